This is an optimization exercise on Yosys and OpenROAD, whose aim is small area, a short achievable clock period and few clock cycles, not a production implementation.
Only simulation tests tie the RTL to the original design; equivalence was not proved.
The runs stand in the order in which they began. Some may have run side by side, so a run need not build on the results above it, and the first need not be the original design.
The series may have gaps, and a smaller design here may also do less where the tests do not look.

<file path="run.sh">
#!/bin/bash
# synth_recipe.tcl (not shown) runs the flow's synth.tcl, then flattens the netlist and writes it again
# the make line also repeats each setting of config.mk as NAME=value (left out here)
make -C /OpenROAD-flow-scripts/flow DESIGN_CONFIG=/design/flow/config.mk WORK_HOME=/design/flow/orfs CLKGATE_MAP_FILE= SYNTH_SCRIPT=/design/flow/synth_recipe.tcl finish
</file>
<file path="config.mk">
export PLATFORM = sky130hd
export DESIGN_NAME = viterbi_four_state_tagger_top
export DESIGN_NICKNAME = viterbi_four_state_tagger_top
export VERILOG_FILES = /design/flow/design.v
export SDC_FILE = /design/flow/constraint.sdc
export NUM_CORES = 4
export LEC_CHECK = 0
export CAP_MARGIN = 20
export CORE_MARGIN = 2
export CORE_UTILIZATION = 40
export PLACE_DENSITY = 0.6
export SLEW_MARGIN = 20
</file>
<file path="constraint.sdc">
create_clock -name core_clock -period 15.0 [get_ports {clk}]
set_input_delay 3.0000 -clock core_clock [delete_from_list [all_inputs] [get_ports {clk}]]
set_output_delay 3.0000 -clock core_clock [all_outputs]
set_load 0.01 [all_outputs]
</file>
<file path="design.v">
package vft_pkg;
	localparam int MAX_LEN_DEF     = 64;
	localparam int SCORE_WIDTH_DEF = 16;
	localparam int NSTATE  = 4;
	localparam int ACC_W   = 34;
	localparam int SCORE_W = 32;
	localparam logic signed [ACC_W-1:0] SCORE_FLOOR = -34'sd25599744;
	localparam logic signed [ACC_W-1:0] SAT_MAX     = 34'sd2147483647;
	localparam logic signed [ACC_W-1:0] SAT_MIN     = -34'sd2147483648;
	localparam logic [2:0] REG_START_BEGIN  = 3'd0;
	localparam logic [2:0] REG_START_SINGLE = 3'd3;
	localparam logic [2:0] REG_TRANS_BEGIN  = 3'd4;
	localparam logic [2:0] REG_TRANS_SINGLE = 3'd7;
	typedef struct packed {
		logic [NSTATE-1:0][15:0] start;
		logic [NSTATE-1:0][63:0] trans;
	} vft_cfg_t;
	typedef enum logic [3:0] {
		ST_IDLE,
		ST_DISPATCH,
		ST_ACS,
		ST_COMMIT,
		ST_PICK,
		ST_BT_RD,
		ST_BT_STEP,
		ST_OUT_RD,
		ST_OUT
	} vft_state_t;
	typedef struct packed {
		logic       ld_in;
		logic       init;
		logic       set_ovf;
		logic       acs;
		logic [1:0] acs_idx;
		logic       commit;
		logic       pick;
		logic       bt_rd;
		logic       bt_step;
		logic       out_rd;
		logic       out_next;
	} vft_cmd_t;
	typedef struct packed {
		logic first;
		logic last;
		logic open;
		logic full;
		logic bt_zero;
		logic out_last;
	} vft_sts_t;
endpackage
module vft_ram #(
	parameter int WIDTH = 8,
	parameter int DEPTH = 64
) (
	input  logic                     clk,
	input  logic                     we,
	input  logic [$clog2(DEPTH)-1:0] waddr,
	input  logic [WIDTH-1:0]         wdata,
	input  logic                     re,
	input  logic [$clog2(DEPTH)-1:0] raddr,
	output logic [WIDTH-1:0]         rdata
);
	logic [WIDTH-1:0] mem [DEPTH];
	always_ff @(posedge clk) begin
		if (we) begin
			mem[waddr] <= wdata;
		end
	end
	always_ff @(posedge clk) begin
		if (re) begin
			rdata <= mem[raddr];
		end
	end
endmodule
module vft_regs (
	input  logic               clk,
	input  logic               arst_n,
	input  logic               psel,
	input  logic               penable,
	input  logic               pwrite,
	input  logic [5:0]         paddr,
	input  logic [63:0]        pwdata,
	output logic [63:0]        prdata,
	output logic               pready,
	output vft_pkg::vft_cfg_t  cfg
);
	logic [2:0]  widx;
	logic        wr_en;
	vft_pkg::vft_cfg_t    cfg_q;
	assign pready = 1'b1;
	assign widx   = paddr[5:3];
	assign wr_en  = psel & penable & pwrite;
	assign cfg    = cfg_q;
	always_ff @(posedge clk or negedge arst_n) begin
		if (!arst_n) begin
			cfg_q <= '0;
		end else if (wr_en) begin
			if (!widx[2]) begin
				cfg_q.start[widx[1:0]] <= pwdata[15:0];
			end else begin
				cfg_q.trans[widx[1:0]] <= pwdata;
			end
		end
	end
	always_comb begin
		if (!widx[2]) begin
			prdata = 64'(cfg_q.start[widx[1:0]]);
		end else begin
			prdata = cfg_q.trans[widx[1:0]];
		end
	end
endmodule
module vft_ctrl (
	input  logic              clk,
	input  logic              arst_n,
	input  logic              in_valid,
	output logic              in_ready,
	output logic              out_valid,
	input  logic              out_ready,
	input  vft_pkg::vft_sts_t sts,
	output vft_pkg::vft_cmd_t cmd
);
	vft_pkg::vft_state_t state_q, state_d;
	logic [1:0] acs_cnt_q;
	always_ff @(posedge clk or negedge arst_n) begin
		if (!arst_n) begin
			state_q   <= vft_pkg::ST_IDLE;
			acs_cnt_q <= '0;
		end else begin
			state_q <= state_d;
			if (state_q == vft_pkg::ST_ACS) begin
				acs_cnt_q <= acs_cnt_q + 2'd1;
			end else begin
				acs_cnt_q <= '0;
			end
		end
	end
	always_comb begin
		state_d     = state_q;
		cmd         = '0;
		cmd.acs_idx = acs_cnt_q;
		in_ready    = 1'b0;
		out_valid   = 1'b0;
		case (state_q)
			vft_pkg::ST_IDLE: begin
				in_ready = 1'b1;
				if (in_valid) begin
					cmd.ld_in = 1'b1;
					state_d   = vft_pkg::ST_DISPATCH;
				end
			end
			vft_pkg::ST_DISPATCH: begin
				if (sts.open) begin
					cmd.init = 1'b1;
					state_d  = sts.last ? vft_pkg::ST_PICK : vft_pkg::ST_IDLE;
				end else if (sts.full) begin
					cmd.set_ovf = 1'b1;
					state_d     = sts.last ? vft_pkg::ST_PICK : vft_pkg::ST_IDLE;
				end else begin
					state_d = vft_pkg::ST_ACS;
				end
			end
			vft_pkg::ST_ACS: begin
				cmd.acs = 1'b1;
				if (acs_cnt_q == 2'd3) begin
					state_d = vft_pkg::ST_COMMIT;
				end
			end
			vft_pkg::ST_COMMIT: begin
				cmd.commit = 1'b1;
				state_d    = sts.last ? vft_pkg::ST_PICK : vft_pkg::ST_IDLE;
			end
			vft_pkg::ST_PICK: begin
				cmd.pick = 1'b1;
				state_d  = vft_pkg::ST_BT_RD;
			end
			vft_pkg::ST_BT_RD: begin
				if (sts.bt_zero) begin
					state_d = vft_pkg::ST_OUT_RD;
				end else begin
					cmd.bt_rd = 1'b1;
					state_d   = vft_pkg::ST_BT_STEP;
				end
			end
			vft_pkg::ST_BT_STEP: begin
				cmd.bt_step = 1'b1;
				state_d     = vft_pkg::ST_BT_RD;
			end
			vft_pkg::ST_OUT_RD: begin
				cmd.out_rd = 1'b1;
				state_d    = vft_pkg::ST_OUT;
			end
			vft_pkg::ST_OUT: begin
				out_valid = 1'b1;
				if (out_ready) begin
					if (sts.out_last) begin
						state_d = vft_pkg::ST_IDLE;
					end else begin
						cmd.out_next = 1'b1;
						state_d      = vft_pkg::ST_OUT_RD;
					end
				end
			end
			default: begin
				state_d = vft_pkg::ST_IDLE;
			end
		endcase
	end
endmodule
module vft_dp #(
	parameter int MAX_LEN     = vft_pkg::MAX_LEN_DEF,
	parameter int SCORE_WIDTH = vft_pkg::SCORE_WIDTH_DEF
) (
	input  logic              clk,
	input  logic              arst_n,
	input  vft_pkg::vft_cmd_t cmd,
	output vft_pkg::vft_sts_t sts,
	input  vft_pkg::vft_cfg_t cfg,
	input  logic [63:0]       in_data,
	input  logic              in_first,
	input  logic              in_last,
	output logic [39:0]       out_data,
	output logic              out_trunc,
	output logic              out_last
);
	localparam int NSTATE = vft_pkg::NSTATE;
	localparam int ACC_W  = vft_pkg::ACC_W;
	localparam int SCORE_W = vft_pkg::SCORE_W;
	localparam logic signed [ACC_W-1:0] SCORE_FLOOR = vft_pkg::SCORE_FLOOR;
	localparam logic signed [ACC_W-1:0] SAT_MAX     = vft_pkg::SAT_MAX;
	localparam logic signed [ACC_W-1:0] SAT_MIN     = vft_pkg::SAT_MIN;
	localparam int AW = $clog2(MAX_LEN);
	localparam int CW = $clog2(MAX_LEN + 1);
	function automatic logic signed [ACC_W-1:0] sext_op(input logic [15:0] v);
		sext_op = ACC_W'($signed(v));
	endfunction
	function automatic logic signed [SCORE_W-1:0] sat32(input logic signed [ACC_W-1:0] v);
		logic signed [SCORE_W-1:0] r;
		if (v > SAT_MAX) begin
			r = SAT_MAX[SCORE_W-1:0];
		end else if (v < SAT_MIN) begin
			r = SAT_MIN[SCORE_W-1:0];
		end else begin
			r = v[SCORE_W-1:0];
		end
		sat32 = r;
	endfunction
	logic [15:0]               emit_q [NSTATE];
	logic                      first_q, last_q;
	logic signed [SCORE_W-1:0] path_q [NSTATE];
	logic signed [SCORE_W-1:0] nxt_q  [NSTATE];
	logic [7:0]                bp_q;
	logic [CW-1:0]             count_q;
	logic                      ovf_q;
	logic [1:0]                tcur_q;
	logic signed [SCORE_W-1:0] bscore_q;
	logic [AW-1:0]             lastidx_q, bt_idx_q, out_idx_q;
	logic signed [ACC_W-1:0]   e_sel;
	logic signed [ACC_W-1:0]   cand [NSTATE];
	logic signed [ACC_W-1:0]   acs_best;
	logic [1:0]                acs_pred;
	logic [1:0]                pick_st;
	logic signed [SCORE_W-1:0] pick_val;
	logic [CW-1:0]             cnt_m1;
	logic [7:0]                bp_rdata;
	logic                      tag_we;
	logic [AW-1:0]             tag_waddr;
	logic [1:0]                tag_wdata, tag_rdata, bt_tag;
	assign cnt_m1 = count_q - CW'(1);
	assign bt_tag = bp_rdata[2*tcur_q +: 2];
	always_comb begin
		e_sel    = sext_op(emit_q[cmd.acs_idx]);
		acs_best = SCORE_FLOOR;
		acs_pred = '0;
		for (int k = 0; k < NSTATE; k++) begin
			cand[k] = ACC_W'(path_q[k]) + sext_op(cfg.trans[k][16*cmd.acs_idx +: 16]) + e_sel;
		end
		for (int k = 0; k < NSTATE; k++) begin
			if (cand[k] > acs_best) begin
				acs_best = cand[k];
				acs_pred = 2'(k);
			end
		end
	end
	always_comb begin
		pick_st  = '0;
		pick_val = path_q[0];
		for (int j = 1; j < NSTATE; j++) begin
			if (path_q[j] > pick_val) begin
				pick_val = path_q[j];
				pick_st  = 2'(j);
			end
		end
	end
	always_ff @(posedge clk) begin
		if (cmd.ld_in) begin
			for (int j = 0; j < NSTATE; j++) begin
				emit_q[j] <= in_data[16*j +: 16];
			end
			first_q <= in_first;
			last_q  <= in_last;
		end
		if (cmd.init) begin
			for (int j = 0; j < NSTATE; j++) begin
				path_q[j] <= sat32(sext_op(cfg.start[j]) + sext_op(emit_q[j]));
			end
		end
		if (cmd.acs) begin
			nxt_q[cmd.acs_idx]       <= sat32(acs_best);
			bp_q[2*cmd.acs_idx +: 2] <= acs_pred;
		end
		if (cmd.commit) begin
			for (int j = 0; j < NSTATE; j++) begin
				path_q[j] <= nxt_q[j];
			end
		end
		if (cmd.pick) begin
			bscore_q <= pick_val;
		end
	end
	always_ff @(posedge clk or negedge arst_n) begin
		if (!arst_n) begin
			count_q   <= '0;
			ovf_q     <= 1'b0;
			tcur_q    <= '0;
			lastidx_q <= '0;
			bt_idx_q  <= '0;
			out_idx_q <= '0;
		end else begin
			if (cmd.init) begin
				count_q <= CW'(1);
				ovf_q   <= 1'b0;
			end
			if (cmd.set_ovf) begin
				ovf_q <= 1'b1;
			end
			if (cmd.commit) begin
				count_q <= count_q + CW'(1);
			end
			if (cmd.pick) begin
				tcur_q    <= pick_st;
				lastidx_q <= cnt_m1[AW-1:0];
				bt_idx_q  <= cnt_m1[AW-1:0];
				out_idx_q <= '0;
				count_q   <= '0;
			end
			if (cmd.bt_step) begin
				tcur_q   <= bt_tag;
				bt_idx_q <= bt_idx_q - AW'(1);
			end
			if (cmd.out_next) begin
				out_idx_q <= out_idx_q + AW'(1);
			end
		end
	end
	always_comb begin
		tag_we    = cmd.pick | cmd.bt_step;
		tag_waddr = cmd.pick ? cnt_m1[AW-1:0] : bt_idx_q - AW'(1);
		tag_wdata = cmd.pick ? pick_st : bt_tag;
	end
	vft_ram #(
		.WIDTH (8),
		.DEPTH (MAX_LEN)
	) u_bp_ram (
		.clk   (clk),
		.we    (cmd.commit),
		.waddr (count_q[AW-1:0]),
		.wdata (bp_q),
		.re    (cmd.bt_rd),
		.raddr (bt_idx_q),
		.rdata (bp_rdata)
	);
	vft_ram #(
		.WIDTH (2),
		.DEPTH (MAX_LEN)
	) u_tag_ram (
		.clk   (clk),
		.we    (tag_we),
		.waddr (tag_waddr),
		.wdata (tag_wdata),
		.re    (cmd.out_rd),
		.raddr (out_idx_q),
		.rdata (tag_rdata)
	);
	always_comb begin
		sts.first    = first_q;
		sts.last     = last_q;
		sts.open     = first_q | (count_q == '0);
		sts.full     = (count_q >= CW'(MAX_LEN));
		sts.bt_zero  = (bt_idx_q == '0);
		sts.out_last = (out_idx_q == lastidx_q);
	end
	assign out_data  = {bscore_q, 6'(out_idx_q), tag_rdata};
	assign out_trunc = ovf_q;
	assign out_last  = (out_idx_q == lastidx_q);
endmodule
module viterbi_four_state_tagger_top #(
	parameter int MAX_LEN     = vft_pkg::MAX_LEN_DEF,
	parameter int SCORE_WIDTH = vft_pkg::SCORE_WIDTH_DEF
) (
	input  logic        clk,
	input  logic        arst_n,
	input  logic        s_tvalid,
	output logic        s_tready,
	input  logic [63:0] s_tdata,    
	input  logic        s_tuser,    
	input  logic        s_tlast,    
	output logic        m_tvalid,
	input  logic        m_tready,
	output logic [39:0] m_tdata,    
	output logic        m_tuser,    
	output logic        m_tlast,    
	input  logic        psel,
	input  logic        penable,
	input  logic        pwrite,
	input  logic [5:0]  paddr,
	input  logic [63:0] pwdata,
	output logic [63:0] prdata,
	output logic        pready
);
	vft_pkg::vft_cfg_t cfg;
	vft_pkg::vft_cmd_t cmd;
	vft_pkg::vft_sts_t sts;
	vft_regs u_regs (
		.clk     (clk),
		.arst_n  (arst_n),
		.psel    (psel),
		.penable (penable),
		.pwrite  (pwrite),
		.paddr   (paddr),
		.pwdata  (pwdata),
		.prdata  (prdata),
		.pready  (pready),
		.cfg     (cfg)
	);
	vft_ctrl u_ctrl (
		.clk       (clk),
		.arst_n    (arst_n),
		.in_valid  (s_tvalid),
		.in_ready  (s_tready),
		.out_valid (m_tvalid),
		.out_ready (m_tready),
		.sts       (sts),
		.cmd       (cmd)
	);
	vft_dp #(
		.MAX_LEN     (MAX_LEN),
		.SCORE_WIDTH (SCORE_WIDTH)
	) u_dp (
		.clk       (clk),
		.arst_n    (arst_n),
		.cmd       (cmd),
		.sts       (sts),
		.cfg       (cfg),
		.in_data   (s_tdata),
		.in_first  (s_tuser),
		.in_last   (s_tlast),
		.out_data  (m_tdata),
		.out_trunc (m_tuser),
		.out_last  (m_tlast)
	);
endmodule
</file>
==> flow_summary.yaml, run 1 <==
layout:
  drive_gt1_share_pct: 14.3
  layout_commonest_cell: "edfxtp_1"
  layout_common_cells: "edfxtp_1, ha_1, nand2_1"
  fill_cells: 16500
  syn_to_final_growth_pct: 14.8
  finalNetCount: 6578
sta:
  tns_ns: 0
  rsz0062_at_grt: "no"
  final.period_utilization_pct: 95.2
  drv_slew: 0
  max_freq_ghz: 0.0700
  worst_slew_pin_slew_ns: 1.22
  relSlewSlack_pct: 18.4
  post-route-min-period_ns: 14.29
  setup_viol: 0
  finalHoldViolations: 0
  clock_skew_ns: 0.0841
worst_hold_path:
  hold_path_depth: 2
  hold_path_class: "register to register"
cts:
  path_clk_slew_ns: 0.06
  cts_hold_buffers: 0
  cts-root-buf: "clkbuf_16"
  clockBufferDepth: 3
  numCtsBuffers: 147
  clkSinkCount: 1366
  cts_tree: "done"
  postCtsSetupBuffers: 0
  htreeDepth: 4
  clock_insertion_delay_worst_skew_ns: 0.84
  cts_resized: 0
logic_synthesis:
  synth_enable_flop_cells: 1012
  synth.distinct_cells: 96
  netlist_area_um2: 74600
  ys_seq_area_share_pct: 52.6
  synth.avg_cell_area_um2: 13.3
  syn-instance-count: 5613
  ys_ff_latch: 1366
  ys.flop_type: "edfxtp_1"
  ys_warn_count: 8
  async_flop_share_pct: 25.9
  syn_nets: 6296
worst_setup_path:
  cp_common_cell: "buf_4"
  start_kind: "register"
  slowest_stage: "or4b_1"
  crit_end: "u_dp.nxt_q[0][6]$_DFFE_PP_"
  r2r_cells: 57
  critPathKind: "register to register"
  r2r_slack_ns: 0.71
  critPathMaxFanout: 45
  worstPathRequired_ns: 15.63
  worstReg2RegEnd: "u_dp.nxt_q[0][6]$_DFFE_PP_"
  cp-startpoint: "u_ctrl.acs_cnt_q[0]$_DFF_PN0_"
  worstPathArrival_ns: 14.92
  crit_path_end_kind: "register"
  r2r-start: "u_ctrl.acs_cnt_q[0]$_DFF_PN0_"
  max_stage_delay_ns: 0.61
run_status:
  status: "complete, no violations"
placed_design:
  gp_congestion: 0.955
  port_buffers: 247
  dp_hpwl_mm: 177
floorplanning:
  core-area_um2: 185000
  ios: 252
  chipHeight_um: 436
  start_util_pct: 40.2
  rows: 158
  die_w_um: 436
  die_area_um2: 190000
grt:
  grtUsageTotal_pct: 24.9
  grt_max_degree: 129
  grt_pass1_vias: 49900
  grt_first_pass_wirelength_mm: 347
  grt_overflow_total: 0
  antenna_found_initial: 17
drt:
  drtAntennaViolNets: 0
  drt_wl_total_mm: 241
  viasPerCell: 5.95
  drc: 0
  wire_per_inst_um: 28.3
  drt-initial-drc-count: 5287
  vias: 50600
  dr.pass1.iters: 8
run:
  drv_cap: 0
-- sequential cells by signal, summed over array words and instances, names as in the netlist, 4 cells and up --
register,cells
u_dp.bp_q,8
u_dp.path_q,128
u_dp.count_q,7
u_dp.u_bp_ram.rdata,8
u_dp.u_bp_ram.mem,512
u_dp.bt_idx_q,6
u_ctrl.state_q,4
u_dp.out_idx_q,6
u_dp.u_tag_ram.mem,128
u_dp.lastidx_q,6
u_dp.emit_q,64
u_regs.cfg_q,320
u_dp.nxt_q,128
u_dp.bscore_q,32
-- metal layers --
| layer | wire length, um | GRT usage [%] | up-vias |
|---|---|---|---|
| li1 | - | - | 22200 |
| met1 | 101000 | 34.4 | 25900 |
| met2 | 109000 | 38.3 | 2112 |
| met3 | 19300 | 4.99 | 417 |
| met4 | 11200 | 10.6 | 24 |
| met5 | 131 | 0 | - |
-- synth_stat cells (9+ instances only) --
cell,count,area (um^2)
a211o_1,9,78.8
a211oi_1,28,210
a21boi_0,27,203
a21o_1,117,878
a21oi_1,313,1570
a222oi_1,13,130
a22o_1,321,2810
a31oi_1,20,125
and2_1,73,457
and3_1,13,81.3
buf_1,45,169
buf_2,15,75.1
clkbuf_1,202,758
dfrtp_1,354,8860
edfxtp_1,1012,30400
fa_1,136,2720
ha_1,404,5050
inv_1,245,920
mux2_2,46,518
mux2i_1,107,1070
mux4_2,332,7480
nand2_1,358,1340
nand2b_1,44,275
nand3_1,62,310
nand4_1,55,344
nor2_1,339,1270
nor2b_1,64,400
nor3_1,35,175
nor3b_1,16,120
nor4_1,9,56.3
o211ai_1,12,90.1
o21a_1,76,571
o21ai_0,252,1260
o21ai_1,40,200
o21bai_1,26,195
o221ai_1,17,149
o22ai_1,25,156
o31ai_1,38,285
or3_1,12,75.1
xnor2_1,102,893
xor2_1,50,438
-- critical path: cells and delay by family (launching register included) --
family / cells / cell delay [ns]
buffers and inverters: 12 / 2.39
flip-flops: 1 / 0.49
AND/OR/NAND/NOR: 14 / 3.56
XOR/XNOR: 1 / 0.34
multiplexers: 2 / 0.54
adder cells (fa/ha/maj): 6 / 2.17
AO/OA/AOI/OAI: 22 / 4.53
-- cells by family after synthesis --
| kind of cell | after synthesis | synth area share, % |
|---|---|---|
| and+or+nand+nor | 1121 | 7.05 |
| other | 1 | 0.00502 |
| muxes | 493 | 12.3 |
| DFF | 1366 | 52.6 |
| xor gates and xnor gates | 154 | 1.83 |
| buffers and inverters | 524 | 2.75 |
| adders and majority gates | 540 | 10.4 |
| AOI/OAI and AO/OA | 1414 | 13.0 |
-- worst min-delay path by stage --
stage | startpoint | to
after floorplan | u_dp.first_q$_DFFE_PP_ | u_dp.ovf_q$_DFFE_PN0P_
after global routing | u_dp.nxt_q[1][8]$_DFFE_PP_ | u_dp.path_q[1][8]$_DFFE_PP_
final | u_dp.nxt_q[1][8]$_DFFE_PP_ | u_dp.path_q[1][8]$_DFFE_PP_
after detailed placement | u_regs.cfg_q[232]$_DFFE_PN0P_ | u_regs.cfg_q[232]$_DFFE_PN0P_
after global placement | u_dp.lastidx_q[1]$_DFFE_PN0P_ | u_dp.lastidx_q[1]$_DFFE_PN0P_
after CTS | u_dp.nxt_q[1][8]$_DFFE_PP_ | u_dp.path_q[1][8]$_DFFE_PP_
-- per-stage QoR --
| stage | utilization [%] | instance area (um^2) | instances | worst slack [ns] | hold slack [ns] |
|---|---|---|---|---|---|
| 6_report | 46.2 | 85700 | 8505 | 0.713 | 0.488 |
| 3_3_place_gp | 43.5 | 80700 | 8226 | 0.516 | 0.484 |
| 2_1_floorplan | - | 74700 | 5613 | 0.0310 | 0.464 |
| 4_1_cts | 46.2 | 85600 | 8495 | 0.286 | 0.484 |
| 3_5_place_dp | 43.5 | 80700 | 8226 | 0.357 | 0.502 |
| 5_1_grt | 46.2 | 85700 | 8497 | 0.0308 | 0.499 |
-- final cells by class --
cell class	count	area (um^2)	share of cell area, %
clock buffer	204	4050	4.73
clock inverter	65	858	1.00
sequential	1366	39300	45.8
tap	2480	3100	3.62
multi-input combinational	3723	33600	39.2
inverter	248	931	1.09
timing repair buffer	409	3840	4.48
antenna	10	25.0	0.0292
Testbench counts, summed over its fixed seeds: cycles 123,413.
Power of run 1 is not shown: default switching activity piles up to over one toggle a cycle in this logic, so the estimate is an artifact.
==> inputs of run 2 (changes only) <==
==> design.v (replaced) <==
package vft_pkg;
	localparam int MAX_LEN_DEF     = 64;
	localparam int SCORE_WIDTH_DEF = 16;
	localparam int NSTATE = 4;
	localparam int PW     = 23;
	typedef struct packed {
		logic [NSTATE-1:0][15:0] start;
		logic [NSTATE-1:0][63:0] trans;
	} vft_cfg_t;
endpackage
module vft_ram (
	input  logic        clk,
	input  logic        we,
	input  logic [5:0]  waddr,    
	input  logic [7:0]  wdata,
	input  logic [2:0]  rrow,
	output logic [63:0] rdata
);
	logic [63:0] mem [8];
	always_ff @(posedge clk) begin
		for (int r = 0; r < 8; r++) begin
			for (int o = 0; o < 8; o++) begin
				if (we && waddr == 6'(8 * r + o)) begin
					mem[r][8*o +: 8] <= wdata;
				end
			end
		end
	end
	assign rdata = mem[rrow];
endmodule
module vft_regs (
	input  logic               clk,
	input  logic               arst_n,
	input  logic               psel,
	input  logic               penable,
	input  logic               pwrite,
	input  logic [5:0]         paddr,
	input  logic [63:0]        pwdata,
	output logic [63:0]        prdata,
	output logic               pready,
	output vft_pkg::vft_cfg_t  cfg
);
	logic [2:0]  widx;
	logic        wr_en;
	vft_pkg::vft_cfg_t    cfg_q;
	assign pready = 1'b1;
	assign widx   = paddr[5:3];
	assign wr_en  = psel & penable & pwrite;
	assign cfg    = cfg_q;
	always_ff @(posedge clk or negedge arst_n) begin
		if (!arst_n) begin
			cfg_q <= '0;
		end else if (wr_en) begin
			if (!widx[2]) begin
				cfg_q.start[widx[1:0]] <= pwdata[15:0];
			end else begin
				cfg_q.trans[widx[1:0]] <= pwdata;
			end
		end
	end
	always_comb begin
		if (!widx[2]) begin
			prdata = 64'(cfg_q.start[widx[1:0]]);
		end else begin
			prdata = cfg_q.trans[widx[1:0]];
		end
	end
endmodule
module vft_ctrl (
	input  logic                          clk,
	input  logic                          arst_n,
	input  logic                          pend,
	input  logic [5:0]                    cnt,
	input  logic                          trunc,
	input  logic                          dir,
	input  logic signed [vft_pkg::PW-1:0] best_score,
	input  logic [1:0]                    best_state,
	output logic                          pick_go,
	output logic                          in_ready,
	output logic [2:0]                    bp_rrow,
	input  logic [63:0]                   bp_rdata,
	output logic                          out_valid,
	input  logic                          out_ready,
	output logic [39:0]                   out_data,
	output logic                          out_trunc,
	output logic                          out_last
);
	localparam int PW = vft_pkg::PW;
	logic       busy_q, bdir_q;
	logic [1:0] cur_q, eidx_q;
	logic [2:0] lrow_q, off_q;
	logic [3:0] wrow_q;
	logic [15:0]          tmem [16];
	logic signed [PW-1:0] q_score [4];
	logic                 q_trunc [4];
	logic [5:0]           q_last  [4];
	logic [1:0]           qw_q, qr_q;
	logic [2:0]           qn_q;
	logic [4:0]           urows_q;
	logic [3:0]           wbase_q, rbase_q;
	logic [5:0]           pos_q;
	logic [3:0] nrows_new, nrows_head;
	logic       can_pick, eng_free;
	logic [1:0] t [8];
	logic [1:0] cur_d;
	logic [15:0] trow;
	logic       head_ok, out_fire, pop;
	logic [3:0] orow;
	logic [15:0] orow_data;
	assign nrows_new  = {1'b0, cnt[5:3]} + 4'd1;
	assign eng_free   = ~busy_q | (lrow_q == 3'd0);
	assign can_pick   = eng_free & (qn_q != 3'd4) & ({1'b0, urows_q} + {2'b0, nrows_new} <= 6'd16);
	assign pick_go    = pend & can_pick;
	assign in_ready   = ~pend | can_pick;
	assign bp_rrow = lrow_q ^ {3{bdir_q}};
	always_comb begin
		t[7] = cur_q;
		for (int o = 6; o >= 0; o--) begin
			if (off_q == 3'(o)) begin
				t[o] = cur_q;
			end else begin
				t[o] = bp_rdata[8*(o+1) + 2*t[o+1] +: 2];
			end
		end
		cur_d = bp_rdata[2*t[0] +: 2];
		for (int o = 0; o < 8; o++) begin
			trow[2*o +: 2] = t[o];
		end
	end
	always_ff @(posedge clk) begin
		if (busy_q) begin
			tmem[wrow_q] <= trow;
		end
		if (pick_go) begin
			q_score[qw_q] <= best_score;
			q_trunc[qw_q] <= trunc;
			q_last[qw_q]  <= cnt;
		end
	end
	assign head_ok    = (qn_q != 3'd0) & ~(busy_q & (eidx_q == qr_q));
	assign out_valid  = head_ok;
	assign out_fire   = head_ok & out_ready;
	assign out_last   = (pos_q == q_last[qr_q]);
	assign pop        = out_fire & out_last;
	assign nrows_head = {1'b0, q_last[qr_q][5:3]} + 4'd1;
	assign orow       = rbase_q + {1'b0, pos_q[5:3]};
	assign orow_data  = tmem[orow];
	assign out_data   = {32'($signed(q_score[qr_q])), pos_q, orow_data[2*pos_q[2:0] +: 2]};
	assign out_trunc  = q_trunc[qr_q];
	always_ff @(posedge clk or negedge arst_n) begin
		if (!arst_n) begin
			busy_q  <= 1'b0;
			bdir_q  <= 1'b0;
			cur_q   <= '0;
			eidx_q  <= '0;
			lrow_q  <= '0;
			off_q   <= '0;
			wrow_q  <= '0;
			qw_q    <= '0;
			qr_q    <= '0;
			qn_q    <= '0;
			urows_q <= '0;
			wbase_q <= '0;
			rbase_q <= '0;
			pos_q   <= '0;
		end else begin
			if (busy_q) begin
				cur_q  <= cur_d;
				off_q  <= 3'd7;
				lrow_q <= lrow_q - 3'd1;
				wrow_q <= wrow_q - 4'd1;
				if (lrow_q == 3'd0) begin
					busy_q <= 1'b0;
				end
			end
			if (pick_go) begin
				busy_q  <= 1'b1;
				bdir_q  <= ~dir;
				cur_q   <= best_state;
				eidx_q  <= qw_q;
				lrow_q  <= cnt[5:3];
				off_q   <= cnt[2:0];
				wrow_q  <= wbase_q + {1'b0, cnt[5:3]};
				wbase_q <= wbase_q + nrows_new;
				qw_q    <= qw_q + 2'd1;
			end
			if (out_fire) begin
				pos_q <= pop ? 6'd0 : pos_q + 6'd1;
			end
			if (pop) begin
				qr_q    <= qr_q + 2'd1;
				rbase_q <= rbase_q + nrows_head;
			end
			qn_q    <= qn_q + {2'b0, pick_go} - {2'b0, pop};
			urows_q <= urows_q + (pick_go ? {1'b0, nrows_new} : 5'd0) - (pop ? {1'b0, nrows_head} : 5'd0);
		end
	end
endmodule
module vft_dp (
	input  logic                   clk,
	input  logic                   arst_n,
	input  vft_pkg::vft_cfg_t      cfg,
	input  logic                   fire,       
	input  logic [63:0]            in_data,
	input  logic                   in_first,
	input  logic                   in_last,
	input  logic                   pick_go,    
	output logic                   pend,       
	output logic [5:0]             cnt,        
	output logic                   trunc,
	output logic                   dir,        
	output logic signed [vft_pkg::PW-1:0] best_score,
	output logic [1:0]             best_state,
	output logic                   bp_we,
	output logic [5:0]             bp_waddr,
	output logic [7:0]             bp_wdata
);
	localparam int PW = vft_pkg::PW;
	logic signed [PW-1:0] path_q [4];
	logic                 open_q, trunc_q, dir_q, pend_q;
	logic [5:0]           cnt_q;
	logic signed [PW-1:0] s    [4][4];    
	logic signed [PW-1:0] m01  [4], m23 [4], mx [4];
	logic [1:0]           p01  [4], p23 [4], px [4];
	logic signed [PW-1:0] base [4];
	logic signed [PW-1:0] nxt  [4];
	logic                 init, drop, acs;
	logic [5:0]           wpos;
	assign init = in_first | ~open_q;
	assign drop = ~init & (cnt_q == 6'd63);
	assign acs  = ~init & ~drop;
	always_comb begin
		for (int j = 0; j < 4; j++) begin
			for (int k = 0; k < 4; k++) begin
				if (j == 0 && pend_q) begin
					s[j][k] = path_q[k];
				end else begin
					s[j][k] = path_q[k] + PW'($signed(cfg.trans[k][16*j +: 16]));
				end
			end
			if (s[j][1] > s[j][0]) begin
				m01[j] = s[j][1];
				p01[j] = 2'd1;
			end else begin
				m01[j] = s[j][0];
				p01[j] = 2'd0;
			end
			if (s[j][3] > s[j][2]) begin
				m23[j] = s[j][3];
				p23[j] = 2'd3;
			end else begin
				m23[j] = s[j][2];
				p23[j] = 2'd2;
			end
			if (m23[j] > m01[j]) begin
				mx[j] = m23[j];
				px[j] = p23[j];
			end else begin
				mx[j] = m01[j];
				px[j] = p01[j];
			end
			base[j] = init ? PW'($signed(cfg.start[j])) : mx[j];
			nxt[j]  = base[j] + PW'($signed(in_data[16*j +: 16]));
		end
	end
	always_ff @(posedge clk) begin
		if (fire && !drop) begin
			for (int j = 0; j < 4; j++) begin
				path_q[j] <= nxt[j];
			end
		end
	end
	always_ff @(posedge clk or negedge arst_n) begin
		if (!arst_n) begin
			open_q  <= 1'b0;
			cnt_q   <= '0;
			trunc_q <= 1'b0;
			dir_q   <= 1'b0;
			pend_q  <= 1'b0;
		end else begin
			if (pick_go) begin
				pend_q <= 1'b0;
			end
			if (fire) begin
				open_q <= ~in_last;
				if (init) begin
					cnt_q   <= '0;
					trunc_q <= 1'b0;
				end else if (drop) begin
					trunc_q <= 1'b1;
				end else begin
					cnt_q <= cnt_q + 6'd1;
				end
				if (in_last) begin
					pend_q <= 1'b1;
					dir_q  <= ~dir_q;
				end
			end
		end
	end
	assign wpos     = cnt_q + 6'd1;
	assign bp_we    = fire & acs;
	assign bp_waddr = {wpos[5:3] ^ {3{dir_q}}, wpos[2:0]};
	assign bp_wdata = {px[3], px[2], px[1], px[0]};
	assign pend       = pend_q;
	assign cnt        = cnt_q;
	assign trunc      = trunc_q;
	assign dir        = dir_q;
	assign best_score = mx[0];
	assign best_state = px[0];
endmodule
module viterbi_four_state_tagger_top #(
	parameter int MAX_LEN     = vft_pkg::MAX_LEN_DEF,
	parameter int SCORE_WIDTH = vft_pkg::SCORE_WIDTH_DEF
) (
	input  logic        clk,
	input  logic        arst_n,
	input  logic        s_tvalid,
	output logic        s_tready,
	input  logic [63:0] s_tdata,    
	input  logic        s_tuser,    
	input  logic        s_tlast,    
	output logic        m_tvalid,
	input  logic        m_tready,
	output logic [39:0] m_tdata,    
	output logic        m_tuser,    
	output logic        m_tlast,    
	input  logic        psel,
	input  logic        penable,
	input  logic        pwrite,
	input  logic [5:0]  paddr,
	input  logic [63:0] pwdata,
	output logic [63:0] prdata,
	output logic        pready
);
	vft_pkg::vft_cfg_t cfg;
	logic                          pend, trunc, dir, pick_go, bp_we;
	logic [5:0]                    cnt, bp_waddr;
	logic [7:0]                    bp_wdata;
	logic [2:0]                    bp_rrow;
	logic [63:0]                   bp_rdata;
	logic signed [vft_pkg::PW-1:0] best_score;
	logic [1:0]                    best_state;
	vft_regs u_regs (
		.clk     (clk),
		.arst_n  (arst_n),
		.psel    (psel),
		.penable (penable),
		.pwrite  (pwrite),
		.paddr   (paddr),
		.pwdata  (pwdata),
		.prdata  (prdata),
		.pready  (pready),
		.cfg     (cfg)
	);
	vft_dp u_dp (
		.clk        (clk),
		.arst_n     (arst_n),
		.cfg        (cfg),
		.fire       (s_tvalid & s_tready),
		.in_data    (s_tdata),
		.in_first   (s_tuser),
		.in_last    (s_tlast),
		.pick_go    (pick_go),
		.pend       (pend),
		.cnt        (cnt),
		.trunc      (trunc),
		.dir        (dir),
		.best_score (best_score),
		.best_state (best_state),
		.bp_we      (bp_we),
		.bp_waddr   (bp_waddr),
		.bp_wdata   (bp_wdata)
	);
	vft_ram u_bp (
		.clk   (clk),
		.we    (bp_we),
		.waddr (bp_waddr),
		.wdata (bp_wdata),
		.rrow  (bp_rrow),
		.rdata (bp_rdata)
	);
	vft_ctrl u_ctrl (
		.clk        (clk),
		.arst_n     (arst_n),
		.pend       (pend),
		.cnt        (cnt),
		.trunc      (trunc),
		.dir        (dir),
		.best_score (best_score),
		.best_state (best_state),
		.pick_go    (pick_go),
		.in_ready   (s_tready),
		.bp_rrow    (bp_rrow),
		.bp_rdata   (bp_rdata),
		.out_valid  (m_tvalid),
		.out_ready  (m_tready),
		.out_data   (m_tdata),
		.out_trunc  (m_tuser),
		.out_last   (m_tlast)
	);
endmodule
==> run 2 against run 1 <==
Effect of this change:
- non-clock buffer count grew 69
- cell count rose by 26%
- highest routed layer unchanged
- maximum frequency up 1.8%
- synthesized cell count is 33% higher
- hold slack better by 0.0068 ns
- routed wire length is 26% higher
- sequential share of layout area is 5.4 points lower
- first-iteration DRC count increased by 33%
- clock skew down 0.027 ns
- die area grew 13%
- utilization is 0.39 points lower
- register-to-register slack gained 0.25 ns
==> flow_summary.yaml, run 2 <==
run_status:
  status: "complete, no violations"
cts:
  cts_tree: "done"
  clkSinkCount: 1352
  clockBufferDepth: 3
  clock_insertion_delay_worst_skew_ns: 0.84
  htreeDepth: 4
  numCtsBuffers: 146
  path_clk_slew_ns: 0.06
  cts-root-buf: "clkbuf_16"
  cts_hold_buffers: 0
worst_hold_path:
  hold_path_depth: 1
  hold_path_class: "register to register"
floorplanning:
  ios: 252
  core-area_um2: 209000
  rows: 168
  start_util_pct: 40.2
  die_w_um: 463
  die_area_um2: 214000
  chipHeight_um: 463
sta:
  finalHoldViolations: 0
  max_freq_ghz: 0.0712
  final.period_utilization_pct: 93.6
  relSlewSlack_pct: 14.0
  drv_slew: 0
  fin_ws_ns: 0.961
  worst_slew_pin_slew_ns: 1.29
  clock_skew_ns: 0.0574
  post-route-min-period_ns: 14.04
  setup_viol: 0
logic_synthesis:
  synthTopCellsByCount: "edfxtp_1, ha_1, nand2_1"
  ys_warn_count: 16
  syn_nets: 8394
  async_flop_share_pct: 27.5
  ys_seq_area_share_pct: 46.0
  ys.flop_type: "edfxtp_1"
  synth.distinct_cells: 103
  synth_enable_flop_cells: 980
  ys_ff_latch: 1352
  synth.avg_cell_area_um2: 11.3
  netlist_top_cells_area: "edfxtp_1, ha_1, dfrtp_1"
  synth.top_cell.area_share_pct: 35.0
  yosysMostFrequentCell: "edfxtp_1"
  synth_top_area_cell: "edfxtp_1"
  syn-instance-count: 7473
  netlist_area_um2: 84100
drt:
  dr.pass1.iters: 6
  wire_per_inst_um: 28.4
  dr_wl_met2_mm: 130
  top_layer_used: "met5"
  viasPerCell: 5.98
  wl_met3_mm: 28.4
  vias: 64100
  drt-initial-drc-count: 7040
  drc: 0
  drtAntennaViolNets: 0
  met1_length_mm: 131
  drt_wl_total_mm: 304
worst_setup_path:
  critPathKind: "register to register"
  crit_path_end_kind: "register"
  slowest_stage: "o2111a_1"
  worstPathRequired_ns: 15.53
  r2r_cells: 66
  critPathMaxFanout: 13
  start_kind: "register"
  worstPathArrival_ns: 14.56
  max_stage_delay_ns: 0.55
layout:
  syn_to_final_growth_pct: 14.1
  largest_reg_flops: 512
  layout_commonest_cell: "edfxtp_1"
  largest-register: "u_bp.mem"
  fill_cells: 19200
  finalNetCount: 8700
  drive_gt1_share_pct: 10.7
  layout_common_cells: "edfxtp_1, ha_1, nand2_1"
grt:
  grtUsageTotal_pct: 27.8
  antenna_found_initial: 38
  grt_first_pass_wirelength_mm: 434
  grt_max_degree: 117
  grt_overflow_total: 0
  grt_pass1_vias: 61700
placed_design:
  gp_congestion: 0.978
  dp_hpwl_mm: 220
  port_buffers: 247
  post-place-ws_ns: 0.372
run:
  drv_cap: 0
==> run 2: cell count changes after synthesis, moves of 135 or more <==
cell,change
ha_1,+344
inv_1,+236
xnor2_1,+259
nand2_1,+177
a22oi_1,+165
mux4_2,-135
==> run 2: logic make-up after synthesis <==
logic type / count (synthesis) / share of synthesized area (%)
buffers and inverters: 806 / 3.73
other: 1 / 0.00446
AO/OA/AOI/OAI: 2016 / 16.4
AND/OR/NAND/NOR: 1670 / 9.41
XOR/XNOR: 428 / 4.47
flip-flops: 1352 / 46.0
multiplexers: 415 / 8.01
adder cells (fa/ha/maj): 785 / 11.9
==> run 2: worst paths after layout <==
kind,start,end,slack [ns]
setup / recovery,u_dp.path_q[3][0]$_DFFE_PP_,u_dp.path_q[1][22]$_DFFE_PP_,0.96
hold / removal,u_ctrl.wbase_q[3]$_DFFE_PN0P_,u_ctrl.wbase_q[3]$_DFFE_PN0P_,0.49
setup reg to reg,u_dp.path_q[3][0]$_DFFE_PP_,u_dp.path_q[1][22]$_DFFE_PP_,0.96
hold reg to reg,u_ctrl.wbase_q[3]$_DFFE_PN0P_,u_ctrl.wbase_q[3]$_DFFE_PN0P_,0.49
max in group asynchronous,arst_n,u_ctrl.qr_q[0]$_DFFE_PN0P_,10.37
min in group asynchronous,arst_n,u_regs.cfg_q[36]$_DFFE_PN0P_,2.29
==> run 2: timing repair <==
action                                 CTS  global route
setup buffers                            0            17
setup endpoints to repair                0            17
resized for setup                        0            69
endpoints found under the hold margin    0             0
==> run 2: critical path, delay by kind of cell (launching register included) <==
kind | cells | cell delay, ns
AO/OA/AOI/OAI | 40 | 8.03
adder cells (fa/ha/maj) | 6 | 1.98
AND/OR/NAND/NOR | 12 | 1.69
buffers and inverters | 4 | 0.73
XOR/XNOR | 3 | 0.52
multiplexers | 1 | 0.41
flip-flops | 1 | 0.35
==> run 2: metal layers <==
layer / vias to the layer above / track usage [%]
met5: - / 0
met4: 6 / 12.5
li1: 28700 / -
met1: 32000 / 39.1
met2: 2849 / 41.2
met3: 504 / 6.05
==> run 2: cell type report <==
cell class | count | area, um^2 | area share [%]
sequential | 1352 | 38700 | 40.4
tap | 2805 | 3510 | 3.66
clock buffer | 190 | 4000 | 4.17
antenna | 11 | 27.5 | 0.0287
inverter | 486 | 1830 | 1.90
timing repair buffer | 478 | 4290 | 4.47
clock inverter | 74 | 803 | 0.837
multi-input combinational | 5315 | 42700 | 44.6
==> run 2: per-stage QoR <==
| step | std cells | area [um^2] | TNS, ns | hold slack, ns | util [%] |
|---|---|---|---|---|---|
| floorplan | 7473 | 84100 | 0 | 0.462 | - |
| finish | 10700 | 96000 | 0 | 0.495 | 45.8 |
| detailed placement | 10400 | 90700 | 0 | 0.482 | 43.3 |
| CTS | 10700 | 95500 | 0 | 0.496 | 45.6 |
| global route | 10700 | 95900 | -0.0387 | 0.520 | 45.8 |
| global placement | 10400 | 90700 | 0 | 0.480 | 43.3 |
Testbench counts for the RTL of run 2, summed over its fixed seeds: cycles 13,576.
Power of run 2 is left out for the same reason.
==> inputs of run 3 (changes only) <==
--- a/design.v
+++ b/design.v
@@ -220,8 +220,10 @@
 	logic                 open_q, trunc_q, dir_q, pend_q;
 	logic [5:0]           cnt_q;
 	logic signed [PW-1:0] s    [4][4];    
-	logic signed [PW-1:0] m01  [4], m23 [4], mx [4];
-	logic [1:0]           p01  [4], p23 [4], px [4];
+	logic signed [PW-1:0] mx   [4];
+	logic [1:0]           px   [4];
+	logic                 g01 [4], g02 [4], g03 [4], g12 [4], g13 [4], g23 [4];
+	logic [3:0]           w    [4];
 	logic signed [PW-1:0] base [4];
 	logic signed [PW-1:0] nxt  [4];
 	logic                 init, drop, acs;
@@ -232,33 +234,21 @@
 	always_comb begin
 		for (int j = 0; j < 4; j++) begin
 			for (int k = 0; k < 4; k++) begin
-				if (j == 0 && pend_q) begin
-					s[j][k] = path_q[k];
-				end else begin
-					s[j][k] = path_q[k] + PW'($signed(cfg.trans[k][16*j +: 16]));
-				end
-			end
-			if (s[j][1] > s[j][0]) begin
-				m01[j] = s[j][1];
-				p01[j] = 2'd1;
-			end else begin
-				m01[j] = s[j][0];
-				p01[j] = 2'd0;
-			end
-			if (s[j][3] > s[j][2]) begin
-				m23[j] = s[j][3];
-				p23[j] = 2'd3;
-			end else begin
-				m23[j] = s[j][2];
-				p23[j] = 2'd2;
-			end
-			if (m23[j] > m01[j]) begin
-				mx[j] = m23[j];
-				px[j] = p23[j];
-			end else begin
-				mx[j] = m01[j];
-				px[j] = p01[j];
+				s[j][k] = path_q[k] + PW'($signed(cfg.trans[k][16*j +: 16] & {16{~(pend_q && j == 0)}}));
 			end
+			g01[j] = s[j][1] > s[j][0];
+			g02[j] = s[j][2] > s[j][0];
+			g03[j] = s[j][3] > s[j][0];
+			g12[j] = s[j][2] > s[j][1];
+			g13[j] = s[j][3] > s[j][1];
+			g23[j] = s[j][3] > s[j][2];
+			w[j][0] = ~g01[j] & ~g02[j] & ~g03[j];
+			w[j][1] =  g01[j] & ~g12[j] & ~g13[j];
+			w[j][2] =  g02[j] &  g12[j] & ~g23[j];
+			w[j][3] =  g03[j] &  g13[j] &  g23[j];
+			px[j] = {w[j][2] | w[j][3], w[j][1] | w[j][3]};
+			mx[j] = ({PW{w[j][0]}} & s[j][0]) | ({PW{w[j][1]}} & s[j][1])
+			      | ({PW{w[j][2]}} & s[j][2]) | ({PW{w[j][3]}} & s[j][3]);
 			base[j] = init ? PW'($signed(cfg.start[j])) : mx[j];
 			nxt[j]  = base[j] + PW'($signed(in_data[16*j +: 16]));
 		end
--- a/config.mk
+++ b/config.mk
@@ -5,6 +5,7 @@
 export SDC_FILE = /design/flow/constraint.sdc
 export NUM_CORES = 4
 export LEC_CHECK = 0
+export ABC_AREA = 1
 export CAP_MARGIN = 20
 export CORE_MARGIN = 2
 export CORE_UTILIZATION = 40
==> run 3 against run 2 <==
Effect of this change:
- still clean on timing, DRC and antenna
- synthesized area rose by 5.8%
- sequential cell count unchanged
- first-iteration DRC count is 17% higher
- critical path type unchanged
==> flow_summary.yaml, run 3 <==
run_status:
  status: "complete, no violations"
worst_setup_path:
  crit_path_end_kind: "register"
  r2r_cells: 57
  crit_end: "u_dp.path_q[2][22]$_DFFE_PP_"
  start_kind: "register"
  slowest_stage: "edfxtp_1"
  critPathMaxFanout: 11
  worstPathArrival_ns: 12.70
  r2r-start: "u_dp.path_q[3][0]$_DFFE_PP_"
  max_stage_delay_ns: 0.81
  cp-startpoint: "u_dp.path_q[3][0]$_DFFE_PP_"
  worstPathRequired_ns: 15.57
  cp_common_cell: "nand2_1"
  worstReg2RegEnd: "u_dp.path_q[2][22]$_DFFE_PP_"
  r2r_slack_ns: 2.87
  critPathKind: "register to register"
grt:
  grt_first_pass_wirelength_mm: 511
  grt_max_degree: 114
  grt_pass1_vias: 73300
  grt_overflow_total: 0
  antenna_found_initial: 41
  grtUsageTotal_pct: 31.2
logic_synthesis:
  synth_enable_flop_cells: 980
  netlist_top_cells_area: "edfxtp_1, ha_1, dfrtp_1"
  ys_warn_count: 19
  synth.top_cell.area_share_pct: 33.1
  synth.avg_cell_area_um2: 9.10
  async_flop_share_pct: 27.5
  ys.flop_type: "edfxtp_1"
  ys_ff_latch: 1352
  yosysMostFrequentCell: "nand2_1"
  syn_nets: 10900
  netlist_area_um2: 89000
  synth_top_area_cell: "edfxtp_1"
  syn-instance-count: 9778
  ys_seq_area_share_pct: 43.5
  synth.distinct_cells: 79
  synthTopCellsByCount: "nand2_1, inv_1, edfxtp_1"
placed_design:
  gp_congestion: 1.01
  port_buffers: 247
  placed_area_um2: 95000
  dp_hpwl_mm: 270
floorplanning:
  rows: 173
  die_area_um2: 226000
  start_util_pct: 40.2
  core-area_um2: 222000
  die_w_um: 476
  chipHeight_um: 476
  ios: 252
layout:
  layout_commonest_cell: "nand2_1"
  fill_cells: 21200
  finalNetCount: 11100
  layout_common_cells: "nand2_1, inv_1, edfxtp_1"
  syn_to_final_growth_pct: 12.7
  fin_area_um2: 100000
  multiInputGateArea_um2: 44900
  drive_gt1_share_pct: 5.52
  largest-register: "u_bp.mem"
  layout.area.seq_um2: 38700
  largest_reg_flops: 512
sta:
  tns_ns: 0
  post-route-min-period_ns: 12.13
  worst_slew_pin_slew_ns: 1.30
  rsz0062_at_grt: "no"
  relSlewSlack_pct: 13.0
  clock_skew_ns: 0.0589
  max_freq_ghz: 0.0825
  final.period_utilization_pct: 80.9
  drv_slew: 0
  finalHoldViolations: 0
  setup_viol: 0
cts:
  cts_resized: 0
  clock_insertion_delay_worst_skew_ns: 0.85
  path_clk_slew_ns: 0.06
  clkSinkCount: 1352
  postCtsSetupBuffers: 0
  clockBufferDepth: 3
  numCtsBuffers: 155
  cts_hold_buffers: 0
  cts-root-buf: "clkbuf_16"
  cts_tree: "done"
  htreeDepth: 4
drt:
  drt-initial-drc-count: 8210
  drtAntennaViolNets: 0
  wire_per_inst_um: 27.5
  vias: 76900
  drt_wl_total_mm: 361
  drc: 0
  dr.pass1.iters: 9
  viasPerCell: 5.86
worst_hold_path:
  hold_path_depth: 1
  hold_path_class: "register to register"
run:
  drv_cap: 0
## run 3: cell types whose count changed after synthesis, moves of 281 or more
cell / delta
a21oi_1: +510
inv_1: +576
nor2_1: +281
a22o_1: -296
nand2_1: +920
o21ai_0: +364
## run 3: worst min path at each step
stage	from	slack, ns	end
2_1_floorplan	u_ctrl.rbase_q[3]$_DFFE_PN0P_	0.44	u_ctrl.rbase_q[3]$_DFFE_PN0P_
6_report	u_ctrl.rbase_q[3]$_DFFE_PN0P_	0.47	u_ctrl.rbase_q[3]$_DFFE_PN0P_
4_1_cts	u_ctrl.rbase_q[3]$_DFFE_PN0P_	0.48	u_ctrl.rbase_q[3]$_DFFE_PN0P_
3_5_place_dp	u_ctrl.rbase_q[3]$_DFFE_PN0P_	0.46	u_ctrl.rbase_q[3]$_DFFE_PN0P_
3_3_place_gp	u_ctrl.rbase_q[3]$_DFFE_PN0P_	0.46	u_ctrl.rbase_q[3]$_DFFE_PN0P_
5_1_grt	u_ctrl.rbase_q[3]$_DFFE_PN0P_	0.51	u_ctrl.rbase_q[3]$_DFFE_PN0P_
## run 3: per-stage QoR
stage	setup slack (ns)	hold WS [ns]	util [%]	cells
global placement	3.48	0.462	42.9	12800
CTS	3.24	0.477	45.2	13100
floorplan	6.49	0.442	-	9778
finish	2.87	0.473	45.3	13100
global route	2.31	0.507	45.2	13100
detailed placement	3.32	0.460	42.9	12800
## run 3: metal layers
layer | global-route usage [%] | up-vias | share of wire, %
li1 | - | 35200 | -
met1 | 38.6 | 37200 | 39
met2 | 49.0 | 3572 | 45
met3 | 5.88 | 860 | 8.0
met4 | 22.4 | 14 | 8.0
met5 | 0 | - | 0.023
## run 3: cells by family after synthesis
family | Yosys count | synth area share (%)
AO/OA/AOI/OAI | 2720 | 18.0
XOR/XNOR | 474 | 4.66
adder cells (fa/ha/maj) | 983 | 14.1
buffers and inverters | 1434 | 6.29
flip-flops | 1352 | 43.5
multiplexers | 17 | 0.191
other | 1 | 0.00421
AND/OR/NAND/NOR | 2797 | 13.2
## run 3: area by class of cell
type / instances / area share [%]
tap: 2975 / 3.71
clock buffer: 194 / 4.10
antenna: 30 / 0.0748
multi-input combinational: 6992 / 44.7
clock inverter: 92 / 1.03
inverter: 1090 / 4.09
timing repair buffer: 397 / 3.62
sequential: 1352 / 38.6
## run 3: worst max-delay path: cells and delay by family (launching register included)
family                   cells  cell delay [ns]
adder cells (fa/ha/maj)      5             1.72
XOR/XNOR                     2             0.65
AND/OR/NAND/NOR             24             3.27
flip-flops                   1             0.81
buffers and inverters        4             0.24
AO/OA/AOI/OAI               22             5.11
Testbench counts for the RTL of run 3, summed over its fixed seeds: cycles 13,576.
Power of run 3 is left out for the same reason.
==> inputs of run 4 (changes only) <==
--- a/config.mk
+++ b/config.mk
@@ -10,4 +10,5 @@
 export CORE_MARGIN = 2
 export CORE_UTILIZATION = 40
 export PLACE_DENSITY = 0.6
+export SETUP_SLACK_MARGIN = 5
 export SLEW_MARGIN = 20
==> run 4 against run 3 <==
Effect of this change:
- still clean
- design area grew 2.1%
- register-to-register slack better by 2.5 ns
- synthesized area unchanged
- cell count rose by 0.59%
- first-iteration DRC count increased by 3.8%
- setup slack improved by 2.3 ns
- via count rose by 0.45%
==> flow_summary.yaml, run 4 <==
placed_design:
  gp_congestion: 1.01
  dp_hpwl_mm: 270
  port_buffers: 247
grt:
  antenna_found_initial: 40
  grt_first_pass_wirelength_mm: 513
  grtUsageTotal_pct: 31.4
  grt_max_degree: 114
  grt_overflow_total: 0
  grt_pass1_vias: 73700
drt:
  drt_wl_total_mm: 365
  dr_wl_met2_mm: 163
  drt-initial-drc-count: 8518
  drtAntennaViolNets: 0
  vias: 77200
  dr.pass1.iters: 7
  top_layer_used: "met5"
  wl_met3_mm: 30.4
  drc: 0
  viasPerCell: 5.85
  met1_length_mm: 141
  wire_per_inst_um: 27.7
logic_synthesis:
  synth_compound_area_share_pct: 18.0
  synth_comb_area_leader: "compound AO/OA/AOI/OAI gates"
  ys_warn_count: 19
  synthXorXnorAreaFrac_pct: 4.66
  synth_top_area_cell: "edfxtp_1"
  synth.avg_cell_area_um2: 9.10
  ys.flop_type: "edfxtp_1"
  synthTopCellsByCount: "nand2_1, inv_1, edfxtp_1"
  ys_seq_area_share_pct: 43.5
  synth.top_cell.area_share_pct: 33.1
  yosys.area_share.simple_pct: 13.2
  synth_enable_flop_cells: 980
  yosysMostFrequentCell: "nand2_1"
  synthMuxAreaShare_pct: 0.191
  synth.distinct_cells: 79
  syn_nets: 10900
  netlist_top_cells_area: "edfxtp_1, ha_1, dfrtp_1"
  syn-instance-count: 9778
  netlist_area_um2: 89000
  synth-adder-area-share_pct: 14.1
  async_flop_share_pct: 27.5
  ys_ff_latch: 1352
sta:
  post-route-min-period_ns: 9.83
  setup_viol: 0
  max_freq_ghz: 0.102
  relSlewSlack_pct: 14.4
  rsz0062_at_grt: "yes"
  whs_ns: 0.473
  finalHoldViolations: 0
  worst_slew_pin_slew_ns: 1.28
  final.period_utilization_pct: 65.5
  clock_skew_ns: 0.0609
  tns_ns: 0
  drv_slew: 0
layout:
  layout_common_cells: "nand2_1, inv_1, edfxtp_1"
  finalNetCount: 11200
  layout_commonest_cell: "nand2_1"
  largest-register: "u_bp.mem"
  fill_cells: 21000
  drive_gt1_share_pct: 8.31
  largest_reg_flops: 512
  syn_to_final_growth_pct: 15.1
worst_setup_path:
  start_kind: "input pin"
  r2r_slack_ns: 5.41
  max_stage_delay_ns: 0.89
  cp_cell_sequence: "buf_2 > clkinv_2 > buf_4 > a21oi_1 > o21ai_0 > a21oi_1 > clkdlybuf4s50_1"
  worstPathRequired_ns: 12.00
  r2r-start: "u_dp.path_q[3][0]$_DFFE_PP_"
  worstPathArrival_ns: 6.83
  critPathKind: "input pin to output pin"
  cp-startpoint: "paddr[4]"
  slowest_stage: "clkinv_2"
  crit_path_end_kind: "output pin"
  cp_common_cell: "a21oi_1"
  critPathMaxFanout: 51
  crit_family: "buffers and inverters"
  crit_buf_inv: 4
cts:
  cts_hold_buffers: 0
  clockBufferDepth: 3
  clkSinkCount: 1352
  cts-root-buf: "clkbuf_16"
  numCtsBuffers: 155
  cts_tree: "done"
  htreeDepth: 4
  clock_insertion_delay_worst_skew_ns: 0.85
  path_clk_slew_ns: 0.06
floorplanning:
  rows: 173
  start_util_pct: 40.2
  die_w_um: 476
  chipHeight_um: 476
  core-area_um2: 222000
  die_area_um2: 226000
  ios: 252
run:
  drv_cap: 0
worst_hold_path:
  min_from: "u_ctrl.rbase_q[3]$_DFFE_PN0P_"
  hold_path_class: "register to register"
run_status:
  status: "complete, no violations"
==> run 4: cell count changes in the layout (fill, tap and decap cells not counted), sizes merged <==
cell and delta:
nand3 +1, buf +84, diode -8, clkbuf +1
inv -2, clkinvlp +2
==> run 4: metrics by stage <==
step / utilization, % / setup WS [ns] / area [um^2] / instances
global placement: 42.9 / 3.48 / 95000 / 12800
floorplan: - / 6.49 / 89000 / 9778
global route: 46.2 / 4.82 / 102000 / 13200
finish: 46.2 / 5.17 / 102000 / 13200
detailed placement: 42.9 / 3.32 / 95000 / 12800
CTS: 45.5 / 4.97 / 101000 / 13100
==> run 4: cell families after synthesis <==
kind of cell	after synthesis
flip-flops	1352
AO/OA/AOI/OAI	2720
AND/OR/NAND/NOR	2797
buffers and inverters	1434
multiplexers	17
other	1
adder cells (fa/ha/maj)	983
XOR/XNOR	474
==> run 4: final cells by class <==
cell class | instances | area [um^2] | area share [%]
tap | 2975 | 3720 | 3.63
sequential | 1352 | 38700 | 37.8
timing repair buffer | 482 | 4480 | 4.37
clock buffer | 194 | 4120 | 4.02
antenna | 22 | 55.1 | 0.0537
multi-input combinational | 6993 | 46200 | 45.1
inverter | 1090 | 4130 | 4.04
clock inverter | 92 | 1040 | 1.01
==> run 4: repair_timing <==
action / 4_1_cts / 5_1_grt
setup buffers: 35 / 49
endpoints found under the hold margin: 0 / 0
cloned: 0 / 2
gates resized for setup: 89 / 208
pin swaps: 9 / 64
endpoints found under the setup margin: 40 / 65
==> run 4: final timing paths <==
kind                                                 end  cells past startpoint
min in group asynchronous   u_regs.cfg_q[34]$_DFFE_PN0P_                      1
setup reg to reg            u_dp.path_q[2][22]$_DFFE_PP_                     58
hold / removal             u_ctrl.rbase_q[3]$_DFFE_PN0P_                      1
hold reg to reg            u_ctrl.rbase_q[3]$_DFFE_PN0P_                      1
max in group asynchronous          u_dp.pend_q$_DFF_PN0_                      4
setup / recovery                              prdata[21]                      7
==> run 4: layer usage <==
| layer | vias up | track usage, % |
|---|---|---|
| met2 | 3560 | 49.2 |
| met5 | - | 0 |
| met4 | 16 | 22.9 |
| li1 | 35300 | - |
| met3 | 892 | 6.06 |
| met1 | 37400 | 38.7 |
Power of run 4 is left out for the same reason.
==> inputs of run 5 (changes only) <==
--- a/design.v
+++ b/design.v
@@ -42,19 +42,20 @@
 );
 	logic [2:0]  widx;
 	logic        wr_en;
+	logic [63:0] wdata;
 	vft_pkg::vft_cfg_t    cfg_q;
 	assign pready = 1'b1;
 	assign widx   = paddr[5:3];
 	assign wr_en  = psel & penable & pwrite;
 	assign cfg    = cfg_q;
-	always_ff @(posedge clk or negedge arst_n) begin
-		if (!arst_n) begin
-			cfg_q <= '0;
-		end else if (wr_en) begin
-			if (!widx[2]) begin
-				cfg_q.start[widx[1:0]] <= pwdata[15:0];
-			end else begin
-				cfg_q.trans[widx[1:0]] <= pwdata;
+	assign wdata  = pwdata & {64{arst_n}};
+	always_ff @(posedge clk) begin
+		for (int i = 0; i < 4; i++) begin
+			if (!arst_n || (wr_en && !widx[2] && widx[1:0] == 2'(i))) begin
+				cfg_q.start[i] <= wdata[15:0];
+			end
+			if (!arst_n || (wr_en && widx[2] && widx[1:0] == 2'(i))) begin
+				cfg_q.trans[i] <= wdata;
 			end
 		end
 	end
@@ -76,7 +77,7 @@
 	input  logic signed [vft_pkg::PW-1:0] best_score,
 	input  logic [1:0]                    best_state,
 	output logic                          pick_go,
-	output logic                          in_ready,
+	output logic                          stall,      
 	output logic [2:0]                    bp_rrow,
 	input  logic [63:0]                   bp_rdata,
 	output logic                          out_valid,
@@ -111,7 +112,7 @@
 	assign eng_free   = ~busy_q | (lrow_q == 3'd0);
 	assign can_pick   = eng_free & (qn_q != 3'd4) & ({1'b0, urows_q} + {2'b0, nrows_new} <= 6'd16);
 	assign pick_go    = pend & can_pick;
-	assign in_ready   = ~pend | can_pick;
+	assign stall      = pend & ~can_pick;
 	assign bp_rrow = lrow_q ^ {3{bdir_q}};
 	always_comb begin
 		t[7] = cur_q;
@@ -222,35 +223,51 @@
 	logic signed [PW-1:0] s    [4][4];    
 	logic signed [PW-1:0] mx   [4];
 	logic [1:0]           px   [4];
-	logic                 g01 [4], g02 [4], g03 [4], g12 [4], g13 [4], g23 [4];
-	logic [3:0]           w    [4];
-	logic signed [PW-1:0] base [4];
+	logic signed [PW-1:0] m01  [4], m23 [4];
+	logic [1:0]           p01  [4], p23 [4];
+	logic signed [PW-1:0] tv, ev, cs_s, cs_c;
 	logic signed [PW-1:0] nxt  [4];
 	logic                 init, drop, acs;
 	logic [5:0]           wpos;
+	function automatic logic gt19(input logic [PW-1:0] a, input logic [PW-1:0] b);
+		logic [18:0] d;
+		d    = b[18:0] - a[18:0];
+		gt19 = d[18];
+	endfunction
 	assign init = in_first | ~open_q;
 	assign drop = ~init & (cnt_q == 6'd63);
 	assign acs  = ~init & ~drop;
 	always_comb begin
 		for (int j = 0; j < 4; j++) begin
 			for (int k = 0; k < 4; k++) begin
-				s[j][k] = path_q[k] + PW'($signed(cfg.trans[k][16*j +: 16] & {16{~(pend_q && j == 0)}}));
+				tv       = PW'($signed(cfg.trans[k][16*j +: 16] & {16{~(pend_q && j == 0)}}));
+				ev       = PW'($signed(in_data[16*j +: 16] & {16{~(pend_q && j == 0)}}));
+				cs_s     = path_q[k] ^ tv ^ ev;
+				cs_c     = (path_q[k] & tv) | (path_q[k] & ev) | (tv & ev);
+				s[j][k]  = cs_s + {cs_c[PW-2:0], 1'b0};
+			end
+			if (gt19(s[j][1], s[j][0])) begin
+				m01[j] = s[j][1];
+				p01[j] = 2'd1;
+			end else begin
+				m01[j] = s[j][0];
+				p01[j] = 2'd0;
+			end
+			if (gt19(s[j][3], s[j][2])) begin
+				m23[j] = s[j][3];
+				p23[j] = 2'd3;
+			end else begin
+				m23[j] = s[j][2];
+				p23[j] = 2'd2;
 			end
-			g01[j] = s[j][1] > s[j][0];
-			g02[j] = s[j][2] > s[j][0];
-			g03[j] = s[j][3] > s[j][0];
-			g12[j] = s[j][2] > s[j][1];
-			g13[j] = s[j][3] > s[j][1];
-			g23[j] = s[j][3] > s[j][2];
-			w[j][0] = ~g01[j] & ~g02[j] & ~g03[j];
-			w[j][1] =  g01[j] & ~g12[j] & ~g13[j];
-			w[j][2] =  g02[j] &  g12[j] & ~g23[j];
-			w[j][3] =  g03[j] &  g13[j] &  g23[j];
-			px[j] = {w[j][2] | w[j][3], w[j][1] | w[j][3]};
-			mx[j] = ({PW{w[j][0]}} & s[j][0]) | ({PW{w[j][1]}} & s[j][1])
-			      | ({PW{w[j][2]}} & s[j][2]) | ({PW{w[j][3]}} & s[j][3]);
-			base[j] = init ? PW'($signed(cfg.start[j])) : mx[j];
-			nxt[j]  = base[j] + PW'($signed(in_data[16*j +: 16]));
+			if (gt19(m23[j], m01[j])) begin
+				mx[j] = m23[j];
+				px[j] = p23[j];
+			end else begin
+				mx[j] = m01[j];
+				px[j] = p01[j];
+			end
+			nxt[j]  = init ? PW'($signed(cfg.start[j])) + PW'($signed(in_data[16*j +: 16])) : mx[j];
 		end
 	end
 	always_ff @(posedge clk) begin
@@ -324,7 +341,10 @@
 	output logic        pready
 );
 	vft_pkg::vft_cfg_t cfg;
-	logic                          pend, trunc, dir, pick_go, bp_we;
+	logic                          pend, trunc, dir, pick_go, bp_we, stall;
+	logic                          in_v_q, in_first_q, in_last_q;
+	logic [63:0]                   in_data_q;
+	logic                          proc;
 	logic [5:0]                    cnt, bp_waddr;
 	logic [7:0]                    bp_wdata;
 	logic [2:0]                    bp_rrow;
@@ -343,14 +363,30 @@
 		.pready  (pready),
 		.cfg     (cfg)
 	);
+	assign proc     = in_v_q & ~stall;
+	assign s_tready = ~in_v_q | ~stall;
+	always_ff @(posedge clk or negedge arst_n) begin
+		if (!arst_n) begin
+			in_v_q <= 1'b0;
+		end else if (s_tready) begin
+			in_v_q <= s_tvalid;
+		end
+	end
+	always_ff @(posedge clk) begin
+		if (s_tready && s_tvalid) begin
+			in_data_q  <= s_tdata;
+			in_first_q <= s_tuser;
+			in_last_q  <= s_tlast;
+		end
+	end
 	vft_dp u_dp (
 		.clk        (clk),
 		.arst_n     (arst_n),
 		.cfg        (cfg),
-		.fire       (s_tvalid & s_tready),
-		.in_data    (s_tdata),
-		.in_first   (s_tuser),
-		.in_last    (s_tlast),
+		.fire       (proc),
+		.in_data    (in_data_q),
+		.in_first   (in_first_q),
+		.in_last    (in_last_q),
 		.pick_go    (pick_go),
 		.pend       (pend),
 		.cnt        (cnt),
@@ -380,7 +416,7 @@
 		.best_score (best_score),
 		.best_state (best_state),
 		.pick_go    (pick_go),
-		.in_ready   (s_tready),
+		.stall      (stall),
 		.bp_rrow    (bp_rrow),
 		.bp_rdata   (bp_rdata),
 		.out_valid  (m_tvalid),
--- a/config.mk
+++ b/config.mk
@@ -8,7 +8,7 @@
 export ABC_AREA = 1
 export CAP_MARGIN = 20
 export CORE_MARGIN = 2
-export CORE_UTILIZATION = 40
-export PLACE_DENSITY = 0.6
+export CORE_UTILIZATION = 55
+export PLACE_DENSITY = 0.7
 export SETUP_SLACK_MARGIN = 5
 export SLEW_MARGIN = 20
==> run 5 against run 4 <==
Effect of this change:
- setup slack improved by 0.054 ns
- design area decreased by 6.3%
- synthesized area decreased by 3.2%
==> flow_summary.yaml, run 5 <==
cts:
  htreeDepth: 4
  clock_insertion_delay_worst_skew_ns: 0.84
  clkSinkCount: 1419
  clockBufferDepth: 3
  postCtsSetupBuffers: 0
  cts-root-buf: "clkbuf_16"
  path_clk_slew_ns: 0.06
  numCtsBuffers: 149
  cts_tree: "done"
worst_setup_path:
  worstPathArrival_ns: 6.77
  critPathKind: "input pin to output pin"
  crit_path_end_kind: "output pin"
  critPathMaxFanout: 55
  slowest_stage: "buf_4"
  crit_family: "buffers and inverters"
  cp_cell_sequence: "clkdlybuf4s50_1 > nand2_1 > buf_4 > inv_2 > buf_4 > a22oi_1 > a21oi_1 > clkdlybuf4s50_1"
  worstPathRequired_ns: 12.00
  max_stage_delay_ns: 0.75
  crit_buf_inv: 5
  start_kind: "input pin"
floorplanning:
  chipHeight_um: 400
  rows: 145
  die_area_um2: 160000
  die_w_um: 400
  ios: 252
  core-area_um2: 156000
  start_util_pct: 55.3
layout:
  largest-register: "u_bp.mem"
  syn_to_final_growth_pct: 11.4
  layout_commonest_cell: "edfxtp_1"
  diodes: 0
  finalNetCount: 9390
  drive_gt1_share_pct: 5.05
  largest_reg_flops: 512
  layout_common_cells: "edfxtp_1, nand2_1, ha_1"
logic_synthesis:
  ys_ff_latch: 1419
  synth_top_area_cell: "edfxtp_1"
  syn_nets: 9168
  synth.avg_cell_area_um2: 10.8
  synth.top_cell.area_share_pct: 47.6
  synthTopCellsByCount: "edfxtp_1, nand2_1, ha_1"
  netlist_area_um2: 86100
  synth.distinct_cells: 66
  ys_warn_count: 16
  synth_enable_flop_cells: 1366
  yosysMostFrequentCell: "edfxtp_1"
  async_flop_share_pct: 3.74
  ys.flop_type: "edfxtp_1"
  netlist_top_cells_area: "edfxtp_1, ha_1, fa_1"
  syn-instance-count: 8002
  ys_seq_area_share_pct: 49.2
grt:
  grt_pass1_vias: 61500
  antenna_found_initial: 4
  grt_first_pass_wirelength_mm: 364
  grt_max_degree: 115
  grt_overflow_total: 0
  grtUsageTotal_pct: 30.7
sta:
  clock_skew_ns: 0.0692
  drv_slew: 0
  relSlewSlack_pct: 22.9
  tns_ns: 0
  finalHoldViolations: 0
  rsz0062_at_grt: "no"
  worst_slew_pin_slew_ns: 1.16
  setup_viol: 0
  max_freq_ghz: 0.102
  post-route-min-period_ns: 9.77
  final.period_utilization_pct: 65.1
drt:
  viasPerCell: 6.08
  drtAntennaViolNets: 0
  drt-initial-drc-count: 6555
  wire_per_inst_um: 23.7
  drc: 0
  dr.pass1.iters: 5
  drt_wl_total_mm: 246
  vias: 63200
run:
  drv_cap: 0
worst_hold_path:
  hold_path_class: "register to register"
placed_design:
  port_buffers: 247
  gp_congestion: 0.958
  dp_hpwl_mm: 177
run_status:
  status: "complete, no violations"
run 5: changes by cell type after synthesis, sizes merged, moves of 63 or more:
cell,previous run,this run
nor2,732,625
nand2,1477,1328
a21oi,944,581
o21ai,837,584
ha,953,653
xnor2,129,197
clkbuf,256,193
a22oi,188,253
xor2,345,237
dfrtp,372,53
edfxtp,980,1366
fa,30,370
o22ai,241,51
inv,1085,607
run 5: worst paths after layout:
path                                                     from                             to  slack, ns  cells after the start
worst min-delay path            u_ctrl.rbase_q[3]$_DFFE_PN0P_  u_ctrl.rbase_q[3]$_DFFE_PN0P_       0.47                      1
worst max register to register    u_dp.path_q[2][1]$_DFFE_PP_      u_bp.mem[7][61]$_DFFE_PP_       5.67                     38
min in group asynchronous                              arst_n    u_ctrl.pos_q[0]$_DFFE_PN0P_       2.03                      1
worst min register to register  u_ctrl.rbase_q[3]$_DFFE_PN0P_  u_ctrl.rbase_q[3]$_DFFE_PN0P_       0.47                      1
max in group asynchronous                              arst_n   u_ctrl.wrow_q[3]$_DFFE_PN0P_      11.88                      2
worst max-delay path                                 paddr[4]                     prdata[58]       5.23                      8
run 5: layer usage:
layer	up-vias	GRT usage (%)	routed length, um	share of wire (%)
met3	404	6.36	27900	11
met1	31000	44.6	103000	42
li1	29000	-	-	-
met4	2	10.6	8360	3.4
met2	2880	45.8	107000	43
met5	-	0	19	0.0077
run 5: worst register-to-register path: cells and delay by family, from the launching register on:
family | cells | cell delay, ns
and+or+nand+nor | 20 | 2.83
buffers and inverters | 5 | 2.01
adders and majority gates | 5 | 1.81
AOI/OAI and AO/OA | 7 | 1.41
DFF | 1 | 0.76
xor gates and xnor gates | 1 | 0.19
run 5: cell type report:
class / instances / area (um^2)
clock buffers: 183 / 3890
clock inverters: 94 / 1130
fillers: 12300 / 59800
inverters: 619 / 2340
multi-input cells: 5690 / 40500
flip-flops and latches: 1419 / 42300
well taps: 2058 / 2570
repair buffers: 344 / 3250
repair inverters: 1 / 7.51
run 5: stage by stage:
step / utilization (%) / setup WS [ns] / cells / hold slack, ns / area (um^2)
final: 61.6 / 5.23 / 10400 / 0.466 / 96000
after global routing: 61.6 / 4.99 / 10400 / 0.507 / 96000
after global placement: 58.3 / 5.11 / 10100 / 0.463 / 90900
after CTS: 61.6 / 5.07 / 10400 / 0.474 / 95900
after floorplan: - / 5.57 / 8002 / 0.442 / 86100
after detailed placement: 58.3 / 4.95 / 10100 / 0.462 / 90900
run 5: timing repair:
item                                    in CTS  in global routing
resized for setup                            1                 25
gates cloned                                 0                  1
hold buffers                                 0                  0
endpoints found under the setup margin      39                316
run 5: logic make-up (layout without fill, tap and decap cells):
| group | after synthesis | count (layout) | synth area share, % |
|---|---|---|---|
| muxes | 17 | 17 | 0.198 |
| DFF | 1419 | 1419 | 49.2 |
| and+or+nand+nor | 2411 | 2411 | 11.6 |
| AOI/OAI and AO/OA | 1804 | 1804 | 12.5 |
| adders and majority gates | 1023 | 1023 | 18.1 |
| xor gates and xnor gates | 434 | 434 | 4.43 |
| other | 1 | 1 | 0.00435 |
| buffers and inverters | 893 | 1241 | 4.07 |
Testbench counts for the RTL of run 5, summed over its fixed seeds: cycles 13,608.
Power of run 5 is left out for the same reason.
==> inputs of run 6 (changes only) <==
==> flow/run.sh (new file) <==
#!/bin/bash
# Layout: the standard flow (standard synthesis, floorplan, placement, CTS, routing,
# finish), with the timing repair aimed at a setup slack of 9 ns instead of 0, so that the
# worst paths get repaired well below the clock period. The clock period and constraints are
# the design's. make's full output goes to flow_make.log here; ORFS writes each step's log
# under orfs/logs/.
set -euo pipefail
bash standard.sh SETUP_SLACK_MARGIN=9 finish > flow_make.log 2>&1
==> standard.sh (new file) <==
#!/bin/bash
# synth_recipe.tcl (not shown) runs the flow's synth.tcl, then flattens the netlist and writes it again
# the make line also repeats each setting of config.mk as NAME=value (left out here)
make -C /OpenROAD-flow-scripts/flow DESIGN_CONFIG=/design/flow/config.mk WORK_HOME=/design/flow/orfs CLKGATE_MAP_FILE= SYNTH_SCRIPT=/design/flow/synth_recipe.tcl "${@:-finish}"
--- a/config.mk
+++ b/config.mk
@@ -10,5 +10,5 @@
 export CORE_MARGIN = 2
 export CORE_UTILIZATION = 55
 export PLACE_DENSITY = 0.7
-export SETUP_SLACK_MARGIN = 5
 export SLEW_MARGIN = 20
+export TNS_END_PERCENT = 20
removed: run.sh
==> run 6 against run 5 <==
Effect of this change:
- still clean
- setup slack gained 2.3 ns
- design area rose by 12%
- first-iteration DRC count is 19% higher
- die area did not move
- synthesized area unchanged
- clock skew down 0.0019 ns
- maximum frequency grew 31%
- synthesized cell count did not move
- register-to-register slack better by 1.9 ns
- count of clock-buffer cells in the layout decreased by 6
- cell count increased by 5.1%
- critical path type is now register to register
- largest cell class is now multi-input gates
- highest routed layer unchanged
==> flow_summary.yaml, run 6 <==
floorplanning:
  chipHeight_um: 400
  die_area_um2: 160000
  rows: 145
  core-area_um2: 156000
  ios: 252
  start_util_pct: 55.3
  die_w_um: 400
worst_setup_path:
  critPathMaxFanout: 10
  start_kind: "register"
  r2r_slack_ns: 7.53
  max_stage_delay_ns: 0.51
  crit_family: "simple AND/OR/NAND/NOR gates"
  r2r_cells: 42
  r2r-start: "u_dp.pend_q$_DFF_PN0_"
  worstPathArrival_ns: 8.03
  crit_path_end_kind: "register"
  worstReg2RegEnd: "u_bp.mem[6][56]$_DFFE_PP_"
  slowest_stage: "fa_1"
  crit_buf_inv: 11
  worstPathRequired_ns: 15.56
  critPathKind: "register to register"
layout:
  multiInputGateArea_um2: 44600
  syn_to_final_growth_pct: 24.4
  largest-register: "u_bp.mem"
  largest_reg_flops: 512
  layout_commonest_cell: "edfxtp_1"
  layout_common_cells: "edfxtp_1, nand2_1, ha_1"
  fill_cells: 10800
  layout.area.seq_um2: 42300
  final_cells: 10900
  utilization_pct: 68.7
  drive_gt1_share_pct: 19.0
  finalNetCount: 9922
drt:
  drtAntennaViolNets: 0
  wire_per_inst_um: 26.2
  drt_wl_total_mm: 287
  viasPerCell: 6.24
  drc: 0
  vias: 68300
  drt-initial-drc-count: 7790
  dr.pass1.iters: 8
sta:
  setup_viol: 0
  rsz0062_at_grt: "yes"
  worst_slew_pin_slew_ns: 1.18
  finalHoldViolations: 0
  max_freq_ghz: 0.134
  post-route-min-period_ns: 7.47
  clock_skew_ns: 0.0673
  whs_ns: 0.467
  drv_slew: 0
  final.period_utilization_pct: 49.8
  relSlewSlack_pct: 21.5
  tns_ns: 0
grt:
  grt_first_pass_wirelength_mm: 406
  antenna_found_initial: 11
  grt_pass1_vias: 65700
  grt_max_degree: 104
  grt_overflow_total: 0
  grtUsageTotal_pct: 34.8
logic_synthesis:
  synth_compound_area_share_pct: 12.5
  ys.flop_type: "edfxtp_1"
  synth-adder-area-share_pct: 18.1
  syn-instance-count: 8002
  synth_enable_flop_cells: 1366
  netlist_area_um2: 86100
  async_flop_share_pct: 3.74
  synth.distinct_cells: 66
  ys_warn_count: 16
  synthMuxAreaShare_pct: 0.198
  synth_top_area_cell: "edfxtp_1"
  synth.avg_cell_area_um2: 10.8
  yosysMostFrequentCell: "edfxtp_1"
  syn_nets: 9168
  netlist_top_cells_area: "edfxtp_1, ha_1, fa_1"
  synthTopCellsByCount: "edfxtp_1, nand2_1, ha_1"
  ys_ff_latch: 1419
  ys_seq_area_share_pct: 49.2
  synthXorXnorAreaFrac_pct: 4.43
  synth.top_cell.area_share_pct: 47.6
  synth_comb_area_leader: "adder cells"
  yosys.area_share.simple_pct: 11.6
cts:
  cts_hold_buffers: 0
  clkSinkCount: 1419
  clock_insertion_delay_worst_skew_ns: 0.84
  numCtsBuffers: 147
  cts-root-buf: "clkbuf_16"
  htreeDepth: 4
  clockBufferDepth: 3
  cts_tree: "done"
  path_clk_slew_ns: 0.06
placed_design:
  port_buffers: 247
  dp_hpwl_mm: 179
  dp.cells: 10100
  gp_congestion: 0.922
worst_hold_path:
  hold_path_class: "register to register"
  min_from: "u_ctrl.rbase_q[3]$_DFFE_PN0P_"
  hold_path_depth: 1
  hold_end: "u_ctrl.rbase_q[3]$_DFFE_PN0P_"
run_status:
  status: "complete, no violations"
run:
  drv_cap: 0
-- run 6: cell counts after synthesis --
Identical to the previous run, type by type.
-- run 6: what timing repair did --
action                     4_1_cts  5_1_grt
pin swaps                      244      235
setup buffers                  283      155
setup endpoints to repair      892      863
gates cloned                    82       26
gates resized for setup       1034      485
-- run 6: how the worst max path moves through the flow --
| stage | start | end | cells after the start |
|---|---|---|---|
| 3_3_place_gp | paddr[4] | prdata[60] | 8 |
| 6_report | u_dp.pend_q$_DFF_PN0_ | u_bp.mem[6][56]$_DFFE_PP_ | 42 |
| 3_5_place_dp | paddr[4] | prdata[60] | 8 |
| 4_1_cts | u_ctrl.pos_q[3]$_DFFE_PN0P_ | m_tdata[0] | 14 |
| 5_1_grt | u_dp.path_q[1][3]$_DFFE_PP_ | u_dp.path_q[1][13]$_DFFE_PP_ | 43 |
| 2_1_floorplan | paddr[3] | prdata[53] | 6 |
-- run 6: metrics by stage --
stage	worst slack (ns)	instance area, um^2
2_1_floorplan	7.76	86600
3_3_place_gp	5.45	91100
3_5_place_dp	5.44	91100
4_1_cts	7.60	104000
5_1_grt	7.33	107000
6_report	7.53	107000
-- run 6: area by class of cell --
cell class / instances / share of cell area (%)
Inverter: 619 / 2.41
Clock inverter: 93 / 1.14
Timing Repair Buffer: 847 / 9.04
Timing Repair inverter: 23 / 0.256
Multi-Input combinational cell: 5699 / 41.7
Tap cell: 2058 / 2.40
Antenna cell: 6 / 0.0140
Clock buffer: 177 / 3.55
Sequential cell: 1419 / 39.5
-- run 6: layer usage --
| metal | track usage, % | wire length [um] | up-vias | part of all wire, % |
|---|---|---|---|---|
| met1 | 47.9 | 109000 | 33500 | 38 |
| li1 | - | - | 30100 | - |
| met5 | 0 | 16 | - | 0.0056 |
| met4 | 15.1 | 15700 | 4 | 5.5 |
| met3 | 8.88 | 37200 | 711 | 13 |
| met2 | 52.3 | 125000 | 4020 | 44 |
-- run 6: cells by family after synthesis --
family                     count (synthesis)
AOI/OAI and AO/OA                       1804
xor gates and xnor gates                 434
adders and majority gates               1023
buffers and inverters                    893
DFF                                     1419
muxes                                     17
other                                      1
and+or+nand+nor                         2411
-- run 6: worst register-to-register path: cells and delay by family (launching register included) --
family	cells	cell delay, ns
AOI/OAI and AO/OA	12	1.87
xor gates and xnor gates	1	0.12
adders and majority gates	4	1.37
buffers and inverters	11	1.40
DFF	1	0.42
and+or+nand+nor	14	2.06
Power of run 6 is left out for the same reason.
==> inputs of run 7 (changes only) <==
--- a/design.v
+++ b/design.v
@@ -98,7 +98,7 @@
 	logic [1:0]           qw_q, qr_q;
 	logic [2:0]           qn_q;
 	logic [4:0]           urows_q;
-	logic [3:0]           wbase_q, rbase_q;
+	logic [3:0]           wbase_q, orow_q;
 	logic [5:0]           pos_q;
 	logic [3:0] nrows_new, nrows_head;
 	logic       can_pick, eng_free;
@@ -106,7 +106,6 @@
 	logic [1:0] cur_d;
 	logic [15:0] trow;
 	logic       head_ok, out_fire, pop;
-	logic [3:0] orow;
 	logic [15:0] orow_data;
 	assign nrows_new  = {1'b0, cnt[5:3]} + 4'd1;
 	assign eng_free   = ~busy_q | (lrow_q == 3'd0);
@@ -144,8 +143,7 @@
 	assign out_last   = (pos_q == q_last[qr_q]);
 	assign pop        = out_fire & out_last;
 	assign nrows_head = {1'b0, q_last[qr_q][5:3]} + 4'd1;
-	assign orow       = rbase_q + {1'b0, pos_q[5:3]};
-	assign orow_data  = tmem[orow];
+	assign orow_data  = tmem[orow_q];
 	assign out_data   = {32'($signed(q_score[qr_q])), pos_q, orow_data[2*pos_q[2:0] +: 2]};
 	assign out_trunc  = q_trunc[qr_q];
 	always_ff @(posedge clk or negedge arst_n) begin
@@ -162,7 +160,7 @@
 			qn_q    <= '0;
 			urows_q <= '0;
 			wbase_q <= '0;
-			rbase_q <= '0;
+			orow_q  <= '0;
 			pos_q   <= '0;
 		end else begin
 			if (busy_q) begin
@@ -187,10 +185,12 @@
 			end
 			if (out_fire) begin
 				pos_q <= pop ? 6'd0 : pos_q + 6'd1;
+				if (pop || pos_q[2:0] == 3'd7) begin
+					orow_q <= orow_q + 4'd1;
+				end
 			end
 			if (pop) begin
-				qr_q    <= qr_q + 2'd1;
-				rbase_q <= rbase_q + nrows_head;
+				qr_q <= qr_q + 2'd1;
 			end
 			qn_q    <= qn_q + {2'b0, pick_go} - {2'b0, pop};
 			urows_q <= urows_q + (pick_go ? {1'b0, nrows_new} : 5'd0) - (pop ? {1'b0, nrows_head} : 5'd0);
@@ -229,6 +229,9 @@
 	logic signed [PW-1:0] nxt  [4];
 	logic                 init, drop, acs;
 	logic [5:0]           wpos;
+	logic                 bp_we_q;
+	logic [5:0]           bp_waddr_q;
+	logic [7:0]           bp_wdata_q;
 	function automatic logic gt19(input logic [PW-1:0] a, input logic [PW-1:0] b);
 		logic [18:0] d;
 		d    = b[18:0] - a[18:0];
@@ -305,10 +308,23 @@
 			end
 		end
 	end
-	assign wpos     = cnt_q + 6'd1;
-	assign bp_we    = fire & acs;
-	assign bp_waddr = {wpos[5:3] ^ {3{dir_q}}, wpos[2:0]};
-	assign bp_wdata = {px[3], px[2], px[1], px[0]};
+	assign wpos = cnt_q + 6'd1;
+	always_ff @(posedge clk or negedge arst_n) begin
+		if (!arst_n) begin
+			bp_we_q <= 1'b0;
+		end else begin
+			bp_we_q <= fire & acs;
+		end
+	end
+	always_ff @(posedge clk) begin
+		if (fire && acs) begin
+			bp_waddr_q <= {wpos[5:3] ^ {3{dir_q}}, wpos[2:0]};
+			bp_wdata_q <= {px[3], px[2], px[1], px[0]};
+		end
+	end
+	assign bp_we    = bp_we_q;
+	assign bp_waddr = bp_waddr_q;
+	assign bp_wdata = bp_wdata_q;
 	assign pend       = pend_q;
 	assign cnt        = cnt_q;
 	assign trunc      = trunc_q;
==> run 7 against run 6 <==
Effect of this change:
- maximum frequency is 0.64% lower
- critical path depth up 1
- utilization shrank 0.33 points
- synthesized cell count is essentially flat
- still clean
==> flow_summary.yaml, run 7 <==
sta:
  post-route-min-period_ns: 7.52
  final.period_utilization_pct: 50.1
  worst_slew_pin_slew_ns: 1.23
  tns_ns: 0
  drv_slew: 0
  max_freq_ghz: 0.133
  finalHoldViolations: 0
  rsz0062_at_grt: "yes"
  clock_skew_ns: 0.0649
  setup_viol: 0
  relSlewSlack_pct: 17.7
worst_setup_path:
  crit_end: "u_dp.path_q[2][11]$_DFFE_PP_"
  crit_family: "simple AND/OR/NAND/NOR gates"
  cp-startpoint: "in_data_q[33]$_DFFE_PP_"
  max_stage_delay_ns: 0.48
  slowest_stage: "edfxtp_1"
  worstPathRequired_ns: 15.58
  worstPathArrival_ns: 8.09
  crit_path_end_kind: "register"
  worstReg2RegEnd: "u_dp.path_q[2][11]$_DFFE_PP_"
  critPathKind: "register to register"
  cp_common_cell: "nand2_2"
  cp.depth: 43
  r2r_slack_ns: 7.48
  critPathMaxFanout: 7
  start_kind: "register"
  crit_buf_inv: 11
  r2r_cells: 43
  r2r-start: "in_data_q[33]$_DFFE_PP_"
run:
  drv_cap: 0
floorplanning:
  core-area_um2: 156000
  start_util_pct: 55.3
  die_area_um2: 160000
  rows: 145
  ios: 252
  die_w_um: 400
  chipHeight_um: 400
logic_synthesis:
  synth.top_cell.area_share_pct: 47.9
  netlist_top_cells_area: "edfxtp_1, ha_1, fa_1"
  syn-instance-count: 8005
  synth.avg_cell_area_um2: 10.8
  async_flop_share_pct: 3.77
  synthTopCellsByCount: "edfxtp_1, nand2_1, ha_1"
  synth.distinct_cells: 69
  syn_nets: 9161
  ys_seq_area_share_pct: 49.5
  yosysMostFrequentCell: "edfxtp_1"
  ys_ff_latch: 1434
  ys.flop_type: "edfxtp_1"
  synth_enable_flop_cells: 1380
  ys_warn_count: 16
  netlist_area_um2: 86400
  synth_top_area_cell: "edfxtp_1"
placed_design:
  port_buffers: 247
  gp_congestion: 0.945
  dp_hpwl_mm: 178
drt:
  vias: 67800
  wire_per_inst_um: 26.0
  drc: 0
  top_layer_used: "met5"
  drt-initial-drc-count: 7888
  viasPerCell: 6.23
  drtAntennaViolNets: 0
  wl_met3_mm: 35.2
  dr.pass1.iters: 6
  dr_wl_met2_mm: 123
  met1_length_mm: 108
  drt_wl_total_mm: 283
layout:
  syn_to_final_growth_pct: 23.6
  finalNetCount: 9855
  largest_reg_flops: 512
  largest-register: "u_bp.mem"
  layout_commonest_cell: "edfxtp_1"
  diodes: 0
  fill_cells: 10900
  drive_gt1_share_pct: 18.7
  layout_common_cells: "edfxtp_1, nand2_1, ha_1"
run_status:
  status: "complete, no violations"
worst_hold_path:
  hold_path_class: "register to register"
grt:
  grt_pass1_vias: 65800
  grtUsageTotal_pct: 33.9
  grt_overflow_total: 0
  antenna_found_initial: 9
  grt_max_degree: 142
  grt_first_pass_wirelength_mm: 402
cts:
  clkSinkCount: 1434
  htreeDepth: 4
  clockBufferDepth: 3
  cts-root-buf: "clkbuf_16"
  cts_tree: "done"
  path_clk_slew_ns: 0.06
  clock_insertion_delay_worst_skew_ns: 0.85
  numCtsBuffers: 154
  cts_hold_buffers: 0
run 7: worst reg2reg max path: cells and delay by family (launching register included):
kind,cells,cell delay (ns)
buf+inv,11,1.39
flops,1,0.48
compound gates,8,1.17
simple gates,17,2.05
xor+xnor,2,0.45
fa+ha+maj,5,1.73
run 7: cells by family after synthesis:
| kind of cell | synth area share (%) |
|---|---|
| AOI/OAI and AO/OA | 12.9 |
| xor gates and xnor gates | 4.35 |
| adders and majority gates | 17.9 |
| buffers and inverters | 4.04 |
| DFF | 49.5 |
| muxes | 0.0492 |
| other | 0.00434 |
| and+or+nand+nor | 11.3 |
run 7: through the flow:
step / instance area (um^2) / instances / util (%) / hold slack [ns] / setup WS, ns
detailed placement: 91000 / 10100 / 58.3 / 0.480 / 5.30
global placement: 91000 / 10100 / 58.3 / 0.473 / 5.34
finish: 107000 / 10900 / 68.4 / 0.490 / 7.48
global route: 107000 / 10900 / 68.4 / 0.521 / 7.24
floorplan: 86500 / 8005 / - / 0.464 / 7.94
CTS: 103000 / 10800 / 66.2 / 0.494 / 7.68
run 7: worst min-delay path by stage:
| stage | start | end | slack [ns] | cells past startpoint |
|---|---|---|---|---|
| finish | u_dp.open_q$_DFFE_PN0P_ | u_dp.open_q$_DFFE_PN0P_ | 0.49 | 1 |
| floorplan | u_dp.open_q$_DFFE_PN0P_ | u_dp.open_q$_DFFE_PN0P_ | 0.46 | 1 |
| CTS | u_dp.open_q$_DFFE_PN0P_ | u_dp.open_q$_DFFE_PN0P_ | 0.49 | 1 |
| global placement | u_dp.open_q$_DFFE_PN0P_ | u_dp.open_q$_DFFE_PN0P_ | 0.47 | 1 |
| global route | u_ctrl.wbase_q[3]$_DFFE_PN0P_ | u_ctrl.wbase_q[3]$_DFFE_PN0P_ | 0.52 | 1 |
| detailed placement | u_dp.open_q$_DFFE_PN0P_ | u_dp.open_q$_DFFE_PN0P_ | 0.48 | 1 |
run 7: final cells by class:
| type | instances | area [um^2] | area share [%] |
|---|---|---|---|
| timing repair inverter | 27 | 322 | 0.301 |
| inverter | 610 | 2570 | 2.41 |
| multi-input combinational | 5702 | 44600 | 41.7 |
| clock inverter | 108 | 1300 | 1.21 |
| tap | 2058 | 2570 | 2.41 |
| clock buffer | 175 | 3930 | 3.68 |
| timing repair buffer | 770 | 8770 | 8.21 |
| sequential | 1434 | 42800 | 40.1 |
run 7: metal layers:
metal	vias up	GRT usage, %
li1	30000	-
met5	-	0
met3	764	7.72
met4	2	16.2
met1	33200	46.4
met2	3780	51.3
run 7: repair_timing:
item                       4_1_cts  5_1_grt
gates cloned                    73       18
gates resized for setup       1125      491
setup buffers                  280      108
pin swaps                      243      221
setup endpoints to repair      396      392
Testbench counts for the RTL of run 7, summed over its fixed seeds: cycles 13,608.
Power of run 7 is left out for the same reason.
==> inputs of run 8 (changes only) <==
--- a/config.mk
+++ b/config.mk
@@ -8,7 +8,8 @@
 export ABC_AREA = 1
 export CAP_MARGIN = 20
 export CORE_MARGIN = 2
-export CORE_UTILIZATION = 55
-export PLACE_DENSITY = 0.7
+export CORE_UTILIZATION = 65
+export CTS_BUF_LIST = sky130_fd_sc_hd__clkbuf_8
+export PLACE_DENSITY = 0.75
 export SLEW_MARGIN = 20
 export TNS_END_PERCENT = 20
==> run 8 against run 7 <==
Effect of this change:
- critical endpoint is now u_dp.path_q[0][22]$_DFFE_PP_
- maximum frequency shrank 1.8%
- critical path type unchanged
- first-iteration DRC count grew 15%
- routed wire length shrank 1.8%
- highest routed layer unchanged
==> flow_summary.yaml, run 8 <==
run_status:
  status: "complete, no violations"
floorplanning:
  start_util_pct: 65.6
  ios: 252
  chipHeight_um: 369
  core-area_um2: 132000
  die_w_um: 369
  rows: 133
  die_area_um2: 136000
sta:
  whs_ns: 0.500
  tns_ns: 0
  final.period_utilization_pct: 51.0
  worst_slew_pin_slew_ns: 1.10
  post-route-min-period_ns: 7.65
  finalHoldViolations: 0
  rsz0062_at_grt: "yes"
  drv_slew: 0
  relSlewSlack_pct: 26.7
  setup_viol: 0
  clock_skew_ns: 0.0889
  max_freq_ghz: 0.131
cts:
  clkSinkCount: 1434
  cts_hold_buffers: 0
  clock_insertion_delay_worst_skew_ns: 1.05
  path_clk_slew_ns: 0.07
  numCtsBuffers: 222
  cts_tree: "done"
  cts-root-buf: "clkbuf_8"
  clockBufferDepth: 3
  htreeDepth: 4
grt:
  antenna_found_initial: 9
  grt_max_degree: 142
  grt_first_pass_wirelength_mm: 393
  grt_overflow_total: 0
  grtUsageTotal_pct: 39.2
  grt_pass1_vias: 66000
logic_synthesis:
  synthTopCellsByCount: "edfxtp_1, nand2_1, ha_1"
  syn-instance-count: 8005
  ys_seq_area_share_pct: 49.5
  ys.flop_type: "edfxtp_1"
  synth.avg_cell_area_um2: 10.8
  synth.distinct_cells: 69
  ys_warn_count: 16
  ys_ff_latch: 1434
  synth_top_area_cell: "edfxtp_1"
  netlist_area_um2: 86400
  synth.top_cell.area_share_pct: 47.9
  yosysMostFrequentCell: "edfxtp_1"
  async_flop_share_pct: 3.77
  syn_nets: 9161
  synth_enable_flop_cells: 1380
  netlist_top_cells_area: "edfxtp_1, ha_1, fa_1"
layout:
  final_cells: 10600
  drive_gt1_share_pct: 18.0
  fill_cells: 8017
  layout_common_cells: "edfxtp_1, nand2_1, inv_1"
  largest-register: "u_bp.mem"
  syn_to_final_growth_pct: 20.3
  layout_commonest_cell: "edfxtp_1"
  finalNetCount: 9867
  largest_reg_flops: 512
worst_setup_path:
  cp_common_cell: "nand2_1"
  r2r-start: "u_dp.pend_q$_DFF_PN0_"
  start_kind: "register"
  r2r_slack_ns: 7.35
  crit_path_end_kind: "register"
  worstReg2RegEnd: "u_dp.path_q[0][22]$_DFFE_PP_"
  slowest_stage: "dfrtp_4"
  worstPathRequired_ns: 15.86
  r2r_cells: 47
  worstPathArrival_ns: 8.51
  critPathMaxFanout: 9
  critPathKind: "register to register"
  max_stage_delay_ns: 0.54
worst_hold_path:
  hold_path_depth: 1
  min_from: "u_ctrl.wbase_q[3]$_DFFE_PN0P_"
  hold_path_class: "register to register"
  hold_end: "u_ctrl.wbase_q[3]$_DFFE_PN0P_"
drt:
  drtAntennaViolNets: 0
  dr.pass1.iters: 17
  vias: 68600
  viasPerCell: 6.44
  drt-initial-drc-count: 9074
  drc: 0
  drt_wl_total_mm: 278
  wire_per_inst_um: 26.1
placed_design:
  gp_congestion: 0.941
  dp.cells: 9816
  port_buffers: 247
  dp_hpwl_mm: 177
run:
  drv_cap: 0
## run 8: cell count changes in the layout (fill, tap and decap cells not counted), sizes merged, moves of 2 or more
cell           change
inv               +55
nand3              -2
clkdlybuf4s15      +5
clkinvlp           -3
nand2              -2
clkinv            +14
dlygate4sd2        +2
bufinv             -6
clkbuf            +48
diode              +3
buf               -50
## run 8: kinds of logic (layout without fill, tap and decap cells)
logic type                 Yosys count  in the layout  share of synthesized area [%]
DFF                               1434           1434                           49.5
buffers and inverters              881           1755                           4.04
and+or+nand+nor                   2356           2365                           11.3
AOI/OAI and AO/OA                 1887           1887                           12.9
xor gates and xnor gates           429            429                           4.35
other                                1              4                        0.00434
adders and majority gates         1013           1013                           17.9
muxes                                4              4                         0.0492
## run 8: worst max-delay path by stage
stage | startpoint | to | slack [ns]
after floorplan | paddr[3] | prdata[14] | 7.94
after detailed placement | paddr[3] | prdata[46] | 5.38
after global routing | u_dp.pend_q$_DFF_PN0_ | u_dp.path_q[0][21]$_DFFE_PP_ | 7.24
after CTS | paddr[3] | prdata[37] | 7.62
final | u_dp.pend_q$_DFF_PN0_ | u_dp.path_q[0][22]$_DFFE_PP_ | 7.35
after global placement | paddr[3] | prdata[46] | 5.42
## run 8: metrics by stage
step / cell area (um^2) / worst slack, ns / utilization, %
after global placement: 90600 / 5.42 / 68.8
after floorplan: 86500 / 7.94 / -
after CTS: 99900 / 7.62 / 75.8
after detailed placement: 90600 / 5.38 / 68.8
after global routing: 104000 / 7.24 / 78.9
final: 104000 / 7.35 / 78.9
## run 8: final cells by class
cell class | instances | area, um^2 | share of cell area (%)
Antenna cell | 3 | 7.51 | 0.00722
Clock buffer | 226 | 3110 | 2.99
Clock inverter | 175 | 1170 | 1.13
Inverter | 610 | 2510 | 2.41
Multi-Input combinational cell | 5699 | 44200 | 42.5
Sequential cell | 1434 | 42800 | 41.2
Tap cell | 1755 | 2200 | 2.11
Timing Repair Buffer | 724 | 7750 | 7.45
Timing Repair inverter | 20 | 264 | 0.254
## run 8: repair_timing
action / CTS / global route
gates cloned: 52 / 16
pin swaps: 191 / 210
setup buffers: 206 / 152
endpoints found under the setup margin: 408 / 392
resized for setup: 890 / 577
## run 8: worst max-delay path: cells and delay by family, from the launching register on
family | cells | cell delay [ns]
flops | 1 | 0.54
simple gates | 21 | 2.15
compound gates | 11 | 1.93
buf+inv | 9 | 1.31
fa+ha+maj | 4 | 1.16
xor+xnor | 2 | 0.42
## run 8: layer usage
layer / track usage (%) / share of wire (%)
met5: 0 / 0.015
met4: 17.9 / 5.8
met3: 9.65 / 14
met2: 58.5 / 43
met1: 54.8 / 37
Power of run 8 is left out for the same reason.
==> inputs of run 9 (changes only) <==
==> flow/run.sh (replaced) <==
#!/bin/bash
# Layout: the standard flow (standard synthesis, floorplan, placement, CTS, routing,
# finish), with the timing repair aimed at a setup slack of 8 ns instead of 0, so that the
# worst paths get repaired well below the clock period. The clock period and constraints are
# the design's. make's full output goes to flow_make.log here; ORFS writes each step's log
# under orfs/logs/.
set -euo pipefail
bash standard.sh SETUP_SLACK_MARGIN=8 finish > flow_make.log 2>&1
==> run 9 against run 8 <==
Effect of this change:
- routed wire length up 0.69%
- non-clock buffer count increased by 45
- setup slack got worse by 0.18 ns
- register-to-register slack worse by 0.18 ns
- maximum frequency down 2.3%
- clock skew fell by 0.012 ns
- first-iteration DRC count increased by 3.6%
- utilization is 0.21 points higher
- global-route usage increased by 0.26 points
- sequential share of layout area is 0.11 points lower
- sequential cell count stayed put
- synthesized area is the same
- critical path type unchanged
- largest cell class unchanged
==> flow_summary.yaml, run 9 <==
worst_hold_path:
  hold_end: "u_dp.open_q$_DFFE_PN0P_"
  hold_path_class: "register to register"
  min_from: "u_dp.open_q$_DFFE_PN0P_"
  hold_path_depth: 1
logic_synthesis:
  synth.distinct_cells: 69
  synth.top_cell.area_share_pct: 47.9
  syn_nets: 9161
  ys_seq_area_share_pct: 49.5
  ys_warn_count: 16
  netlist_top_cells_area: "edfxtp_1, ha_1, fa_1"
  synth_enable_flop_cells: 1380
  synth_top_area_cell: "edfxtp_1"
  syn-instance-count: 8005
  yosysMostFrequentCell: "edfxtp_1"
  ys.flop_type: "edfxtp_1"
  netlist_area_um2: 86400
  synthTopCellsByCount: "edfxtp_1, nand2_1, ha_1"
  synth.avg_cell_area_um2: 10.8
  async_flop_share_pct: 3.77
  ys_ff_latch: 1434
layout:
  layout.area.seq_um2: 42800
  fill_cells: 7919
  finalNetCount: 9917
  utilization_pct: 79.1
  drive_gt1_share_pct: 18.1
  largest_reg_flops: 512
  multiInputGateArea_um2: 43900
  layout_commonest_cell: "edfxtp_1"
  syn_to_final_growth_pct: 20.6
  largest-register: "u_bp.mem"
  layout_common_cells: "edfxtp_1, nand2_1, inv_1"
grt:
  grtUsageTotal_pct: 39.5
  grt_pass1_vias: 65800
  antenna_found_initial: 5
  grt_overflow_total: 0
  grt_max_degree: 141
  grt_first_pass_wirelength_mm: 395
drt:
  dr.pass1.iters: 16
  drt_wl_total_mm: 280
  vias: 68600
  drc: 0
  wire_per_inst_um: 26.2
  drtAntennaViolNets: 0
  drt-initial-drc-count: 9405
  viasPerCell: 6.42
cts:
  clkSinkCount: 1434
  cts_tree: "done"
  clockBufferDepth: 3
  clock_insertion_delay_worst_skew_ns: 0.98
  numCtsBuffers: 221
  htreeDepth: 4
  cts-root-buf: "clkbuf_8"
  path_clk_slew_ns: 0.07
worst_setup_path:
  r2r_slack_ns: 7.17
  r2r-start: "u_dp.pend_q$_DFF_PN0_"
  worstReg2RegEnd: "u_dp.path_q[0][21]$_DFFE_PP_"
  critPathMaxFanout: 8
  start_kind: "register"
  max_stage_delay_ns: 0.49
  crit_buf_inv: 8
  crit_path_end_kind: "register"
  slowest_stage: "dfrtp_2"
  crit_family: "compound AO/OA/AOI/OAI gates"
  worstPathRequired_ns: 15.66
  critPathKind: "register to register"
  cp_common_cell: "nand2_1"
  worstPathArrival_ns: 8.48
  r2r_cells: 46
floorplanning:
  start_util_pct: 65.6
  core-area_um2: 132000
  chipHeight_um: 369
  rows: 133
  ios: 252
  die_w_um: 369
  die_area_um2: 136000
sta:
  rsz0062_at_grt: "yes"
  clock_skew_ns: 0.0766
  tns_ns: 0
  final.period_utilization_pct: 52.2
  post-route-min-period_ns: 7.83
  max_freq_ghz: 0.128
  relSlewSlack_pct: 23.7
  worst_slew_pin_slew_ns: 1.14
  finalHoldViolations: 0
  setup_viol: 0
  drv_slew: 0
run:
  drv_cap: 0
placed_design:
  gp_congestion: 0.950
  dp_hpwl_mm: 177
  port_buffers: 247
run_status:
  status: "complete, no violations"
[run 9: final cells by class]
| type | count | share of cell area [%] |
|---|---|---|
| Clock inverter | 177 | 1.09 |
| Timing Repair Buffer | 769 | 7.97 |
| Inverter | 610 | 2.39 |
| Timing Repair inverter | 24 | 0.275 |
| Clock buffer | 224 | 2.96 |
| Sequential cell | 1434 | 41.1 |
| Multi-Input combinational cell | 5701 | 42.1 |
| Antenna cell | 3 | 0.00720 |
| Tap cell | 1755 | 2.11 |
[run 9: stage by stage]
step / std cells / hold slack [ns] / area [um^2] / setup WS [ns]
6_report: 10700 / 0.493 / 104000 / 7.17
3_3_place_gp: 9819 / 0.476 / 90600 / 5.37
3_5_place_dp: 9819 / 0.484 / 90600 / 5.34
2_1_floorplan: 8005 / 0.464 / 86400 / 6.56
5_1_grt: 10700 / 0.526 / 104000 / 6.96
4_1_cts: 10500 / 0.499 / 100000 / 7.64
[run 9: cell families (layout without fill, tap and decap cells)]
family | Yosys count | in the layout | share of synthesized area [%]
and+or+nand+nor | 2356 | 2367 | 11.3
AOI/OAI and AO/OA | 1887 | 1887 | 12.9
other | 1 | 4 | 0.00434
buffers and inverters | 881 | 1804 | 4.04
muxes | 4 | 4 | 0.0492
adders and majority gates | 1013 | 1013 | 17.9
DFF | 1434 | 1434 | 49.5
xor gates and xnor gates | 429 | 429 | 4.35
[run 9: how the worst max path moves through the flow]
| stage | from | end | slack (ns) | cells past startpoint |
|---|---|---|---|---|
| after floorplan | paddr[4] | u_regs.cfg_q[192]$_DFFE_PP_ | 6.56 | 3 |
| after global routing | u_dp.pend_q$_DFF_PN0_ | u_dp.path_q[0][21]$_DFFE_PP_ | 6.96 | 43 |
| final | u_dp.pend_q$_DFF_PN0_ | u_dp.path_q[0][21]$_DFFE_PP_ | 7.17 | 46 |
| after CTS | u_dp.path_q[2][0]$_DFFE_PP_ | u_dp.path_q[0][19]$_DFFE_PP_ | 7.64 | 43 |
| after global placement | paddr[3] | prdata[62] | 5.37 | 7 |
| after detailed placement | paddr[3] | prdata[62] | 5.34 | 7 |
[run 9: layer usage]
metal | share of wire (%) | global-route usage, % | wire (um) | vias up
li1 | - | - | - | 30200
met1 | 37 | 54.9 | 104000 | 33300
met2 | 43 | 59.2 | 121000 | 4393
met3 | 14 | 10.3 | 38700 | 799
met4 | 5.6 | 17.0 | 15800 | 4
met5 | 0.0096 | 0 | 27 | -
[run 9: timing repair]
item,4_1_cts,5_1_grt
pin swaps,199,248
hold buffers,0,0
setup buffers,237,165
gates resized for setup,867,579
gates cloned,51,21
setup endpoints to repair,325,294
Power of run 9 is left out for the same reason.
==> inputs of run 10 (changes only) <==
==> flow/run.sh (replaced) <==
#!/bin/bash
# Layout: the standard flow (standard synthesis, floorplan, placement, CTS, routing,
# finish) with two changes to how the layout is made:
#  - every input and output port still gets its own buffer, but a plain buf_4 instead of the
#    default delay-cell buffer;
#  - the timing repair aims at a setup slack of 9 ns instead of 0, so that the worst paths get
#    repaired well below the clock period.
# The clock period and constraints are the design's. make's full output goes to
# flow_make.log here; ORFS writes each step's log under orfs/logs/.
set -euo pipefail
bash standard.sh SETUP_SLACK_MARGIN=9 "BUFFER_PORTS_ARGS=-buffer_cell sky130_fd_sc_hd__buf_4" finish > flow_make.log 2>&1
==> run 10 against run 9 <==
Effect of this change:
- still clean
- routed wire length fell by 0.34%
- die area did not move
- cell count up 0.12%
- synthesized area is the same
- design area about the same
- critical endpoint is now u_dp.path_q[0][19]$_DFFE_PP_
- highest routed layer is now met4
==> flow_summary.yaml, run 10 <==
run_status:
  status: "complete, no violations"
layout:
  drive_gt1_share_pct: 21.0
  syn_to_final_growth_pct: 20.5
  final_cells: 10700
  layout_common_cells: "edfxtp_1, nand2_1, inv_1"
  fill_cells: 7854
  finalNetCount: 9918
  largest_reg_flops: 512
  layout_commonest_cell: "edfxtp_1"
  largest-register: "u_bp.mem"
worst_setup_path:
  critPathKind: "register to register"
  crit_path_end_kind: "register"
  start_kind: "register"
  critPathMaxFanout: 21
  max_stage_delay_ns: 0.42
  cp_common_cell: "nand2_1"
  slowest_stage: "dfrtp_2"
  worstPathRequired_ns: 15.67
  worstPathArrival_ns: 8.33
drt:
  drt_wl_total_mm: 279
  dr.pass1.iters: 9
  drc: 0
  wire_per_inst_um: 26.0
  drtAntennaViolNets: 0
  drt-initial-drc-count: 9243
  viasPerCell: 6.43
  vias: 68900
placed_design:
  dp_hpwl_mm: 176
  dp.cells: 9815
  gp_congestion: 0.962
  port_buffers: 247
logic_synthesis:
  synthMuxAreaShare_pct: 0.0492
  synth-adder-area-share_pct: 17.9
  ys_seq_area_share_pct: 49.5
  ys.flop_type: "edfxtp_1"
  synthTopCellsByCount: "edfxtp_1, nand2_1, ha_1"
  netlist_area_um2: 86400
  ys_warn_count: 16
  synth_top_area_cell: "edfxtp_1"
  synth_comb_area_leader: "adder cells"
  synthXorXnorAreaFrac_pct: 4.35
  synth_compound_area_share_pct: 12.9
  syn-instance-count: 8005
  ys_ff_latch: 1434
  yosysMostFrequentCell: "edfxtp_1"
  yosys.area_share.simple_pct: 11.3
  synth.distinct_cells: 69
  synth.top_cell.area_share_pct: 47.9
  synth.avg_cell_area_um2: 10.8
  netlist_top_cells_area: "edfxtp_1, ha_1, fa_1"
  async_flop_share_pct: 3.77
  synth_enable_flop_cells: 1380
  syn_nets: 9161
floorplanning:
  die_area_um2: 136000
  die_w_um: 369
  rows: 133
  ios: 252
  chipHeight_um: 369
  core-area_um2: 132000
  start_util_pct: 65.6
sta:
  tns_ns: 0
  finalHoldViolations: 0
  setup_viol: 0
  max_freq_ghz: 0.131
  clock_skew_ns: 0.0740
  drv_slew: 0
  rsz0062_at_grt: "yes"
  final.period_utilization_pct: 51.0
  worst_slew_pin_slew_ns: 1.16
  relSlewSlack_pct: 22.6
  post-route-min-period_ns: 7.65
cts:
  clockBufferDepth: 3
  cts_hold_buffers: 0
  clkSinkCount: 1434
  path_clk_slew_ns: 0.07
  clock_insertion_delay_worst_skew_ns: 0.98
  htreeDepth: 4
  cts_tree: "done"
  cts-root-buf: "clkbuf_8"
  numCtsBuffers: 221
worst_hold_path:
  hold_path_class: "register to register"
grt:
  grt_max_degree: 79
  grt_first_pass_wirelength_mm: 394
  grt_overflow_total: 0
  grtUsageTotal_pct: 39.4
  grt_pass1_vias: 67000
  antenna_found_initial: 8
run:
  drv_cap: 0
run 10: cell count changes in the layout (fill, tap and decap cells not counted), sizes merged, moves of 5 or more:
cell	previous run	this run
clkinvlp	11	17
buf	562	755
bufbuf	4	9
inv	681	686
clkdlybuf4s15	12	0
dlygate4sd2	5	0
clkdlybuf4s50	179	0
run 10: cell type report:
| type | instances | area, um^2 | share of cell area [%] |
|---|---|---|---|
| multi-input cells | 5700 | 44300 | 42.5 |
| flip-flops and latches | 1434 | 42800 | 41.1 |
| repair buffers | 770 | 7650 | 7.34 |
| clock buffers | 228 | 3140 | 3.01 |
| inverters | 610 | 2470 | 2.38 |
| well taps | 1755 | 2200 | 2.11 |
| clock inverters | 186 | 1290 | 1.24 |
| repair inverters | 25 | 340 | 0.327 |
| diodes | 2 | 5.00 | 0.00480 |
run 10: cell families after synthesis:
logic type | after synthesis
other | 1
muxes | 4
AOI/OAI and AO/OA | 1887
DFF | 1434
buffers and inverters | 881
adders and majority gates | 1013
and+or+nand+nor | 2356
xor gates and xnor gates | 429
run 10: repair_timing:
action,in CTS,in global routing
gates resized for setup,769,489
pin swaps,218,254
setup endpoints to repair,375,391
setup buffers,275,135
cloned,58,10
run 10: through the flow:
step / hold WS (ns) / util [%] / area [um^2] / worst slack, ns
4_1_cts: 0.505 / 76.4 / 101000 / 7.58
2_1_floorplan: 0.464 / - / 86500 / 7.94
3_5_place_dp: 0.490 / 68.3 / 90000 / 5.63
6_report: 0.502 / 79.1 / 104000 / 7.35
3_3_place_gp: 0.477 / 68.3 / 90000 / 5.76
5_1_grt: 0.528 / 79.1 / 104000 / 7.15
run 10: worst max-delay path: cells and delay by family (launching register included):
kind,cells,cell delay [ns]
AOI/OAI and AO/OA,12,1.96
xor gates and xnor gates,2,0.31
adders and majority gates,4,1.06
buffers and inverters,8,1.24
DFF,1,0.42
and+or+nand+nor,20,2.35
run 10: final timing paths:
| path | from | end | slack [ns] | cells past startpoint |
|---|---|---|---|---|
| setup / recovery | u_dp.pend_q$_DFF_PN0_ | u_dp.path_q[0][19]$_DFFE_PP_ | 7.35 | 46 |
| hold / removal | u_dp.open_q$_DFFE_PN0P_ | u_dp.open_q$_DFFE_PN0P_ | 0.50 | 1 |
| setup reg to reg | u_dp.pend_q$_DFF_PN0_ | u_dp.path_q[0][19]$_DFFE_PP_ | 7.35 | 46 |
| hold reg to reg | u_dp.open_q$_DFFE_PN0P_ | u_dp.open_q$_DFFE_PN0P_ | 0.50 | 1 |
| max in group asynchronous | arst_n | u_dp.pend_q$_DFF_PN0_ | 12.44 | 1 |
| min in group asynchronous | arst_n | u_ctrl.orow_q[3]$_DFFE_PN0P_ | 2.02 | 1 |
run 10: routing by layer:
layer / GRT usage (%) / vias up / share of wire, %
met3: 9.81 / 913 / 14
met4: 18.9 / 0 / 6.1
li1: - / 30200 / -
met2: 59.3 / 4329 / 43
met1: 53.9 / 33400 / 37
met5: 0 / - / 0
Power of run 10 is left out for the same reason.
==> inputs of run 11 (changes only) <==
--- a/design.v
+++ b/design.v
@@ -223,8 +223,8 @@
 	logic signed [PW-1:0] s    [4][4];    
 	logic signed [PW-1:0] mx   [4];
 	logic [1:0]           px   [4];
-	logic signed [PW-1:0] m01  [4], m23 [4];
-	logic [1:0]           p01  [4], p23 [4];
+	logic                 g01 [4], g02 [4], g03 [4], g12 [4], g13 [4], g23 [4];
+	logic [3:0]           w    [4];
 	logic signed [PW-1:0] tv, ev, cs_s, cs_c;
 	logic signed [PW-1:0] nxt  [4];
 	logic                 init, drop, acs;
@@ -249,27 +249,19 @@
 				cs_c     = (path_q[k] & tv) | (path_q[k] & ev) | (tv & ev);
 				s[j][k]  = cs_s + {cs_c[PW-2:0], 1'b0};
 			end
-			if (gt19(s[j][1], s[j][0])) begin
-				m01[j] = s[j][1];
-				p01[j] = 2'd1;
-			end else begin
-				m01[j] = s[j][0];
-				p01[j] = 2'd0;
-			end
-			if (gt19(s[j][3], s[j][2])) begin
-				m23[j] = s[j][3];
-				p23[j] = 2'd3;
-			end else begin
-				m23[j] = s[j][2];
-				p23[j] = 2'd2;
-			end
-			if (gt19(m23[j], m01[j])) begin
-				mx[j] = m23[j];
-				px[j] = p23[j];
-			end else begin
-				mx[j] = m01[j];
-				px[j] = p01[j];
-			end
+			g01[j] = gt19(s[j][1], s[j][0]);
+			g02[j] = gt19(s[j][2], s[j][0]);
+			g03[j] = gt19(s[j][3], s[j][0]);
+			g12[j] = gt19(s[j][2], s[j][1]);
+			g13[j] = gt19(s[j][3], s[j][1]);
+			g23[j] = gt19(s[j][3], s[j][2]);
+			w[j][0] = ~g01[j] & ~g02[j] & ~g03[j];
+			w[j][1] =  g01[j] & ~g12[j] & ~g13[j];
+			w[j][2] =  g02[j] &  g12[j] & ~g23[j];
+			w[j][3] =  g03[j] &  g13[j] &  g23[j];
+			px[j] = {w[j][2] | w[j][3], w[j][1] | w[j][3]};
+			mx[j] = ({PW{w[j][0]}} & s[j][0]) | ({PW{w[j][1]}} & s[j][1])
+			      | ({PW{w[j][2]}} & s[j][2]) | ({PW{w[j][3]}} & s[j][3]);
 			nxt[j]  = init ? PW'($signed(cfg.start[j])) + PW'($signed(in_data[16*j +: 16])) : mx[j];
 		end
 	end
==> run 11 against run 10 <==
Effect of this change:
- still clean
- critical path depth decreased by 37
- synthesized cell count is 4.2% higher
- register-to-register slack improved by 0.47 ns
- first-iteration DRC count is 10% higher
- cell count up 3.4%
- highest routed layer is now met5
==> flow_summary.yaml, run 11 <==
grt:
  grt_first_pass_wirelength_mm: 443
  grt_max_degree: 101
  use_met3_pct: 13.5
  grt_util_met2_pct: 62.7
  grt_util_met1_pct: 57.6
  grt_pass1_vias: 70700
  grt.busiest_layer: "met2"
  grt_overflow_total: 0
  grtUsageTotal_pct: 42.8
  antenna_found_initial: 14
logic_synthesis:
  ys_ff_latch: 1434
  synth_top_area_cell: "edfxtp_1"
  async_flop_share_pct: 3.77
  synth.top_cell.area_share_pct: 46.0
  netlist_top_cells_area: "edfxtp_1, ha_1, fa_1"
  ys.flop_type: "edfxtp_1"
  synth.distinct_cells: 63
  synth.avg_cell_area_um2: 10.8
  synthTopCellsByCount: "edfxtp_1, nand2_1, ha_1"
  netlist_area_um2: 90100
  syn_nets: 9706
  synth_enable_flop_cells: 1380
  yosysMostFrequentCell: "edfxtp_1"
  ys_warn_count: 19
  ys_seq_area_share_pct: 47.5
  syn-instance-count: 8341
worst_setup_path:
  critPathMaxFanout: 7
  worstPathRequired_ns: 12.00
  crit_path_end_kind: "output pin"
  critPathKind: "input pin to output pin"
  worstPathArrival_ns: 4.42
  start_kind: "input pin"
layout:
  largest_reg_flops: 512
  finalNetCount: 10500
  syn_to_final_growth_pct: 19.9
  largest-register: "u_bp.mem"
  layout_common_cells: "edfxtp_1, nand2_1, ha_1"
  final_cells: 11100
  drive_gt1_share_pct: 19.9
  layout_commonest_cell: "edfxtp_1"
floorplanning:
  chipHeight_um: 376
  die_area_um2: 142000
  core-area_um2: 137000
  ios: 252
  rows: 136
  die_w_um: 376
  start_util_pct: 65.5
worst_hold_path:
  hold_path_class: "register to register"
sta:
  fin_ws_ns: 7.58
  worst_slew_pin_slew_ns: 1.26
  max_freq_ghz: 0.135
  clock_skew_ns: 0.0841
  setup_viol: 0
  final.period_utilization_pct: 49.5
  relSlewSlack_pct: 15.8
  drv_slew: 0
  post-route-min-period_ns: 7.42
  finalHoldViolations: 0
  rsz0062_at_grt: "yes"
  tns_ns: 0
placed_design:
  dp_hpwl_mm: 207
  dp.cells: 10200
  port_buffers: 247
  gp_congestion: 1.02
  post-place-ws_ns: 5.45
cts:
  cts_tree: "done"
  numCtsBuffers: 224
  htreeDepth: 4
  cts_hold_buffers: 0
  cts-root-buf: "clkbuf_8"
  clkSinkCount: 1434
  path_clk_slew_ns: 0.06
  clock_insertion_delay_worst_skew_ns: 1.02
  clockBufferDepth: 3
drt:
  drt_wl_total_mm: 314
  vias: 73200
  viasPerCell: 6.61
  wire_per_inst_um: 28.3
  drc: 0
  dr.pass1.iters: 8
  drt-initial-drc-count: 10200
  drtAntennaViolNets: 0
run_status:
  status: "complete, no violations"
run:
  drv_cap: 0
[run 11: what timing repair did]
action                                  4_1_cts  5_1_grt
setup buffers                               258      129
hold endpoints to repair                      0        0
endpoints found under the setup margin      416      328
gates resized for setup                     654      447
gates cloned                                 26       22
pin swaps                                   176      127
[run 11: final cells by class]
type / instances / area [um^2]
multi-input cells: 5881 / 47700
repair buffers: 774 / 7760
well taps: 1794 / 2240
clock buffers: 226 / 3110
flip-flops and latches: 1434 / 42800
diodes: 5 / 12.5
fillers: 8476 / 29400
repair inverters: 6 / 72.6
clock inverters: 174 / 1240
inverters: 780 / 3090
[run 11: final timing paths]
path                                                    start                             to  slack (ns)  cells after the start
max in group asynchronous                              arst_n      u_ctrl.bdir_q$_DFFE_PN0P_       11.98                      2
min in group asynchronous                              arst_n    u_ctrl.pos_q[2]$_DFFE_PN0P_        1.85                      1
worst max-delay path                                 paddr[3]                     prdata[25]        7.58                      9
worst min-delay path            u_ctrl.wbase_q[3]$_DFFE_PN0P_  u_ctrl.wbase_q[3]$_DFFE_PN0P_        0.50                      1
worst min register to register  u_ctrl.wbase_q[3]$_DFFE_PN0P_  u_ctrl.wbase_q[3]$_DFFE_PN0P_        0.50                      1
worst max register to register          u_dp.pend_q$_DFF_PN0_    u_dp.path_q[0][5]$_DFFE_PP_        7.82                     41
[run 11: metrics by stage]
step	util, %	hold slack (ns)	cell area (um^2)
2_1_floorplan	-	0.464	90700
3_3_place_gp	68.7	0.483	94400
3_5_place_dp	68.7	0.487	94400
4_1_cts	76.1	0.498	105000
5_1_grt	78.6	0.530	108000
6_report	78.6	0.499	108000
[run 11: logic make-up after synthesis]
kind of cell | after synthesis | share of synthesized area (%)
xor+xnor | 453 | 4.42
other cells | 1 | 0.00416
compound gates | 1951 | 13.1
simple gates | 2248 | 10.5
fa+ha+maj | 1222 | 20.1
flops | 1434 | 47.5
buf+inv | 1032 | 4.43
[run 11: per-layer routing]
metal  share of wire, %  vias up
met1                 36    35300
met5              0.026        -
li1                   -    31500
met2                 43     5168
met4                6.1       11
met3                 15     1110
[run 11: critical path, stage by stage]
cell	delay (ns)
buf_12	0.12
nor2_4	0.16
buf_12	0.17
buf_12	0.14
buf_16	0.17
buf_12	0.18
a22oi_2	0.09
a21oi_2	0.19
buf_4	0.16
Testbench counts for the RTL of run 11, summed over its fixed seeds: cycles 13,608.
Power of run 11 is left out for the same reason.
==> inputs of run 12 (changes only) <==
--- a/config.mk
+++ b/config.mk
@@ -12,4 +12,4 @@
 export CTS_BUF_LIST = sky130_fd_sc_hd__clkbuf_8
 export PLACE_DENSITY = 0.75
 export SLEW_MARGIN = 20
-export TNS_END_PERCENT = 20
+export TNS_END_PERCENT = 10
==> run 12 against run 11 <==
Effect of this change:
- still clean
- maximum frequency shrank 1.3%
- via count shrank 1.6%
- hold slack lost 0.0021 ns
- count of clock-buffer cells in the layout is the same
- clock skew grew 0.0087 ns
- sequential cell count is the same
- synthesized cell count is the same
- die area is the same
- sequential share of layout area grew 0.48 points
- global-route usage shrank 0.98 points
- critical endpoint is now prdata[32]
==> flow_summary.yaml, run 12 <==
placed_design:
  port_buffers: 247
  dp_hpwl_mm: 207
  gp_congestion: 1.02
  placed_area_um2: 94300
drt:
  dr.pass1.iters: 9
  drt_wl_total_mm: 304
  drtAntennaViolNets: 0
  wire_per_inst_um: 27.6
  drc: 0
  drt-initial-drc-count: 9792
  vias: 72000
  viasPerCell: 6.55
floorplanning:
  start_util_pct: 65.5
  rows: 136
  die_area_um2: 142000
  die_w_um: 376
  chipHeight_um: 376
  core-area_um2: 137000
  ios: 252
cts:
  cts-root-buf: "clkbuf_8"
  numCtsBuffers: 225
  clkSinkCount: 1434
  htreeDepth: 4
  path_clk_slew_ns: 0.06
  clock_insertion_delay_worst_skew_ns: 1.00
  clockBufferDepth: 3
  cts_tree: "done"
sta:
  setup_viol: 0
  final.period_utilization_pct: 50.1
  drv_slew: 0
  clock_skew_ns: 0.0929
  finalHoldViolations: 0
  post-route-min-period_ns: 7.52
  whs_ns: 0.497
  tns_ns: 0
  rsz0062_at_grt: "yes"
  relSlewSlack_pct: 26.1
  max_freq_ghz: 0.133
  worst_slew_pin_slew_ns: 1.11
layout:
  syn_to_final_growth_pct: 18.5
  layout_commonest_cell: "edfxtp_1"
  fin_area_um2: 107000
  drive_gt1_share_pct: 18.6
  largest_reg_flops: 512
  largest-register: "u_bp.mem"
  layout_common_cells: "edfxtp_1, nand2_1, ha_1"
  finalNetCount: 10400
worst_setup_path:
  r2r-start: "u_dp.pend_q$_DFF_PN0_"
  start_kind: "input pin"
  r2r_cells: 47
  cp_cell_sequence: "buf_12 > nor2_4 > buf_12 > buf_4 > a22oi_1 > a21oi_4 > buf_4"
  worstReg2RegEnd: "u_dp.path_q[0][16]$_DFFE_PP_"
  cp-startpoint: "paddr[3]"
  worstPathArrival_ns: 4.52
  r2r_slack_ns: 7.97
  crit_path_end_kind: "output pin"
  worstPathRequired_ns: 12.00
  critPathMaxFanout: 14
  max_stage_delay_ns: 0.35
  slowest_stage: "buf_4"
  critPathKind: "input pin to output pin"
logic_synthesis:
  async_flop_share_pct: 3.77
  syn-instance-count: 8341
  ys_warn_count: 19
  yosysMostFrequentCell: "edfxtp_1"
  synth.top_cell.area_share_pct: 46.0
  ys_ff_latch: 1434
  ys_seq_area_share_pct: 47.5
  syn_nets: 9706
  synth_enable_flop_cells: 1380
  synthTopCellsByCount: "edfxtp_1, nand2_1, ha_1"
  netlist_area_um2: 90100
  synth.avg_cell_area_um2: 10.8
  netlist_top_cells_area: "edfxtp_1, ha_1, fa_1"
  ys.flop_type: "edfxtp_1"
  synth_top_area_cell: "edfxtp_1"
  synth.distinct_cells: 63
grt:
  grt_max_degree: 85
  grt_pass1_vias: 69400
  grt_overflow_total: 0
  grtUsageTotal_pct: 41.8
  grt_first_pass_wirelength_mm: 435
  antenna_found_initial: 16
worst_hold_path:
  hold_path_depth: 1
  min_from: "u_dp.open_q$_DFFE_PN0P_"
  hold_path_class: "register to register"
  hold_end: "u_dp.open_q$_DFFE_PN0P_"
run_status:
  status: "complete, no violations"
run:
  drv_cap: 0
-- run 12: cell counts after synthesis --
Identical to the previous run, type by type.
-- run 12: logic make-up after synthesis --
| group | after synthesis | share of synthesized area [%] |
|---|---|---|
| DFF | 1434 | 47.5 |
| buffers and inverters | 1032 | 4.43 |
| AOI/OAI and AO/OA | 1951 | 13.1 |
| xor gates and xnor gates | 453 | 4.42 |
| and+or+nand+nor | 2248 | 10.5 |
| other | 1 | 0.00416 |
| adders and majority gates | 1222 | 20.1 |
-- run 12: worst max-delay path: cells and delay by family --
kind,cells,cell delay [ns]
buffers and inverters,4,0.84
and+or+nand+nor,1,0.13
AOI/OAI and AO/OA,2,0.52
-- run 12: cell type report --
cell class / instances / area (um^2)
Timing Repair inverter: 3 / 31.3
Fill cell: 8687 / 30700
Timing Repair Buffer: 677 / 6450
Multi-Input combinational cell: 5876 / 47400
Inverter: 780 / 3040
Antenna cell: 15 / 37.5
Tap cell: 1794 / 2240
Clock inverter: 186 / 1600
Clock buffer: 226 / 3110
Sequential cell: 1434 / 42800
-- run 12: stage by stage --
| step | util, % | worst slack (ns) | cells |
|---|---|---|---|
| 2_1_floorplan | - | 8.26 | 8341 |
| 6_report | 77.6 | 7.48 | 11000 |
| 3_5_place_dp | 68.6 | 6.08 | 10200 |
| 5_1_grt | 77.6 | 7.50 | 11000 |
| 3_3_place_gp | 68.6 | 6.18 | 10200 |
| 4_1_cts | 74.7 | 7.52 | 10800 |
-- run 12: how the worst max path moves through the flow --
stage          slack [ns]  cells after the start                     endpoint
2_1_floorplan        8.26                      6                   prdata[33]
3_3_place_gp         6.18                     36  u_dp.path_q[0][1]$_DFFE_PP_
3_5_place_dp         6.08                     36  u_dp.path_q[0][1]$_DFFE_PP_
4_1_cts              7.52                      9                    prdata[7]
5_1_grt              7.50                      9                    prdata[7]
6_report             7.48                      7                   prdata[32]
-- run 12: repair_timing --
item | CTS | global route
hold endpoints to repair | 0 | 0
endpoints found under the setup margin | 370 | 308
hold buffers | 0 | 0
gates cloned | 19 | 6
resized for setup | 415 | 567
pin swaps | 120 | 156
setup buffers | 134 | 176
-- run 12: metal layers --
metal / wire [um] / global-route usage (%)
met1: 114000 / 58.0
met2: 130000 / 61.3
met3: 44000 / 12.4
met4: 16000 / 18.2
met5: 23 / 0
Power of run 12 is left out for the same reason.
==> inputs of run 13 (changes only) <==
--- a/design.v
+++ b/design.v
@@ -100,6 +100,7 @@
 	logic [4:0]           urows_q;
 	logic [3:0]           wbase_q, orow_q;
 	logic [5:0]           pos_q;
+	logic                 last_q;     
 	logic [3:0] nrows_new, nrows_head;
 	logic       can_pick, eng_free;
 	logic [1:0] t [8];
@@ -140,12 +141,27 @@
 	assign head_ok    = (qn_q != 3'd0) & ~(busy_q & (eidx_q == qr_q));
 	assign out_valid  = head_ok;
 	assign out_fire   = head_ok & out_ready;
-	assign out_last   = (pos_q == q_last[qr_q]);
+	assign out_last   = last_q;
 	assign pop        = out_fire & out_last;
 	assign nrows_head = {1'b0, q_last[qr_q][5:3]} + 4'd1;
 	assign orow_data  = tmem[orow_q];
 	assign out_data   = {32'($signed(q_score[qr_q])), pos_q, orow_data[2*pos_q[2:0] +: 2]};
 	assign out_trunc  = q_trunc[qr_q];
+	logic [5:0] pos_d;
+	logic [1:0] qr_d;
+	logic [5:0] last_d;
+	always_comb begin
+		pos_d  = out_fire ? (pop ? 6'd0 : pos_q + 6'd1) : pos_q;
+		qr_d   = pop ? qr_q + 2'd1 : qr_q;
+		last_d = (pick_go && qw_q == qr_d) ? cnt : q_last[qr_d];
+	end
+	always_ff @(posedge clk or negedge arst_n) begin
+		if (!arst_n) begin
+			last_q <= 1'b0;
+		end else begin
+			last_q <= (pos_d == last_d);
+		end
+	end
 	always_ff @(posedge clk or negedge arst_n) begin
 		if (!arst_n) begin
 			busy_q  <= 1'b0;
==> flow/run.sh (replaced) <==
#!/bin/bash
# Layout: the standard flow (standard synthesis, floorplan, placement, CTS, routing,
# finish) with two changes to how the layout is made:
#  - every input and output port still gets its own buffer, but a plain buf_4 instead of the
#    default delay-cell buffer;
#  - the timing repair aims at a setup slack of 10 ns instead of 0, so that the worst paths get
#    repaired well below the clock period.
# The clock period and constraints are the design's. make's full output goes to
# flow_make.log here; ORFS writes each step's log under orfs/logs/.
set -euo pipefail
bash standard.sh SETUP_SLACK_MARGIN=10 "BUFFER_PORTS_ARGS=-buffer_cell sky130_fd_sc_hd__buf_4" finish > flow_make.log 2>&1
--- a/config.mk
+++ b/config.mk
@@ -8,8 +8,9 @@
 export ABC_AREA = 1
 export CAP_MARGIN = 20
 export CORE_MARGIN = 2
-export CORE_UTILIZATION = 65
+export CORE_UTILIZATION = 72
 export CTS_BUF_LIST = sky130_fd_sc_hd__clkbuf_8
-export PLACE_DENSITY = 0.75
+export CTS_CLUSTER_SIZE = 25
+export PLACE_DENSITY = 0.8
 export SLEW_MARGIN = 20
-export TNS_END_PERCENT = 10
+export TNS_END_PERCENT = 20
==> run 13 against run 12 <==
Effect of this change:
- the flow now stops in global routing (5_1_grt)
- synthesized cell count decreased by 0.24%
- synthesized area increased by 0.18%
==> flow_summary.yaml, run 13 <==
run_status:
  tool.error: "[ERROR GRT-0232] Routing congestion too high. Check the congestion heatmap in the GUI."
  status: "did not finish"
  failed_stage: "global routing (5_1_grt)"
logic_synthesis:
  synth.avg_cell_area_um2: 10.8
  syn-instance-count: 8321
  ys_ff_latch: 1435
  ys.flop_type: "edfxtp_1"
  synth.top_cell.area_share_pct: 45.9
  yosysMostFrequentCell: "edfxtp_1"
  synth.distinct_cells: 64
  netlist_top_cells_area: "edfxtp_1, ha_1, fa_1"
  ys_warn_count: 19
  async_flop_share_pct: 3.83
  netlist_area_um2: 90300
  synth_top_area_cell: "edfxtp_1"
  ys_seq_area_share_pct: 47.4
  syn_nets: 9686
  synthTopCellsByCount: "edfxtp_1, nand2_1, ha_1"
  synth_enable_flop_cells: 1380
floorplanning:
  die_w_um: 358
  chipHeight_um: 358
  start_util_pct: 72.7
  rows: 129
  ios: 252
sta:
  worst-ep-kind: "primary output"
  grt-worst-endpoint: "prdata[63]"
cts:
  clkSinkCount: 1435
  cts-root-buf: "clkbuf_8"
  numCtsBuffers: 219
  htreeDepth: 4
  cts_hold_buffers: 0
  clockBufferDepth: 3
placed_design:
  dp_hpwl_mm: 204
  gp_congestion: 0.996
  port_buffers: 247
grt:
  grt_max_degree: 112
  grt_overflow_total: 134
  grtUsageTotal_pct: 69.9
  antenna_found_initial: 49
## run 13: cell count changes after synthesis, sizes merged, moves of 8 or more
cell,previous run,this run
a221o,11,3
o211ai,13,24
nand3,295,303
o221ai,40,106
o32ai,16,0
nor2,638,608
nor3,13,22
a21oi,692,708
inv,776,764
o21ai,491,453
nand4,107,122
o22ai,143,78
## run 13: repair_timing
action                                  CTS
endpoints found under the setup margin  504
resized for setup                       439
setup buffers                           177
gates cloned                             42
pin swaps                               126
## run 13: how the worst max path moves through the flow
stage	to	slack, ns
4_1_cts	prdata[9]	7.65
3_5_place_dp	u_ctrl.cur_q[0]$_DFFE_PN0P_	6.01
3_3_place_gp	prdata[63]	6.37
2_1_floorplan	prdata[8]	8.26
## run 13: metrics by stage
stage | instance area (um^2) | std cells | hold slack, ns | util, % | worst slack (ns)
2_1_floorplan | 90900 | 8321 | 0.464 | - | 8.26
4_1_cts | 103000 | 10700 | 0.496 | 83.4 | 7.65
3_5_place_dp | 94300 | 10000 | 0.488 | 76.0 | 6.01
3_3_place_gp | 94300 | 10000 | 0.487 | 75.9 | 6.37
## run 13: logic make-up after synthesis
logic type	count (synthesis)	synth area share, %
xor+xnor	463	4.49
compound gates	1937	13.1
simple gates	2240	10.5
buf+inv	1023	4.37
flops	1435	47.4
other cells	1	0.00415
fa+ha+maj	1222	20.1
## run 13: metal layers
| metal | GRT usage, % | overflow |
|---|---|---|
| met3 | 53.0 | 3 |
| met1 | 73.7 | 5 |
| met2 | 87.3 | 60 |
| met5 | 27.1 | 0 |
| met4 | 60.7 | 66 |
Testbench counts for the RTL of run 13, summed over its fixed seeds: cycles 13,608.
==> inputs of run 14 (changes only) <==
--- a/config.mk
+++ b/config.mk
@@ -8,9 +8,8 @@
 export ABC_AREA = 1
 export CAP_MARGIN = 20
 export CORE_MARGIN = 2
-export CORE_UTILIZATION = 72
+export CORE_UTILIZATION = 65
 export CTS_BUF_LIST = sky130_fd_sc_hd__clkbuf_8
-export CTS_CLUSTER_SIZE = 25
-export PLACE_DENSITY = 0.8
+export PLACE_DENSITY = 0.75
 export SLEW_MARGIN = 20
 export TNS_END_PERCENT = 20
==> run 14 against run 13 <==
Effect of this change:
- now clean on timing, DRC and antenna
- synthesized area did not move
- synthesized cell count did not move
==> flow_summary.yaml, run 14 <==
logic_synthesis:
  synth_top_area_cell: "edfxtp_1"
  ys_ff_latch: 1435
  syn-instance-count: 8321
  synth.avg_cell_area_um2: 10.8
  ys_warn_count: 19
  netlist_area_um2: 90300
  ys.flop_type: "edfxtp_1"
  synth.distinct_cells: 64
  yosysMostFrequentCell: "edfxtp_1"
  netlist_top_cells_area: "edfxtp_1, ha_1, fa_1"
  synth_enable_flop_cells: 1380
  ys_seq_area_share_pct: 47.4
  async_flop_share_pct: 3.83
  syn_nets: 9686
  synthTopCellsByCount: "edfxtp_1, nand2_1, ha_1"
  synth.top_cell.area_share_pct: 45.9
sta:
  finalHoldViolations: 0
  rsz0062_at_grt: "yes"
  final.period_utilization_pct: 49.6
  tns_ns: 0
  fin_ws_ns: 7.56
  setup_viol: 0
  drv_slew: 0
  max_freq_ghz: 0.134
  relSlewSlack_pct: 21.3
  whs_ns: 0.490
  post-route-min-period_ns: 7.44
  worst_slew_pin_slew_ns: 1.18
  clock_skew_ns: 0.0974
cts:
  clock_insertion_delay_worst_skew_ns: 1.02
  cts-root-buf: "clkbuf_8"
  clkSinkCount: 1435
  numCtsBuffers: 223
  cts_tree: "done"
  path_clk_slew_ns: 0.06
  clockBufferDepth: 3
  htreeDepth: 4
  cts_hold_buffers: 0
drt:
  drtAntennaViolNets: 0
  vias: 73700
  wire_per_inst_um: 27.8
  viasPerCell: 6.61
  dr.pass1.iters: 7
  drt-initial-drc-count: 9862
  drt_wl_total_mm: 310
  drc: 0
layout:
  fill_cells: 8000
  finalNetCount: 10500
  drive_gt1_share_pct: 21.3
  layout.area.seq_um2: 42800
  largest-register: "u_bp.mem"
  syn_to_final_growth_pct: 22.1
  largest_reg_flops: 512
  layout_commonest_cell: "edfxtp_1"
  layout_common_cells: "edfxtp_1, nand2_1, ha_1"
  multiInputGateArea_um2: 48400
grt:
  grt_first_pass_wirelength_mm: 431
  grt_max_degree: 105
  grt_pass1_vias: 70700
  grtUsageTotal_pct: 41.3
  antenna_found_initial: 8
  grt_overflow_total: 0
floorplanning:
  die_w_um: 377
  start_util_pct: 65.6
  chipHeight_um: 377
  rows: 136
  die_area_um2: 142000
  core-area_um2: 138000
  ios: 252
worst_hold_path:
  hold_path_class: "register to register"
  min_from: "u_dp.open_q$_DFFE_PN0P_"
run_status:
  status: "complete, no violations"
worst_setup_path:
  start_kind: "input pin"
  worstPathRequired_ns: 12.00
  worstPathArrival_ns: 4.44
  r2r_slack_ns: 7.97
  crit_path_end_kind: "output pin"
  critPathMaxFanout: 6
  critPathKind: "input pin to output pin"
  cp-startpoint: "paddr[4]"
  r2r-start: "u_dp.pend_q$_DFF_PN0_"
placed_design:
  post-place-ws_ns: 6.16
  port_buffers: 247
  gp_congestion: 1.02
  dp_hpwl_mm: 201
run:
  drv_cap: 0
## run 14: cell counts after synthesis
Identical to the previous run, type by type.
## run 14: metrics by stage
step / cells / utilization, % / instance area [um^2]
global route: 11100 / 80.1 / 110000
global placement: 10200 / 68.6 / 94500
finish: 11100 / 80.1 / 110000
detailed placement: 10200 / 68.6 / 94500
floorplan: 8321 / - / 90900
CTS: 10800 / 75.8 / 104000
## run 14: path summary, 6_finish.rpt
path                                                endpoint  cells after the start
worst max-delay path                              prdata[12]                      8
worst min-delay path                 u_dp.open_q$_DFFE_PN0P_                      1
worst max register to register  u_dp.path_q[0][17]$_DFFE_PP_                     36
worst min register to register       u_dp.open_q$_DFFE_PN0P_                      1
max in group asynchronous       u_ctrl.orow_q[0]$_DFFE_PN0P_                      2
min in group asynchronous          u_ctrl.pos_q[1]$_DFF_PN0_                      1
## run 14: area by class of cell
type                            instances  share of cell area (%)
Sequential cell                      1435                    38.8
Timing Repair inverter                  8                  0.0579
Clock buffer                          236                    2.95
Multi-Input combinational cell       5866                    43.9
Tap cell                             1794                    2.04
Inverter                              773                    2.85
Clock inverter                        166                    1.33
Timing Repair Buffer                  855                    8.00
Antenna cell                            4                 0.00908
## run 14: layer usage
layer  share of wire, %  track usage [%]
met1                 36             57.6
met2                 42             59.2
met3                 15             11.9
met4                6.4             20.6
met5             0.0087                0
## run 14: repair_timing
item                                    4_1_cts  5_1_grt
endpoints found under the setup margin      501      408
gates cloned                                 35       24
pin swaps                                   111      213
resized for setup                           503      736
setup buffers                               208      262
## run 14: cells by family after synthesis
| family | count (synthesis) | share of synthesized area (%) |
|---|---|---|
| adder cells (fa/ha/maj) | 1222 | 20.1 |
| AND/OR/NAND/NOR | 2240 | 10.5 |
| XOR/XNOR | 463 | 4.49 |
| other | 1 | 0.00415 |
| buffers and inverters | 1023 | 4.37 |
| flip-flops | 1435 | 47.4 |
| AO/OA/AOI/OAI | 1937 | 13.1 |
## run 14: worst max-delay path: stages
cell	delay, ns
buf_12	0.12
nor2_4	0.14
buf_12	0.18
clkinvlp_4	0.23
nor2_2	0.21
a2111oi_4	0.07
a31oi_2	0.27
buf_4	0.19
Power of run 14 is left out for the same reason.
==> inputs of run 15 (changes only) <==
--- a/design.v
+++ b/design.v
@@ -239,8 +239,8 @@
 	logic signed [PW-1:0] s    [4][4];    
 	logic signed [PW-1:0] mx   [4];
 	logic [1:0]           px   [4];
-	logic                 g01 [4], g02 [4], g03 [4], g12 [4], g13 [4], g23 [4];
-	logic [3:0]           w    [4];
+	logic signed [PW-1:0] m01  [4], m23 [4];
+	logic [1:0]           p01  [4], p23 [4];
 	logic signed [PW-1:0] tv, ev, cs_s, cs_c;
 	logic signed [PW-1:0] nxt  [4];
 	logic                 init, drop, acs;
@@ -265,19 +265,27 @@
 				cs_c     = (path_q[k] & tv) | (path_q[k] & ev) | (tv & ev);
 				s[j][k]  = cs_s + {cs_c[PW-2:0], 1'b0};
 			end
-			g01[j] = gt19(s[j][1], s[j][0]);
-			g02[j] = gt19(s[j][2], s[j][0]);
-			g03[j] = gt19(s[j][3], s[j][0]);
-			g12[j] = gt19(s[j][2], s[j][1]);
-			g13[j] = gt19(s[j][3], s[j][1]);
-			g23[j] = gt19(s[j][3], s[j][2]);
-			w[j][0] = ~g01[j] & ~g02[j] & ~g03[j];
-			w[j][1] =  g01[j] & ~g12[j] & ~g13[j];
-			w[j][2] =  g02[j] &  g12[j] & ~g23[j];
-			w[j][3] =  g03[j] &  g13[j] &  g23[j];
-			px[j] = {w[j][2] | w[j][3], w[j][1] | w[j][3]};
-			mx[j] = ({PW{w[j][0]}} & s[j][0]) | ({PW{w[j][1]}} & s[j][1])
-			      | ({PW{w[j][2]}} & s[j][2]) | ({PW{w[j][3]}} & s[j][3]);
+			if (gt19(s[j][1], s[j][0])) begin
+				m01[j] = s[j][1];
+				p01[j] = 2'd1;
+			end else begin
+				m01[j] = s[j][0];
+				p01[j] = 2'd0;
+			end
+			if (gt19(s[j][3], s[j][2])) begin
+				m23[j] = s[j][3];
+				p23[j] = 2'd3;
+			end else begin
+				m23[j] = s[j][2];
+				p23[j] = 2'd2;
+			end
+			if (gt19(m23[j], m01[j])) begin
+				mx[j] = m23[j];
+				px[j] = p23[j];
+			end else begin
+				mx[j] = m01[j];
+				px[j] = p01[j];
+			end
 			nxt[j]  = init ? PW'($signed(cfg.start[j])) + PW'($signed(in_data[16*j +: 16])) : mx[j];
 		end
 	end
==> run 15 against run 14 <==
Effect of this change:
- setup slack lost 0.52 ns
- highest routed layer unchanged
- hold slack gained 0.0091 ns
- design area shrank 5.5%
==> flow_summary.yaml, run 15 <==
cts:
  cts-root-buf: "clkbuf_8"
  clkSinkCount: 1435
  htreeDepth: 4
  path_clk_slew_ns: 0.06
  clockBufferDepth: 3
  cts_hold_buffers: 0
  numCtsBuffers: 224
  clock_insertion_delay_worst_skew_ns: 1.03
  cts_tree: "done"
worst_setup_path:
  worstPathArrival_ns: 8.71
  slowest_stage: "fa_1"
  critPathKind: "register to register"
  r2r-start: "u_dp.pend_q$_DFF_PN0_"
  crit_path_end_kind: "register"
  crit_buf_inv: 10
  worstReg2RegEnd: "u_ctrl.q_score[0][0]$_DFFE_PP_"
  crit_family: "simple AND/OR/NAND/NOR gates"
  cp_common_cell: "nand2_1"
  critPathMaxFanout: 18
  r2r_cells: 43
  r2r_slack_ns: 7.04
  max_stage_delay_ns: 0.57
  start_kind: "register"
  worstPathRequired_ns: 15.75
floorplanning:
  start_util_pct: 65.7
  die_w_um: 369
  core-area_um2: 132000
  rows: 133
  ios: 252
  chipHeight_um: 369
  die_area_um2: 136000
drt:
  viasPerCell: 6.46
  vias: 69400
  drtAntennaViolNets: 0
  drt_wl_total_mm: 281
  drt-initial-drc-count: 9400
  wire_per_inst_um: 26.2
  dr.pass1.iters: 9
  drc: 0
sta:
  post-route-min-period_ns: 7.96
  setup_viol: 0
  tns_ns: 0
  final.period_utilization_pct: 53.1
  worst_slew_pin_slew_ns: 1.28
  max_freq_ghz: 0.126
  drv_slew: 0
  finalHoldViolations: 0
  rsz0062_at_grt: "yes"
  relSlewSlack_pct: 14.0
  clock_skew_ns: 0.0759
logic_synthesis:
  synth.distinct_cells: 64
  synth.avg_cell_area_um2: 10.8
  syn_nets: 9205
  netlist_top_cells_area: "edfxtp_1, ha_1, fa_1"
  ys_warn_count: 16
  netlist_area_um2: 86500
  ys.flop_type: "edfxtp_1"
  ys_seq_area_share_pct: 49.5
  synthTopCellsByCount: "edfxtp_1, nand2_1, ha_1"
  ys_ff_latch: 1435
  synth_top_area_cell: "edfxtp_1"
  syn-instance-count: 8049
  yosysMostFrequentCell: "edfxtp_1"
  synth.top_cell.area_share_pct: 47.9
  async_flop_share_pct: 3.83
  synth_enable_flop_cells: 1380
worst_hold_path:
  min_from: "u_ctrl.wbase_q[3]$_DFFE_PN0P_"
  hold_end: "u_ctrl.wbase_q[3]$_DFFE_PN0P_"
  hold_path_depth: 1
  hold_path_class: "register to register"
layout:
  largest-register: "u_bp.mem"
  syn_to_final_growth_pct: 20.4
  finalNetCount: 9944
  largest_reg_flops: 512
  layout_commonest_cell: "edfxtp_1"
  layout_common_cells: "edfxtp_1, nand2_1, inv_1"
  drive_gt1_share_pct: 20.3
grt:
  grt_pass1_vias: 67200
  grtUsageTotal_pct: 40.3
  grt_first_pass_wirelength_mm: 403
  grt_max_degree: 100
  grt_overflow_total: 0
  antenna_found_initial: 15
placed_design:
  port_buffers: 247
  dp_hpwl_mm: 181
  gp_congestion: 0.976
run_status:
  status: "complete, no violations"
run:
  drv_cap: 0
-- run 15: cell families after synthesis --
family / count (synthesis) / share of synthesized area [%]
flip-flops: 1435 / 49.5
AND/OR/NAND/NOR: 2363 / 11.1
adder cells (fa/ha/maj): 1013 / 17.8
buffers and inverters: 887 / 4.00
multiplexers: 3 / 0.0376
other: 1 / 0.00433
XOR/XNOR: 440 / 4.47
AO/OA/AOI/OAI: 1907 / 13.0
-- run 15: what timing repair did --
| action | CTS | global route |
|---|---|---|
| cloned | 58 | 8 |
| setup buffers | 290 | 84 |
| resized for setup | 781 | 302 |
| setup endpoints to repair | 501 | 434 |
| pin swaps | 230 | 169 |
-- run 15: worst max-delay path by stage --
stage / slack (ns) / depth (start not counted) / to / from
after CTS: 7.30 / 8 / prdata[62] / paddr[3]
final: 7.04 / 43 / u_ctrl.q_score[0][0]$_DFFE_PP_ / u_dp.pend_q$_DFF_PN0_
after floorplan: 8.24 / 6 / prdata[21] / paddr[3]
after detailed placement: 5.48 / 37 / u_dp.path_q[3][1]$_DFFE_PP_ / u_dp.path_q[3][1]$_DFFE_PP_
after global routing: 6.90 / 44 / u_dp.path_q[0][0]$_DFFE_PP_ / u_dp.pend_q$_DFF_PN0_
after global placement: 5.63 / 37 / u_dp.path_q[3][19]$_DFFE_PP_ / u_dp.path_q[3][1]$_DFFE_PP_
-- run 15: area by class of cell --
type / instances / area [um^2]
well taps: 1755 / 2200
repair inverters: 19 / 210
clock buffers: 238 / 3280
diodes: 13 / 32.5
flip-flops and latches: 1435 / 42800
clock inverters: 184 / 1370
inverters: 608 / 2530
repair buffers: 766 / 7690
fillers: 7951 / 27600
multi-input cells: 5734 / 44100
-- run 15: routing by layer --
metal / GRT usage [%] / vias to the layer above / routed length, um
met4: 17.7 / 2 / 14800
met5: 0 / - / 12
met3: 12.9 / 839 / 41300
li1: - / 30300 / -
met2: 59.8 / 4600 / 122000
met1: 54.7 / 33700 / 103000
-- run 15: stage by stage --
step	area, um^2	utilization (%)	worst slack, ns	std cells	hold WS [ns]
final	104000	79.1	7.04	10800	0.499
after global routing	104000	79.1	6.90	10700	0.512
after CTS	102000	77.5	7.30	10600	0.502
after detailed placement	90800	68.9	5.48	9876	0.495
after global placement	90800	68.9	5.63	9876	0.481
after floorplan	87300	-	8.24	8049	0.464
Testbench counts for the RTL of run 15, summed over its fixed seeds: cycles 13,608.
Power of run 15 is left out for the same reason.

[re-timing with driven ports]
The flow's constraints put no driver on any port. The routed layouts listed below were extracted and timed again, unchanged, in two steps. Step 1 assumes that a clkbuf_16 drives the clock port and a buf_2 every other input. Step 2 adds t to the input delays and takes it off the output delays; t is the mean of the earliest and latest rising clock arrival at the registers after step 1. Input paths then give back, and output paths get back, about the clock's delay inside the block. Slacks: ideal / step 1 / step 2; pairs: ideal / step 1.
run	shift t [ns]	setup slack, ns	worst setup path after step 2	pins driven straight from the clock port
run 1	0.877	0.713 / 0.713 / 0.713	register to register	1
run 2	0.895	0.961 / 0.961 / 0.961	register to register	1
run 3	0.912	2.872 / 2.872 / 2.872	register to register	1
run 4	0.912	5.174 / 5.146 / 5.146	input to output	1
run 5	0.893	5.228 / 5.201 / 5.201	input to output	1
run 6	0.905	7.533 / 7.517 / 7.517	input to output	1
run 7	0.908	7.485 / 7.465 / 7.465	input to output	1
run 8	1.083	7.350 / 7.350 / 7.350	register to register	1
run 9	1.016	7.173 / 7.173 / 7.173	register to register	1
run 10	1.016	7.345 / 7.345 / 7.345	register to register	1
run 11	1.050	7.578 / 7.517 / 7.517	input to output	1
run 12	1.035	7.478 / 7.426 / 7.426	input to output	1
run 14	1.056	7.562 / 7.512 / 7.512	input to output	1
run 15	1.066	7.038 / 7.038 / 7.038	register to register	1
After both steps setup and hold are still met in every run listed. The setup slack of run 11, which loses most, moves by -0.061 ns with the drivers and by -0.061 ns with both steps.
